Context: an optimization exercise on an open-source flow, tuned for small area. The choices shown serve that exercise and are no tape-out recipe.
Function was checked by simulation only, so behaviour that the tests miss may differ from the original.
Order is by start time. A run may have started before the one above it ended, and the first run may already hold edits.
Some runs may be left out. An edit can pass the tests and still lose a function that they never use.
Power is estimated from default activity; no workload was simulated.

## flow/run.sh

```bash
#!/bin/bash
# synth_recipe.tcl (not shown) runs the flow's synth.tcl, then flattens the netlist and writes it again
# the make line also repeats each setting of config.mk as NAME=value (left out here)
make -C /OpenROAD-flow-scripts/flow DESIGN_CONFIG=/design/flow/config.mk WORK_HOME=/design/flow/orfs CLKGATE_MAP_FILE= SYNTH_SCRIPT=/design/flow/synth_recipe.tcl finish
```

## flow/config.mk

```make
export PLATFORM = sky130hd
export DESIGN_NAME = csr_unit_top
export DESIGN_NICKNAME = csr_unit_top
export VERILOG_FILES = /design/flow/design.v
export SDC_FILE = /design/flow/constraint.sdc
export NUM_CORES = 4
export LEC_CHECK = 0
export CAP_MARGIN = 20
export CORE_MARGIN = 2
export CORE_UTILIZATION = 40
export SLEW_MARGIN = 20
```

## flow/constraint.sdc

```tcl
create_clock -name core_clock -period 10.0 [get_ports {clk_i}]
set_input_delay 2.0000 -clock core_clock [delete_from_list [all_inputs] [get_ports {clk_i}]]
set_output_delay 2.0000 -clock core_clock [all_outputs]
set_load 0.01 [all_outputs]
```

## flow/design.v

```verilog
`default_nettype none
package csr_pkg;
  localparam int unsigned XLEN              = 32;
  localparam int unsigned NUM_PERF_COUNTERS = 9;
  localparam logic [1:0] MXL_RV32         = 2'd1;   
  localparam int unsigned MSTATUS_MIE_BIT  = 3;
  localparam int unsigned MSTATUS_MPIE_BIT = 7;
  localparam logic [1:0] PRIV_LVL_M       = 2'd3;   
  localparam logic [1:0] PCMR_RESET       = 2'd3;   
  localparam logic [6:0] PCCR_BASE_UPPER = 7'b0111100;
  typedef enum logic [1:0] {
    CSR_OP_NONE  = 2'd0,
    CSR_OP_WRITE = 2'd1,
    CSR_OP_SET   = 2'd2,
    CSR_OP_CLEAR = 2'd3
  } csr_op_e;
  typedef enum logic [11:0] {
    CSR_MSTATUS = 12'h300,
    CSR_MISA    = 12'h301,
    CSR_MTVEC   = 12'h305,
    CSR_MEPC    = 12'h341,
    CSR_MCAUSE  = 12'h342,
    CSR_PCCR31  = 12'h79F,   
    CSR_PCER    = 12'h7A0,
    CSR_PCMR    = 12'h7A1,
    CSR_MHARTID = 12'hF14
  } csr_num_e;
  typedef enum int unsigned {
    EV_CYCLE        = 0,
    EV_INSTR        = 1,
    EV_IMISS        = 2,
    EV_LOAD         = 3,
    EV_STORE        = 4,
    EV_JUMP         = 5,
    EV_BRANCH       = 6,
    EV_BRANCH_TAKEN = 7,
    EV_COMPRESSED   = 8
  } perf_event_e;
endpackage
`default_nettype wire
`timescale 1ns/1ns
`default_nettype none
import csr_pkg::*;
module csr_access (
  input  logic            csr_access_i,
  input  logic [1:0]              csr_op_i,
  input  logic [csr_pkg::XLEN-1:0] csr_wdata_i,
  input  logic [csr_pkg::XLEN-1:0] machine_rdata_i,
  input  logic [csr_pkg::XLEN-1:0] perf_rdata_i,
  input  logic            perf_hit_i,
  output logic [csr_pkg::XLEN-1:0] csr_rdata_o,
  output logic [csr_pkg::XLEN-1:0] csr_wdata_o,
  output logic            csr_we_o
);
  assign csr_rdata_o = perf_hit_i ? perf_rdata_i : machine_rdata_i;
  always_comb begin
    csr_wdata_o = csr_wdata_i;
    unique case (csr_op_i)
      CSR_OP_WRITE: csr_wdata_o = csr_wdata_i;                 
      CSR_OP_SET:   csr_wdata_o = csr_wdata_i | csr_rdata_o;   
      CSR_OP_CLEAR: csr_wdata_o = ~csr_wdata_i & csr_rdata_o;  
      CSR_OP_NONE:  csr_wdata_o = csr_wdata_i;                 
      default:      csr_wdata_o = csr_wdata_i;
    endcase
  end
  always_comb begin
    csr_we_o = 1'b0;
    if (csr_access_i) begin
      csr_we_o = (csr_op_i != CSR_OP_NONE);  
    end
  end
endmodule
`default_nettype wire
`timescale 1ns/1ns
`default_nettype none
import csr_pkg::*;
module machine_csrs #(
  parameter bit RV32E = 1'b0,
  parameter bit RV32M = 1'b1
) (
  input  logic            clk_i,
  input  logic            rst_ni,
  input  logic [11:0]             csr_addr_i,
  input  logic [csr_pkg::XLEN-1:0] csr_wdata_i,
  input  logic            csr_we_i,
  input  logic [csr_pkg::XLEN-1:0] boot_addr_i,
  input  logic [3:0]      core_id_i,
  input  logic [5:0]      cluster_id_i,
  input  logic [csr_pkg::XLEN-1:0] pc_if_i,
  input  logic [csr_pkg::XLEN-1:0] pc_id_i,
  input  logic            csr_save_if_i,
  input  logic            csr_save_id_i,
  input  logic            csr_save_cause_i,
  input  logic [5:0]      csr_cause_i,        
  input  logic            csr_restore_mret_i,
  output logic [csr_pkg::XLEN-1:0] csr_rdata_o,
  output logic            m_irq_enable_o,
  output logic [csr_pkg::XLEN-1:0] mepc_o
);
  localparam logic [XLEN-1:0] MISA_VALUE =
      (XLEN'(1)     <<  2)    
    | (XLEN'(RV32E) <<  4)    
    | (XLEN'(1)     <<  8)    
    | (XLEN'(RV32M) << 12)    
    | (XLEN'(MXL_RV32) << 30);
  logic            mie_q, mie_n;      
  logic            mpie_q, mpie_n;    
  logic [XLEN-1:0] mepc_q, mepc_n;
  logic [5:0]      mcause_q, mcause_n;
  logic [XLEN-1:0] exception_pc;
  always_comb begin
    csr_rdata_o = '0;
    case (csr_addr_i)
      CSR_MSTATUS: begin
        csr_rdata_o[12:11]            = PRIV_LVL_M;  
        csr_rdata_o[MSTATUS_MPIE_BIT] = mpie_q;
        csr_rdata_o[MSTATUS_MIE_BIT]  = mie_q;
      end
      CSR_MISA:    csr_rdata_o = MISA_VALUE;
      CSR_MTVEC:   csr_rdata_o = boot_addr_i;    
      CSR_MEPC:    csr_rdata_o = mepc_q;
      CSR_MCAUSE:  csr_rdata_o = {mcause_q[5], 26'b0, mcause_q[4:0]};
      CSR_MHARTID: csr_rdata_o = {21'b0, cluster_id_i, 1'b0, core_id_i};
      default:     csr_rdata_o = '0;            
    endcase
  end
  assign exception_pc = (csr_save_if_i && !csr_save_id_i) ? pc_if_i : pc_id_i;
  always_comb begin
    mie_n    = mie_q;
    mpie_n   = mpie_q;
    mepc_n   = mepc_q;
    mcause_n = mcause_q;
    if (csr_we_i) begin
      case (csr_addr_i)
        CSR_MSTATUS: begin
          mie_n  = csr_wdata_i[MSTATUS_MIE_BIT];
          mpie_n = csr_wdata_i[MSTATUS_MPIE_BIT];
        end
        CSR_MEPC:   mepc_n   = csr_wdata_i;
        CSR_MCAUSE: mcause_n = {csr_wdata_i[XLEN-1], csr_wdata_i[4:0]};
        default: ;
      endcase
    end
    if (csr_save_cause_i) begin
      mepc_n   = exception_pc;
      mcause_n = csr_cause_i;
      mpie_n   = mie_q;   
      mie_n    = 1'b0;    
    end else if (csr_restore_mret_i) begin
      mie_n  = mpie_q;    
      mpie_n = 1'b1;
    end
  end
  always_ff @(posedge clk_i or negedge rst_ni) begin
    if (!rst_ni) begin
      mie_q    <= 1'b0;
      mpie_q   <= 1'b0;
      mepc_q   <= '0;
      mcause_q <= '0;
    end else begin
      mie_q    <= mie_n;
      mpie_q   <= mpie_n;
      mepc_q   <= mepc_n;
      mcause_q <= mcause_n;
    end
  end
  assign m_irq_enable_o = mie_q;
  assign mepc_o         = mepc_q;
endmodule
`default_nettype wire
`timescale 1ns/1ns
`default_nettype none
import csr_pkg::*;
module perf_counters (
  input  logic            clk_i,
  input  logic            rst_ni,
  input  logic            csr_access_i,
  input  logic [11:0]             csr_addr_i,
  input  logic [csr_pkg::XLEN-1:0] csr_wdata_i,
  input  logic            csr_we_i,
  input  logic            if_valid_i,       
  input  logic            id_valid_i,       
  input  logic            is_compressed_i,
  input  logic            is_decoding_i,    
  input  logic            imiss_i,          
  input  logic            pc_set_i,         
  input  logic            jump_i,
  input  logic            branch_i,
  input  logic            branch_taken_i,
  input  logic            mem_load_i,
  input  logic            mem_store_i,
  output logic [csr_pkg::XLEN-1:0] perf_rdata_o,
  output logic            perf_hit_o
);
  localparam int unsigned PCMR_EN  = 0;   
  localparam int unsigned PCMR_SAT = 1;   
  logic [11:0]                  csr_addr;
  logic                         is_pcer;
  logic                         is_pcmr;
  logic                         is_pccr;
  logic                         pccr_all_sel;
  logic [4:0]                   pccr_index;
  logic [NUM_PERF_COUNTERS-1:0] pccr_in;      
  logic [NUM_PERF_COUNTERS-1:0] pccr_inc;     
  logic [NUM_PERF_COUNTERS-1:0] pccr_inc_q;   
  logic [NUM_PERF_COUNTERS-1:0][XLEN-1:0] pccr_q, pccr_n;
  logic [NUM_PERF_COUNTERS-1:0] pcer_q, pcer_n;
  logic [1:0]                   pcmr_q, pcmr_n;
  assign pccr_in[EV_CYCLE]        = 1'b1;
  assign pccr_in[EV_INSTR]        = if_valid_i;
  assign pccr_in[EV_IMISS]        = imiss_i & ~pc_set_i;  
  assign pccr_in[EV_LOAD]         = mem_load_i;
  assign pccr_in[EV_STORE]        = mem_store_i;
  assign pccr_in[EV_JUMP]         = jump_i;
  assign pccr_in[EV_BRANCH]       = branch_i;
  assign pccr_in[EV_BRANCH_TAKEN] = branch_taken_i;
  assign pccr_in[EV_COMPRESSED]   = id_valid_i & is_decoding_i & is_compressed_i;
  assign pccr_inc = pccr_in & pcer_q & {NUM_PERF_COUNTERS{pcmr_q[PCMR_EN]}};
  assign csr_addr     = csr_addr_i;
  assign is_pcer      = (csr_addr_i == CSR_PCER);
  assign is_pcmr      = (csr_addr_i == CSR_PCMR);
  assign is_pccr      = (csr_addr[11:5] == PCCR_BASE_UPPER);  
  assign pccr_all_sel = (csr_addr_i == CSR_PCCR31);
  assign pccr_index   = csr_addr[4:0];
  assign perf_hit_o = csr_access_i & (is_pcer | is_pcmr | is_pccr);
  always_comb begin
    perf_rdata_o = '0;
    if (is_pcer) begin
      perf_rdata_o = XLEN'(pcer_q);
    end else if (is_pcmr) begin
      perf_rdata_o = XLEN'(pcmr_q);
    end else if (is_pccr) begin
      for (int c = 0; c < NUM_PERF_COUNTERS; c++) begin
        if (pccr_index == 5'(c)) begin
          perf_rdata_o = pccr_q[c];
        end
      end
    end
  end
  always_comb begin
    for (int c = 0; c < NUM_PERF_COUNTERS; c++) begin
      pccr_n[c] = pccr_q[c];
      if (pccr_inc_q[c] && (!pcmr_q[PCMR_SAT] || (pccr_q[c] != '1))) begin
        pccr_n[c] = pccr_q[c] + XLEN'(1);  
      end
      if (csr_we_i && is_pccr && (pccr_all_sel || (pccr_index == 5'(c)))) begin
        pccr_n[c] = csr_wdata_i;
      end
    end
  end
  always_comb begin
    pcer_n = pcer_q;
    pcmr_n = pcmr_q;
    if (csr_we_i && is_pcer) pcer_n = csr_wdata_i[NUM_PERF_COUNTERS-1:0];
    if (csr_we_i && is_pcmr) pcmr_n = csr_wdata_i[1:0];
  end
  always_ff @(posedge clk_i or negedge rst_ni) begin
    if (!rst_ni) begin
      pcer_q     <= '0;           
      pcmr_q     <= PCMR_RESET;
      pccr_inc_q <= '0;
      pccr_q     <= '0;
    end else begin
      pcer_q     <= pcer_n;
      pcmr_q     <= pcmr_n;
      pccr_inc_q <= pccr_inc;    
      pccr_q     <= pccr_n;
    end
  end
endmodule
`default_nettype wire
`timescale 1ns/1ns
`default_nettype none
import csr_pkg::*;
module csr_unit_top #(
  parameter bit RV32E = 1'b0,
  parameter bit RV32M = 1'b1
) (
  input  logic            clk_i,
  input  logic            rst_ni,
  input  logic [csr_pkg::XLEN-1:0] boot_addr_i,
  input  logic [3:0]      core_id_i,
  input  logic [5:0]      cluster_id_i,
  input  logic            csr_access_i,
  input  logic [11:0]             csr_addr_i,
  input  logic [csr_pkg::XLEN-1:0] csr_wdata_i,
  input  logic [1:0]              csr_op_i,
  output logic [csr_pkg::XLEN-1:0] csr_rdata_o,
  input  logic [csr_pkg::XLEN-1:0] pc_if_i,
  input  logic [csr_pkg::XLEN-1:0] pc_id_i,
  input  logic            csr_save_if_i,
  input  logic            csr_save_id_i,
  input  logic            csr_save_cause_i,
  input  logic [5:0]      csr_cause_i,
  input  logic            csr_restore_mret_i,
  output logic            m_irq_enable_o,
  output logic [csr_pkg::XLEN-1:0] mepc_o,
  input  logic            if_valid_i,
  input  logic            id_valid_i,
  input  logic            is_compressed_i,
  input  logic            is_decoding_i,
  input  logic            imiss_i,
  input  logic            pc_set_i,
  input  logic            jump_i,
  input  logic            branch_i,
  input  logic            branch_taken_i,
  input  logic            mem_load_i,
  input  logic            mem_store_i
);
  logic [XLEN-1:0] machine_rdata;
  logic [XLEN-1:0] perf_rdata;
  logic            perf_hit;
  logic [XLEN-1:0] csr_wdata;   
  logic            csr_we;
  csr_access u_access (
    .csr_access_i    (csr_access_i),
    .csr_op_i        (csr_op_i),
    .csr_wdata_i     (csr_wdata_i),
    .machine_rdata_i (machine_rdata),
    .perf_rdata_i    (perf_rdata),
    .perf_hit_i      (perf_hit),
    .csr_rdata_o     (csr_rdata_o),
    .csr_wdata_o     (csr_wdata),
    .csr_we_o        (csr_we)
  );
  machine_csrs #(
    .RV32E (RV32E),
    .RV32M (RV32M)
  ) u_machine (
    .clk_i              (clk_i),
    .rst_ni             (rst_ni),
    .csr_addr_i         (csr_addr_i),
    .csr_wdata_i        (csr_wdata),
    .csr_we_i           (csr_we),
    .boot_addr_i        (boot_addr_i),
    .core_id_i          (core_id_i),
    .cluster_id_i       (cluster_id_i),
    .pc_if_i            (pc_if_i),
    .pc_id_i            (pc_id_i),
    .csr_save_if_i      (csr_save_if_i),
    .csr_save_id_i      (csr_save_id_i),
    .csr_save_cause_i   (csr_save_cause_i),
    .csr_cause_i        (csr_cause_i),
    .csr_restore_mret_i (csr_restore_mret_i),
    .csr_rdata_o        (machine_rdata),
    .m_irq_enable_o     (m_irq_enable_o),
    .mepc_o             (mepc_o)
  );
  perf_counters u_perf (
    .clk_i           (clk_i),
    .rst_ni          (rst_ni),
    .csr_access_i    (csr_access_i),
    .csr_addr_i      (csr_addr_i),
    .csr_wdata_i     (csr_wdata),
    .csr_we_i        (csr_we),
    .if_valid_i      (if_valid_i),
    .id_valid_i      (id_valid_i),
    .is_compressed_i (is_compressed_i),
    .is_decoding_i   (is_decoding_i),
    .imiss_i         (imiss_i),
    .pc_set_i        (pc_set_i),
    .jump_i          (jump_i),
    .branch_i        (branch_i),
    .branch_taken_i  (branch_taken_i),
    .mem_load_i      (mem_load_i),
    .mem_store_i     (mem_store_i),
    .perf_rdata_o    (perf_rdata),
    .perf_hit_o      (perf_hit)
  );
endmodule
`default_nettype wire
```

==> summary.md, run 1 <==
| Metric | Value |
|---|---|
| Io pins | 241 |
| Synth cell types | 102 |
| ANT nets after route | 0 |
| CP max stage cell | clkdlybuf4s50_1 |
| Pin count of the biggest net entering global routing | 80 |
| Routed vias/inst | 6.59 |
| Num CTS Buffers | 44 |
| Area Growth Syn to Fin | 19.2% |
| Commonest non-fill, non-tap cell in the layout | dfrtp_1 |
| Post-CTS setup buffer count | 0 |
| Crit-path leading delay family | buffers and inverters |
| 1st-iter DRT viols | 3427 |
| Crit end category | output port |
| EDFF count, synth | 0 |
| Hold buffer count at cts | 0 |
| Fin. max-slew vios | 0 |
| Clk sinks | 348 |
| Min-Delay Path Class | reg2reg |
| Fillcell total | approximately 5.8k |
| Power share of the clock group | 0.452 |
| DIE AREA | 0.0635 mm2 |
| Cell mode on critical path | clkdlybuf4s50_1 |
| DR WL/cell | 35.1 um |
| Startpoint types | primary input |
| Final Net Count | about 3.2k |
| Seq pwr share | 0.407 |
| Number of port buffers | 240 |
| VDD IR-drop max | 0.000129 V |
| Worst path depth | 8 |
| CTS tree | built |
| Fraction of the mapped netlist area in simple logic gates | 0.234 |
| Via count | 25.4k |
| Die Span X | 252 um |
| Yosys warning count | 3 |
| Maximum clock insertion buffer count | 3 |
| Unrepaired setup endpoints after global routing | false |
| Switch share | 0.295 |
| R2r setup slk | 6.54 ns |
| Clock-pin slew of the registers on the worst-case setup and hold paths | 0.06 ns |
| WP data arrival | about 6.4 ns |
| CP max stage delay | 0.91 ns |
| Slew margin rel. | 0.221 |
| First-pass GRT wire length | 187000 um |
| Worst Skew | 0.0288 ns |
| Area fraction in compound gates after synthesis | 0.194 |
| # resized after CTS | 0 |
| Multi-input gate area | about 0.015 mm2 |
| Total GRT Usage | 0.418 |
| Maximum clock frequency | around 120 MHz |
| PwrDens | 124 mW/mm2 |
| Die height | 252 um |
| Slew @ Worst Pin | roughly 1.2 ns |
| Register Area | roughly 0.0087 mm2 |
| Gr ovfl total | 0 |
| Ratio of cells with drive above 1 in the final layout | 0.0803 |
| Post-synthesis xor/xnor area fraction | 0.0972 |
| Crit path kind | in2out |
| Cells after synthesis | between 2k and 3k |
| R2R cell count | 7 |
| # rows | 90 |
| Total placed instance area | 0.0278 mm2 |
| Most frequent cells in the layout | dfrtp_1, nand2_1, clkdlybuf4s50_1 |
| Outcome | complete, no violations |
| Multiplexer share of the synthesized area | 0.0703 |
| DP Wirelength | 103000 um |
| Final period util | 0.837 |
| Insertion delay of the later-clocked pin in the worst-skew pair | roughly 0.60 ns |
| Leakage | around 11 nW |
| Seq/Total Area, Yosys | 0.354 |
| Hold Crit Depth | 2 |
| Routability Congestion | 1.04 |
| Setup TNS | 0 ns |
| Largest family of logic cells by synthesized area | simple AND/OR/NAND/NOR gates |
| H-tree depth | 2 |
| Worst path cell trace | clkdlybuf4s50_1 -> buf_4 -> nand4bb_1 -> nor2_1 -> a221o_1 -> nor3_1 -> o21ai_0 -> clkdlybuf4s50_1 |
| Cell area after layout | 0.0293 mm2 |
| Internal Power | 0.00257 W |
| Final setup vio count | 0 |
| Switch Pwr | 0.00108 W |
| DRC viols | 0 |
| Max cap viols | 0 |
| Adder-cell share of the synthesized area | 0.00458 |
| Syn Nets | between 3k and 4k |
| Register bit total from synthesis | about 350 |
| Final hold violation count | 0 |
| Core box area | 0.0606 mm2 |
| Synth Flop Type | dfrtp_1 |
| Max FO, Critical Path | 17 |
| Post-Syn Area per Cell | 8.55 um2 |
| Root buffer cell | clkbuf_16 |
| Worst EP required | 8.00 ns |
| Initial antenna violation count | 12 |
| Worst Path Buf+Inv | 3 |
| Drt first pass iters | 7 |
| Total routed wirelength | 136000 um |
| Vias in the first global route | 23.9k |
| Area of the mapped netlist | 0.0246 mm2 |
| Combinational power share | 0.141 |
| Minimum clock period after layout | 8.37 ns |
| Initial Utilization | 0.406 |
| Ys async rst share | 1.00 |
state kept, by name, indices dropped and copies added (netlist names):
| name | cells |
|---|---|
| u_machine.mpie_q | 1 |
| u_perf.pccr_q | 288 |
| u_machine.mie_q | 1 |
| u_machine.mcause_q | 6 |
| u_perf.pcer_q | 9 |
| u_machine.mepc_q | 32 |
| u_perf.pcmr_q | 2 |
| u_perf.pccr_inc_q | 9 |
power groups by stage:
stage / combinational, W / clock, W / sequential, W
after global routing: 0.000527 / 0.00172 / 0.00148
after detailed placement: 0.000496 / 0 / 0.00151
final: 0.000515 / 0.00165 / 0.00148
after floorplan: 0.000191 / 0 / 0.00149
after CTS: 0.000499 / 0.00166 / 0.00148
after global placement: 0.000493 / 0 / 0.00150
worst reg2reg max path, delay by kind of cell, from the launching register on:
kind,cells,cell delay (ns)
flops,1,0.44
simple gates,1,0.17
compound gates,6,2.68
worst paths after layout:
check	from	to
worst max-delay path	csr_addr_i[4]	csr_rdata_o[9]
worst max register to register	u_perf.pccr_q[7]	u_machine.mepc_q[7]
max in group asynchronous	rst_ni	u_perf.pccr_q[49]
worst min register to register	u_perf.pcer_q[8]	u_perf.pcer_q[8]
worst min-delay path	u_perf.pcer_q[8]	u_perf.pcer_q[8]
min in group asynchronous	rst_ni	u_perf.pccr_q[285]
cells by family after synthesis:
| family | count (synthesis) |
|---|---|
| simple gates | 1118 |
| compound gates | 711 |
| flops | 348 |
| xor+xnor | 273 |
| buf+inv | 247 |
| mux | 171 |
| fa+ha+maj | 9 |
layer usage:
metal	up-vias	global-route usage	share of wire
li1	10900	-	-
met3	351	0.0737	0.094
met1	12600	0.550	0.40
met4	6	0.236	0.068
met5	-	0	0.00033
met2	1623	0.651	0.44
synthesized netlist by cell type, drive strengths merged (15+ instances only):
cell type / n / share of area
a211oi: 17 / 0.0052
a21oi: 170 / 0.036
a221o: 19 / 0.0077
a221oi: 16 / 0.0062
a22o: 26 / 0.0093
a22oi: 57 / 0.018
a31oi: 29 / 0.0092
and2: 34 / 0.0086
and3: 88 / 0.022
and4: 24 / 0.0085
buf: 92 / 0.022
clkbuf: 96 / 0.015
dfrtp: 346 / 0.35
inv: 59 / 0.0090
mux2: 15 / 0.0069
mux2i: 156 / 0.063
nand2: 259 / 0.040
nand2b: 15 / 0.0038
nand3: 179 / 0.036
nand4: 93 / 0.024
nor2: 237 / 0.037
nor2b: 22 / 0.0056
nor3: 70 / 0.015
nor4: 26 / 0.0072
o211ai: 20 / 0.0069
o21ai: 198 / 0.041
o22ai: 26 / 0.0066
xnor2: 146 / 0.052
xor2: 127 / 0.045
area by class of cell:
cell class	instances	share of cell area
sequential	348	0.297
antenna	2	0.000171
tap	782	0.0334
multi-input combinational	2282	0.512
inverter	59	0.00755
clock buffer	62	0.0426
timing repair buffer	308	0.101
clock inverter	17	0.00700
through the flow:
step                hold WS [ns]   util  std cells  setup slack [ns]  power (W)
floorplan                  0.458      -       2877              4.23    0.00168
global placement           0.501  0.459       3775              1.85    0.00200
detailed placement         0.507  0.459       3777              1.76    0.00200
CTS                        0.524  0.483       3856              1.76    0.00364
global route               0.569  0.484       3859              1.60    0.00373
finish                     0.522  0.484       3860              1.63    0.00365
==> inputs of run 2 (changes only) <==
==> flow/design.v (replaced) <==
`default_nettype none
package csr_pkg;
  localparam int unsigned XLEN              = 32;
  localparam int unsigned NUM_PERF_COUNTERS = 9;
  localparam logic [1:0] MXL_RV32         = 2'd1;   
  localparam int unsigned MSTATUS_MIE_BIT  = 3;
  localparam int unsigned MSTATUS_MPIE_BIT = 7;
  localparam logic [1:0] PRIV_LVL_M       = 2'd3;   
  localparam logic [1:0] PCMR_RESET       = 2'd3;   
  localparam logic [6:0] PCCR_BASE_UPPER = 7'b0111100;
  typedef enum logic [1:0] {
    CSR_OP_NONE  = 2'd0,
    CSR_OP_WRITE = 2'd1,
    CSR_OP_SET   = 2'd2,
    CSR_OP_CLEAR = 2'd3
  } csr_op_e;
  typedef enum logic [11:0] {
    CSR_MSTATUS = 12'h300,
    CSR_MISA    = 12'h301,
    CSR_MTVEC   = 12'h305,
    CSR_MEPC    = 12'h341,
    CSR_MCAUSE  = 12'h342,
    CSR_PCCR31  = 12'h79F,   
    CSR_PCER    = 12'h7A0,
    CSR_PCMR    = 12'h7A1,
    CSR_MHARTID = 12'hF14
  } csr_num_e;
  typedef enum int unsigned {
    EV_CYCLE        = 0,
    EV_INSTR        = 1,
    EV_IMISS        = 2,
    EV_LOAD         = 3,
    EV_STORE        = 4,
    EV_JUMP         = 5,
    EV_BRANCH       = 6,
    EV_BRANCH_TAKEN = 7,
    EV_COMPRESSED   = 8
  } perf_event_e;
endpackage
`default_nettype wire
`timescale 1ns/1ns
`default_nettype none
import csr_pkg::*;
module csr_unit_top #(
  parameter bit RV32E = 1'b0,
  parameter bit RV32M = 1'b1
) (
  input  logic            clk_i,
  input  logic            rst_ni,
  input  logic [csr_pkg::XLEN-1:0] boot_addr_i,
  input  logic [3:0]      core_id_i,
  input  logic [5:0]      cluster_id_i,
  input  logic            csr_access_i,
  input  logic [11:0]             csr_addr_i,
  input  logic [csr_pkg::XLEN-1:0] csr_wdata_i,
  input  logic [1:0]              csr_op_i,
  output logic [csr_pkg::XLEN-1:0] csr_rdata_o,
  input  logic [csr_pkg::XLEN-1:0] pc_if_i,
  input  logic [csr_pkg::XLEN-1:0] pc_id_i,
  input  logic            csr_save_if_i,
  input  logic            csr_save_id_i,
  input  logic            csr_save_cause_i,
  input  logic [5:0]      csr_cause_i,
  input  logic            csr_restore_mret_i,
  output logic            m_irq_enable_o,
  output logic [csr_pkg::XLEN-1:0] mepc_o,
  input  logic            if_valid_i,
  input  logic            id_valid_i,
  input  logic            is_compressed_i,
  input  logic            is_decoding_i,
  input  logic            imiss_i,
  input  logic            pc_set_i,
  input  logic            jump_i,
  input  logic            branch_i,
  input  logic            branch_taken_i,
  input  logic            mem_load_i,
  input  logic            mem_store_i
);
  localparam int unsigned NC = NUM_PERF_COUNTERS;
  localparam logic [XLEN-1:0] MISA_VALUE =
      (XLEN'(1)     <<  2)
    | (XLEN'(RV32E) <<  4)
    | (XLEN'(1)     <<  8)
    | (XLEN'(RV32M) << 12)
    | (XLEN'(MXL_RV32) << 30);
  logic            mie_q, mpie_q;
  logic [XLEN-1:0] mepc_q;
  logic [5:0]      mcause_q;
  logic [NC-1:0]   pcer_q;
  logic [1:0]      pcmr_q;
  logic [NC-1:0]   pend_q;                
  logic [NC-1:0][XLEN-1:0] cnt_q;
  logic [11:0] a;
  assign a = csr_addr_i;
  logic sel_mstatus, sel_misa, sel_mtvec, sel_mepc, sel_mcause, sel_mhartid;
  logic sel_pcer, sel_pcmr, sel_all, in_pccr;
  logic [NC-1:0] sel_cnt;
  assign sel_mstatus = (a == CSR_MSTATUS);
  assign sel_misa    = (a == CSR_MISA);
  assign sel_mtvec   = (a == CSR_MTVEC);
  assign sel_mepc    = (a == CSR_MEPC);
  assign sel_mcause  = (a == CSR_MCAUSE);
  assign sel_mhartid = (a == CSR_MHARTID);
  assign sel_pcer    = (a == CSR_PCER);
  assign sel_pcmr    = (a == CSR_PCMR);
  assign sel_all     = (a == CSR_PCCR31);
  assign in_pccr     = (a[11:5] == PCCR_BASE_UPPER);
  always_comb begin
    for (int c = 0; c < NC; c++) sel_cnt[c] = in_pccr && (a[4:0] == 5'(c));
  end
  always_comb begin
    csr_rdata_o = '0;
    if (sel_mstatus) begin
      csr_rdata_o[12:11]            = PRIV_LVL_M;
      csr_rdata_o[MSTATUS_MPIE_BIT] = mpie_q;
      csr_rdata_o[MSTATUS_MIE_BIT]  = mie_q;
    end
    csr_rdata_o = csr_rdata_o
                | ({XLEN{sel_misa}}    & MISA_VALUE)
                | ({XLEN{sel_mtvec}}   & boot_addr_i)
                | ({XLEN{sel_mepc}}    & mepc_q)
                | ({XLEN{sel_mcause}}  & {mcause_q[5], 26'b0, mcause_q[4:0]})
                | ({XLEN{sel_mhartid}} & {21'b0, cluster_id_i, 1'b0, core_id_i})
                | ({XLEN{sel_pcer}}    & XLEN'(pcer_q))
                | ({XLEN{sel_pcmr}}    & XLEN'(pcmr_q));
    for (int c = 0; c < NC; c++) csr_rdata_o = csr_rdata_o | ({XLEN{sel_cnt[c]}} & cnt_q[c]);
  end
  logic            we;
  logic [XLEN-1:0] wdata;
  assign we = csr_access_i & (csr_op_i != CSR_OP_NONE);
  always_comb begin
    unique case (csr_op_i)
      CSR_OP_SET:   wdata = csr_wdata_i | csr_rdata_o;
      CSR_OP_CLEAR: wdata = ~csr_wdata_i & csr_rdata_o;
      default:      wdata = csr_wdata_i;
    endcase
  end
  logic            mie_n, mpie_n;
  logic [XLEN-1:0] mepc_n;
  logic [5:0]      mcause_n;
  always_comb begin
    mie_n    = mie_q;
    mpie_n   = mpie_q;
    mepc_n   = mepc_q;
    mcause_n = mcause_q;
    if (we && sel_mstatus) begin
      mie_n  = wdata[MSTATUS_MIE_BIT];
      mpie_n = wdata[MSTATUS_MPIE_BIT];
    end
    if (we && sel_mepc)   mepc_n   = wdata;
    if (we && sel_mcause) mcause_n = {wdata[XLEN-1], wdata[4:0]};
    if (csr_save_cause_i) begin
      mepc_n   = (csr_save_if_i && !csr_save_id_i) ? pc_if_i : pc_id_i;
      mcause_n = csr_cause_i;
      mpie_n   = mie_q;
      mie_n    = 1'b0;
    end else if (csr_restore_mret_i) begin
      mie_n  = mpie_q;
      mpie_n = 1'b1;
    end
  end
  assign m_irq_enable_o = mie_q;
  assign mepc_o         = mepc_q;
  logic [NC-1:0] ev;
  assign ev[EV_CYCLE]        = 1'b1;
  assign ev[EV_INSTR]        = if_valid_i;
  assign ev[EV_IMISS]        = imiss_i & ~pc_set_i;
  assign ev[EV_LOAD]         = mem_load_i;
  assign ev[EV_STORE]        = mem_store_i;
  assign ev[EV_JUMP]         = jump_i;
  assign ev[EV_BRANCH]       = branch_i;
  assign ev[EV_BRANCH_TAKEN] = branch_taken_i;
  assign ev[EV_COMPRESSED]   = id_valid_i & is_decoding_i & is_compressed_i;
  logic [NC-1:0][XLEN-1:0] cnt_n;
  for (genvar c = 0; c < NC; c++) begin : g_cnt
    logic [XLEN:0]   cy;    
    logic [XLEN-1:0] inc;
    logic wr, blk;
    assign cy[0] = pend_q[c];
    assign wr    = we && (sel_cnt[c] || sel_all);
    assign blk   = pcmr_q[1] & cy[XLEN] & ~wr;
    for (genvar b = 0; b < XLEN; b++) begin : g_bit
      assign inc[b]  = cnt_q[c][b] ^ cy[b];
      assign cy[b+1] = cnt_q[c][b] & cy[b];
    end
    assign cnt_n[c] = (wr ? wdata : inc) | {XLEN{blk}};
  end
  always_ff @(posedge clk_i or negedge rst_ni) begin
    if (!rst_ni) begin
      mie_q    <= 1'b0;
      mpie_q   <= 1'b0;
      mepc_q   <= '0;
      mcause_q <= '0;
      pcer_q   <= '0;
      pcmr_q   <= PCMR_RESET;
      pend_q   <= '0;
      cnt_q    <= '0;
    end else begin
      mie_q    <= mie_n;
      mpie_q   <= mpie_n;
      mepc_q   <= mepc_n;
      mcause_q <= mcause_n;
      if (we && sel_pcer) pcer_q <= wdata[NC-1:0];
      if (we && sel_pcmr) pcmr_q <= wdata[1:0];
      pend_q   <= ev & pcer_q & {NC{pcmr_q[0]}};
      cnt_q    <= cnt_n;
    end
  end
endmodule
`default_nettype wire
--- a/flow/config.mk
+++ b/flow/config.mk
@@ -8,4 +8,5 @@
 export CAP_MARGIN = 20
 export CORE_MARGIN = 2
 export CORE_UTILIZATION = 40
+export CTS_BUF_LIST = sky130_fd_sc_hd__clkbuf_4
 export SLEW_MARGIN = 20
==> summary.md, run 2 <==
| Metric | Value |
|---|---|
| Hold endpoint | mcause_q[0] |
| Minimum clock period after layout | 8.58 ns |
| First-pass GRT wire length | 125000 um |
| Number of port buffers | 240 |
| Synth top cells by count | dfrtp_1, a21oi_1, nor3_1 |
| Commonest non-fill, non-tap cell in the layout | dfrtp_1 |
| Ys async rst share | 1.00 |
| Total placed instance area | 0.0242 mm2 |
| DRC viols | 0 |
| Root buffer cell | clkbuf_4 |
| Insertion delay of the later-clocked pin in the worst-skew pair | roughly 0.86 ns |
| Fillcell total | between 4k and 5k |
| Leading post-synthesis cells by cell area | dfrtp_1, ha_1, a21oi_1 |
| Startpoint types | primary input |
| Synth Flop Type | dfrtp_1 |
| FF-to-FF Start | cnt_q[192] |
| VDD IR-drop max | ~0.000064 V |
| Area Growth Syn to Fin | 19.5% |
| Ratio of cells with drive above 1 in the final layout | 0.137 |
| R2R cell count | 35 |
| Die Span X | 235 um |
| Outcome | complete, no violations |
| Hold buffer count at cts | 0 |
| Clk sinks | around 350 |
| Slew margin rel. | 0.181 |
| Yosys warning count | 1 |
| Setup TNS | 0 ns |
| 1st-iter DRT viols | 1972 |
| Final Net Count | 2831 |
| Register Area | 0.00871 mm2 |
| Total routed wirelength | 84500 um |
| Initial Utilization | 0.405 |
| Worst Path Buf+Inv | 2 |
| Slew @ Worst Pin | about 1.2 ns |
| CTS tree | built |
| PwrDens | 126 mW/mm2 |
| DIE AREA | 0.0552 mm2 |
| H-tree depth | 3 |
| Max FO, Critical Path | 14 |
| Max cap viols | 0 |
| Final setup vio count | 0 |
| WP data arrival | 6.58 ns |
| Vias in the first global route | 19.0k |
| Count leader, synth | dfrtp_1 |
| Crit end category | output port |
| Clock-pin slew of the registers on the worst-case setup and hold paths | ~0.060 ns |
| HP Start | mcause_q[0] |
| Multi-input gate area | 0.0118 mm2 |
| Top reg by flops | cnt_q |
| Final period util | 0.858 |
| Gr ovfl total | 0 |
| R2r setup slk | roughly 2.3 ns |
| Maximum clock insertion buffer count | 3 |
| Leakage | 12.9 nW |
| Cells after synthesis | 2154 |
| Fin. max-slew vios | 0 |
| Seq/Total Area, Yosys | 0.408 |
| Max reg flops | 288 |
| CP max stage cell | nor3_1 |
| Worst Skew | slightly below 0.06 ns |
| CP max stage delay | ~1.1 ns |
| Synth cell types | 89 |
| Most frequent cells in the layout | dfrtp_1, a21oi_1, nor3_1 |
| Cell mode on critical path | clkdlybuf4s50_1 |
| # rows | 84 |
| Unrepaired setup endpoints after global routing | false |
| Post-Syn Area per Cell | about 9.9 um2 |
| Initial antenna violation count | 1 |
| Worst path cell trace | clkdlybuf4s50_1 -> nor3_1 -> nand3_1 -> nor2_1 -> a221oi_1 -> o211ai_1 -> clkdlybuf4s50_1 |
| Largest registers | cnt_q (288), mepc_q (32) |
| Post-CTS setup buffer count | 0 |
| Maximum clock frequency | 117 MHz |
| Tightest hold margin | ~0.51 ns |
| ANT nets after route | 0 |
| DP Wirelength | 60400 um |
| Core box area | between 0.05 and 0.06 mm2 |
| EDFF count, synth | 0 |
| DR WL/cell | 27.0 um |
| Final hold violation count | 0 |
| Routed vias/inst | 6.16 |
| Die height | between 200 and 250 um |
| Syn Nets | 2618 |
| Drt first pass iters | 8 |
| Crit path kind | in2out |
| Crit-path leading delay family | simple AND/OR/NAND/NOR gates |
| Total GRT Usage | 0.302 |
| Pin count of the biggest net entering global routing | 148 |
| Num CTS Buffers | 99 |
| Worst EP required | 8.00 ns |
| Min-Delay Path Class | reg2reg |
| Cell area after layout | 0.0255 mm2 |
| Area of the mapped netlist | 0.0213 mm2 |
| Reg2reg end | cnt_q[196] |
| Hold Crit Depth | 2 |
| Area leader, netlist | dfrtp_1 |
| Register bit total from synthesis | 348 |
| Via count | 19.3k |
| Routability Congestion | 0.962 |
| Io pins | ~240 |
| Synth top area share | 0.406 |
| # resized after CTS | 0 |
run 2: cell types whose count changed after synthesis, moves of 46 or more:
| cell | before | now |
|---|---|---|
| nor2_1 | 232 | 40 |
| nor3_1 | 68 | 301 |
| and3_1 | 88 | 11 |
| xnor2_1 | 146 | 0 |
| xor2_1 | 127 | 0 |
| a21oi_1 | 161 | 337 |
| nand2_1 | 258 | 148 |
| o21ai_0 | 176 | 43 |
| inv_1 | 58 | 12 |
| ha_1 | 9 | 288 |
| nand3_1 | 179 | 47 |
| nand4_1 | 92 | 8 |
| mux2i_1 | 156 | 32 |
run 2: power breakdown:
part	switching (W)	internal (W)	leakage [nW]	total [W]
sequential	0.0000355	0.00144	4.77	0.00148
combinational	0.000219	0.000149	7.34	0.000368
clock	0.000655	0.000704	0.755	0.00136
total	0.000910	0.00229	12.9	0.00321
run 2: worst max-delay path by stage:
| stage | start | end | depth (start not counted) |
|---|---|---|---|
| 2_1_floorplan | cnt_q[96] | cnt_q[100] | 37 |
| 3_3_place_gp | csr_addr_i[6] | csr_rdata_o[10] | 7 |
| 3_5_place_dp | csr_addr_i[6] | csr_rdata_o[10] | 7 |
| 4_1_cts | csr_addr_i[6] | csr_rdata_o[10] | 7 |
| 5_1_grt | csr_addr_i[6] | csr_rdata_o[10] | 7 |
| 6_report | csr_addr_i[6] | csr_rdata_o[10] | 7 |
run 2: area by class of cell:
| class | instances | area share |
|---|---|---|
| Antenna cell | 1 | 0.0000982 |
| Clock buffer | 157 | 0.0463 |
| Clock inverter | 17 | 0.00290 |
| Inverter | 15 | 0.00221 |
| Multi-Input combinational cell | 1614 | 0.464 |
| Sequential cell | 348 | 0.342 |
| Tap cell | 688 | 0.0338 |
| Timing Repair Buffer | 289 | 0.109 |
run 2: logic make-up (layout without fill, tap and decap cells):
logic type / Yosys count / count (layout) / share of synthesized area
buf+inv: 192 / 478 / 0.0427
fa+ha+maj: 288 / 288 / 0.169
other cells: 0 / 1 / 0
mux: 58 / 58 / 0.0303
compound gates: 601 / 601 / 0.182
flops: 348 / 348 / 0.408
simple gates: 667 / 667 / 0.168
run 2: worst register-to-register path: cells and delay by family, from the launching register on:
family	cells	cell delay (ns)
AO/OA/AOI/OAI	1	0.04
adder cells (fa/ha/maj)	32	6.32
flip-flops	1	0.42
AND/OR/NAND/NOR	2	0.79
run 2: per-stage QoR:
stage | power, W | setup slack (ns) | cells | util
final | 0.00321 | 1.42 | 3129 | 0.484
after global routing | 0.00334 | 1.52 | 3129 | 0.484
after CTS | 0.00323 | 1.71 | 3128 | 0.484
after detailed placement | 0.00187 | 1.72 | 2954 | 0.460
after global placement | 0.00186 | 1.71 | 2954 | 0.460
after floorplan | 0.00164 | 3.30 | 2154 | -
run 2: per-layer routing:
metal / GRT usage / part of all wire / vias up / routed length (um)
li1: - / - / 8630 / -
met1: 0.411 / 0.43 / 9489 / 36100
met2: 0.464 / 0.45 / 959 / 37700
met3: 0.0679 / 0.090 / 183 / 7590
met4: 0.125 / 0.036 / 0 / 3080
met5: 0 / 0 / - / 0
==> inputs of run 3 (changes only) <==
==> flow/flow/run.sh (new file) <==
#!/bin/bash
# Standard ORFS layout (standard.sh) with buf_1 port buffers and a
# leaner clock tree (larger sink clusters, no dummy loads).
set -euo pipefail
export BUFFER_PORTS_ARGS="-buffer_cell sky130_fd_sc_hd__buf_1"
export CTS_ARGS="-sink_clustering_enable -repair_clock_nets -buf_list sky130_fd_sc_hd__clkbuf_16 -sink_clustering_size 30 -sink_clustering_max_diameter 60 -dont_use_dummy_load"
bash standard.sh > standard.log 2>&1
==> flow/standard.sh (new file) <==
#!/bin/bash
# synth_recipe.tcl (not shown) runs the flow's synth.tcl, then flattens the netlist and writes it again
# the make line also repeats each setting of config.mk as NAME=value (left out here)
make -C /OpenROAD-flow-scripts/flow DESIGN_CONFIG=/design/flow/config.mk WORK_HOME=/design/flow/orfs CLKGATE_MAP_FILE= SYNTH_SCRIPT=/design/flow/synth_recipe.tcl "${@:-finish}"
removed: flow/run.sh
==> summary.md, run 3 <==
| Metric | Value |
|---|---|
| Outcome | complete, no violations |
| Final setup vio count | 0 |
| Register Area | 0.00871 mm2 |
| Count leader, synth | dfrtp_1 |
| Area leader, netlist | dfrtp_1 |
| Cell mode on critical path | ha_1 |
| Drt first pass iters | 7 |
| Slew margin rel. | 0.128 |
| Largest registers | cnt_q (288), mepc_q (32) |
| Clk sinks | 348 |
| Final Net Count | 2769 |
| DIE AREA | 0.0552 mm2 |
| Register bit total from synthesis | between 300 and 400 |
| Pin count of the biggest net entering global routing | roughly 140 |
| # resized after CTS | 0 |
| Min-Delay Path Class | reg2reg |
| CP max stage cell | dfrtp_1 |
| Synth cell types | 89 |
| Root buffer cell | clkbuf_16 |
| Seq/Total Area, Yosys | 0.408 |
| DP Wirelength | roughly 58000 um |
| FF-to-FF Start | cnt_q[192] |
| Fillcell total | 5177 |
| Io pins | 241 |
| Startpoint types | register |
| Slew @ Worst Pin | 1.30 ns |
| Final period util | 0.771 |
| Fin util | 0.448 |
| Area of the mapped netlist | 0.0213 mm2 |
| Total GRT Usage | 0.291 |
| VDD IR-drop max | 0.000151 V |
| Most frequent cells in the layout | dfrtp_1, a21oi_1, nor3_1 |
| DRC viols | 0 |
| Crit path kind | reg2reg |
| Die Span X | 235 um |
| HP Start | mcause_q[5] |
| Synth top cells by count | dfrtp_1, a21oi_1, nor3_1 |
| Final hold violation count | 0 |
| Post-Syn Area per Cell | ~9.9 um2 |
| Maximum clock insertion buffer count | 3 |
| Clock-pin slew of the registers on the worst-case setup and hold paths | 0.07 ns |
| PwrDens | 121 mW/mm2 |
| Number of port buffers | 240 |
| Ratio of cells with drive above 1 in the final layout | 0.0908 |
| Via count | 18.8k |
| EDFF count, synth | 0 |
| Cells after synthesis | approximately 2.2k |
| Leading post-synthesis cells by cell area | dfrtp_1, ha_1, a21oi_1 |
| Leakage | about 12 nW |
| Max FO, Critical Path | 32 |
| Area Growth Syn to Fin | 10.6% |
| Synth Flop Type | dfrtp_1 |
| Yosys warning count | 1 |
| Fin. max-slew vios | 0 |
| Top reg by flops | cnt_q |
| Unrepaired setup endpoints after global routing | false |
| Core box area | 0.0527 mm2 |
| Post-CTS setup buffer count | 0 |
| H-tree depth | 1 |
| Commonest non-fill, non-tap cell in the layout | dfrtp_1 |
| Hold buffer count at cts | 0 |
| Setup TNS | 0 ns |
| Worst Skew | 0.0296 ns |
| Insertion delay of the later-clocked pin in the worst-skew pair | a little over 0.6 ns |
| Synth top area share | 0.406 |
| 1st-iter DRT viols | 2120 |
| Multi-input gate area | 0.0118 mm2 |
| CP max stage delay | 0.39 ns |
| First-pass GRT wire length | 121000 um |
| Worst Setup SP | cnt_q[192] |
| WP data arrival | 8.16 ns |
| Minimum clock period after layout | 7.71 ns |
| Initial Utilization | 0.405 |
| CTS tree | built |
| Gr ovfl total | 0 |
| Die height | between 200 and 250 um |
| Initial antenna violation count | 2 |
| Num CTS Buffers | 31 |
| Routability Congestion | around 0.94 |
| Ys async rst share | 1.00 |
| Routed vias/inst | roughly 6.3 |
| Worst EP required | 10.46 ns |
| Vias in the first global route | 18.3k |
| ANT nets after route | 0 |
| Maximum clock frequency | approximately 130 MHz |
| Total routed wirelength | roughly 82000 um |
| # rows | 84 |
| Syn Nets | 2618 |
| DR WL/cell | 27.4 um |
| Max reg flops | roughly 290 |
| Max cap viols | 0 |
| Crit end category | register |
## run 3: cell counts after synthesis
No cell type changed its count.
## run 3: path summary, 6_finish.rpt
check / end / slack, ns / cells past startpoint
max: cnt_q[194] / 2.29 / 36
min: mcause_q[5] / 0.50 / 2
max reg2reg: cnt_q[194] / 2.29 / 36
min reg2reg: mcause_q[5] / 0.50 / 2
max in group asynchronous: mepc_q[1] / 6.70 / 3
min in group asynchronous: mepc_q[17] / 1.42 / 1
## run 3: layer usage
layer,GRT usage,routed length (um),vias to the layer above
li1,-,-,8423
met1,0.395,34900,9320
met2,0.455,36400,913
met3,0.0638,7710,176
met4,0.105,3110,2
met5,0,14,-
## run 3: power by group
part           internal (W)  leakage (nW)  switching (W)
registers           0.00144          4.77      0.0000351
clock network      0.000540         0.382       0.000527
logic             0.0000863          6.76       0.000215
total               0.00207          11.9       0.000777
## run 3: final cells by class
class | instances | area share
antenna | 2 | 0.000212
clock buffer | 31 | 0.0329
inverter | 15 | 0.00239
multi-input combinational | 1614 | 0.501
sequential | 348 | 0.369
tap | 688 | 0.0365
timing repair buffer | 295 | 0.0573
## run 3: critical path: cells and delay by family (launching register included)
| kind | cells | cell delay, ns |
|---|---|---|
| AOI/OAI and AO/OA | 1 | 0.07 |
| adders and majority gates | 32 | 6.35 |
| buffers and inverters | 1 | 0.31 |
| DFF | 1 | 0.39 |
| and+or+nand+nor | 2 | 0.43 |
## run 3: kinds of logic after synthesis
kind of cell,after synthesis,synth area share
simple gates,667,0.168
compound gates,601,0.182
flops,348,0.408
fa+ha+maj,288,0.169
buf+inv,192,0.0427
mux,58,0.0303
## run 3: stage by stage
step | cells | setup slack (ns) | power [W] | cell area (um2) | hold WS (ns)
finish | 2993 | 2.29 | 0.00285 | 23600 | 0.504
CTS | 2991 | 2.33 | 0.00285 | 23600 | 0.506
detailed placement | 2960 | 2.36 | 0.00180 | 22800 | 0.492
floorplan | 2154 | 3.30 | 0.00164 | 21300 | 0.456
global placement | 2960 | 2.45 | 0.00179 | 22800 | 0.478
global route | 2991 | 2.01 | 0.00293 | 23600 | 0.553
==> inputs of run 4 (changes only) <==
==> flow/flow/run.sh (replaced) <==
#!/bin/bash
# Standard ORFS layout (standard.sh) with buf_1 port buffers and a
# leaner clock tree (larger sink clusters, no dummy loads).
set -euo pipefail
export BUFFER_PORTS_ARGS="-buffer_cell sky130_fd_sc_hd__buf_1"
export CTS_ARGS="-sink_clustering_enable -repair_clock_nets -buf_list sky130_fd_sc_hd__clkbuf_8 -sink_clustering_size 14 -sink_clustering_max_diameter 50 -dont_use_dummy_load"
bash standard.sh > standard.log 2>&1
==> summary.md, run 4 <==
| Metric | Value |
|---|---|
| Clock-pin slew of the registers on the worst-case setup and hold paths | 0.08 ns |
| Synth cell types | 89 |
| Global routing's busiest layer | met2 |
| Total GRT Usage | 0.293 |
| Drt first pass iters | 7 |
| Max reg flops | ~290 |
| Synth top area share | 0.406 |
| Initial antenna violation count | 3 |
| Register bit total from synthesis | 348 |
| Cells after synthesis | 2154 |
| Core box area | 0.0527 mm2 |
| Area leader, netlist | dfrtp_1 |
| Switch Pwr | between 0.0007 and 0.0008 W |
| Switch share | 0.290 |
| Final setup vio count | 0 |
| Area of the mapped netlist | 0.0213 mm2 |
| VDD IR-drop max | 0.0000730 V |
| Die Span X | 235 um |
| Worst Setup SP | cnt_q[192] |
| Ratio of cells with drive above 1 in the final layout | 0.0951 |
| Seq/Total Area, Yosys | 0.408 |
| Outcome | complete, no violations |
| Initial Utilization | 0.405 |
| Area Growth Syn to Fin | 9.65% |
| 1st-iter DRT viols | 2295 |
| Unrepaired setup endpoints after global routing | false |
| Maximum clock insertion buffer count | 3 |
| Number of port buffers | 240 |
| Setup TNS | 0 ns |
| Via count | 18.9k |
| Reg2reg end | cnt_q[194] |
| FF-to-FF Start | cnt_q[192] |
| Max FO, Critical Path | 32 |
| GRT met1 Usage | 0.397 |
| First-pass GRT wire length | about 120000 um |
| DRC viols | 0 |
| # rows | 84 |
| Gr ovfl total | 0 |
| Leakage | 11.8 nW |
| Final period util | 0.773 |
| Synth top cells by count | dfrtp_1, a21oi_1, nor3_1 |
| Die height | between 200 and 250 um |
| Largest registers | cnt_q (288), mepc_q (32) |
| Most frequent cells in the layout | dfrtp_1, a21oi_1, nor3_1 |
| Vias in the first global route | approximately 18k |
| R2r setup slk | 2.27 ns |
| Worst Skew | 0.0768 ns |
| Root buffer cell | clkbuf_8 |
| Count leader, synth | dfrtp_1 |
| Fin. max-slew vios | 0 |
| Total routed wirelength | between 80000 and 90000 um |
| Grt met2 use | 0.453 |
| ANT nets after route | 0 |
| Combinational power share | 0.112 |
| R2R cell count | 36 |
| PwrDens | 114 mW/mm2 |
| Power share of the clock group | 0.336 |
| Insertion delay of the later-clocked pin in the worst-skew pair | 0.66 ns |
| Max cap viols | 0 |
| Commonest non-fill, non-tap cell in the layout | dfrtp_1 |
| DR WL/cell | 27.3 um |
| DP Wirelength | 58400 um |
| Routability Congestion | 0.936 |
| Post-Syn Area per Cell | 9.90 um2 |
| Final hold violation count | 0 |
| Min-Delay Path Class | reg2reg |
| H-tree depth | 2 |
| Crit path kind | reg2reg |
| Crit end category | register |
| Leading post-synthesis cells by cell area | dfrtp_1, ha_1, a21oi_1 |
| EDFF count, synth | 0 |
| Maximum clock frequency | between 100 and 150 MHz |
| Ys async rst share | 1.00 |
| Crit path to | cnt_q[194] |
| Yosys warning count | 1 |
| Seq pwr share | 0.552 |
| Minimum clock period after layout | between 7 and 8 ns |
| Internal Power | ~0.0019 W |
| Top reg by flops | cnt_q |
| Synth Flop Type | dfrtp_1 |
| WP data arrival | 8.19 ns |
| Syn Nets | approximately 2.6k |
| CP max stage delay | 0.40 ns |
| CP max stage cell | dfrtp_1 |
| Slew @ Worst Pin | 1.16 ns |
| Worst EP required | 10.46 ns |
| Slew margin rel. | 0.223 |
| DIE AREA | 0.0552 mm2 |
| Num CTS Buffers | 42 |
| Cell mode on critical path | ha_1 |
| Final Net Count | roughly 2.8k |
| Tightest hold margin | 0.504 ns |
| # resized after CTS | 0 |
| Clk sinks | 348 |
| GRT met3 Usage | 0.0739 |
| Routed vias/inst | 6.28 |
| Hold buffer count at cts | 0 |
| CTS tree | built |
| Pin count of the biggest net entering global routing | around 140 |
| Startpoint types | register |
| Post-CTS setup buffer count | 0 |
| Io pins | 241 |
==> run 4: kinds of logic after synthesis <==
group                      after synthesis  share of synthesized area
AOI/OAI and AO/OA                      601                      0.182
buffers and inverters                  192                     0.0427
DFF                                    348                      0.408
muxes                                   58                     0.0303
and+or+nand+nor                        667                      0.168
adders and majority gates              288                      0.169
==> run 4: worst min path at each step <==
stage | start | end | slack, ns | cells after the start
floorplan | mcause_q[0] | mcause_q[0] | 0.46 | 2
finish | mcause_q[5] | mcause_q[5] | 0.50 | 2
detailed placement | mcause_q[5] | mcause_q[5] | 0.49 | 2
global route | pcer_q[3] | pend_q[3] | 0.55 | 1
CTS | mcause_q[5] | mcause_q[5] | 0.50 | 2
global placement | mcause_q[0] | mcause_q[0] | 0.48 | 2
==> run 4: area by class of cell <==
type                            count  area (um2)
Tap cell                          688         861
Fill cell                        5195       29300
Antenna cell                        1        2.50
Clock buffer                       42         578
Multi-Input combinational cell   1614       11800
Inverter                           15        56.3
Timing Repair Buffer              295        1350
Sequential cell                   348        8710
==> run 4: power groups by stage <==
| stage | clock [W] | combinational, W | sequential, W |
|---|---|---|---|
| after floorplan | 0 | 0.000142 | 0.00149 |
| after global routing | 0.000961 | 0.000325 | 0.00148 |
| after detailed placement | 0 | 0.000298 | 0.00150 |
| after CTS | 0.000906 | 0.000298 | 0.00147 |
| after global placement | 0 | 0.000294 | 0.00150 |
| final | 0.000900 | 0.000300 | 0.00148 |
==> run 4: metal layers <==
| metal | share of wire | routed length [um] |
|---|---|---|
| met1 | 0.42 | 34800 |
| met4 | 0.039 | 3180 |
| met3 | 0.096 | 7890 |
| met5 | 0.00017 | 14 |
| met2 | 0.44 | 36300 |
==> run 4: per-stage QoR <==
step | power [W] | util | worst slack [ns] | instance area [um2] | std cells
after floorplan | 0.00164 | - | 3.30 | 21300 | 2154
after global placement | 0.00179 | 0.433 | 2.45 | 22800 | 2960
after detailed placement | 0.00180 | 0.433 | 2.36 | 22800 | 2960
after CTS | 0.00268 | 0.444 | 2.30 | 23400 | 3002
after global routing | 0.00276 | 0.444 | 2.02 | 23400 | 3003
final | 0.00268 | 0.444 | 2.27 | 23400 | 3003
==> run 4: worst max-delay path, delay by kind of cell, from the launching register on <==
kind	cells	cell delay, ns
simple gates	2	0.43
buf+inv	1	0.31
fa+ha+maj	32	6.36
flops	1	0.40
compound gates	1	0.07
==> inputs of run 5 (changes only) <==
==> flow/flow/run.sh (replaced) <==
#!/bin/bash
# The standard ORFS layout (standard.sh) with three changes:
#  - synthesis maps with an area-oriented ABC script (flow/my_synth.tcl),
#  - port buffers are buf_1 instead of the default clkdlybuf4s50_1,
#  - CTS uses larger sink clusters and no dummy loads.
set -euo pipefail
export FLOW_WORK=$PWD
export BUFFER_PORTS_ARGS="-buffer_cell sky130_fd_sc_hd__buf_1"
export CTS_ARGS="-sink_clustering_enable -repair_clock_nets -buf_list sky130_fd_sc_hd__clkbuf_8 -sink_clustering_size 14 -sink_clustering_max_diameter 50 -dont_use_dummy_load"
bash standard.sh SYNTH_SCRIPT=$PWD/flow/my_synth.tcl finish > standard.log 2>&1
==> flow/flow/abc_area.script (new file) <==
strash
balance
rewrite
refactor
balance
rewrite
rewrite -z
balance
refactor -z
rewrite -z
balance
dc2
&get -n
&dch -f
&nf -a -R 1000
&put
==> flow/flow/my_synth.tcl (new file) <==
# The standard synthesis (synth_recipe.tcl in the work folder), with one
# change: the final ABC technology mapping uses flow/abc_area.script, an
# area-oriented script, instead of ORFS's speed script. Registers are mapped
# by dfflibmap before ABC runs, so they are the standard synthesis's.
proc abc {args} {
  set i [lsearch $args -script]
  if {$i >= 0} { lset args [expr {$i + 1}] $::env(FLOW_WORK)/flow/abc_area.script }
  yosys abc {*}$args
}
source $::env(FLOW_WORK)/synth_recipe.tcl
--- a/flow/config.mk
+++ b/flow/config.mk
@@ -8,5 +8,4 @@
 export CAP_MARGIN = 20
 export CORE_MARGIN = 2
 export CORE_UTILIZATION = 40
-export CTS_BUF_LIST = sky130_fd_sc_hd__clkbuf_4
 export SLEW_MARGIN = 20
==> summary.md, run 5 <==
| Metric | Value |
|---|---|
| Slew @ Worst Pin | 1.20 ns |
| Final hold violation count | 0 |
| # rows | 78 |
| Register bit total from synthesis | 348 |
| Initial Utilization | 0.407 |
| Max reg flops | 288 |
| Num CTS Buffers | 42 |
| Adder-cell share of the synthesized area | 0.194 |
| Largest family of logic cells by synthesized area | compound AO/OA/AOI/OAI gates |
| ANT nets after route | 0 |
| Combinational power share | 0.081 |
| Root buffer cell | clkbuf_8 |
| Worst Skew | 0.0489 ns |
| R2R cell count | 37 |
| Max cap viols | 0 |
| Max FO, Critical Path | 17 |
| Drt first pass iters | 9 |
| EDFF count, synth | 0 |
| Switch Pwr | 0.000682 W |
| Worst Setup SP | cnt_q[160] |
| Crit path kind | reg2reg |
| Seq pwr share | 0.574 |
| Tightest hold margin | 0.493 ns |
| WP data arrival | ~8.5 ns |
| Core box area | around 0.046 mm2 |
| Unrepaired setup endpoints after global routing | false |
| Min-Delay Path Class | reg2reg |
| Maximum clock frequency | 123 MHz |
| Area fraction in compound gates after synthesis | 0.215 |
| Final Net Count | 2539 |
| Tot Pwr | 0.00256 W |
| Area leader, netlist | dfrtp_1 |
| Final period util | 0.811 |
| Fin. max-slew vios | 0 |
| R2r setup slk | 1.89 ns |
| Cell mode on critical path | ha_1 |
| Synth top cells by count | dfrtp_1, nor2_1, ha_1 |
| Syn Nets | 2199 |
| DR WL/cell | 26.1 um |
| Post-synthesis xor/xnor area fraction | 0 |
| Post-CTS setup buffer count | 0 |
| Multiplexer share of the synthesized area | 0.00182 |
| CP max stage delay | 0.55 ns |
| CTS tree | built |
| Total routed wirelength | 69900 um |
| Largest registers | cnt_q (288), mepc_q (32) |
| Clk sinks | about 350 |
| Area of the mapped netlist | around 0.019 mm2 |
| Synth Flop Type | dfrtp_1 |
| Ratio of cells with drive above 1 in the final layout | 0.0617 |
| Total GRT Usage | 0.294 |
| Reg2reg end | cnt_q[186] |
| Post-Syn Area per Cell | approximately 11 um2 |
| DP Wirelength | 46600 um |
| DIE AREA | 0.0481 mm2 |
| Crit path to | cnt_q[186] |
| Count leader, synth | dfrtp_1 |
| Setup TNS | 0 ns |
| Most frequent cells in the layout | dfrtp_1, nor2_1, ha_1 |
| Worst EP required | approximately 10 ns |
| Fraction of the mapped netlist area in simple logic gates | 0.116 |
| Hold buffer count at cts | 0 |
| Seq/Total Area, Yosys | 0.470 |
| Final setup vio count | 0 |
| Routability Congestion | 0.872 |
| Routed vias/inst | 6.07 |
| Ys async rst share | 1.00 |
| Area Growth Syn to Fin | 15.2% |
| Die height | 219 um |
| Slew margin rel. | 0.200 |
| Cells after synthesis | 1735 |
| FF-to-FF Start | cnt_q[160] |
| Die Span X | 219 um |
| Top reg by flops | cnt_q |
| Maximum clock insertion buffer count | 3 |
| H-tree depth | 2 |
| Startpoint types | register |
| PwrDens | 120 mW/mm2 |
| Synth cell types | 39 |
| Via count | 16.2k |
| 1st-iter DRT viols | 1714 |
| Clock-pin slew of the registers on the worst-case setup and hold paths | 0.09 ns |
| Insertion delay of the later-clocked pin in the worst-skew pair | 0.63 ns |
| Ant diodes | 0 |
| Vias in the first global route | ~16k |
| VDD IR-drop max | 0.0000789 V |
| Leakage | between 8 and 9 nW |
| Pin count of the biggest net entering global routing | 74 |
| Initial antenna violation count | 0 |
| First-pass GRT wire length | 104000 um |
| Synth top area share | 0.467 |
| Switch share | 0.267 |
| Gr ovfl total | 0 |
| Power share of the clock group | 0.345 |
| Yosys warning count | 1 |
| Minimum clock period after layout | 8.11 ns |
| Leading post-synthesis cells by cell area | dfrtp_1, ha_1, a21oi_1 |
| Internal Power | 0.00188 W |
| CP max stage cell | nand2_1 |
| Commonest non-fill, non-tap cell in the layout | dfrtp_1 |
| Number of port buffers | 240 |
| # resized after CTS | 0 |
| Io pins | 241 |
| Outcome | complete, no violations |
| Crit end category | register |
| DRC viols | 0 |
## run 5: how the worst min path moves through the flow
stage                            from          end  slack, ns  cells past startpoint
final                     mcause_q[5]  mcause_q[5]       0.49                      2
after global routing      mcause_q[5]  mcause_q[5]       0.51                      2
after CTS                 mcause_q[5]  mcause_q[5]       0.49                      2
after detailed placement  mcause_q[5]  mcause_q[5]       0.48                      2
after global placement    mcause_q[5]  mcause_q[5]       0.47                      2
after floorplan           mcause_q[4]  mcause_q[4]       0.46                      2
## run 5: cell type report
type                            count  area, um2
Clock buffer                       42        578
Sequential cell                   348       8710
Fill cell                        4372      24200
Multi-Input combinational cell   1374       9900
Tap cell                          600        751
Inverter                           13       48.8
Timing Repair Buffer              296       1380
## run 5: cells by family after synthesis
logic type      Yosys count
compound gates          597
simple gates            486
flops                   348
fa+ha+maj               288
buf+inv                  13
mux                       3
## run 5: critical path: cells and delay by family (launching register included)
kind	cells	cell delay [ns]
AND/OR/NAND/NOR	3	0.72
adder cells (fa/ha/maj)	32	6.21
buffers and inverters	1	0.48
flip-flops	1	0.40
AO/OA/AOI/OAI	1	0.05
## run 5: per-stage QoR
step / instances / utilization / worst slack (ns) / instance area, um2
after floorplan: 1735 / - / 2.25 / 18500
after CTS: 2673 / 0.469 / 1.95 / 21400
after global placement: 2627 / 0.454 / 1.98 / 20700
after detailed placement: 2631 / 0.456 / 2.02 / 20800
after global routing: 2673 / 0.469 / 1.62 / 21400
final: 2673 / 0.469 / 1.89 / 21400
## run 5: layer usage
layer  part of all wire  GRT usage  wire length [um]
met5                  0          0                 0
met2               0.46      0.476             32400
met3              0.083     0.0545              5790
met4              0.035      0.107              2430
met1               0.42      0.393             29300
## run 5: power by group through the flow
| stage | sequential [W] | clock (W) | combinational, W |
|---|---|---|---|
| floorplan | 0.00149 | 0 | 0.0000776 |
| global placement | 0.00149 | 0 | 0.000206 |
| detailed placement | 0.00149 | 0 | 0.000209 |
| CTS | 0.00147 | 0.000900 | 0.000210 |
| global route | 0.00147 | 0.000951 | 0.000232 |
| finish | 0.00147 | 0.000883 | 0.000207 |
==> inputs of run 6 (changes only) <==
--- a/flow/flow/run.sh
+++ b/flow/flow/run.sh
@@ -6,5 +6,5 @@
 set -euo pipefail
 export FLOW_WORK=$PWD
 export BUFFER_PORTS_ARGS="-buffer_cell sky130_fd_sc_hd__buf_1"
-export CTS_ARGS="-sink_clustering_enable -repair_clock_nets -buf_list sky130_fd_sc_hd__clkbuf_8 -sink_clustering_size 14 -sink_clustering_max_diameter 50 -dont_use_dummy_load"
+export CTS_ARGS="-sink_clustering_enable -repair_clock_nets -buf_list sky130_fd_sc_hd__clkbuf_8 -sink_clustering_size 18 -sink_clustering_max_diameter 50 -dont_use_dummy_load"
 bash standard.sh SYNTH_SCRIPT=$PWD/flow/my_synth.tcl finish > standard.log 2>&1
--- a/flow/config.mk
+++ b/flow/config.mk
@@ -7,5 +7,6 @@
 export LEC_CHECK = 0
 export CAP_MARGIN = 20
 export CORE_MARGIN = 2
-export CORE_UTILIZATION = 40
+export CORE_UTILIZATION = 65
+export PLACE_DENSITY = 0.75
 export SLEW_MARGIN = 20
==> summary.md, run 6 <==
| Metric | Value |
|---|---|
| Outcome | complete, no violations |
| Max reg flops | 288 |
| Synth cell types | 39 |
| DIE AREA | approximately 0.03 mm2 |
| Hold endpoint | mcause_q[5] |
| Final setup vio count | 0 |
| Synth top cells by count | dfrtp_1, nor2_1, ha_1 |
| Final period util | 0.787 |
| Hold Crit Depth | 2 |
| Crit path kind | reg2reg |
| Seq/Total Area, Yosys | 0.470 |
| Number of port buffers | 240 |
| Ant diodes | 0 |
| CP max stage delay | around 0.42 ns |
| Maximum clock frequency | about 130 MHz |
| Yosys warning count | 1 |
| Count leader, synth | dfrtp_1 |
| Routability Congestion | 0.883 |
| Total routed wirelength | 63200 um |
| Top reg by flops | cnt_q |
| Register bit total from synthesis | roughly 350 |
| Largest registers | cnt_q (288), mepc_q (32) |
| Fin util | 0.751 |
| Die Span X | 173 um |
| Initial antenna violation count | 0 |
| Worst Skew | 0.0584 ns |
| First-pass GRT wire length | 97000 um |
| Tightest hold margin | 0.499 ns |
| # resized after CTS | 0 |
| Final Net Count | approximately 2.5k |
| Hold buffer count at cts | 0 |
| Insertion delay of the later-clocked pin in the worst-skew pair | between 0.5 and 0.6 ns |
| Io pins | roughly 240 |
| Max FO, Critical Path | 20 |
| Area Growth Syn to Fin | 13.1% |
| Via count | 16.7k |
| H-tree depth | 2 |
| Vias in the first global route | 16.7k |
| Gr ovfl total | 0 |
| VDD IR-drop max | between 0.0001 and 0.00015 V |
| Total GRT Usage | 0.423 |
| Drt first pass iters | 12 |
| Area leader, netlist | dfrtp_1 |
| # rows | 61 |
| Worst EP required | 10.39 ns |
| Core box area | 0.0279 mm2 |
| Slew @ Worst Pin | 1.15 ns |
| DRC viols | 0 |
| Syn Nets | 2199 |
| DR WL/cell | 25.9 um |
| Unrepaired setup endpoints after global routing | false |
| Commonest non-fill, non-tap cell in the layout | dfrtp_1 |
| R2r setup slk | around 2.1 ns |
| Num CTS Buffers | 37 |
| Fin. max-slew vios | 0 |
| R2R cell count | 37 |
| Crit end category | register |
| Routed vias/inst | 6.85 |
| Cell mode on critical path | ha_1 |
| CTS tree | built |
| Ys async rst share | 1.00 |
| Max cap viols | 0 |
| Min-Delay Path Class | reg2reg |
| CP max stage cell | buf_4 |
| Leakage | 8.23 nW |
| Leading post-synthesis cells by cell area | dfrtp_1, ha_1, a21oi_1 |
| Setup TNS | 0 ns |
| Synth Flop Type | dfrtp_1 |
| Most frequent cells in the layout | dfrtp_1, nor2_1, ha_1 |
| HP Start | mcause_q[5] |
| Maximum clock insertion buffer count | 3 |
| ANT nets after route | 0 |
| Synth top area share | 0.467 |
| Ratio of cells with drive above 1 in the final layout | 0.0571 |
| Slew margin rel. | 0.232 |
| Reg2reg end | cnt_q[188] |
| PwrDens | about 120 mW/mm2 |
| Clock-pin slew of the registers on the worst-case setup and hold paths | 0.08 ns |
| Die height | roughly 170 um |
| Minimum clock period after layout | 7.87 ns |
| Startpoint types | register |
| Initial Utilization | 0.664 |
| Post-Syn Area per Cell | between 10 and 15 um2 |
| Post-CTS setup buffer count | 0 |
| Cell area after layout | 0.0210 mm2 |
| Area of the mapped netlist | 0.0185 mm2 |
| EDFF count, synth | 0 |
| WP data arrival | 8.26 ns |
| Cells after synthesis | 1735 |
| FF-to-FF Start | cnt_q[160] |
| Root buffer cell | clkbuf_8 |
| Total placed instance area | around 0.020 mm2 |
| Pin count of the biggest net entering global routing | 151 |
| 1st-iter DRT viols | 2206 |
| Final hold violation count | 0 |
| DP Wirelength | around 42000 um |
| Clk sinks | roughly 350 |
-- run 6: logic make-up after synthesis --
family	after synthesis	share of synthesized area
buffers and inverters	13	0.00263
flip-flops	348	0.470
adder cells (fa/ha/maj)	288	0.194
AO/OA/AOI/OAI	597	0.215
multiplexers	3	0.00182
AND/OR/NAND/NOR	486	0.116
-- run 6: power by group --
| part | total (W) | internal [W] | switching, W |
|---|---|---|---|
| combinational | 0.000206 | 0.0000642 | 0.000141 |
| sequential | 0.00147 | 0.00144 | 0.0000286 |
| clock | 0.000807 | 0.000331 | 0.000477 |
-- run 6: cell type report --
| cell class | count | area (um2) |
|---|---|---|
| fillers | 2104 | 6960 |
| repair buffers | 293 | 1340 |
| multi-input cells | 1374 | 9890 |
| flip-flops and latches | 348 | 8710 |
| inverters | 13 | 48.8 |
| well taps | 378 | 473 |
| clock buffers | 37 | 509 |
-- run 6: worst max path at each step --
stage | startpoint | to | slack (ns) | cells after the start
5_1_grt | cnt_q[160] | cnt_q[183] | 1.77 | 37
3_3_place_gp | cnt_q[256] | cnt_q[267] | 2.11 | 35
4_1_cts | cnt_q[160] | cnt_q[187] | 2.18 | 37
6_report | cnt_q[160] | cnt_q[188] | 2.13 | 37
3_5_place_dp | cnt_q[160] | cnt_q[178] | 2.23 | 37
2_1_floorplan | csr_addr_i[8] | csr_rdata_o[0] | 2.25 | 7
-- run 6: worst max-delay path, delay by kind of cell (launching register included) --
kind / cells / cell delay [ns]
compound gates: 1 / 0.05
buf+inv: 1 / 0.42
simple gates: 3 / 0.60
fa+ha+maj: 32 / 6.21
flops: 1 / 0.40
-- run 6: metrics by stage --
stage	setup slack, ns	power (W)	std cells
5_1_grt	1.77	0.00256	2443
3_5_place_dp	2.23	0.00169	2405
2_1_floorplan	2.25	0.00157	1735
3_3_place_gp	2.11	0.00169	2405
4_1_cts	2.18	0.00248	2442
6_report	2.13	0.00248	2443
-- run 6: per-layer routing --
metal  routed length (um)  GRT usage  up-vias  share of wire
met4                 3310      0.206        0          0.052
met5                    0          0        -              0
met3                 6970     0.0864      221           0.11
met2                29100      0.677     1094           0.46
met1                23900      0.553     8088           0.38
li1                     -          -     7334              -
==> inputs of run 7 (changes only) <==
==> flow/flow/abc_area.script (replaced) <==
strash
balance
rewrite
refactor
balance
rewrite
rewrite -z
balance
refactor -z
rewrite -z
balance
dc2
&get -n
&dch -f
&nf -a -p -F 8 -A 8 -C 32 -R 1000
&put
--- a/flow/config.mk
+++ b/flow/config.mk
@@ -5,8 +5,8 @@
 export SDC_FILE = /design/flow/constraint.sdc
 export NUM_CORES = 4
 export LEC_CHECK = 0
-export CAP_MARGIN = 20
+export CAP_MARGIN = 5
 export CORE_MARGIN = 2
 export CORE_UTILIZATION = 65
 export PLACE_DENSITY = 0.75
-export SLEW_MARGIN = 20
+export SLEW_MARGIN = 5
==> summary.md, run 7 <==
| Metric | Value |
|---|---|
| Outcome | complete, no violations |
| Initial antenna violation count | 0 |
| Worst EP required | 10.42 ns |
| Area Growth Syn to Fin | 12.6% |
| EDFF count, synth | 0 |
| Leakage | 8.19 nW |
| Synth cell types | 39 |
| Final period util | 0.811 |
| Unrepaired setup endpoints after global routing | false |
| Syn Nets | 2200 |
| Gr ovfl total | 0 |
| Leading post-synthesis cells by cell area | dfrtp_1, ha_1, a21oi_1 |
| DR WL/cell | 25.9 um |
| Switch Pwr | 0.000653 W |
| Crit-path leading delay family | adder cells |
| Min-Delay Path Class | reg2reg |
| Startpoint types | register |
| Power share of the clock group | 0.329 |
| Top reg by flops | cnt_q |
| CP max stage delay | 0.58 ns |
| Crit end category | register |
| Io pins | 241 |
| Ant diodes | 0 |
| Max reg flops | ~290 |
| Drt first pass iters | 9 |
| Area of the mapped netlist | 0.0184 mm2 |
| Initial Utilization | 0.662 |
| Post-Syn Area per Cell | 10.6 um2 |
| Hold buffer count at cts | 0 |
| Post-CTS setup buffer count | 0 |
| Fin util | 0.745 |
| Root buffer cell | clkbuf_8 |
| ANT nets after route | 0 |
| Synth top cells by count | dfrtp_1, nor2_1, ha_1 |
| DRC viols | 0 |
| Clk sinks | 348 |
| CTS tree | built |
| Crit path kind | reg2reg |
| Routability Congestion | 0.893 |
| Final Net Count | 2517 |
| Routed vias/inst | 6.91 |
| Num CTS Buffers | 37 |
| Max cap viols | 0 |
| # rows | 61 |
| Slew @ Worst Pin | 1.33 ns |
| Number of port buffers | 240 |
| Max FO, Critical Path | 32 |
| Maximum clock frequency | about 120 MHz |
| Synth top area share | 0.470 |
| Core box area | 0.0279 mm2 |
| Cell mode on critical path | ha_1 |
| WP data arrival | 8.53 ns |
| DIE AREA | 0.0297 mm2 |
| Final hold violation count | 0 |
| PwrDens | 120 mW/mm2 |
| Via count | 16.8k |
| Insertion delay of the later-clocked pin in the worst-skew pair | roughly 0.57 ns |
| Internal Power | 0.00183 W |
| Yosys warning count | 1 |
| Minimum clock period after layout | 8.11 ns |
| # resized after CTS | 0 |
| Cells after synthesis | 1736 |
| Total routed wirelength | approximately 63000 um |
| Vias in the first global route | 16.5k |
| Most frequent cells in the layout | dfrtp_1, nor2_1, ha_1 |
| First-pass GRT wire length | ~95000 um |
| Largest registers | cnt_q (288), mepc_q (32) |
| Switch share | 0.263 |
| 1st-iter DRT viols | between 2k and 2.5k |
| Maximum clock insertion buffer count | 3 |
| Worst Path Buf+Inv | 0 |
| Synth Flop Type | dfrtp_1 |
| CP max stage cell | nand2_2 |
| H-tree depth | 2 |
| Register bit total from synthesis | approximately 350 |
| Fin. max-slew vios | 0 |
| VDD IR-drop max | around 0.00013 V |
| Slew margin rel. | 0.116 |
| Commonest non-fill, non-tap cell in the layout | dfrtp_1 |
| Die height | 172 um |
| Total GRT Usage | 0.430 |
| Area leader, netlist | dfrtp_1 |
| Clock-pin slew of the registers on the worst-case setup and hold paths | 0.10 ns |
| Pin count of the biggest net entering global routing | 192 |
| Count leader, synth | dfrtp_1 |
| Setup TNS | 0 ns |
| Seq/Total Area, Yosys | 0.473 |
| Ys async rst share | 1.00 |
| Die Span X | 172 um |
| Worst Skew | about 0.040 ns |
| Combinational power share | 0.080 |
| Final setup vio count | 0 |
| Seq pwr share | 0.591 |
| DP Wirelength | 40800 um |
| Ratio of cells with drive above 1 in the final layout | 0.0507 |
-- run 7: changes by cell type after synthesis, moves of 8 or more --
cell / previous run / this run
nand3_1: 23 / 10
o221ai_1: 0 / 28
nand2_1: 73 / 98
o22a_1: 81 / 36
a21oi_1: 256 / 284
a221oi_1: 14 / 22
a22oi_1: 50 / 34
a221o_1: 16 / 6
nor2_1: 297 / 312
o21ai_0: 81 / 58
nand4_1: 13 / 25
-- run 7: layer usage --
metal / share of wire / track usage / vias up / wire length [um]
li1: - / - / 7298 / -
met1: 0.38 / 0.551 / 8140 / 23800
met4: 0.055 / 0.240 / 0 / 3490
met5: 0 / 0 / - / 0
met2: 0.46 / 0.680 / 1098 / 29100
met3: 0.10 / 0.0945 / 245 / 6620
-- run 7: logic make-up after synthesis --
group,count (synthesis),share of synthesized area
multiplexers,3,0.00176
buffers and inverters,8,0.00163
flip-flops,348,0.473
AND/OR/NAND/NOR,515,0.123
AO/OA/AOI/OAI,574,0.205
adder cells (fa/ha/maj),288,0.196
-- run 7: worst paths after layout --
kind                             startpoint           to  slack, ns  cells past startpoint
worst min-delay path            mcause_q[5]  mcause_q[5]       0.51                      2
max in group asynchronous            rst_ni     cnt_q[2]       6.21                      3
worst max-delay path             cnt_q[128]   cnt_q[159]       1.89                     35
worst max register to register   cnt_q[128]   cnt_q[159]       1.89                     35
min in group asynchronous            rst_ni   cnt_q[145]       1.45                      1
worst min register to register  mcause_q[5]  mcause_q[5]       0.51                      2
-- run 7: final cells by class --
type	count	area, um2
fillers	2142	7110
multi-input cells	1380	9790
well taps	378	473
inverters	8	30.0
clock buffers	37	509
repair buffers	278	1230
flip-flops and latches	348	8710
-- run 7: stage by stage --
step           worst slack (ns)  power (W)  cells  instance area (um2)  hold slack, ns
2_1_floorplan              2.23    0.00156   1736                18400           0.458
4_1_cts                    2.07    0.00247   2428                20700           0.514
3_3_place_gp               2.03    0.00168   2390                20200           0.482
5_1_grt                    1.60    0.00255   2429                20700           0.541
3_5_place_dp               2.12    0.00169   2391                20200           0.494
6_report                   1.89    0.00248   2429                20700           0.514
-- run 7: worst register-to-register path, delay by kind of cell, from the launching register on --
kind            cells  cell delay, ns
compound gates      1            0.48
fa+ha+maj          32            6.46
flops               1            0.40
simple gates        2            0.66
-- run 7: power groups by stage --
stage               sequential (W)  clock [W]  combinational, W
floorplan                  0.00149          0         0.0000741
global placement           0.00149          0          0.000191
detailed placement         0.00149          0          0.000195
CTS                        0.00147   0.000812          0.000196
global route               0.00147   0.000863          0.000219
finish                     0.00147   0.000817          0.000198
==> inputs of run 8 (changes only) <==
--- a/flow/flow/run.sh
+++ b/flow/flow/run.sh
@@ -6,5 +6,5 @@
 set -euo pipefail
 export FLOW_WORK=$PWD
 export BUFFER_PORTS_ARGS="-buffer_cell sky130_fd_sc_hd__buf_1"
-export CTS_ARGS="-sink_clustering_enable -repair_clock_nets -buf_list sky130_fd_sc_hd__clkbuf_8 -sink_clustering_size 18 -sink_clustering_max_diameter 50 -dont_use_dummy_load"
+export CTS_ARGS="-sink_clustering_enable -repair_clock_nets -buf_list sky130_fd_sc_hd__clkbuf_16 -sink_clustering_size 30 -sink_clustering_max_diameter 80 -dont_use_dummy_load"
 bash standard.sh SYNTH_SCRIPT=$PWD/flow/my_synth.tcl finish > standard.log 2>&1
==> summary.md, run 8 <==
| Metric | Value |
|---|---|
| Max reg flops | 288 |
| Ratio of cells with drive above 1 in the final layout | 0.0409 |
| Ant diodes | 0 |
| Syn Nets | 2200 |
| Die height | 172 um |
| Area leader, netlist | dfrtp_1 |
| Startpoint types | register |
| Setup WS pre-CTS | roughly 2.1 ns |
| Slew @ Worst Pin | 1.33 ns |
| Core box area | 0.0279 mm2 |
| Routability Congestion | 0.893 |
| Register bit total from synthesis | 348 |
| Adder-cell share of the synthesized area | 0.196 |
| Slew margin rel. | 0.113 |
| Largest registers | cnt_q (288), mepc_q (32) |
| Die Span X | between 150 and 200 um |
| Multiplexer share of the synthesized area | 0.00176 |
| ANT nets after route | 0 |
| CP max stage cell | nand2_2 |
| FF-to-FF Start | cnt_q[128] |
| Multi-input gate area | 0.00980 mm2 |
| H-tree depth | 1 |
| Worst EP required | between 10 and 15 ns |
| Maximum clock frequency | 124 MHz |
| Cells after synthesis | about 1.7k |
| Routed vias/inst | ~6.9 |
| Minimum clock period after layout | 8.06 ns |
| PnR worst setup slack | 1.94 ns |
| Fin. max-slew vios | 0 |
| Synth cell types | 39 |
| Via count | 16.5k |
| Count leader, synth | dfrtp_1 |
| WP data arrival | 8.38 ns |
| Outcome | complete, no violations |
| # rows | a little over 60 |
| 1st-iter DRT viols | 2319 |
| Tightest hold margin | 0.515 ns |
| Worst Skew | 0.0576 ns |
| Leading post-synthesis cells by cell area | dfrtp_1, ha_1, a21oi_1 |
| Internal Power | 0.00179 W |
| Io pins | roughly 240 |
| Clk sinks | 348 |
| PwrDens | 116 mW/mm2 |
| Final setup vio count | 0 |
| Combinational power share | 0.082 |
| DR WL/cell | 25.9 um |
| Fin cells | 2407 |
| Final hold violation count | 0 |
| First-pass GRT wire length | between 90000 and 100000 um |
| Pin count of the biggest net entering global routing | 192 |
| Gr ovfl total | 0 |
| Min-Delay Path Class | reg2reg |
| Area of the mapped netlist | roughly 0.018 mm2 |
| Final Net Count | approximately 2.5k |
| Vias in the first global route | 16.2k |
| Initial Utilization | 0.662 |
| Final period util | 0.806 |
| Drt first pass iters | 10 |
| Register Area | 0.00871 mm2 |
| Crit end category | register |
| Most frequent cells in the layout | dfrtp_1, nor2_1, ha_1 |
| Top reg by flops | cnt_q |
| Worst Setup SP | cnt_q[128] |
| Fillcell total | around 2.1k |
| Fraction of the mapped netlist area in simple logic gates | 0.123 |
| EDFF count, synth | 0 |
| Power share of the clock group | 0.307 |
| Num CTS Buffers | 16 |
| Clock-pin slew of the registers on the worst-case setup and hold paths | 0.12 ns |
| Crit-path leading delay family | adder cells |
| Crit path kind | reg2reg |
| Commonest non-fill, non-tap cell in the layout | dfrtp_1 |
| Yosys warning count | 1 |
| Initial antenna violation count | 0 |
| Seq pwr share | 0.611 |
| Switch share | 0.255 |
| Area Growth Syn to Fin | 11.9% |
| Max cap viols | 0 |
| Root buffer cell | clkbuf_16 |
| Largest family of logic cells by synthesized area | compound AO/OA/AOI/OAI gates |
| Post-CTS setup buffer count | 0 |
| Fin util | 0.740 |
| Unrepaired setup endpoints after global routing | false |
| Total routed wirelength | 62400 um |
| Leakage | 8.11 nW |
| Max FO, Critical Path | 32 |
| VDD IR-drop max | 0.0000911 V |
| Switch Pwr | 0.000612 W |
| DRC viols | 0 |
| Total GRT Usage | 0.422 |
| Post-Syn Area per Cell | 10.6 um2 |
| DIE AREA | slightly below 0.03 mm2 |
| # resized after CTS | 0 |
| Cells after DPL | 2391 |
| Post-synthesis xor/xnor area fraction | 0 |
| Area fraction in compound gates after synthesis | 0.205 |
| Synth top area share | 0.470 |
| Reg2reg end | cnt_q[141] |
| Synth top cells by count | dfrtp_1, nor2_1, ha_1 |
| HP Start | mcause_q[4] |
| Hold buffer count at cts | 0 |
| Insertion delay of the later-clocked pin in the worst-skew pair | 0.53 ns |
| CP max stage delay | 0.59 ns |
| Crit path to | cnt_q[141] |
| Worst path depth | 36 |
| Number of port buffers | 240 |
| Synth Flop Type | dfrtp_1 |
| CTS tree | built |
| R2R cell count | 36 |
| Worst Path Buf+Inv | 0 |
| Seq/Total Area, Yosys | 0.473 |
| Ys async rst share | 1.00 |
| Maximum clock insertion buffer count | 3 |
| Cell mode on critical path | ha_1 |
| Setup TNS | 0 ns |
| R2r setup slk | just under 2 ns |
| DP Wirelength | between 40000 and 50000 um |
[run 8: how the worst min path moves through the flow]
stage               depth (start not counted)  slack [ns]     endpoint
global route                                2        0.53  mcause_q[4]
CTS                                         2        0.52  mcause_q[4]
finish                                      2        0.52  mcause_q[4]
floorplan                                   2        0.46  mcause_q[4]
global placement                            2        0.48    pcer_q[0]
detailed placement                          2        0.49  mcause_q[4]
[run 8: cell type report]
class	count	area share
clock buffers	16	0.0194
repair buffers	277	0.0590
well taps	378	0.0229
inverters	8	0.00146
multi-input cells	1380	0.475
flip-flops and latches	348	0.422
[run 8: metal layers]
metal,GRT usage,vias to the layer above,share of wire
met5,0,-,0
met4,0.210,0,0.053
met3,0.0742,206,0.099
met2,0.691,1025,0.47
met1,0.545,8054,0.38
li1,-,7245,-
[run 8: power by group through the flow]
| stage | clock [W] | sequential, W | combinational, W |
|---|---|---|---|
| 2_1_floorplan | 0 | 0.00149 | 0.0000741 |
| 3_3_place_gp | 0 | 0.00149 | 0.000191 |
| 3_5_place_dp | 0 | 0.00149 | 0.000195 |
| 4_1_cts | 0.000739 | 0.00147 | 0.000196 |
| 5_1_grt | 0.000785 | 0.00147 | 0.000218 |
| 6_report | 0.000736 | 0.00147 | 0.000197 |
[run 8: through the flow]
step | area (um2) | power, W
after CTS | 20600 | 0.00240
after floorplan | 18400 | 0.00156
after global routing | 20600 | 0.00247
after detailed placement | 20200 | 0.00169
after global placement | 20200 | 0.00168
final | 20600 | 0.00240
[run 8: kinds of logic (layout without fill, tap and decap cells)]
| logic type | count (synthesis) | after routing |
|---|---|---|
| AO/OA/AOI/OAI | 574 | 574 |
| AND/OR/NAND/NOR | 515 | 515 |
| flip-flops | 348 | 348 |
| adder cells (fa/ha/maj) | 288 | 288 |
| buffers and inverters | 8 | 301 |
| multiplexers | 3 | 3 |
[run 8: worst reg2reg max path, delay by kind of cell, from the launching register on]
family	cells	cell delay [ns]
flops	1	0.40
fa+ha+maj	32	6.39
simple gates	3	0.99
compound gates	1	0.07
==> inputs of run 9 (changes only) <==
--- a/flow/flow/run.sh
+++ b/flow/flow/run.sh
@@ -6,5 +6,5 @@
 set -euo pipefail
 export FLOW_WORK=$PWD
 export BUFFER_PORTS_ARGS="-buffer_cell sky130_fd_sc_hd__buf_1"
-export CTS_ARGS="-sink_clustering_enable -repair_clock_nets -buf_list sky130_fd_sc_hd__clkbuf_16 -sink_clustering_size 30 -sink_clustering_max_diameter 80 -dont_use_dummy_load"
+export CTS_ARGS="-sink_clustering_enable -repair_clock_nets -buf_list sky130_fd_sc_hd__clkbuf_16 -sink_clustering_size 20 -sink_clustering_max_diameter 60 -dont_use_dummy_load"
 bash standard.sh SYNTH_SCRIPT=$PWD/flow/my_synth.tcl finish > standard.log 2>&1
==> summary.md, run 9 <==
| Metric | Value |
|---|---|
| Fin. max-slew vios | 0 |
| Synth top cells by count | dfrtp_1, nor2_1, ha_1 |
| Max cap viols | 0 |
| Initial Utilization | 0.662 |
| Area leader, netlist | dfrtp_1 |
| Adder-cell share of the synthesized area | 0.196 |
| Post-CTS setup buffer count | 0 |
| Cell area after layout | 0.0210 mm2 |
| Area Growth Syn to Fin | 13.8% |
| Slew @ Worst Pin | 1.36 ns |
| Total routed wirelength | between 60000 and 70000 um |
| Register bit total from synthesis | 348 |
| Ys async rst share | 1.00 |
| Worst Path Buf+Inv | 0 |
| Worst Skew | 0.0535 ns |
| Max reg flops | between 200 and 300 |
| Largest family of logic cells by synthesized area | compound AO/OA/AOI/OAI gates |
| DIE AREA | between 0.02 and 0.03 mm2 |
| Maximum clock insertion buffer count | 3 |
| Most frequent cells in the layout | dfrtp_1, nor2_1, ha_1 |
| Final period util | 0.808 |
| Leakage | 8.28 nW |
| Final hold violation count | 0 |
| Insertion delay of the later-clocked pin in the worst-skew pair | 0.59 ns |
| # resized after CTS | 0 |
| CP max stage delay | 0.59 ns |
| Area of the mapped netlist | 0.0184 mm2 |
| Vias in the first global route | 16.3k |
| Synth cell types | 39 |
| Maximum clock frequency | roughly 120 MHz |
| Synth Flop Type | dfrtp_1 |
| Unrepaired setup endpoints after global routing | false |
| Cells after synthesis | 1736 |
| Crit end category | register |
| Crit path kind | reg2reg |
| Total GRT Usage | 0.429 |
| Post-Syn Area per Cell | between 10 and 15 um2 |
| Max FO, Critical Path | 32 |
| Routed vias/inst | 6.92 |
| Final setup vio count | 0 |
| Post-synthesis xor/xnor area fraction | 0 |
| Fin util | 0.753 |
| Hold endpoint | mcause_q[4] |
| Count leader, synth | dfrtp_1 |
| H-tree depth | 1 |
| Drt first pass iters | 9 |
| First-pass GRT wire length | 95100 um |
| Minimum clock period after layout | 8.08 ns |
| Total placed instance area | 0.0202 mm2 |
| Area fraction in compound gates after synthesis | 0.205 |
| Top reg by flops | cnt_q |
| Io pins | between 200 and 250 |
| Gr ovfl total | 0 |
| 1st-iter DRT viols | 2503 |
| Root buffer cell | clkbuf_16 |
| Die height | between 150 and 200 um |
| GRT met1 Usage | 0.556 |
| ANT nets after route | 0 |
| Yosys warning count | 1 |
| Die Span X | roughly 170 um |
| Via count | about 17k |
| Setup WS pre-CTS | around 2.1 ns |
| Hold buffer count at cts | 0 |
| PwrDens | between 100 and 150 mW/mm2 |
| Setup TNS | 0 ns |
| Grt met2 use | 0.689 |
| Slew margin rel. | 0.0931 |
| Outcome | complete, no violations |
| Crit-path leading delay family | adder cells |
| GRT met3 Usage | 0.0808 |
| R2r setup slk | between 1.5 and 2 ns |
| DR WL/cell | 26.2 um |
| Fraction of the mapped netlist area in simple logic gates | 0.123 |
| EDFF count, synth | 0 |
| Global routing's busiest layer | met2 |
| Syn Nets | 2200 |
| DP Wirelength | 40800 um |
| PnR worst setup slack | around 1.9 ns |
| Startpoint types | register |
| Number of port buffers | 240 |
| Largest registers | cnt_q (288), mepc_q (32) |
| Reg2reg end | cnt_q[159] |
| Hold Crit Depth | 2 |
| Synth top area share | 0.470 |
| Final Net Count | 2509 |
| Ant diodes | 0 |
| Core box area | 0.0279 mm2 |
| Worst EP required | 10.44 ns |
| CP max stage cell | nand2_2 |
| VDD IR-drop max | 0.000119 V |
| Routability Congestion | ~0.89 |
| CTS tree | built |
| DRC viols | 0 |
| FF-to-FF Start | cnt_q[128] |
| Ratio of cells with drive above 1 in the final layout | 0.0475 |
| WP data arrival | 8.53 ns |
| Seq/Total Area, Yosys | 0.473 |
| HP Start | mcause_q[4] |
| Min-Delay Path Class | reg2reg |
| Clk sinks | 348 |
| Multiplexer share of the synthesized area | 0.00176 |
| R2R cell count | 35 |
| Fillcell total | 2077 |
| Pin count of the biggest net entering global routing | 192 |
| Leading post-synthesis cells by cell area | dfrtp_1, ha_1, a21oi_1 |
| Initial antenna violation count | 0 |
| # rows | 61 |
| Commonest non-fill, non-tap cell in the layout | dfrtp_1 |
| Cell mode on critical path | ha_1 |
| Num CTS Buffers | 30 |
| Tot Pwr | 0.00269 W |
| Clock-pin slew of the registers on the worst-case setup and hold paths | 0.08 ns |
-- run 9: changes by cell type in the layout (fill, tap and decap cells not counted) --
| cell | delta |
|---|---|
| clkbuf_16 | +14 |
-- run 9: worst max-delay path by stage --
stage	startpoint	slack [ns]	depth (start not counted)	to
finish	cnt_q[128]	1.92	35	cnt_q[159]
global route	cnt_q[128]	1.68	36	cnt_q[141]
CTS	cnt_q[128]	2.12	35	cnt_q[159]
detailed placement	cnt_q[128]	2.12	35	cnt_q[159]
global placement	cnt_q[0]	2.03	35	cnt_q[31]
floorplan	csr_addr_i[8]	2.23	7	csr_rdata_o[0]
-- run 9: cells by family after synthesis --
| logic type | count (synthesis) |
|---|---|
| simple gates | 515 |
| compound gates | 574 |
| flops | 348 |
| fa+ha+maj | 288 |
| buf+inv | 8 |
| mux | 3 |
-- run 9: tightest hold or removal path, delay by kind of cell (launching register included) --
kind / cells / cell delay, ns
flip-flops: 1 / 0.35
buffers and inverters: 1 / 0.05
AO/OA/AOI/OAI: 1 / 0.08
-- run 9: power breakdown --
| part | total [W] | internal [W] | leakage, nW | switching (W) |
|---|---|---|---|---|
| combinational | 0.000198 | 0.0000604 | 4.61 | 0.000138 |
| clock | 0.00102 | 0.000524 | 0.370 | 0.000498 |
| sequential | 0.00147 | 0.00144 | 3.31 | 0.0000302 |
| total | 0.00269 | 0.00202 | 8.28 | 0.000666 |
-- run 9: through the flow --
stage                     instances  hold WS, ns
final                          2421        0.505
after global routing           2421        0.519
after CTS                      2421        0.506
after detailed placement       2391        0.494
after global placement         2390        0.482
after floorplan                1736        0.458
-- run 9: cell type report --
cell class	count	area [um2]	share of cell area
multi-input cells	1380	9800	0.467
clock buffers	30	751	0.0358
well taps	378	473	0.0225
repair buffers	277	1220	0.0580
flip-flops and latches	348	8710	0.415
inverters	8	30.0	0.00143
-- run 9: routing by layer --
metal  vias to the layer above  part of all wire
met1                      8140              0.37
li1                       7279                 -
met5                         -                 0
met2                      1105              0.47
met3                       219              0.11
met4                         0             0.055
==> inputs of run 10 (changes only) <==
--- a/flow/flow/run.sh
+++ b/flow/flow/run.sh
@@ -6,5 +6,5 @@
 set -euo pipefail
 export FLOW_WORK=$PWD
 export BUFFER_PORTS_ARGS="-buffer_cell sky130_fd_sc_hd__buf_1"
-export CTS_ARGS="-sink_clustering_enable -repair_clock_nets -buf_list sky130_fd_sc_hd__clkbuf_16 -sink_clustering_size 20 -sink_clustering_max_diameter 60 -dont_use_dummy_load"
+export CTS_ARGS="-sink_clustering_enable -repair_clock_nets -buf_list sky130_fd_sc_hd__clkbuf_16 -sink_clustering_size 24 -sink_clustering_max_diameter 70 -dont_use_dummy_load"
 bash standard.sh SYNTH_SCRIPT=$PWD/flow/my_synth.tcl finish > standard.log 2>&1
==> summary.md, run 10 <==
| Metric | Value |
|---|---|
| Outcome | complete, no violations |
| Syn Nets | 2200 |
| Core box area | 0.0279 mm2 |
| Maximum clock insertion buffer count | 3 |
| Seq/Total Area, Yosys | 0.473 |
| Synth cell types | 39 |
| CTS tree | built |
| CP max stage delay | around 0.6 ns |
| R2r setup slk | 1.93 ns |
| Internal Power | 0.00191 W |
| Crit end category | register |
| Area of the mapped netlist | 0.0184 mm2 |
| Routability Congestion | 0.893 |
| Tightest hold margin | 0.515 ns |
| Power share of the clock group | 0.348 |
| Leakage | 8.20 nW |
| DRC viols | 0 |
| Minimum clock period after layout | between 8 and 9 ns |
| Seq pwr share | 0.574 |
| Post-Syn Area per Cell | 10.6 um2 |
| Worst Path Buf+Inv | 0 |
| Setup TNS | 0 ns |
| Area Growth Syn to Fin | 12.9% |
| Combinational power share | 0.077 |
| Total GRT Usage | 0.425 |
| Yosys warning count | 1 |
| Worst EP required | 10.42 ns |
| Synth top cells by count | dfrtp_1, nor2_1, ha_1 |
| Maximum clock frequency | 124 MHz |
| Crit-path leading delay family | adder cells |
| Clock-pin slew of the registers on the worst-case setup and hold paths | roughly 0.10 ns |
| Initial antenna violation count | 0 |
| CP max stage cell | nand2_2 |
| Fillcell total | approximately 2.1k |
| Vias in the first global route | 16.2k |
| WP data arrival | 8.49 ns |
| Routed vias/inst | 6.92 |
| DP Wirelength | 40800 um |
| 1st-iter DRT viols | 2347 |
| Max reg flops | roughly 290 |
| H-tree depth | 1 |
| # resized after CTS | 0 |
| Min-Delay Path Class | reg2reg |
| Ant diodes | 0 |
| Drt first pass iters | 11 |
| EDFF count, synth | 0 |
| Count leader, synth | dfrtp_1 |
| VDD IR-drop max | approximately 0.00011 V |
| Final setup vio count | 0 |
| Io pins | between 200 and 250 |
| Leading post-synthesis cells by cell area | dfrtp_1, ha_1, a21oi_1 |
| Pin count of the biggest net entering global routing | 192 |
| Cell mode on critical path | ha_1 |
| ANT nets after route | 0 |
| Die Span X | 172 um |
| Initial Utilization | 0.662 |
| Root buffer cell | clkbuf_16 |
| Insertion delay of the later-clocked pin in the worst-skew pair | 0.56 ns |
| Switch Pwr | 0.000649 W |
| Final period util | 0.807 |
| Final hold violation count | 0 |
| Register bit total from synthesis | 348 |
| Register Area | 0.00871 mm2 |
| Ratio of cells with drive above 1 in the final layout | 0.0442 |
| Area leader, netlist | dfrtp_1 |
| Ys async rst share | 1.00 |
| Switch share | 0.254 |
| Synth Flop Type | dfrtp_1 |
| Total routed wirelength | 62900 um |
| Gr ovfl total | 0 |
| Max cap viols | 0 |
| Cells after synthesis | 1736 |
| Slew margin rel. | 0.135 |
| # rows | 61 |
| Commonest non-fill, non-tap cell in the layout | dfrtp_1 |
| Slew @ Worst Pin | 1.30 ns |
| Final Net Count | between 2k and 3k |
| Max FO, Critical Path | 32 |
| Post-CTS setup buffer count | 0 |
| Multi-input gate area | 0.00980 mm2 |
| Number of port buffers | 240 |
| Hold buffer count at cts | 0 |
| Clk sinks | 348 |
| Crit path kind | reg2reg |
| PwrDens | ~120 mW/mm2 |
| Num CTS Buffers | 23 |
| Die height | 172 um |
| First-pass GRT wire length | 94000 um |
| Largest registers | cnt_q (288), mepc_q (32) |
| Top reg by flops | cnt_q |
| Worst Skew | 0.0522 ns |
| DR WL/cell | 26.0 um |
| Via count | roughly 17k |
| DIE AREA | 0.0297 mm2 |
| Synth top area share | 0.470 |
| Unrepaired setup endpoints after global routing | false |
| Startpoint types | register |
| Most frequent cells in the layout | dfrtp_1, nor2_1, ha_1 |
| Fin. max-slew vios | 0 |
## run 10: kinds of logic after synthesis
group	Yosys count	synth area share
mux	3	0.00176
simple gates	515	0.123
compound gates	574	0.205
buf+inv	8	0.00163
fa+ha+maj	288	0.196
flops	348	0.473
## run 10: path summary, 6_finish.rpt
kind,from,depth (start not counted),end
setup / recovery,cnt_q[128],35,cnt_q[159]
hold / removal,mcause_q[4],2,mcause_q[4]
setup reg to reg,cnt_q[128],35,cnt_q[159]
hold reg to reg,mcause_q[4],2,mcause_q[4]
max in group asynchronous,rst_ni,3,pend_q[0]
min in group asynchronous,rst_ni,1,mepc_q[13]
## run 10: cell type report
cell class	instances	share of cell area
tap	378	0.0227
multi-input combinational	1380	0.471
timing repair buffer	277	0.0585
sequential	348	0.419
clock buffer	23	0.0277
inverter	8	0.00144
## run 10: worst min-delay path, delay by kind of cell, from the launching register on
kind / cells / cell delay, ns
DFF: 1 / 0.37
buffers and inverters: 1 / 0.05
AOI/OAI and AO/OA: 1 / 0.08
## run 10: routing by layer
| layer | track usage | share of wire | up-vias |
|---|---|---|---|
| met4 | 0.219 | 0.056 | 0 |
| li1 | - | - | 7272 |
| met2 | 0.689 | 0.47 | 1066 |
| met5 | 0 | 0 | - |
| met3 | 0.0863 | 0.11 | 228 |
| met1 | 0.542 | 0.37 | 8131 |
## run 10: power by group through the flow
stage                     clock network [W]  registers (W)   logic, W
after floorplan                           0        0.00149  0.0000741
after global placement                    0        0.00149   0.000191
after detailed placement                  0        0.00149   0.000195
after CTS                          0.000887        0.00147   0.000196
after global routing               0.000943        0.00147   0.000218
final                              0.000890        0.00147   0.000198
## run 10: metrics by stage
step,utilization,power [W],cell area [um2],setup slack [ns],cells
after global routing,0.747,0.00263,20800,1.77,2414
after CTS,0.747,0.00255,20800,2.09,2414
after global placement,0.725,0.00168,20200,2.03,2390
final,0.747,0.00256,20800,1.93,2414
after floorplan,-,0.00156,18400,2.23,1736
after detailed placement,0.726,0.00169,20200,2.12,2391
==> inputs of run 11 (changes only) <==
--- a/flow/design.v
+++ b/flow/design.v
@@ -108,6 +108,21 @@
   always_comb begin
     for (int c = 0; c < NC; c++) sel_cnt[c] = in_pccr && (a[4:0] == 5'(c));
   end
+  logic [XLEN-1:0] cnt_rd;
+  always_comb begin
+    case (a[3:0])
+      4'd0: cnt_rd = cnt_q[0];
+      4'd1: cnt_rd = cnt_q[1];
+      4'd2: cnt_rd = cnt_q[2];
+      4'd3: cnt_rd = cnt_q[3];
+      4'd4: cnt_rd = cnt_q[4];
+      4'd5: cnt_rd = cnt_q[5];
+      4'd6: cnt_rd = cnt_q[6];
+      4'd7: cnt_rd = cnt_q[7];
+      4'd8: cnt_rd = cnt_q[8];
+      default: cnt_rd = '0;
+    endcase
+  end
   always_comb begin
     csr_rdata_o = '0;
     if (sel_mstatus) begin
@@ -123,7 +138,7 @@
                 | ({XLEN{sel_mhartid}} & {21'b0, cluster_id_i, 1'b0, core_id_i})
                 | ({XLEN{sel_pcer}}    & XLEN'(pcer_q))
                 | ({XLEN{sel_pcmr}}    & XLEN'(pcmr_q));
-    for (int c = 0; c < NC; c++) csr_rdata_o = csr_rdata_o | ({XLEN{sel_cnt[c]}} & cnt_q[c]);
+    csr_rdata_o = csr_rdata_o | ({XLEN{in_pccr & ~a[4]}} & cnt_rd);
   end
   logic            we;
   logic [XLEN-1:0] wdata;
@@ -141,16 +156,13 @@
   always_comb begin
     mie_n    = mie_q;
     mpie_n   = mpie_q;
-    mepc_n   = mepc_q;
     mcause_n = mcause_q;
     if (we && sel_mstatus) begin
       mie_n  = wdata[MSTATUS_MIE_BIT];
       mpie_n = wdata[MSTATUS_MPIE_BIT];
     end
-    if (we && sel_mepc)   mepc_n   = wdata;
     if (we && sel_mcause) mcause_n = {wdata[XLEN-1], wdata[4:0]};
     if (csr_save_cause_i) begin
-      mepc_n   = (csr_save_if_i && !csr_save_id_i) ? pc_if_i : pc_id_i;
       mcause_n = csr_cause_i;
       mpie_n   = mie_q;
       mie_n    = 1'b0;
@@ -159,6 +171,13 @@
       mpie_n = 1'b1;
     end
   end
+  logic mepc_s_if, mepc_s_id, mepc_s_wr, mepc_s_hold;
+  assign mepc_s_if   = csr_save_cause_i & csr_save_if_i & ~csr_save_id_i;
+  assign mepc_s_id   = csr_save_cause_i & ~(csr_save_if_i & ~csr_save_id_i);
+  assign mepc_s_wr   = ~csr_save_cause_i & we & sel_mepc;
+  assign mepc_s_hold = ~csr_save_cause_i & ~(we & sel_mepc);
+  assign mepc_n = ({XLEN{mepc_s_if}} & pc_if_i) | ({XLEN{mepc_s_id}} & pc_id_i)
+                | ({XLEN{mepc_s_wr}} & wdata)   | ({XLEN{mepc_s_hold}} & mepc_q);
   assign m_irq_enable_o = mie_q;
   assign mepc_o         = mepc_q;
   logic [NC-1:0] ev;
@@ -183,7 +202,7 @@
       assign inc[b]  = cnt_q[c][b] ^ cy[b];
       assign cy[b+1] = cnt_q[c][b] & cy[b];
     end
-    assign cnt_n[c] = (wr ? wdata : inc) | {XLEN{blk}};
+    assign cnt_n[c] = ({XLEN{~wr}} | wdata) & (inc | {XLEN{wr | blk}});
   end
   always_ff @(posedge clk_i or negedge rst_ni) begin
     if (!rst_ni) begin
--- a/flow/flow/run.sh
+++ b/flow/flow/run.sh
@@ -6,5 +6,5 @@
 set -euo pipefail
 export FLOW_WORK=$PWD
 export BUFFER_PORTS_ARGS="-buffer_cell sky130_fd_sc_hd__buf_1"
-export CTS_ARGS="-sink_clustering_enable -repair_clock_nets -buf_list sky130_fd_sc_hd__clkbuf_16 -sink_clustering_size 24 -sink_clustering_max_diameter 70 -dont_use_dummy_load"
+export CTS_ARGS="-sink_clustering_enable -repair_clock_nets -buf_list sky130_fd_sc_hd__clkbuf_8 -sink_clustering_size 18 -sink_clustering_max_diameter 50 -dont_use_dummy_load"
 bash standard.sh SYNTH_SCRIPT=$PWD/flow/my_synth.tcl finish > standard.log 2>&1
==> summary.md, run 11 <==
| Metric | Value |
|---|---|
| H-tree depth | 2 |
| Area leader, netlist | dfrtp_1 |
| CP max stage cell | a21o_1 |
| PnR worst setup slack | 2.24 ns |
| Clk sinks | between 300 and 400 |
| Worst EP required | 10.37 ns |
| Synth top cells by count | dfrtp_1, a21oi_1, nor2_1 |
| Crit end category | register |
| Total GRT Usage | 0.428 |
| Routability Congestion | 0.890 |
| Yosys warning count | 1 |
| Final Net Count | 2451 |
| Outcome | complete, no violations |
| Root buffer cell | clkbuf_8 |
| Max cap viols | 0 |
| Routed vias/inst | 6.98 |
| CP max stage delay | 0.43 ns |
| Hold buffer count at cts | 0 |
| Leakage | roughly 11 nW |
| First-pass GRT wire length | 93400 um |
| Max FO, Critical Path | 18 |
| Top reg by flops | cnt_q |
| Ys async rst share | 1.00 |
| Final setup vio count | 0 |
| ANT nets after route | 0 |
| Largest registers | cnt_q (288), mepc_q (32) |
| CTS tree | built |
| Slew @ Worst Pin | 1.39 ns |
| DP Wirelength | just over 40000 um |
| Setup TNS | 0 ns |
| Final hold violation count | 0 |
| Fraction of the mapped netlist area in simple logic gates | 0.102 |
| Ratio of cells with drive above 1 in the final layout | 0.0589 |
| Multiplexer share of the synthesized area | 0 |
| Total placed instance area | 0.0200 mm2 |
| Area Growth Syn to Fin | 13.3% |
| DR WL/cell | between 20 and 30 um |
| Initial antenna violation count | 5 |
| Area fraction in compound gates after synthesis | 0.217 |
| Via count | 16.5k |
| Commonest non-fill, non-tap cell in the layout | dfrtp_1 |
| PwrDens | 121 mW/mm2 |
| Final period util | 0.776 |
| Pin count of the biggest net entering global routing | 76 |
| Post-CTS setup buffer count | 0 |
| WP data arrival | 8.13 ns |
| Number of port buffers | 240 |
| # resized after CTS | 0 |
| VDD IR-drop max | between 0.0001 and 0.00015 V |
| Post-Syn Area per Cell | around 11 um2 |
| Num CTS Buffers | 36 |
| Drt first pass iters | 9 |
| Tot Pwr | ~0.0025 W |
| Initial Utilization | 0.656 |
| # rows | a little over 60 |
| Minimum clock period after layout | 7.76 ns |
| Most frequent cells in the layout | dfrtp_1, a21oi_1, nor2_1 |
| Adder-cell share of the synthesized area | 0.199 |
| Startpoint types | register |
| DIE AREA | 0.0292 mm2 |
| Register bit total from synthesis | 348 |
| Io pins | 241 |
| Area of the mapped netlist | 0.0181 mm2 |
| Cells after synthesis | 1657 |
| Synth cell types | 35 |
| Count leader, synth | dfrtp_1 |
| Syn Nets | 2121 |
| Vias in the first global route | 16.1k |
| DRC viols | 0 |
| Max reg flops | 288 |
| Largest family of logic cells by synthesized area | compound AO/OA/AOI/OAI gates |
| Cell area after layout | 0.0205 mm2 |
| Min-Delay Path Class | reg2reg |
| Total routed wirelength | 62200 um |
| Synth Flop Type | dfrtp_1 |
| Cell mode on critical path | ha_1 |
| Synth top area share | 0.478 |
| Clock-pin slew of the registers on the worst-case setup and hold paths | 0.09 ns |
| Unrepaired setup endpoints after global routing | false |
| Die Span X | 171 um |
| Die height | 171 um |
| Setup WS pre-CTS | 2.36 ns |
| Maximum clock frequency | 129 MHz |
| Worst Skew | 0.0448 ns |
| Seq/Total Area, Yosys | 0.481 |
| Maximum clock insertion buffer count | 3 |
| 1st-iter DRT viols | ~2.6k |
| Crit path kind | reg2reg |
| EDFF count, synth | 0 |
| Insertion delay of the later-clocked pin in the worst-skew pair | slightly below 0.6 ns |
| Slew margin rel. | 0.0736 |
| Gr ovfl total | 0 |
| Post-synthesis xor/xnor area fraction | 0 |
| Fin. max-slew vios | 0 |
| Leading post-synthesis cells by cell area | dfrtp_1, ha_1, a21oi_1 |
| Core box area | 0.0276 mm2 |
-- run 11: worst max-delay path, delay by kind of cell, from the launching register on --
family / cells / cell delay [ns]
and+or+nand+nor: 1 / 0.13
DFF: 1 / 0.40
buffers and inverters: 1 / 0.36
adders and majority gates: 32 / 6.20
AOI/OAI and AO/OA: 2 / 0.48
-- run 11: logic make-up after synthesis --
group	after synthesis
flops	348
compound gates	602
simple gates	416
fa+ha+maj	288
buf+inv	3
-- run 11: layer usage --
layer	GRT usage	wire, um	part of all wire
met2	0.649	27600	0.44
met3	0.131	8670	0.14
met4	0.210	3110	0.050
met5	0	13	0.00021
met1	0.562	22700	0.37
-- run 11: through the flow --
| stage | instances | utilization | hold slack, ns |
|---|---|---|---|
| final | 2368 | 0.743 | 0.515 |
| after CTS | 2362 | 0.741 | 0.516 |
| after floorplan | 1657 | - | 0.470 |
| after global routing | 2366 | 0.743 | 0.541 |
| after detailed placement | 2326 | 0.723 | 0.498 |
| after global placement | 2326 | 0.723 | 0.495 |
-- run 11: worst paths after layout --
kind / end / start / depth (start not counted) / slack, ns
setup / recovery: cnt_q[189] / cnt_q[160] / 36 / 2.24
hold / removal: mcause_q[5] / mcause_q[5] / 2 / 0.52
setup reg to reg: cnt_q[189] / cnt_q[160] / 36 / 2.24
hold reg to reg: mcause_q[5] / mcause_q[5] / 2 / 0.52
max in group asynchronous: mepc_q[8] / rst_ni / 3 / 6.18
min in group asynchronous: cnt_q[119] / rst_ni / 1 / 1.47
-- run 11: area by class of cell --
class                      count  area (um2)
fill                        2102        7110
sequential                   348        8710
inverter                       3        11.3
tap                          378         473
timing repair buffer         292        1320
multi-input combinational   1306        9500
clock buffer                  36         495
antenna                        5        12.5
-- run 11: power breakdown --
group / internal [W] / switching (W) / total [W] / leakage (nW)
sequential: 0.00144 / 0.0000289 / 0.00147 / 4.78
clock: 0.000322 / 0.000470 / 0.000792 / 0.259
combinational: 0.0000632 / 0.000152 / 0.000215 / 5.79
==> inputs of run 12 (changes only) <==
--- a/flow/flow/run.sh
+++ b/flow/flow/run.sh
@@ -6,5 +6,5 @@
 set -euo pipefail
 export FLOW_WORK=$PWD
 export BUFFER_PORTS_ARGS="-buffer_cell sky130_fd_sc_hd__buf_1"
-export CTS_ARGS="-sink_clustering_enable -repair_clock_nets -buf_list sky130_fd_sc_hd__clkbuf_8 -sink_clustering_size 18 -sink_clustering_max_diameter 50 -dont_use_dummy_load"
+export CTS_ARGS="-sink_clustering_enable -repair_clock_nets -buf_list {sky130_fd_sc_hd__clkbuf_8 sky130_fd_sc_hd__clkbuf_16} -sink_clustering_size 24 -sink_clustering_max_diameter 60 -dont_use_dummy_load"
 bash standard.sh SYNTH_SCRIPT=$PWD/flow/my_synth.tcl finish > standard.log 2>&1
==> summary.md, run 12 <==
| Metric | Value |
|---|---|
| Largest family of logic cells by synthesized area | compound AO/OA/AOI/OAI gates |
| Unrepaired setup endpoints after global routing | false |
| Synth top cells by count | dfrtp_1, a21oi_1, nor2_1 |
| Io pins | 241 |
| Synth cell types | 35 |
| Fraction of the mapped netlist area in simple logic gates | 0.102 |
| Clk sinks | 348 |
| Cells after synthesis | 1657 |
| CP max stage cell | a21o_1 |
| Global routing's busiest layer | met2 |
| Largest registers | cnt_q (288), mepc_q (32) |
| Total routed wirelength | about 63000 um |
| Fillcell total | slightly above 2k |
| Max cap viols | 0 |
| Crit path kind | reg2reg |
| Startpoint types | register |
| Total GRT Usage | 0.431 |
| Initial antenna violation count | 5 |
| Final period util | 0.784 |
| Leakage | 10.9 nW |
| Final setup vio count | 0 |
| Worst Skew | 0.0665 ns |
| Grt met2 use | 0.664 |
| Max reg flops | about 290 |
| Vias in the first global route | approximately 16k |
| Outcome | complete, no violations |
| Total placed instance area | 0.0200 mm2 |
| Max FO, Critical Path | 32 |
| Gr ovfl total | 0 |
| Final hold violation count | 0 |
| CP max stage delay | 0.65 ns |
| Tot Pwr | 0.00266 W |
| Synth Flop Type | dfrtp_1 |
| Area Growth Syn to Fin | 14.3% |
| DP Wirelength | 41600 um |
| H-tree depth | 1 |
| VDD IR-drop max | 0.000169 V |
| DIE AREA | around 0.029 mm2 |
| GRT met1 Usage | 0.562 |
| Post-synthesis xor/xnor area fraction | 0 |
| Syn Nets | 2121 |
| DRC viols | 0 |
| Setup WS pre-CTS | 2.36 ns |
| Final Net Count | approximately 2.4k |
| Hold buffer count at cts | 0 |
| Die height | between 150 and 200 um |
| Min-Delay Path Class | reg2reg |
| Worst EP required | 10.37 ns |
| Adder-cell share of the synthesized area | 0.199 |
| PnR worst setup slack | 2.16 ns |
| Crit end category | register |
| First-pass GRT wire length | 94400 um |
| Minimum clock period after layout | 7.84 ns |
| Maximum clock frequency | roughly 130 MHz |
| Register Area | about 0.0087 mm2 |
| Multiplexer share of the synthesized area | 0 |
| Area fraction in compound gates after synthesis | 0.217 |
| Pin count of the biggest net entering global routing | between 70 and 80 |
| Top reg by flops | cnt_q |
| Most frequent cells in the layout | dfrtp_1, a21oi_1, nor2_1 |
| Area of the mapped netlist | 0.0181 mm2 |
| CTS tree | built |
| Commonest non-fill, non-tap cell in the layout | dfrtp_1 |
| GRT met3 Usage | 0.132 |
| Drt first pass iters | 10 |
| Clock-pin slew of the registers on the worst-case setup and hold paths | 0.07 ns |
| Synth top area share | 0.478 |
| Die Span X | 171 um |
| Num CTS Buffers | 28 |
| Ys async rst share | 1.00 |
| Maximum clock insertion buffer count | 3 |
| Slew @ Worst Pin | 1.39 ns |
| Post-Syn Area per Cell | 10.9 um2 |
| Fin util | 0.749 |
| Leading post-synthesis cells by cell area | dfrtp_1, ha_1, a21oi_1 |
| R2r setup slk | 2.16 ns |
| # rows | 61 |
| Area leader, netlist | dfrtp_1 |
| Core box area | 0.0276 mm2 |
| ANT nets after route | 0 |
| Fin. max-slew vios | 0 |
| Post-CTS setup buffer count | 0 |
| WP data arrival | 8.21 ns |
| Routability Congestion | 0.890 |
| Number of port buffers | 240 |
| DR WL/cell | between 20 and 30 um |
| Ratio of cells with drive above 1 in the final layout | 0.0547 |
| # resized after CTS | 0 |
| Multi-input gate area | 0.00950 mm2 |
| Initial Utilization | 0.656 |
| Cell mode on critical path | ha_1 |
| Cell area after layout | 0.0207 mm2 |
| Seq/Total Area, Yosys | 0.481 |
| Count leader, synth | dfrtp_1 |
| Setup TNS | 0 ns |
| Insertion delay of the later-clocked pin in the worst-skew pair | between 0.5 and 0.6 ns |
| Routed vias/inst | 6.98 |
| 1st-iter DRT viols | 2701 |
| Register bit total from synthesis | between 300 and 400 |
| Via count | 16.5k |
| PwrDens | ~130 mW/mm2 |
| EDFF count, synth | 0 |
| Yosys warning count | 1 |
| Root buffer cell | clkbuf_16 |
| Slew margin rel. | 0.0719 |
[run 12: cell counts after synthesis]
Identical to the previous run, type by type.
[run 12: logic make-up after synthesis]
family / Yosys count
compound gates: 602
flops: 348
buf+inv: 3
simple gates: 416
fa+ha+maj: 288
[run 12: final cells by class]
class,count,share of cell area
Tap cell,378,0.0229
Antenna cell,4,0.000484
Timing Repair Buffer,291,0.0623
Inverter,3,0.000544
Multi-Input combinational cell,1306,0.459
Clock buffer,28,0.0339
Sequential cell,348,0.421
[run 12: final timing paths]
| path | from | to | depth (start not counted) |
|---|---|---|---|
| min | mcause_q[1] | mcause_q[1] | 2 |
| min reg2reg | mcause_q[1] | mcause_q[1] | 2 |
| max in group asynchronous | rst_ni | cnt_q[193] | 3 |
| max | pend_q[2] | cnt_q[79] | 35 |
| min in group asynchronous | rst_ni | cnt_q[215] | 1 |
| max reg2reg | pend_q[2] | cnt_q[79] | 35 |
[run 12: critical path, delay by kind of cell (launching register included)]
family	cells	cell delay, ns
adder cells (fa/ha/maj)	32	6.18
AO/OA/AOI/OAI	2	0.72
flip-flops	1	0.42
AND/OR/NAND/NOR	1	0.32
[run 12: stage by stage]
step,std cells,hold slack [ns]
after floorplan,1657,0.470
after global placement,2326,0.495
after detailed placement,2326,0.498
after CTS,2354,0.517
after global routing,2355,0.533
final,2358,0.512
[run 12: where the power goes]
part / leakage, nW / internal, W / switching, W
Combinational: 5.78 / 0.0000633 / 0.000152
Clock: 0.345 / 0.000490 / 0.000482
Sequential: 4.78 / 0.00144 / 0.0000291
[run 12: per-layer routing]
metal	up-vias	wire length, um
met5	-	13
met1	7926	22900
li1	7159	-
met4	2	2880
met3	203	8790
met2	1178	28000
==> inputs of run 13 (changes only) <==
==> flow/flow/run.sh (replaced) <==
#!/bin/bash
# The standard ORFS layout (standard.sh) with three changes:
#  - synthesis maps with an area-oriented ABC script (flow/my_synth.tcl),
#  - port buffers are buf_1 instead of the default clkdlybuf4s50_1,
#  - CTS uses larger sink clusters and no dummy loads.
set -euo pipefail
export FLOW_WORK=$PWD
export BUFFER_PORTS_ARGS="-buffer_cell sky130_fd_sc_hd__buf_1"
export CTS_ARGS="-sink_clustering_enable -repair_clock_nets -buf_list sky130_fd_sc_hd__clkbuf_16 -sink_clustering_size 30 -sink_clustering_max_diameter 70 -dont_use_dummy_load"
bash standard.sh SYNTH_SCRIPT=$PWD/flow/my_synth.tcl finish > standard.log 2>&1
==> summary.md, run 13 <==
| Metric | Value |
|---|---|
| Hold endpoint | mcause_q[1] |
| Synth cell types | 35 |
| Total placed instance area | 0.0200 mm2 |
| Io pins | 241 |
| Most frequent cells in the layout | dfrtp_1, a21oi_1, nor2_1 |
| Fin. max-slew vios | 0 |
| DP Wirelength | 41600 um |
| Vias in the first global route | 16.2k |
| Area leader, netlist | dfrtp_1 |
| Slew @ Worst Pin | 1.39 ns |
| Slew margin rel. | 0.0700 |
| Max FO, Critical Path | 18 |
| Final period util | 0.781 |
| Register Area | between 0.008 and 0.009 mm2 |
| EDFF count, synth | 0 |
| Switch share | 0.255 |
| Cells after DPL | 2326 |
| Cell area after layout | 0.0205 mm2 |
| Min-Delay Path Class | reg2reg |
| Clock-pin slew of the registers on the worst-case setup and hold paths | 0.12 ns |
| Post-Syn Area per Cell | 10.9 um2 |
| Root buffer cell | clkbuf_16 |
| Gr ovfl total | 0 |
| 1st-iter DRT viols | 2673 |
| Final Net Count | around 2.4k |
| Maximum clock insertion buffer count | 3 |
| FF-to-FF Start | cnt_q[160] |
| Tightest hold margin | 0.519 ns |
| Via count | 16.5k |
| PnR worst setup slack | 2.19 ns |
| Final hold violation count | 0 |
| ANT nets after route | 0 |
| WP data arrival | slightly above 8 ns |
| HP Start | mcause_q[1] |
| Ys async rst share | 1.00 |
| Reg2reg end | cnt_q[178] |
| Cells after synthesis | 1657 |
| Top reg by flops | cnt_q |
| Max reg flops | 288 |
| Synth Flop Type | dfrtp_1 |
| Combinational power share | 0.086 |
| Number of port buffers | 240 |
| Routed vias/inst | 7.05 |
| Clk sinks | 348 |
| Crit end category | register |
| Cell mode on critical path | ha_1 |
| CP max stage delay | between 0.4 and 0.5 ns |
| Outcome | complete, no violations |
| Area Growth Syn to Fin | 13.1% |
| Power share of the clock group | 0.325 |
| Fin cells | 2349 |
| Total routed wirelength | 62300 um |
| Yosys warning count | 1 |
| Core box area | 0.0276 mm2 |
| DR WL/cell | 26.5 um |
| Insertion delay of the later-clocked pin in the worst-skew pair | 0.55 ns |
| Leakage | approximately 11 nW |
| Multi-input gate area | 0.00950 mm2 |
| Seq/Total Area, Yosys | 0.481 |
| PwrDens | 122 mW/mm2 |
| First-pass GRT wire length | about 94000 um |
| Ratio of cells with drive above 1 in the final layout | 0.0508 |
| Initial antenna violation count | 3 |
| Startpoint types | register |
| Count leader, synth | dfrtp_1 |
| Worst EP required | 10.36 ns |
| Setup TNS | 0 ns |
| Die Span X | 171 um |
| Area of the mapped netlist | roughly 0.018 mm2 |
| Maximum clock frequency | about 130 MHz |
| R2R cell count | 36 |
| Routability Congestion | ~0.89 |
| Post-CTS setup buffer count | 0 |
| Seq pwr share | 0.588 |
| # resized after CTS | 0 |
| Largest registers | cnt_q (288), mepc_q (32) |
| Drt first pass iters | 9 |
| Total GRT Usage | 0.427 |
| Initial Utilization | 0.656 |
| Hold Crit Depth | 2 |
| Internal Power | around 0.0019 W |
| Max cap viols | 0 |
| Register bit total from synthesis | 348 |
| Leading post-synthesis cells by cell area | dfrtp_1, ha_1, a21oi_1 |
| Synth top cells by count | dfrtp_1, a21oi_1, nor2_1 |
| Hold buffer count at cts | 0 |
| Num CTS Buffers | 20 |
| Minimum clock period after layout | 7.81 ns |
| Setup WS pre-CTS | 2.36 ns |
| Unrepaired setup endpoints after global routing | false |
| # rows | 61 |
| DRC viols | 0 |
| Fillcell total | 2086 |
| VDD IR-drop max | 0.000132 V |
| Die height | 171 um |
| CTS tree | built |
| Switch Pwr | approximately 0.00064 W |
| Commonest non-fill, non-tap cell in the layout | dfrtp_1 |
| Pin count of the biggest net entering global routing | 76 |
| Synth top area share | 0.478 |
| Syn Nets | 2121 |
| H-tree depth | 1 |
| R2r setup slk | 2.19 ns |
| Final setup vio count | 0 |
| CP max stage cell | a21o_1 |
| Worst Skew | about 0.042 ns |
| DIE AREA | ~0.029 mm2 |
| Crit path kind | reg2reg |
## run 13: metal layers
| metal | up-vias | GRT usage | share of wire |
|---|---|---|---|
| li1 | 7133 | - | - |
| met1 | 8067 | 0.567 | 0.38 |
| met2 | 1142 | 0.659 | 0.44 |
| met3 | 205 | 0.119 | 0.13 |
| met4 | 2 | 0.190 | 0.049 |
| met5 | - | 0 | 0.00021 |
## run 13: layout make-up
class	count	share of cell area
Inverter	3	0.000549
Sequential cell	348	0.425
Multi-Input combinational cell	1306	0.464
Timing Repair Buffer	291	0.0629
Clock buffer	20	0.0244
Antenna cell	3	0.000366
Tap cell	378	0.0231
## run 13: critical path: cells and delay by family, from the launching register on
kind                     cells  cell delay (ns)
adder cells (fa/ha/maj)     32             6.19
buffers and inverters        1             0.37
AND/OR/NAND/NOR              1             0.12
AO/OA/AOI/OAI                2             0.51
flip-flops                   1             0.41
## run 13: metrics by stage
stage	util	power [W]
after floorplan	-	0.00157
after global placement	0.723	0.00170
after detailed placement	0.723	0.00170
after CTS	0.742	0.00249
after global routing	0.742	0.00257
final	0.742	0.00250
## run 13: cells by family after synthesis
group / synth area share
adders and majority gates: 0.199
and+or+nand+nor: 0.102
DFF: 0.481
buffers and inverters: 0.000622
AOI/OAI and AO/OA: 0.217
## run 13: power by group through the flow
| stage | Clock, W | Combinational, W | Sequential [W] |
|---|---|---|---|
| after global routing | 0.000866 | 0.000234 | 0.00147 |
| after CTS | 0.000818 | 0.000210 | 0.00147 |
| after global placement | 0 | 0.000205 | 0.00149 |
| final | 0.000811 | 0.000215 | 0.00147 |
| after floorplan | 0 | 0.0000788 | 0.00149 |
| after detailed placement | 0 | 0.000210 | 0.00149 |
## run 13: worst max-delay path by stage
stage                        from              to  slack [ns]  depth (start not counted)
finish                 cnt_q[160]      cnt_q[178]        2.19                         36
global route            pend_q[2]       cnt_q[89]        1.92                         35
CTS                    cnt_q[160]      cnt_q[189]        2.32                         36
detailed placement      pend_q[2]       cnt_q[79]        2.36                         35
global placement        pend_q[2]       cnt_q[78]        2.41                         35
floorplan           csr_addr_i[1]  csr_rdata_o[1]        0.68                          6
==> inputs of run 14 (changes only) <==
--- a/flow/flow/run.sh
+++ b/flow/flow/run.sh
@@ -6,5 +6,5 @@
 set -euo pipefail
 export FLOW_WORK=$PWD
 export BUFFER_PORTS_ARGS="-buffer_cell sky130_fd_sc_hd__buf_1"
-export CTS_ARGS="-sink_clustering_enable -repair_clock_nets -buf_list sky130_fd_sc_hd__clkbuf_16 -sink_clustering_size 30 -sink_clustering_max_diameter 70 -dont_use_dummy_load"
+export CTS_ARGS="-sink_clustering_enable -repair_clock_nets -buf_list sky130_fd_sc_hd__clkbuf_16 -sink_clustering_size 26 -sink_clustering_max_diameter 90 -dont_use_dummy_load"
 bash standard.sh SYNTH_SCRIPT=$PWD/flow/my_synth.tcl finish > standard.log 2>&1
==> summary.md, run 14 <==
| Metric | Value |
|---|---|
| EDFF count, synth | 0 |
| Synth Flop Type | dfrtp_1 |
| Top reg by flops | cnt_q |
| Initial antenna violation count | 3 |
| Hold buffer count at cts | 0 |
| Setup TNS | 0 ns |
| Via count | around 16k |
| H-tree depth | 1 |
| Leading post-synthesis cells by cell area | dfrtp_1, ha_1, a21oi_1 |
| Pin count of the biggest net entering global routing | 76 |
| Final setup vio count | 0 |
| Worst EP required | ~10 ns |
| Cell mode on critical path | ha_1 |
| Cells after DPL | 2326 |
| Post-Syn Area per Cell | 10.9 um2 |
| Total GRT Usage | 0.427 |
| Cells after synthesis | 1657 |
| Syn Nets | roughly 2.1k |
| First-pass GRT wire length | about 93000 um |
| Seq/Total Area, Yosys | 0.481 |
| Core box area | 0.0276 mm2 |
| Crit end category | register |
| Crit-path leading delay family | adder cells |
| Crit path kind | reg2reg |
| Largest registers | cnt_q (288), mepc_q (32) |
| Num CTS Buffers | 17 |
| Max cap viols | 0 |
| Fin util | 0.739 |
| Final period util | 0.779 |
| Total routed wirelength | between 60000 and 70000 um |
| DR WL/cell | between 20 and 30 um |
| Max FO, Critical Path | 18 |
| Maximum clock frequency | 128 MHz |
| Fin cells | 2346 |
| Leakage | ~11 nW |
| Setup WS pre-CTS | 2.36 ns |
| Drt first pass iters | 9 |
| WP data arrival | 8.12 ns |
| Slew margin rel. | 0.0616 |
| CTS tree | built |
| Synth top area share | 0.478 |
| # resized after CTS | 0 |
| CP max stage delay | around 0.44 ns |
| Fillcell total | roughly 2.1k |
| Clock-pin slew of the registers on the worst-case setup and hold paths | 0.10 ns |
| Number of port buffers | 240 |
| Register bit total from synthesis | 348 |
| Maximum clock insertion buffer count | 3 |
| Ratio of cells with drive above 1 in the final layout | 0.0494 |
| Worst Path Buf+Inv | 1 |
| Count leader, synth | dfrtp_1 |
| CP max stage cell | a21o_1 |
| 1st-iter DRT viols | about 2.5k |
| Insertion delay of the later-clocked pin in the worst-skew pair | 0.53 ns |
| Die height | around 170 um |
| Most frequent cells in the layout | dfrtp_1, a21oi_1, nor2_1 |
| ANT nets after route | 0 |
| Unrepaired setup endpoints after global routing | false |
| Area leader, netlist | dfrtp_1 |
| # rows | 61 |
| Min-Delay Path Class | reg2reg |
| Final hold violation count | 0 |
| Final Net Count | roughly 2.4k |
| Synth cell types | 35 |
| Worst Skew | 0.0359 ns |
| Commonest non-fill, non-tap cell in the layout | dfrtp_1 |
| DRC viols | 0 |
| PwrDens | between 100 and 150 mW/mm2 |
| Routability Congestion | 0.890 |
| Post-CTS setup buffer count | 0 |
| Fin. max-slew vios | 0 |
| Initial Utilization | 0.656 |
| Minimum clock period after layout | 7.79 ns |
| Max reg flops | between 200 and 300 |
| Ys async rst share | 1.00 |
| Clk sinks | 348 |
| PnR worst setup slack | 2.21 ns |
| Outcome | complete, no violations |
| Routed vias/inst | 7.02 |
| Area of the mapped netlist | ~0.018 mm2 |
| Gr ovfl total | 0 |
| Die Span X | 171 um |
| Root buffer cell | clkbuf_16 |
| Startpoint types | register |
| Synth top cells by count | dfrtp_1, a21oi_1, nor2_1 |
| DIE AREA | a little under 0.03 mm2 |
| Area Growth Syn to Fin | 12.7% |
| Slew @ Worst Pin | 1.40 ns |
| Io pins | 241 |
| VDD IR-drop max | 0.000155 V |
| Vias in the first global route | ~16k |
| DP Wirelength | 41600 um |
| Yosys warning count | 1 |
## run 14: cell counts after synthesis
No cell type changed its count.
## run 14: power breakdown
part           internal (W)  switching, W  leakage, nW
clock network      0.000307      0.000448        0.210
logic             0.0000633      0.000152         5.78
registers           0.00144     0.0000292         4.78
## run 14: final cells by class
cell class | instances | area, um2 | area share
Inverter | 3 | 11.3 | 0.000551
Timing Repair Buffer | 291 | 1290 | 0.0631
Tap cell | 378 | 473 | 0.0232
Antenna cell | 3 | 7.51 | 0.000368
Clock buffer | 17 | 425 | 0.0208
Sequential cell | 348 | 8710 | 0.427
Multi-Input combinational cell | 1306 | 9500 | 0.465
## run 14: final timing paths
check / from / endpoint / slack (ns) / cells after the start
setup / recovery: cnt_q[160] / cnt_q[176] / 2.21 / 36
hold / removal: mcause_q[5] / mcause_q[5] / 0.52 / 2
setup reg to reg: cnt_q[160] / cnt_q[176] / 2.21 / 36
hold reg to reg: mcause_q[5] / mcause_q[5] / 0.52 / 2
max in group asynchronous: rst_ni / cnt_q[230] / 6.24 / 3
min in group asynchronous: rst_ni / cnt_q[23] / 1.48 / 1
## run 14: worst register-to-register path: cells and delay by family, from the launching register on
kind	cells	cell delay, ns
flops	1	0.40
fa+ha+maj	32	6.20
buf+inv	1	0.37
compound gates	2	0.49
simple gates	1	0.13
## run 14: metrics by stage
step	area (um2)	hold WS, ns	total power (W)
floorplan	18100	0.470	0.00157
global placement	20000	0.495	0.00170
detailed placement	20000	0.498	0.00170
CTS	20400	0.523	0.00244
global route	20400	0.546	0.00251
finish	20400	0.517	0.00244
## run 14: metal layers
layer / track usage / share of wire
met1: 0.567 / 0.37
met2: 0.660 / 0.45
met3: 0.122 / 0.14
met4: 0.179 / 0.046
met5: 0 / 0.00021
## run 14: cell families after synthesis
kind of cell    count (synthesis)  synth area share
compound gates                602             0.217
fa+ha+maj                     288             0.199
buf+inv                         3          0.000622
flops                         348             0.481
simple gates                  416             0.102
==> inputs of run 15 (changes only) <==
--- a/flow/flow/run.sh
+++ b/flow/flow/run.sh
@@ -6,5 +6,5 @@
 set -euo pipefail
 export FLOW_WORK=$PWD
 export BUFFER_PORTS_ARGS="-buffer_cell sky130_fd_sc_hd__buf_1"
-export CTS_ARGS="-sink_clustering_enable -repair_clock_nets -buf_list sky130_fd_sc_hd__clkbuf_16 -sink_clustering_size 26 -sink_clustering_max_diameter 90 -dont_use_dummy_load"
+export CTS_ARGS="-sink_clustering_enable -repair_clock_nets -buf_list sky130_fd_sc_hd__clkbuf_16 -sink_clustering_size 28 -sink_clustering_max_diameter 100 -dont_use_dummy_load"
 bash standard.sh SYNTH_SCRIPT=$PWD/flow/my_synth.tcl finish > standard.log 2>&1
==> summary.md, run 15 <==
| Metric | Value |
|---|---|
| Top reg by flops | cnt_q |
| VDD IR-drop max | approximately 0.00016 V |
| Final hold violation count | 0 |
| Final Net Count | ~2.4k |
| Area Growth Syn to Fin | 12.6% |
| Synth cell types | 35 |
| Area leader, netlist | dfrtp_1 |
| DIE AREA | 0.0292 mm2 |
| Leading post-synthesis cells by cell area | dfrtp_1, ha_1, a21oi_1 |
| Synth Flop Type | dfrtp_1 |
| Die Span X | ~170 um |
| Max cap viols | 0 |
| Fin util | 0.738 |
| PnR worst setup slack | 2.22 ns |
| DR WL/cell | ~26 um |
| Die height | 171 um |
| Final period util | 0.778 |
| Min-Delay Path Class | reg2reg |
| # rows | between 60 and 70 |
| Ratio of cells with drive above 1 in the final layout | 0.0489 |
| Initial Utilization | 0.656 |
| Clk sinks | 348 |
| Reg2reg end | cnt_q[79] |
| Setup TNS | 0 ns |
| Routed vias/inst | roughly 7 |
| Core box area | 0.0276 mm2 |
| Most frequent cells in the layout | dfrtp_1, a21oi_1, nor2_1 |
| Tot Pwr | 0.00241 W |
| Synth top area share | 0.478 |
| CTS tree | built |
| Slew @ Worst Pin | approximately 1.4 ns |
| Crit path kind | reg2reg |
| Area of the mapped netlist | 0.0181 mm2 |
| Clock-pin slew of the registers on the worst-case setup and hold paths | 0.11 ns |
| Largest registers | cnt_q (288), mepc_q (32) |
| Insertion delay of the later-clocked pin in the worst-skew pair | roughly 0.53 ns |
| Routability Congestion | 0.890 |
| ANT nets after route | 0 |
| 1st-iter DRT viols | 2729 |
| Slew margin rel. | 0.0612 |
| Total placed instance area | around 0.02 mm2 |
| Post-CTS setup buffer count | 0 |
| Unrepaired setup endpoints after global routing | false |
| Root buffer cell | clkbuf_16 |
| H-tree depth | 1 |
| Count leader, synth | dfrtp_1 |
| Total routed wirelength | 62000 um |
| Worst Skew | 0.0494 ns |
| Max layer used | met5 |
| Cells after synthesis | around 1.7k |
| Io pins | 241 |
| DP Wirelength | roughly 42000 um |
| Cell area after layout | 0.0204 mm2 |
| Total GRT Usage | 0.423 |
| R2r setup slk | 2.22 ns |
| Fin. max-slew vios | 0 |
| Outcome | complete, no violations |
| Max FO, Critical Path | 32 |
| Commonest non-fill, non-tap cell in the layout | dfrtp_1 |
| DRC viols | 0 |
| Ys async rst share | 1.00 |
| First-pass GRT wire length | 92900 um |
| Num CTS Buffers | 16 |
| Setup WS pre-CTS | 2.36 ns |
| Yosys warning count | 1 |
| Hold buffer count at cts | 0 |
| Maximum clock frequency | roughly 130 MHz |
| Max reg flops | around 290 |
| Number of port buffers | between 200 and 250 |
| Fillcell total | 2112 |
| Worst EP required | between 10 and 15 ns |
| Met1 wire length | approximately 23000 um |
| # resized after CTS | 0 |
| Post-Syn Area per Cell | 10.9 um2 |
| Via count | 16.4k |
| Vias in the first global route | 16.0k |
| Maximum clock insertion buffer count | 3 |
| Syn Nets | ~2.1k |
| PwrDens | about 120 mW/mm2 |
| WP data arrival | about 8.1 ns |
| Initial antenna violation count | 4 |
| Startpoint types | register |
| Pin count of the biggest net entering global routing | 76 |
| Metal3 WL | ~8100 um |
| Seq/Total Area, Yosys | 0.481 |
| Crit path to | cnt_q[79] |
| R2R cell count | 35 |
| Leakage | roughly 11 nW |
| FF-to-FF Start | pend_q[2] |
| CP max stage cell | a21o_1 |
| CP max stage delay | 0.67 ns |
| EDFF count, synth | 0 |
| Register bit total from synthesis | between 300 and 400 |
| Met2 wire len | 27800 um |
| Gr ovfl total | 0 |
| Drt first pass iters | 12 |
| Worst Setup SP | pend_q[2] |
| Crit end category | register |
| Cell mode on critical path | ha_1 |
| Minimum clock period after layout | 7.78 ns |
| Synth top cells by count | dfrtp_1, a21oi_1, nor2_1 |
| Final setup vio count | 0 |
[run 15: cell counts after synthesis]
No cell type changed its count.
[run 15: cell type report]
type	instances	area (um2)	area share
antenna	3	7.51	0.000368
multi-input combinational	1306	9500	0.466
tap	378	473	0.0232
inverter	3	11.3	0.000552
clock buffer	16	400	0.0196
sequential	348	8710	0.427
timing repair buffer	291	1290	0.0632
[run 15: worst min path at each step]
stage,cells past startpoint,from,end,slack [ns]
after floorplan,2,mcause_q[0],mcause_q[0],0.47
after global placement,2,mcause_q[5],mcause_q[5],0.49
after detailed placement,2,mcause_q[5],mcause_q[5],0.50
after CTS,2,mcause_q[5],mcause_q[5],0.53
after global routing,2,mcause_q[1],mcause_q[1],0.55
final,2,mcause_q[5],mcause_q[5],0.52
[run 15: power breakdown]
part | switching (W) | internal, W | leakage [nW] | total [W]
Clock | 0.000437 | 0.000291 | 0.197 | 0.000728
Combinational | 0.000152 | 0.0000632 | 5.78 | 0.000216
Sequential | 0.0000288 | 0.00144 | 4.78 | 0.00147
Total | 0.000618 | 0.00179 | 10.8 | 0.00241
[run 15: critical path, delay by kind of cell, from the launching register on]
kind | cells | cell delay [ns]
simple gates | 1 | 0.31
compound gates | 2 | 0.74
fa+ha+maj | 32 | 6.13
flops | 1 | 0.43
[run 15: kinds of logic after synthesis]
group,count (synthesis),share of synthesized area
AO/OA/AOI/OAI,602,0.217
adder cells (fa/ha/maj),288,0.199
buffers and inverters,3,0.000622
flip-flops,348,0.481
AND/OR/NAND/NOR,416,0.102
[run 15: stage by stage]
stage | cells | hold slack, ns
floorplan | 1657 | 0.470
global placement | 2326 | 0.495
detailed placement | 2326 | 0.498
CTS | 2342 | 0.526
global route | 2344 | 0.548
finish | 2345 | 0.524
[run 15: per-layer routing]
layer	vias to the layer above	global-route usage
met4	2	0.183
li1	7117	-
met1	7985	0.562
met5	-	0
met2	1136	0.654
met3	173	0.120
==> inputs of run 16 (changes only) <==
--- a/flow/flow/run.sh
+++ b/flow/flow/run.sh
@@ -6,5 +6,5 @@
 set -euo pipefail
 export FLOW_WORK=$PWD
 export BUFFER_PORTS_ARGS="-buffer_cell sky130_fd_sc_hd__buf_1"
-export CTS_ARGS="-sink_clustering_enable -repair_clock_nets -buf_list sky130_fd_sc_hd__clkbuf_16 -sink_clustering_size 28 -sink_clustering_max_diameter 100 -dont_use_dummy_load"
+export CTS_ARGS="-sink_clustering_enable -repair_clock_nets -buf_list sky130_fd_sc_hd__clkbuf_16 -sink_clustering_size 26 -sink_clustering_max_diameter 90 -dont_use_dummy_load"
 bash standard.sh SYNTH_SCRIPT=$PWD/flow/my_synth.tcl finish > standard.log 2>&1
--- a/flow/config.mk
+++ b/flow/config.mk
@@ -5,8 +5,8 @@
 export SDC_FILE = /design/flow/constraint.sdc
 export NUM_CORES = 4
 export LEC_CHECK = 0
-export CAP_MARGIN = 5
+export CAP_MARGIN = 0
 export CORE_MARGIN = 2
 export CORE_UTILIZATION = 65
 export PLACE_DENSITY = 0.75
-export SLEW_MARGIN = 5
+export SLEW_MARGIN = 0
==> summary.md, run 16 <==
| Metric | Value |
|---|---|
| Outcome | complete, no violations |
| Worst EP required | 10.33 ns |
| Final hold violation count | 0 |
| GRT met3 Usage | 0.122 |
| Fraction of the mapped netlist area in simple logic gates | 0.102 |
| Leading post-synthesis cells by cell area | dfrtp_1, ha_1, a21oi_1 |
| Worst Setup SP | cnt_q[160] |
| Max FO, Critical Path | 18 |
| Cells after DPL | 2326 |
| Total routed wirelength | 62300 um |
| GRT met1 Usage | 0.567 |
| # resized after CTS | 0 |
| Area leader, netlist | dfrtp_1 |
| Ys async rst share | 1.00 |
| Commonest non-fill, non-tap cell in the layout | dfrtp_1 |
| WP data arrival | just over 8 ns |
| Leakage | 10.8 nW |
| Setup WS pre-CTS | roughly 2.4 ns |
| Largest family of logic cells by synthesized area | compound AO/OA/AOI/OAI gates |
| PnR worst setup slack | 2.21 ns |
| Count leader, synth | dfrtp_1 |
| CTS tree | built |
| CP max stage cell | a21o_1 |
| Seq/Total Area, Yosys | 0.481 |
| Cell area after layout | 0.0204 mm2 |
| CP max stage delay | ~0.44 ns |
| Initial antenna violation count | 3 |
| FF-to-FF Start | cnt_q[160] |
| Final period util | 0.779 |
| Area of the mapped netlist | 0.0181 mm2 |
| Startpoint types | register |
| Multiplexer share of the synthesized area | 0 |
| HP Start | mcause_q[5] |
| Min-Delay Path Class | reg2reg |
| ANT nets after route | 0 |
| Num CTS Buffers | 17 |
| Initial Utilization | 0.656 |
| Clk sinks | around 350 |
| Root buffer cell | clkbuf_16 |
| Worst Skew | about 0.036 ns |
| Pin count of the biggest net entering global routing | 76 |
| Max reg flops | 288 |
| Synth Flop Type | dfrtp_1 |
| Routability Congestion | 0.890 |
| Slew @ Worst Pin | 1.40 ns |
| EDFF count, synth | 0 |
| Io pins | ~240 |
| Final setup vio count | 0 |
| DP Wirelength | roughly 42000 um |
| Insertion delay of the later-clocked pin in the worst-skew pair | 0.53 ns |
| First-pass GRT wire length | 93500 um |
| Post-CTS setup buffer count | 0 |
| Crit end category | register |
| Synth cell types | 35 |
| Most frequent cells in the layout | dfrtp_1, a21oi_1, nor2_1 |
| Hold buffer count at cts | 0 |
| Area Growth Syn to Fin | 12.7% |
| Syn Nets | about 2.1k |
| Top reg by flops | cnt_q |
| Maximum clock insertion buffer count | 3 |
| Total GRT Usage | 0.427 |
| DRC viols | 0 |
| Drt first pass iters | 9 |
| Fin. max-slew vios | 0 |
| Register Area | 0.00871 mm2 |
| Cells after synthesis | 1657 |
| Adder-cell share of the synthesized area | 0.199 |
| Multi-input gate area | 0.00950 mm2 |
| Max cap viols | 0 |
| Unrepaired setup endpoints after global routing | false |
| Final Net Count | 2431 |
| Die Span X | 171 um |
| Setup TNS | 0 ns |
| Die height | 171 um |
| Fillcell total | 2102 |
| Via count | 16.5k |
| 1st-iter DRT viols | about 2.5k |
| Synth top area share | 0.478 |
| Grt met2 use | 0.660 |
| Global routing's busiest layer | met2 |
| Cell mode on critical path | ha_1 |
| VDD IR-drop max | 0.000155 V |
| Synth top cells by count | dfrtp_1, a21oi_1, nor2_1 |
| Post-Syn Area per Cell | between 10 and 15 um2 |
| Clock-pin slew of the registers on the worst-case setup and hold paths | 0.10 ns |
| Ratio of cells with drive above 1 in the final layout | 0.0494 |
| Routed vias/inst | between 7 and 8 |
| H-tree depth | 1 |
| Gr ovfl total | 0 |
| PwrDens | 119 mW/mm2 |
| Worst Path Buf+Inv | 1 |
| Total placed instance area | 0.0200 mm2 |
| Register bit total from synthesis | ~350 |
| Fin cells | 2346 |
| DIE AREA | 0.0292 mm2 |
| Area fraction in compound gates after synthesis | 0.217 |
| Post-synthesis xor/xnor area fraction | 0 |
| Number of port buffers | 240 |
| Yosys warning count | 1 |
| Crit-path leading delay family | adder cells |
| Largest registers | cnt_q (288), mepc_q (32) |
| Tightest hold margin | 0.517 ns |
| Core box area | about 0.028 mm2 |
| # rows | 61 |
| Crit path kind | reg2reg |
| Vias in the first global route | 16.0k |
| Maximum clock frequency | between 100 and 150 MHz |
| Minimum clock period after layout | 7.79 ns |
| DR WL/cell | 26.6 um |
| Slew margin rel. | 0.0616 |
run 16: cell counts after synthesis:
Identical to the previous run, type by type.
run 16: worst min-delay path: stages (launching register included):
cell     delay [ns]
dfrtp_1        0.36
a22oi_1        0.06
o21ai_0        0.06
run 16: area by class of cell:
| cell class | instances | area share |
|---|---|---|
| Timing Repair Buffer | 291 | 0.0631 |
| Sequential cell | 348 | 0.427 |
| Inverter | 3 | 0.000551 |
| Clock buffer | 17 | 0.0208 |
| Antenna cell | 3 | 0.000368 |
| Multi-Input combinational cell | 1306 | 0.465 |
| Tap cell | 378 | 0.0232 |
run 16: worst paths after layout:
path                          endpoint  slack, ns  depth (start not counted)
max                         cnt_q[176]       2.21                         36
min in group asynchronous    cnt_q[23]       1.48                          1
max reg2reg                 cnt_q[176]       2.21                         36
min reg2reg                mcause_q[5]       0.52                          2
max in group asynchronous   cnt_q[230]       6.24                          3
min                        mcause_q[5]       0.52                          2
run 16: cell families (layout without fill, tap and decap cells):
group / Yosys count / after routing
adders and majority gates: 288 / 288
and+or+nand+nor: 416 / 416
other: 0 / 3
buffers and inverters: 3 / 311
AOI/OAI and AO/OA: 602 / 602
DFF: 348 / 348
run 16: through the flow:
step	util	power (W)
after global placement	0.723	0.00170
after floorplan	-	0.00157
after CTS	0.739	0.00244
after detailed placement	0.723	0.00170
final	0.739	0.00244
after global routing	0.739	0.00251
run 16: power by group:
part / total (W) / leakage (nW) / switching (W) / internal [W]
registers: 0.00147 / 4.78 / 0.0000292 / 0.00144
logic: 0.000215 / 5.78 / 0.000152 / 0.0000633
clock network: 0.000755 / 0.210 / 0.000448 / 0.000307
run 16: layer usage:
layer | routed length, um | part of all wire
met1 | 22900 | 0.37
met2 | 27900 | 0.45
met3 | 8570 | 0.14
met4 | 2870 | 0.046
met5 | 13 | 0.00021
==> inputs of run 17 (changes only) <==
==> flow/flow/run.sh (replaced) <==
#!/bin/bash
# The standard ORFS layout (standard.sh) with three changes:
#  - synthesis maps with an area-oriented ABC script (flow/my_synth.tcl),
#  - port buffers are buf_1 instead of the default clkdlybuf4s50_1,
#  - CTS uses larger sink clusters and no dummy loads,
#  - repairs use buffers no larger than buf_2 (flow/small_bufs.tcl).
set -euo pipefail
export FLOW_WORK=$PWD
export BUFFER_PORTS_ARGS="-buffer_cell sky130_fd_sc_hd__buf_1"
export CTS_ARGS="-sink_clustering_enable -repair_clock_nets -buf_list sky130_fd_sc_hd__clkbuf_16 -sink_clustering_size 26 -sink_clustering_max_diameter 90 -dont_use_dummy_load"
for s in GLOBAL_PLACE RESIZE CTS GLOBAL_ROUTE; do export PRE_${s}_TCL=$PWD/flow/small_bufs.tcl; done
bash standard.sh SYNTH_SCRIPT=$PWD/flow/my_synth.tcl finish > standard.log 2>&1
==> flow/flow/small_bufs.tcl (new file) <==
# Repair buffers: keep the resizer to the small buffer sizes.
set_dont_use [get_lib_cells {sky130_fd_sc_hd__buf_4 sky130_fd_sc_hd__buf_6 sky130_fd_sc_hd__buf_8 sky130_fd_sc_hd__buf_12 sky130_fd_sc_hd__buf_16}]
--- a/flow/config.mk
+++ b/flow/config.mk
@@ -5,8 +5,8 @@
 export SDC_FILE = /design/flow/constraint.sdc
 export NUM_CORES = 4
 export LEC_CHECK = 0
-export CAP_MARGIN = 0
+export CAP_MARGIN = 5
 export CORE_MARGIN = 2
 export CORE_UTILIZATION = 65
 export PLACE_DENSITY = 0.75
-export SLEW_MARGIN = 0
+export SLEW_MARGIN = 5
==> summary.md, run 17 <==
| Metric | Value |
|---|---|
| Io pins | roughly 240 |
| Fin cells | around 2.3k |
| VDD IR-drop max | 0.000137 V |
| Area fraction in compound gates after synthesis | 0.217 |
| CP max stage cell | dlygate4sd1_1 |
| Initial Utilization | 0.656 |
| Post-Syn Area per Cell | 10.9 um2 |
| DIE AREA | 0.0292 mm2 |
| Post-synthesis xor/xnor area fraction | 0 |
| Maximum clock insertion buffer count | 3 |
| Synth top cells by count | dfrtp_1, a21oi_1, nor2_1 |
| Min-Delay Path Class | reg2reg |
| PwrDens | 119 mW/mm2 |
| Adder-cell share of the synthesized area | 0.199 |
| Tightest hold margin | 0.530 ns |
| Pin count of the biggest net entering global routing | between 150 and 200 |
| Area leader, netlist | dfrtp_1 |
| CTS tree | built |
| Multiplexer share of the synthesized area | 0 |
| Minimum clock period after layout | 8.33 ns |
| DRC viols | 0 |
| Fin. max-slew vios | 0 |
| EDFF count, synth | 0 |
| # resized after CTS | 0 |
| Leakage | 10.9 nW |
| Max cap viols | 0 |
| Setup WS pre-CTS | 1.82 ns |
| Slew @ Worst Pin | 1.36 ns |
| Via count | about 17k |
| Final hold violation count | 0 |
| Total GRT Usage | 0.436 |
| Root buffer cell | clkbuf_16 |
| Outcome | complete, no violations |
| Ys async rst share | 1.00 |
| Maximum clock frequency | 120 MHz |
| Hold buffer count at cts | 0 |
| Routability Congestion | between 0.9 and 1 |
| Startpoint types | register |
| 1st-iter DRT viols | 2659 |
| Max reg flops | 288 |
| Ratio of cells with drive above 1 in the final layout | 0.0301 |
| Total routed wirelength | around 64000 um |
| Synth Flop Type | dfrtp_1 |
| Cell mode on critical path | ha_1 |
| Num CTS Buffers | 17 |
| Routed vias/inst | 7.06 |
| Area Growth Syn to Fin | 13.2% |
| Final Net Count | roughly 2.4k |
| Largest family of logic cells by synthesized area | compound AO/OA/AOI/OAI gates |
| Commonest non-fill, non-tap cell in the layout | dfrtp_1 |
| Tot Pwr | 0.00244 W |
| Synth cell types | 35 |
| Clk sinks | 348 |
| Top reg by flops | cnt_q |
| CP max stage delay | 0.70 ns |
| First-pass GRT wire length | ~95000 um |
| Count leader, synth | dfrtp_1 |
| Cells after synthesis | 1657 |
| Drt first pass iters | 10 |
| Seq/Total Area, Yosys | 0.481 |
| Die height | 171 um |
| Final period util | 0.833 |
| Fraction of the mapped netlist area in simple logic gates | 0.102 |
| Leading post-synthesis cells by cell area | dfrtp_1, ha_1, a21oi_1 |
| Final setup vio count | 0 |
| Slew margin rel. | 0.0928 |
| Most frequent cells in the layout | dfrtp_1, a21oi_1, nor2_1 |
| DP Wirelength | 43600 um |
| Max FO, Critical Path | 19 |
| Crit end category | register |
| Largest registers | cnt_q (288), mepc_q (32) |
| WP data arrival | 8.69 ns |
| Core box area | 0.0276 mm2 |
| Number of port buffers | 240 |
| Setup TNS | 0 ns |
| Register bit total from synthesis | 348 |
| Cells after DPL | 2320 |
| Vias in the first global route | between 15k and 20k |
| Syn Nets | 2121 |
| Initial antenna violation count | 7 |
| Die Span X | between 150 and 200 um |
| Yosys warning count | 1 |
| Crit path kind | reg2reg |
| Clock-pin slew of the registers on the worst-case setup and hold paths | about 0.1 ns |
| ANT nets after route | 0 |
| H-tree depth | 1 |
| PnR worst setup slack | 1.67 ns |
| Synth top area share | 0.478 |
| Post-CTS setup buffer count | 0 |
| Worst Skew | 0.0251 ns |
| Gr ovfl total | 0 |
| Area of the mapped netlist | 0.0181 mm2 |
| # rows | just over 60 |
| Worst EP required | 10.36 ns |
| Insertion delay of the later-clocked pin in the worst-skew pair | 0.53 ns |
| Unrepaired setup endpoints after global routing | false |
| DR WL/cell | roughly 27 um |
[run 17: logic make-up (layout without fill, tap and decap cells)]
family | Yosys count | after routing
AO/OA/AOI/OAI | 602 | 602
adder cells (fa/ha/maj) | 288 | 288
buffers and inverters | 3 | 306
flip-flops | 348 | 348
other | 0 | 3
AND/OR/NAND/NOR | 416 | 416
[run 17: area by class of cell]
cell class                      instances  area (um2)
Antenna cell                            3        7.51
Clock buffer                           17         425
Fill cell                            2034        7120
Inverter                                3        11.3
Multi-Input combinational cell       1306        9500
Sequential cell                       348        8710
Tap cell                              378         473
Timing Repair Buffer                  286        1380
[run 17: worst max-delay path: cells and delay by family, from the launching register on]
family          cells  cell delay (ns)
compound gates      2             0.50
flops               1             0.40
buf+inv             1             0.70
simple gates        1             0.24
fa+ha+maj          32             6.31
[run 17: final timing paths]
| kind | start | to | slack [ns] | depth (start not counted) |
|---|---|---|---|---|
| worst max-delay path | cnt_q[32] | cnt_q[49] | 1.67 | 36 |
| worst min-delay path | mcause_q[5] | mcause_q[5] | 0.53 | 2 |
| worst max register to register | cnt_q[32] | cnt_q[49] | 1.67 | 36 |
| min in group asynchronous | rst_ni | cnt_q[184] | 1.62 | 1 |
| worst min register to register | mcause_q[5] | mcause_q[5] | 0.53 | 2 |
| max in group asynchronous | rst_ni | cnt_q[175] | 6.66 | 2 |
[run 17: per-layer routing]
layer  up-vias  global-route usage  wire (um)
li1       7119                   -          -
met1      8009               0.568      23600
met2      1161               0.664      28000
met3       242               0.145       8740
met4         6               0.197       3190
met5         -                   0         41
[run 17: metrics by stage]
step	utilization	instance area, um2
2_1_floorplan	-	18100
3_3_place_gp	0.726	20100
3_5_place_dp	0.726	20100
4_1_cts	0.742	20500
5_1_grt	0.742	20500
6_report	0.742	20500
[run 17: power breakdown]
group          switching [W]  internal [W]
Clock               0.000448      0.000307
Sequential         0.0000284       0.00144
Combinational       0.000152     0.0000629
==> inputs of run 18 (changes only) <==
==> flow/flow/small_bufs.tcl (replaced) <==
# Repair buffers: keep the resizer to buf_1/buf_2 (clkbuf_16 stays for CTS).
set_dont_use [get_lib_cells {sky130_fd_sc_hd__buf_4 sky130_fd_sc_hd__buf_6 sky130_fd_sc_hd__buf_8 sky130_fd_sc_hd__buf_12 sky130_fd_sc_hd__buf_16 sky130_fd_sc_hd__bufbuf_* sky130_fd_sc_hd__dlygate* sky130_fd_sc_hd__clkdlybuf* sky130_fd_sc_hd__dlymetal* sky130_fd_sc_hd__clkbuf_1 sky130_fd_sc_hd__clkbuf_2 sky130_fd_sc_hd__clkbuf_4 sky130_fd_sc_hd__clkbuf_8}]
==> summary.md, run 18 <==
| Metric | Value |
|---|---|
| Outcome | complete, no violations |
| Fin cells | 2360 |
| Final Net Count | between 2k and 2.5k |
| Tightest hold margin | 0.517 ns |
| Max FO, Critical Path | 18 |
| Initial Utilization | 0.656 |
| Switch share | 0.260 |
| Total routed wirelength | 64400 um |
| PnR worst setup slack | 1.75 ns |
| EDFF count, synth | 0 |
| Combinational power share | 0.089 |
| CP max stage delay | 0.59 ns |
| Cells after DPL | about 2.3k |
| Final setup vio count | 0 |
| Fillcell total | 2111 |
| Number of port buffers | 240 |
| Count leader, synth | dfrtp_1 |
| Ratio of cells with drive above 1 in the final layout | 0.0399 |
| ANT nets after route | 0 |
| Area of the mapped netlist | 0.0181 mm2 |
| Cells after synthesis | ~1.7k |
| Final period util | 0.825 |
| Internal Power | 0.00181 W |
| Yosys warning count | 1 |
| Leading post-synthesis cells by cell area | dfrtp_1, ha_1, a21oi_1 |
| DIE AREA | 0.0292 mm2 |
| Worst EP required | between 10 and 15 ns |
| Synth top cells by count | dfrtp_1, a21oi_1, nor2_1 |
| Initial antenna violation count | 4 |
| Max reg flops | 288 |
| Core box area | 0.0276 mm2 |
| Crit end category | register |
| # rows | 61 |
| R2R cell count | 36 |
| Fin. max-slew vios | 0 |
| Area leader, netlist | dfrtp_1 |
| First-pass GRT wire length | 96200 um |
| Maximum clock frequency | approximately 120 MHz |
| R2r setup slk | 1.75 ns |
| Vias in the first global route | 16.3k |
| Seq/Total Area, Yosys | 0.481 |
| Slew margin rel. | 0.0486 |
| Leakage | around 11 nW |
| Post-CTS setup buffer count | 0 |
| Worst Path Buf+Inv | 1 |
| CTS tree | built |
| Root buffer cell | clkbuf_16 |
| Power share of the clock group | 0.311 |
| Min-Delay Path Class | reg2reg |
| Cell mode on critical path | ha_1 |
| Slew @ Worst Pin | ~1.4 ns |
| Drt first pass iters | 13 |
| Synth Flop Type | dfrtp_1 |
| PwrDens | 120 mW/mm2 |
| Startpoint types | register |
| Io pins | approximately 240 |
| Clock-pin slew of the registers on the worst-case setup and hold paths | around 0.1 ns |
| Routability Congestion | 0.916 |
| Syn Nets | 2121 |
| VDD IR-drop max | 0.000132 V |
| Register Area | 0.00871 mm2 |
| DR WL/cell | 27.3 um |
| Area Growth Syn to Fin | 12.2% |
| Seq pwr share | 0.601 |
| Worst Skew | around 0.033 ns |
| HP Start | mcause_q[0] |
| Hold buffer count at cts | 0 |
| Hold Crit Depth | 2 |
| Gr ovfl total | 0 |
| Post-Syn Area per Cell | 10.9 um2 |
| Switch Pwr | around 0.00063 W |
| Die Span X | 171 um |
| Most frequent cells in the layout | dfrtp_1, a21oi_1, nor2_1 |
| Register bit total from synthesis | 348 |
| Multi-input gate area | 0.00952 mm2 |
| Minimum clock period after layout | 8.25 ns |
| Top reg by flops | cnt_q |
| Hold endpoint | mcause_q[0] |
| Clk sinks | 348 |
| Total GRT Usage | 0.441 |
| Commonest non-fill, non-tap cell in the layout | dfrtp_1 |
| Insertion delay of the later-clocked pin in the worst-skew pair | 0.53 ns |
| Setup WS pre-CTS | 1.95 ns |
| FF-to-FF Start | cnt_q[64] |
| Num CTS Buffers | 17 |
| Die height | 171 um |
| Via count | ~17k |
| Ys async rst share | 1.00 |
| Maximum clock insertion buffer count | 3 |
| Pin count of the biggest net entering global routing | 34 |
| Unrepaired setup endpoints after global routing | false |
| Synth top area share | 0.478 |
| H-tree depth | 1 |
| DP Wirelength | 45500 um |
| Synth cell types | 35 |
| Tot Pwr | 0.00244 W |
| Max cap viols | 0 |
| CP max stage cell | buf_1 |
| Reg2reg end | cnt_q[78] |
| 1st-iter DRT viols | 2799 |
| Routed vias/inst | approximately 7.1 |
| DRC viols | 0 |
| WP data arrival | 8.57 ns |
| # resized after CTS | 0 |
| Final hold violation count | 0 |
| Setup TNS | 0 ns |
| Crit path kind | reg2reg |
| Largest registers | cnt_q (288), mepc_q (32) |
| Crit-path leading delay family | adder cells |
[run 18: worst max-delay path by stage]
stage,from,cells past startpoint,to,slack [ns]
detailed placement,pend_q[2],36,cnt_q[88],1.95
global placement,pend_q[2],36,cnt_q[87],2.02
finish,cnt_q[64],36,cnt_q[78],1.75
CTS,cnt_q[64],36,cnt_q[89],1.89
floorplan,csr_addr_i[1],6,csr_rdata_o[1],0.68
global route,cnt_q[64],36,cnt_q[88],1.52
[run 18: worst register-to-register path: cells and delay by family, from the launching register on]
family | cells | cell delay (ns)
adders and majority gates | 32 | 6.31
buffers and inverters | 1 | 0.60
AOI/OAI and AO/OA | 2 | 0.49
DFF | 1 | 0.41
and+or+nand+nor | 1 | 0.24
[run 18: cell families after synthesis]
kind of cell,after synthesis,share of synthesized area
flip-flops,348,0.481
adder cells (fa/ha/maj),288,0.199
AO/OA/AOI/OAI,602,0.217
AND/OR/NAND/NOR,416,0.102
buffers and inverters,3,0.000622
[run 18: per-layer routing]
metal  wire length (um)  vias to the layer above  GRT usage  part of all wire
met5                  0                        -          0                 0
met2              28100                     1333      0.658              0.44
met4               3100                        0      0.211             0.048
li1                   -                     7164          -                 -
met3               9230                      212      0.142              0.14
met1              24000                     8069      0.587              0.37
[run 18: metrics by stage]
| stage | area [um2] | utilization |
|---|---|---|
| final | 20300 | 0.736 |
| after global placement | 19900 | 0.720 |
| after global routing | 20300 | 0.736 |
| after floorplan | 18100 | - |
| after detailed placement | 19900 | 0.720 |
| after CTS | 20300 | 0.735 |
[run 18: cell type report]
cell class,instances,share of cell area
multi-input cells,1306,0.468
flip-flops and latches,348,0.428
repair buffers,304,0.0581
well taps,378,0.0233
clock buffers,17,0.0209
inverters,3,0.000554
diodes,4,0.000492
[run 18: power by group through the flow]
stage	registers (W)	clock network (W)	logic [W]
finish	0.00147	0.000759	0.000216
global route	0.00147	0.000805	0.000234
CTS	0.00147	0.000755	0.000211
detailed placement	0.00149	0	0.000210
global placement	0.00149	0	0.000205
floorplan	0.00149	0	0.0000788
==> inputs of run 19 (changes only) <==
==> flow/flow/small_bufs.tcl (replaced) <==
# Repair buffers: keep the resizer to buf_1 (clkbuf_16 stays for CTS).
set_dont_use [get_lib_cells {sky130_fd_sc_hd__buf_2 sky130_fd_sc_hd__buf_4 sky130_fd_sc_hd__buf_6 sky130_fd_sc_hd__buf_8 sky130_fd_sc_hd__buf_12 sky130_fd_sc_hd__buf_16 sky130_fd_sc_hd__bufbuf_* sky130_fd_sc_hd__dlygate* sky130_fd_sc_hd__clkdlybuf* sky130_fd_sc_hd__dlymetal* sky130_fd_sc_hd__clkbuf_1 sky130_fd_sc_hd__clkbuf_2 sky130_fd_sc_hd__clkbuf_4 sky130_fd_sc_hd__clkbuf_8}]
==> summary.md, run 19 <==
| Metric | Value |
|---|---|
| Die height | between 150 and 200 um |
| Ratio of cells with drive above 1 in the final layout | 0.0214 |
| Switch share | 0.259 |
| Insertion delay of the later-clocked pin in the worst-skew pair | 0.53 ns |
| Cells after DPL | 2373 |
| Internal Power | around 0.0018 W |
| Final Net Count | 2479 |
| Worst EP required | 10.37 ns |
| Final setup vio count | 0 |
| Fillcell total | around 2.1k |
| EDFF count, synth | 0 |
| Clk sinks | 348 |
| Ys async rst share | 1.00 |
| Synth top area share | 0.478 |
| Switch Pwr | between 0.0006 and 0.0007 W |
| Num CTS Buffers | 17 |
| Post-synthesis xor/xnor area fraction | 0 |
| Hold buffer count at cts | 0 |
| Largest registers | cnt_q (288), mepc_q (32) |
| Register Area | 0.00871 mm2 |
| Cell mode on critical path | ha_1 |
| Leading post-synthesis cells by cell area | dfrtp_1, ha_1, a21oi_1 |
| # rows | 61 |
| DR WL/cell | 27.1 um |
| Slew @ Worst Pin | 1.37 ns |
| Gr ovfl total | 0 |
| Vias in the first global route | 16.5k |
| Area of the mapped netlist | roughly 0.018 mm2 |
| Number of port buffers | 240 |
| VDD IR-drop max | between 0.00015 and 0.0002 V |
| Total routed wirelength | approximately 65000 um |
| Minimum clock period after layout | 8.15 ns |
| Tot Pwr | ~0.0024 W |
| Commonest non-fill, non-tap cell in the layout | dfrtp_1 |
| Seq/Total Area, Yosys | 0.481 |
| Combinational power share | 0.090 |
| Die Span X | 171 um |
| Clock-pin slew of the registers on the worst-case setup and hold paths | 0.10 ns |
| Power share of the clock group | 0.308 |
| Syn Nets | around 2.1k |
| Setup TNS | 0 ns |
| Max cap viols | 0 |
| Post-CTS setup buffer count | 0 |
| Multi-input gate area | roughly 0.0095 mm2 |
| CTS tree | built |
| H-tree depth | 1 |
| ANT nets after route | 0 |
| Root buffer cell | clkbuf_16 |
| Adder-cell share of the synthesized area | 0.199 |
| Crit end category | register |
| Via count | 16.8k |
| Post-Syn Area per Cell | 10.9 um2 |
| CP max stage delay | ~0.59 ns |
| Area fraction in compound gates after synthesis | 0.217 |
| Leakage | 10.6 nW |
| Largest family of logic cells by synthesized area | compound AO/OA/AOI/OAI gates |
| Drt first pass iters | 10 |
| Maximum clock frequency | around 120 MHz |
| Multiplexer share of the synthesized area | 0 |
| First-pass GRT wire length | 97100 um |
| Count leader, synth | dfrtp_1 |
| DP Wirelength | 47000 um |
| Final period util | 0.815 |
| Fraction of the mapped netlist area in simple logic gates | 0.102 |
| Top reg by flops | cnt_q |
| Slew margin rel. | 0.0856 |
| 1st-iter DRT viols | 2750 |
| Register bit total from synthesis | about 350 |
| Total placed instance area | 0.0200 mm2 |
| WP data arrival | 8.52 ns |
| Synth Flop Type | dfrtp_1 |
| Yosys warning count | 1 |
| Routed vias/inst | 7.01 |
| Max FO, Critical Path | 14 |
| Area Growth Syn to Fin | 12.7% |
| Fin. max-slew vios | 0 |
| # resized after CTS | 0 |
| Fin cells | about 2.4k |
| Max reg flops | 288 |
| Initial antenna violation count | 6 |
| Synth top cells by count | dfrtp_1, a21oi_1, nor2_1 |
| Maximum clock insertion buffer count | 3 |
| DRC viols | 0 |
| Outcome | complete, no violations |
| Cells after synthesis | 1657 |
| Io pins | around 240 |
| Area leader, netlist | dfrtp_1 |
| Pin count of the biggest net entering global routing | 27 |
| Crit path kind | reg2reg |
| CP max stage cell | buf_1 |
| DIE AREA | between 0.02 and 0.03 mm2 |
| Routability Congestion | 0.943 |
| Core box area | 0.0276 mm2 |
| Synth cell types | 35 |
| Total GRT Usage | 0.447 |
| Startpoint types | register |
| Final hold violation count | 0 |
| Min-Delay Path Class | reg2reg |
| Initial Utilization | 0.656 |
| Unrepaired setup endpoints after global routing | false |
| PwrDens | around 120 mW/mm2 |
| Cell area after layout | 0.0204 mm2 |
| Worst Skew | 0.0553 ns |
| Most frequent cells in the layout | dfrtp_1, a21oi_1, buf_1 |
| Seq pwr share | 0.602 |
-- run 19: cell counts after synthesis --
Identical to the previous run, type by type.
-- run 19: final cells by class --
| type | instances | share of cell area |
|---|---|---|
| inverters | 3 | 0.000552 |
| multi-input cells | 1306 | 0.466 |
| repair buffers | 339 | 0.0623 |
| clock buffers | 17 | 0.0208 |
| flip-flops and latches | 348 | 0.427 |
| diodes | 5 | 0.000613 |
| well taps | 378 | 0.0232 |
-- run 19: logic make-up (layout without fill, tap and decap cells) --
kind of cell | Yosys count | count (layout)
buf+inv | 3 | 359
other cells | 0 | 5
flops | 348 | 348
compound gates | 602 | 602
simple gates | 416 | 416
fa+ha+maj | 288 | 288
-- run 19: power groups by stage --
stage / clock, W / combinational [W] / sequential (W)
after floorplan: 0 / 0.0000788 / 0.00149
after CTS: 0.000759 / 0.000214 / 0.00147
after global routing: 0.000807 / 0.000239 / 0.00147
final: 0.000752 / 0.000220 / 0.00147
after detailed placement: 0 / 0.000213 / 0.00149
after global placement: 0 / 0.000208 / 0.00149
-- run 19: per-layer routing --
layer / part of all wire / GRT usage
met1: 0.37 / 0.586
met5: 0.00020 / 0
met3: 0.15 / 0.159
met2: 0.43 / 0.658
met4: 0.051 / 0.228
-- run 19: critical path, delay by kind of cell, from the launching register on --
kind                       cells  cell delay [ns]
buffers and inverters          1             0.59
and+or+nand+nor                1             0.29
adders and majority gates     32             6.34
DFF                            1             0.40
AOI/OAI and AO/OA              2             0.35
-- run 19: path summary, 6_finish.rpt --
kind / startpoint / endpoint / slack (ns) / cells past startpoint
min reg2reg: mcause_q[2] / mcause_q[2] / 0.52 / 2
max: cnt_q[128] / cnt_q[137] / 1.85 / 36
max in group asynchronous: rst_ni / cnt_q[18] / 6.17 / 4
min: mcause_q[2] / mcause_q[2] / 0.52 / 2
min in group asynchronous: rst_ni / cnt_q[58] / 1.70 / 2
max reg2reg: cnt_q[128] / cnt_q[137] / 1.85 / 36
-- run 19: through the flow --
step	utilization	hold WS [ns]	worst slack (ns)
2_1_floorplan	-	0.470	0.675
4_1_cts	0.738	0.527	2.02
5_1_grt	0.739	0.566	1.60
3_5_place_dp	0.723	0.503	2.07
6_report	0.739	0.522	1.85
3_3_place_gp	0.723	0.491	2.16
==> inputs of run 20 (changes only) <==
--- a/flow/design.v
+++ b/flow/design.v
@@ -194,7 +194,7 @@
   for (genvar c = 0; c < NC; c++) begin : g_cnt
     logic [XLEN:0]   cy;    
     logic [XLEN-1:0] inc;
-    logic wr, blk;
+    logic            wr, blk;
     assign cy[0] = pend_q[c];
     assign wr    = we && (sel_cnt[c] || sel_all);
     assign blk   = pcmr_q[1] & cy[XLEN] & ~wr;
--- a/flow/flow/run.sh
+++ b/flow/flow/run.sh
@@ -1,5 +1,5 @@
 #!/bin/bash
-# The standard ORFS layout (standard.sh) with three changes:
+# The standard ORFS layout (standard.sh) with four changes:
 #  - synthesis maps with an area-oriented ABC script (flow/my_synth.tcl),
 #  - port buffers are buf_1 instead of the default clkdlybuf4s50_1,
 #  - CTS uses larger sink clusters and no dummy loads,
==> flow/flow/small_bufs.tcl (replaced) <==
# Repair buffers: keep the resizer to buf_1/buf_2 (clkbuf_16 stays for CTS).
set_dont_use [get_lib_cells {sky130_fd_sc_hd__buf_4 sky130_fd_sc_hd__buf_6 sky130_fd_sc_hd__buf_8 sky130_fd_sc_hd__buf_12 sky130_fd_sc_hd__buf_16 sky130_fd_sc_hd__bufbuf_* sky130_fd_sc_hd__dlygate* sky130_fd_sc_hd__clkdlybuf* sky130_fd_sc_hd__dlymetal* sky130_fd_sc_hd__clkbuf_1 sky130_fd_sc_hd__clkbuf_2 sky130_fd_sc_hd__clkbuf_4 sky130_fd_sc_hd__clkbuf_8}]
==> summary.md, run 20 <==
| Metric | Value |
|---|---|
| Outcome | complete, no violations |
| DP Wirelength | approximately 46000 um |
| Insertion delay of the later-clocked pin in the worst-skew pair | between 0.5 and 0.6 ns |
| Number of port buffers | 240 |
| Die Span X | 171 um |
| Leading post-synthesis cells by cell area | dfrtp_1, ha_1, a21oi_1 |
| Cell mode on critical path | ha_1 |
| Worst Path Buf+Inv | 1 |
| Area leader, netlist | dfrtp_1 |
| Top reg by flops | cnt_q |
| Setup TNS | 0 ns |
| Max cap viols | 0 |
| Worst EP required | 10.33 ns |
| Post-CTS setup buffer count | 0 |
| # rows | 61 |
| Maximum clock frequency | 121 MHz |
| # resized after CTS | 0 |
| Synth top area share | 0.478 |
| Cell area after layout | 0.0203 mm2 |
| Minimum clock period after layout | a little over 8 ns |
| Max FO, Critical Path | 18 |
| Synth top cells by count | dfrtp_1, a21oi_1, nor2_1 |
| Total GRT Usage | 0.441 |
| ANT nets after route | 0 |
| Yosys warning count | 1 |
| Min-Delay Path Class | reg2reg |
| Synth Flop Type | dfrtp_1 |
| First-pass GRT wire length | 96200 um |
| Final period util | 0.825 |
| Worst Skew | approximately 0.033 ns |
| VDD IR-drop max | 0.000132 V |
| Register Area | 0.00871 mm2 |
| Vias in the first global route | 16.3k |
| Largest registers | cnt_q (288), mepc_q (32) |
| Clock-pin slew of the registers on the worst-case setup and hold paths | 0.10 ns |
| Final Net Count | 2444 |
| Initial antenna violation count | 4 |
| Post-Syn Area per Cell | approximately 11 um2 |
| Final hold violation count | 0 |
| Routed vias/inst | roughly 7.1 |
| CP max stage cell | buf_1 |
| Via count | around 17k |
| Slew margin rel. | 0.0486 |
| PwrDens | 120 mW/mm2 |
| Initial Utilization | 0.656 |
| Drt first pass iters | 13 |
| Hold buffer count at cts | 0 |
| Leakage | 10.7 nW |
| Max reg flops | 288 |
| Count leader, synth | dfrtp_1 |
| Multi-input gate area | about 0.0095 mm2 |
| Ys async rst share | 1.00 |
| Area Growth Syn to Fin | 12.2% |
| Cells after synthesis | 1657 |
| Num CTS Buffers | 17 |
| Fillcell total | 2111 |
| Pin count of the biggest net entering global routing | 34 |
| DIE AREA | 0.0292 mm2 |
| Most frequent cells in the layout | dfrtp_1, a21oi_1, nor2_1 |
| Crit end category | register |
| Synth cell types | 35 |
| 1st-iter DRT viols | 2799 |
| Unrepaired setup endpoints after global routing | false |
| Total placed instance area | 0.0199 mm2 |
| H-tree depth | 1 |
| Syn Nets | 2121 |
| Area of the mapped netlist | 0.0181 mm2 |
| Die height | 171 um |
| Routability Congestion | 0.916 |
| Ratio of cells with drive above 1 in the final layout | 0.0399 |
| Commonest non-fill, non-tap cell in the layout | dfrtp_1 |
| Root buffer cell | clkbuf_16 |
| Maximum clock insertion buffer count | 3 |
| Crit-path leading delay family | adder cells |
| DRC viols | 0 |
| Seq/Total Area, Yosys | 0.481 |
| CTS tree | built |
| DR WL/cell | 27.3 um |
| Clk sinks | 348 |
| Gr ovfl total | 0 |
| EDFF count, synth | 0 |
| CP max stage delay | 0.59 ns |
| WP data arrival | 8.57 ns |
| Total routed wirelength | 64400 um |
| Register bit total from synthesis | 348 |
| Slew @ Worst Pin | 1.43 ns |
| Tightest hold margin | 0.517 ns |
| Startpoint types | register |
| Io pins | 241 |
| Core box area | roughly 0.028 mm2 |
| Fin. max-slew vios | 0 |
| Crit path kind | reg2reg |
| Final setup vio count | 0 |
## run 20: changes by cell type in the layout (fill, tap and decap cells not counted)
cell	before	now
nor4b_2	0	1
a21o_1	10	7
a21o_2	0	3
nor2_2	12	13
buf_1	339	272
nor2_4	1	0
nor4b_1	2	1
nor3_4	0	1
buf_2	0	32
nor3_2	5	4
diode_2	5	4
## run 20: layout make-up
class / count / area share
timing repair buffer: 304 / 0.0581
tap: 378 / 0.0233
inverter: 3 / 0.000554
clock buffer: 17 / 0.0209
multi-input combinational: 1306 / 0.468
antenna: 4 / 0.000492
sequential: 348 / 0.428
## run 20: routing by layer
| metal | part of all wire | GRT usage | routed length, um |
|---|---|---|---|
| met1 | 0.37 | 0.587 | 24000 |
| met2 | 0.44 | 0.658 | 28100 |
| met3 | 0.14 | 0.142 | 9230 |
| met4 | 0.048 | 0.211 | 3100 |
| met5 | 0 | 0 | 0 |
## run 20: worst register-to-register path, delay by kind of cell, from the launching register on
| family | cells | cell delay, ns |
|---|---|---|
| simple gates | 1 | 0.24 |
| compound gates | 2 | 0.49 |
| flops | 1 | 0.41 |
| fa+ha+maj | 32 | 6.31 |
| buf+inv | 1 | 0.60 |
## run 20: cells by family (layout without fill, tap and decap cells)
kind of cell	Yosys count	in the layout	synth area share
AOI/OAI and AO/OA	602	602	0.217
and+or+nand+nor	416	416	0.102
DFF	348	348	0.481
adders and majority gates	288	288	0.199
buffers and inverters	3	324	0.000622
other	0	4	0
## run 20: metrics by stage
stage          cells  setup slack (ns)  utilization  total power (W)
6_report        2360              1.75        0.736          0.00244
5_1_grt         2359              1.52        0.736          0.00251
4_1_cts         2356              1.89        0.735          0.00243
3_5_place_dp    2339              1.95        0.720          0.00170
3_3_place_gp    2339              2.02        0.720          0.00170
2_1_floorplan   1657             0.675            -          0.00157
## run 20: power by group
group / switching (W) / internal, W
Clock: 0.000451 / 0.000308
Combinational: 0.000155 / 0.0000614
Sequential: 0.0000287 / 0.00144
## run 20: final timing paths
kind | start | endpoint | slack, ns | cells past startpoint
setup / recovery | cnt_q[64] | cnt_q[78] | 1.75 | 36
hold / removal | mcause_q[0] | mcause_q[0] | 0.52 | 2
setup reg to reg | cnt_q[64] | cnt_q[78] | 1.75 | 36
hold reg to reg | mcause_q[0] | mcause_q[0] | 0.52 | 2
max in group asynchronous | rst_ni | cnt_q[236] | 6.20 | 4
min in group asynchronous | rst_ni | cnt_q[152] | 1.37 | 1
==> inputs of run 21 (changes only) <==
--- a/flow/config.mk
+++ b/flow/config.mk
@@ -7,6 +7,6 @@
 export LEC_CHECK = 0
 export CAP_MARGIN = 5
 export CORE_MARGIN = 2
-export CORE_UTILIZATION = 65
-export PLACE_DENSITY = 0.75
+export CORE_UTILIZATION = 55
+export PLACE_DENSITY = 0.7
 export SLEW_MARGIN = 5
==> summary.md, run 21 <==
| Metric | Value |
|---|---|
| Startpoint types | register |
| Syn Nets | 2121 |
| DP Wirelength | 47200 um |
| Total routed wirelength | ~66000 um |
| Unrepaired setup endpoints after global routing | false |
| Area leader, netlist | dfrtp_1 |
| Clk sinks | between 300 and 400 |
| Slew @ Worst Pin | 1.42 ns |
| Yosys warning count | 1 |
| Crit end category | register |
| H-tree depth | 1 |
| Via count | roughly 17k |
| VDD IR-drop max | 0.000107 V |
| PwrDens | 119 mW/mm2 |
| PnR worst setup slack | 1.59 ns |
| Post-CTS setup buffer count | 0 |
| Leakage | 10.7 nW |
| Ratio of cells with drive above 1 in the final layout | 0.0397 |
| 1st-iter DRT viols | 2370 |
| Initial Utilization | 0.558 |
| Worst Skew | 0.0537 ns |
| Hold buffer count at cts | 0 |
| Ant diodes | 0 |
| Largest family of logic cells by synthesized area | compound AO/OA/AOI/OAI gates |
| Met1 wire length | around 25000 um |
| Post-synthesis xor/xnor area fraction | 0 |
| Final hold violation count | 0 |
| Area fraction in compound gates after synthesis | 0.217 |
| Final period util | 0.841 |
| Cells after synthesis | 1657 |
| DIE AREA | 0.0344 mm2 |
| Io pins | 241 |
| Seq/Total Area, Yosys | 0.481 |
| Synth cell types | 35 |
| Max reg flops | 288 |
| Maximum clock insertion buffer count | 3 |
| Routability Congestion | 0.941 |
| Multiplexer share of the synthesized area | 0 |
| R2r setup slk | between 1.5 and 2 ns |
| Max layer used | met5 |
| Metal3 WL | about 7500 um |
| Adder-cell share of the synthesized area | 0.199 |
| Synth Flop Type | dfrtp_1 |
| Ys async rst share | 1.00 |
| Number of port buffers | 240 |
| Synth top cells by count | dfrtp_1, a21oi_1, nor2_1 |
| Core box area | 0.0325 mm2 |
| CP max stage cell | buf_1 |
| Die height | 185 um |
| Synth top area share | 0.478 |
| Fin. max-slew vios | 0 |
| DR WL/cell | around 27 um |
| Cell mode on critical path | ha_1 |
| Fraction of the mapped netlist area in simple logic gates | 0.102 |
| DRC viols | 0 |
| Setup WS pre-CTS | around 1.7 ns |
| Root buffer cell | clkbuf_16 |
| Insertion delay of the later-clocked pin in the worst-skew pair | 0.54 ns |
| Clock-pin slew of the registers on the worst-case setup and hold paths | 0.10 ns |
| ANT nets after route | 0 |
| Leading post-synthesis cells by cell area | dfrtp_1, ha_1, a21oi_1 |
| Count leader, synth | dfrtp_1 |
| Vias in the first global route | 16.2k |
| Final setup vio count | 0 |
| EDFF count, synth | 0 |
| Total GRT Usage | 0.384 |
| # resized after CTS | 0 |
| Min-Delay Path Class | reg2reg |
| Area of the mapped netlist | between 0.015 and 0.02 mm2 |
| Minimum clock period after layout | 8.41 ns |
| Post-Syn Area per Cell | 10.9 um2 |
| First-pass GRT wire length | ~98000 um |
| Drt first pass iters | 10 |
| Met2 wire len | slightly below 30000 um |
| Num CTS Buffers | 17 |
| Gr ovfl total | 0 |
| Maximum clock frequency | 119 MHz |
| Initial antenna violation count | 1 |
| CP max stage delay | slightly below 0.7 ns |
| Routed vias/inst | around 6.8 |
| Most frequent cells in the layout | dfrtp_1, a21oi_1, nor2_1 |
| Commonest non-fill, non-tap cell in the layout | dfrtp_1 |
| Top reg by flops | cnt_q |
| Die Span X | 185 um |
| Crit path kind | reg2reg |
| Register bit total from synthesis | between 300 and 400 |
| Outcome | complete, no violations |
| Area Growth Syn to Fin | 12.9% |
| Final Net Count | 2454 |
| CTS tree | built |
| Max cap viols | 0 |
| Largest registers | cnt_q (288), mepc_q (32) |
| Worst EP required | between 10 and 15 ns |
| # rows | 66 |
| Pin count of the biggest net entering global routing | 33 |
| WP data arrival | 8.75 ns |
| Setup TNS | 0 ns |
| Max FO, Critical Path | 17 |
| Slew margin rel. | 0.0553 |
run 21: cell counts after synthesis:
Identical to the previous run, type by type.
run 21: metrics by stage:
stage	utilization	hold WS, ns	instance area, um2	instances	total power (W)
final	0.630	0.520	20400	2430	0.00244
after global routing	0.630	0.549	20400	2430	0.00251
after CTS	0.630	0.518	20400	2428	0.00244
after detailed placement	0.616	0.496	20000	2411	0.00171
after global placement	0.616	0.489	20000	2411	0.00170
after floorplan	-	0.470	18100	1657	0.00157
run 21: worst paths after layout:
kind	depth (start not counted)	start	endpoint
worst max-delay path	36	cnt_q[160]	cnt_q[185]
worst min-delay path	2	mcause_q[1]	mcause_q[1]
worst max register to register	36	cnt_q[160]	cnt_q[185]
worst min register to register	2	mcause_q[1]	mcause_q[1]
max in group asynchronous	4	rst_ni	cnt_q[74]
min in group asynchronous	1	rst_ni	cnt_q[182]
run 21: worst max-delay path: cells and delay by family (launching register included):
family                     cells  cell delay (ns)
AOI/OAI and AO/OA              2             0.54
adders and majority gates     32             6.28
buffers and inverters          1             0.68
DFF                            1             0.40
and+or+nand+nor                1             0.27
run 21: report_power, final:
| group | leakage (nW) | total, W | internal [W] | switching, W |
|---|---|---|---|---|
| registers | 4.78 | 0.00147 | 0.00144 | 0.0000287 |
| logic | 5.71 | 0.000217 | 0.0000618 | 0.000155 |
| clock network | 0.209 | 0.000753 | 0.000307 | 0.000446 |
run 21: kinds of logic (layout without fill, tap and decap cells):
logic type	count (synthesis)	count (layout)
compound gates	602	602
fa+ha+maj	288	288
buf+inv	3	334
flops	348	348
simple gates	416	416
run 21: cell type report:
| type | instances | area, um2 |
|---|---|---|
| Clock buffer | 17 | 425 |
| Fill cell | 2734 | 12000 |
| Inverter | 3 | 11.3 |
| Multi-Input combinational cell | 1306 | 9530 |
| Timing Repair Buffer | 314 | 1220 |
| Tap cell | 442 | 553 |
| Sequential cell | 348 | 8710 |
run 21: metal layers:
layer | vias up | track usage
met1 | 8030 | 0.511
li1 | 7181 | -
met5 | - | 0
met3 | 222 | 0.0894
met4 | 2 | 0.193
met2 | 1108 | 0.592
==> inputs of run 22 (changes only) <==
--- a/flow/config.mk
+++ b/flow/config.mk
@@ -7,6 +7,6 @@
 export LEC_CHECK = 0
 export CAP_MARGIN = 5
 export CORE_MARGIN = 2
-export CORE_UTILIZATION = 55
-export PLACE_DENSITY = 0.7
+export CORE_UTILIZATION = 70
+export PLACE_DENSITY = 0.8
 export SLEW_MARGIN = 5
==> summary.md, run 22 <==
| Metric | Value |
|---|---|
| Outcome | complete, no violations |
| Maximum clock insertion buffer count | 3 |
| Area fraction in compound gates after synthesis | 0.217 |
| 1st-iter DRT viols | 3156 |
| Multiplexer share of the synthesized area | 0 |
| Fraction of the mapped netlist area in simple logic gates | 0.102 |
| DP Wirelength | 44900 um |
| Top reg by flops | cnt_q |
| Drt first pass iters | 10 |
| Via count | between 15k and 20k |
| DIE AREA | 0.0272 mm2 |
| Gr ovfl total | 0 |
| CP max stage cell | buf_1 |
| Final setup vio count | 0 |
| Synth top cells by count | dfrtp_1, a21oi_1, nor2_1 |
| DR WL/cell | 27.5 um |
| Io pins | 241 |
| Adder-cell share of the synthesized area | 0.199 |
| Register bit total from synthesis | 348 |
| Insertion delay of the later-clocked pin in the worst-skew pair | roughly 0.53 ns |
| Routability Congestion | 0.964 |
| Vias in the first global route | 16.9k |
| Reg2reg end | cnt_q[3] |
| Max FO, Critical Path | 17 |
| Core box area | 0.0253 mm2 |
| # resized after CTS | 0 |
| VDD IR-drop max | 0.000136 V |
| Slew @ Worst Pin | 1.42 ns |
| Area Growth Syn to Fin | 11.9% |
| H-tree depth | 1 |
| Cells after synthesis | about 1.7k |
| R2r setup slk | between 1 and 1.5 ns |
| Synth top area share | 0.478 |
| First-pass GRT wire length | 96400 um |
| Fillcell total | 1710 |
| Num CTS Buffers | 17 |
| Post-Syn Area per Cell | ~11 um2 |
| Yosys warning count | 1 |
| WP data arrival | around 9 ns |
| FF-to-FF Start | cnt_q[0] |
| Final hold violation count | 0 |
| Fin. max-slew vios | 0 |
| Hold buffer count at cts | 0 |
| Slew margin rel. | 0.0562 |
| EDFF count, synth | 0 |
| Die Span X | about 160 um |
| Leading post-synthesis cells by cell area | dfrtp_1, ha_1, a21oi_1 |
| # rows | 58 |
| Syn Nets | 2121 |
| Post-synthesis xor/xnor area fraction | 0 |
| Die height | around 160 um |
| Synth Flop Type | dfrtp_1 |
| Largest registers | cnt_q (288), mepc_q (32) |
| Area leader, netlist | dfrtp_1 |
| Max cap viols | 0 |
| CTS tree | built |
| Final period util | 0.858 |
| Largest family of logic cells by synthesized area | compound AO/OA/AOI/OAI gates |
| Max reg flops | around 290 |
| HP Start | mcause_q[0] |
| Clk sinks | 348 |
| Seq/Total Area, Yosys | 0.481 |
| Setup TNS | 0 ns |
| Worst EP required | just over 10 ns |
| Pin count of the biggest net entering global routing | 33 |
| Most frequent cells in the layout | dfrtp_1, a21oi_1, nor2_1 |
| Initial Utilization | 0.715 |
| Tightest hold margin | 0.528 ns |
| Maximum clock frequency | 116 MHz |
| Ys async rst share | 1.00 |
| Total GRT Usage | 0.475 |
| R2R cell count | 36 |
| Area of the mapped netlist | 0.0181 mm2 |
| Cell mode on critical path | ha_1 |
| Crit path kind | reg2reg |
| PwrDens | 120 mW/mm2 |
| Fin util | 0.800 |
| Number of port buffers | 240 |
| Final Net Count | 2445 |
| DRC viols | 0 |
| ANT nets after route | 0 |
| Min-Delay Path Class | reg2reg |
| Routed vias/inst | 7.34 |
| Total routed wirelength | ~64000 um |
| Ratio of cells with drive above 1 in the final layout | 0.0364 |
| Root buffer cell | clkbuf_16 |
| Commonest non-fill, non-tap cell in the layout | dfrtp_1 |
| Unrepaired setup endpoints after global routing | false |
| Minimum clock period after layout | 8.58 ns |
| Clock-pin slew of the registers on the worst-case setup and hold paths | 0.10 ns |
| Startpoint types | register |
| Initial antenna violation count | 7 |
| CP max stage delay | ~0.7 ns |
| Count leader, synth | dfrtp_1 |
| Leakage | 10.7 nW |
| Synth cell types | 35 |
| Hold endpoint | mcause_q[0] |
| Hold Crit Depth | 2 |
| Crit end category | register |
| Worst Skew | 0.0387 ns |
| Post-CTS setup buffer count | 0 |
[run 22: where the power goes]
group | total (W) | internal (W) | leakage, nW | switching [W]
Combinational | 0.000215 | 0.0000612 | 5.68 | 0.000154
Clock | 0.000755 | 0.000308 | 0.210 | 0.000447
Sequential | 0.00147 | 0.00144 | 4.78 | 0.0000292
Total | 0.00244 | 0.00181 | 10.7 | 0.000630
[run 22: through the flow]
step / cells / setup WS, ns / area, um2 / power, W
6_report: 2315 / 1.42 / 20300 / 0.00244
5_1_grt: 2313 / 1.28 / 20300 / 0.00250
4_1_cts: 2308 / 1.65 / 20200 / 0.00243
3_5_place_dp: 2291 / 1.72 / 19800 / 0.00170
3_3_place_gp: 2291 / 1.79 / 19800 / 0.00169
2_1_floorplan: 1657 / 0.675 / 18100 / 0.00157
[run 22: critical path: cells and delay by family, from the launching register on]
kind | cells | cell delay (ns)
compound gates | 2 | 0.57
fa+ha+maj | 32 | 6.39
flops | 1 | 0.40
buf+inv | 1 | 0.70
simple gates | 1 | 0.34
[run 22: kinds of logic after synthesis]
group | after synthesis
flops | 348
simple gates | 416
compound gates | 602
fa+ha+maj | 288
buf+inv | 3
[run 22: worst max path at each step]
| stage | from | end | slack [ns] |
|---|---|---|---|
| global placement | cnt_q[0] | cnt_q[9] | 1.79 |
| finish | cnt_q[0] | cnt_q[3] | 1.42 |
| floorplan | csr_addr_i[1] | csr_rdata_o[1] | 0.68 |
| CTS | cnt_q[0] | cnt_q[8] | 1.65 |
| global route | cnt_q[0] | cnt_q[3] | 1.28 |
| detailed placement | cnt_q[0] | cnt_q[3] | 1.72 |
[run 22: layout make-up]
type / instances / area [um2] / share of cell area
inverter: 3 / 11.3 / 0.000556
tap: 330 / 413 / 0.0204
multi-input combinational: 1306 / 9510 / 0.469
sequential: 348 / 8710 / 0.430
clock buffer: 17 / 425 / 0.0210
timing repair buffer: 305 / 1180 / 0.0582
antenna: 6 / 15.0 / 0.000741
[run 22: routing by layer]
metal | part of all wire | vias to the layer above | GRT usage
li1 | - | 7166 | -
met1 | 0.35 | 8132 | 0.620
met2 | 0.44 | 1407 | 0.709
met3 | 0.15 | 272 | 0.159
met4 | 0.051 | 4 | 0.247
met5 | 0.00042 | - | 0
==> inputs of run 23 (changes only) <==
--- a/flow/flow/run.sh
+++ b/flow/flow/run.sh
@@ -7,6 +7,6 @@
 set -euo pipefail
 export FLOW_WORK=$PWD
 export BUFFER_PORTS_ARGS="-buffer_cell sky130_fd_sc_hd__buf_1"
-export CTS_ARGS="-sink_clustering_enable -repair_clock_nets -buf_list sky130_fd_sc_hd__clkbuf_16 -sink_clustering_size 26 -sink_clustering_max_diameter 90 -dont_use_dummy_load"
+export CTS_ARGS="-sink_clustering_enable -repair_clock_nets -buf_list sky130_fd_sc_hd__clkbuf_16 -sink_clustering_size 28 -sink_clustering_max_diameter 100 -dont_use_dummy_load"
 for s in GLOBAL_PLACE RESIZE CTS GLOBAL_ROUTE; do export PRE_${s}_TCL=$PWD/flow/small_bufs.tcl; done
 bash standard.sh SYNTH_SCRIPT=$PWD/flow/my_synth.tcl finish > standard.log 2>&1
--- a/flow/config.mk
+++ b/flow/config.mk
@@ -7,6 +7,6 @@
 export LEC_CHECK = 0
 export CAP_MARGIN = 5
 export CORE_MARGIN = 2
-export CORE_UTILIZATION = 70
-export PLACE_DENSITY = 0.8
+export CORE_UTILIZATION = 65
+export PLACE_DENSITY = 0.75
 export SLEW_MARGIN = 5
==> summary.md, run 23 <==
| Metric | Value |
|---|---|
| Outcome | complete, no violations |
| Drt first pass iters | 8 |
| Post-CTS setup buffer count | 0 |
| Startpoint types | register |
| Synth cell types | 35 |
| Tightest hold margin | 0.514 ns |
| HP Start | mcause_q[5] |
| Crit-path leading delay family | adder cells |
| R2R cell count | 36 |
| Total placed instance area | 0.0199 mm2 |
| Pin count of the biggest net entering global routing | 34 |
| Count leader, synth | dfrtp_1 |
| Fillcell total | about 2.1k |
| PwrDens | 119 mW/mm2 |
| Global routing's busiest layer | met2 |
| Max FO, Critical Path | 18 |
| Cell mode on critical path | ha_1 |
| H-tree depth | 1 |
| Fin util | 0.735 |
| Total GRT Usage | 0.436 |
| Top reg by flops | cnt_q |
| Cells after DPL | 2339 |
| Io pins | 241 |
| # resized after CTS | 0 |
| Maximum clock frequency | 122 MHz |
| ANT nets after route | 0 |
| FF-to-FF Start | cnt_q[64] |
| 1st-iter DRT viols | 2828 |
| Area of the mapped netlist | approximately 0.018 mm2 |
| Initial Utilization | 0.656 |
| Min-Delay Path Class | reg2reg |
| Synth top cells by count | dfrtp_1, a21oi_1, nor2_1 |
| Yosys warning count | 1 |
| Vias in the first global route | 16.2k |
| Slew margin rel. | 0.0290 |
| Largest registers | cnt_q (288), mepc_q (32) |
| Worst Skew | between 0.03 and 0.04 ns |
| Clk sinks | 348 |
| Fin cells | around 2.4k |
| Minimum clock period after layout | 8.18 ns |
| GRT met1 Usage | 0.579 |
| R2r setup slk | 1.82 ns |
| Area leader, netlist | dfrtp_1 |
| Final Net Count | 2443 |
| Max reg flops | 288 |
| Die height | between 150 and 200 um |
| CTS tree | built |
| Via count | about 17k |
| Worst EP required | a little over 10 ns |
| Num CTS Buffers | 16 |
| DP Wirelength | around 46000 um |
| Crit end category | register |
| Routability Congestion | 0.916 |
| Initial antenna violation count | 7 |
| Gr ovfl total | 0 |
| Seq/Total Area, Yosys | 0.481 |
| Syn Nets | between 2k and 2.5k |
| Number of port buffers | 240 |
| Ys async rst share | 1.00 |
| Hold Crit Depth | 2 |
| WP data arrival | 8.54 ns |
| Core box area | 0.0276 mm2 |
| CP max stage cell | buf_1 |
| Ratio of cells with drive above 1 in the final layout | 0.0395 |
| Insertion delay of the later-clocked pin in the worst-skew pair | 0.53 ns |
| Die Span X | 171 um |
| Area Growth Syn to Fin | 12.1% |
| Register bit total from synthesis | 348 |
| Slew @ Worst Pin | 1.45 ns |
| Reg2reg end | cnt_q[88] |
| EDFF count, synth | 0 |
| Hold endpoint | mcause_q[5] |
| Commonest non-fill, non-tap cell in the layout | dfrtp_1 |
| Cell area after layout | 0.0203 mm2 |
| DRC viols | 0 |
| Final period util | 0.818 |
| Cells after synthesis | 1657 |
| CP max stage delay | 0.56 ns |
| Synth Flop Type | dfrtp_1 |
| Leading post-synthesis cells by cell area | dfrtp_1, ha_1, a21oi_1 |
| Crit path kind | reg2reg |
| Final hold violation count | 0 |
| VDD IR-drop max | 0.000142 V |
| Synth top area share | 0.478 |
| Final setup vio count | 0 |
| Setup TNS | 0 ns |
| Fin. max-slew vios | 0 |
| Routed vias/inst | 7.10 |
| First-pass GRT wire length | 94700 um |
| Clock-pin slew of the registers on the worst-case setup and hold paths | 0.11 ns |
| Unrepaired setup endpoints after global routing | false |
| Post-Syn Area per Cell | 10.9 um2 |
| GRT met3 Usage | 0.124 |
| Most frequent cells in the layout | dfrtp_1, a21oi_1, nor2_1 |
| Grt met2 use | 0.665 |
| Max cap viols | 0 |
| Maximum clock insertion buffer count | 3 |
| Total routed wirelength | 64100 um |
| DIE AREA | 0.0292 mm2 |
| Hold buffer count at cts | 0 |
| # rows | 61 |
| Worst Path Buf+Inv | 1 |
| Root buffer cell | clkbuf_16 |
| DR WL/cell | 27.1 um |
| Leakage | 10.7 nW |
==> run 23: cell counts after synthesis <==
Identical to the previous run, type by type.
==> run 23: how the worst max path moves through the flow <==
| stage | from | to | slack [ns] | cells after the start |
|---|---|---|---|---|
| 3_5_place_dp | pend_q[2] | cnt_q[88] | 1.95 | 36 |
| 3_3_place_gp | pend_q[2] | cnt_q[87] | 2.02 | 36 |
| 2_1_floorplan | csr_addr_i[1] | csr_rdata_o[1] | 0.68 | 6 |
| 5_1_grt | cnt_q[64] | cnt_q[88] | 1.55 | 36 |
| 4_1_cts | cnt_q[64] | cnt_q[78] | 1.89 | 36 |
| 6_report | cnt_q[64] | cnt_q[88] | 1.82 | 36 |
==> run 23: worst min-delay path, cell delays in order (launching register included) <==
cell,delay (ns)
dfrtp_1,0.35
a22oi_1,0.06
o21ai_0,0.07
==> run 23: cells by family (layout without fill, tap and decap cells) <==
kind of cell	Yosys count	after routing	share of synthesized area
other cells	0	5	0
fa+ha+maj	288	288	0.199
simple gates	416	416	0.102
flops	348	348	0.481
buf+inv	3	323	0.000622
compound gates	602	602	0.217
==> run 23: layout make-up <==
class / instances / area [um2] / share of cell area
clock buffers: 16 / 400 / 0.0197
repair buffers: 304 / 1180 / 0.0582
flip-flops and latches: 348 / 8710 / 0.429
diodes: 5 / 12.5 / 0.000616
inverters: 3 / 11.3 / 0.000555
multi-input cells: 1306 / 9510 / 0.469
well taps: 378 / 473 / 0.0233
==> run 23: power by group <==
group / switching (W) / internal, W
logic: 0.000154 / 0.0000614
clock network: 0.000450 / 0.000291
registers: 0.0000290 / 0.00144
==> run 23: layer usage <==
layer / share of wire / vias up
li1: - / 7160
met1: 0.37 / 8090
met2: 0.44 / 1295
met3: 0.14 / 217
met4: 0.050 / 4
met5: 0.00041 / -
==> run 23: per-stage QoR <==
stage | worst slack (ns) | power (W)
after global routing | 1.55 | 0.00249
after detailed placement | 1.95 | 0.00170
final | 1.82 | 0.00242
after CTS | 1.89 | 0.00241
after global placement | 2.02 | 0.00170
after floorplan | 0.675 | 0.00157
==> inputs of run 24 (changes only) <==
--- a/flow/flow/run.sh
+++ b/flow/flow/run.sh
@@ -7,6 +7,6 @@
 set -euo pipefail
 export FLOW_WORK=$PWD
 export BUFFER_PORTS_ARGS="-buffer_cell sky130_fd_sc_hd__buf_1"
-export CTS_ARGS="-sink_clustering_enable -repair_clock_nets -buf_list sky130_fd_sc_hd__clkbuf_16 -sink_clustering_size 28 -sink_clustering_max_diameter 100 -dont_use_dummy_load"
+export CTS_ARGS="-sink_clustering_enable -repair_clock_nets -buf_list sky130_fd_sc_hd__clkbuf_16 -sink_clustering_size 24 -sink_clustering_max_diameter 110 -dont_use_dummy_load"
 for s in GLOBAL_PLACE RESIZE CTS GLOBAL_ROUTE; do export PRE_${s}_TCL=$PWD/flow/small_bufs.tcl; done
 bash standard.sh SYNTH_SCRIPT=$PWD/flow/my_synth.tcl finish > standard.log 2>&1
==> summary.md, run 24 <==
| Metric | Value |
|---|---|
| Insertion delay of the later-clocked pin in the worst-skew pair | 0.53 ns |
| Max cap viols | 0 |
| Fin. max-slew vios | 0 |
| Clk sinks | approximately 350 |
| Fraction of the mapped netlist area in simple logic gates | 0.102 |
| Pin count of the biggest net entering global routing | 34 |
| Post-Syn Area per Cell | 10.9 um2 |
| Multiplexer share of the synthesized area | 0 |
| Area of the mapped netlist | 0.0181 mm2 |
| Hold buffer count at cts | 0 |
| Initial antenna violation count | 4 |
| Routed vias/inst | 7.06 |
| Synth Flop Type | dfrtp_1 |
| Largest family of logic cells by synthesized area | compound AO/OA/AOI/OAI gates |
| Commonest non-fill, non-tap cell in the layout | dfrtp_1 |
| Cells after synthesis | 1657 |
| # resized after CTS | 0 |
| Area leader, netlist | dfrtp_1 |
| Slew margin rel. | 0.0331 |
| CP max stage cell | buf_1 |
| Final hold violation count | 0 |
| Minimum clock period after layout | 8.23 ns |
| 1st-iter DRT viols | 2663 |
| First-pass GRT wire length | about 96000 um |
| EDFF count, synth | 0 |
| CP max stage delay | 0.57 ns |
| Startpoint types | register |
| Area fraction in compound gates after synthesis | 0.217 |
| Count leader, synth | dfrtp_1 |
| Most frequent cells in the layout | dfrtp_1, a21oi_1, nor2_1 |
| Worst Skew | 0.0473 ns |
| Routability Congestion | 0.916 |
| Io pins | 241 |
| Synth top cells by count | dfrtp_1, a21oi_1, nor2_1 |
| DP Wirelength | 45500 um |
| GRT met1 Usage | 0.578 |
| DRC viols | 0 |
| Synth cell types | 35 |
| Register bit total from synthesis | approximately 350 |
| Vias in the first global route | 16.3k |
| Clock-pin slew of the registers on the worst-case setup and hold paths | around 0.090 ns |
| Slew @ Worst Pin | roughly 1.5 ns |
| Final Net Count | 2445 |
| Final setup vio count | 0 |
| Yosys warning count | 1 |
| R2r setup slk | about 1.8 ns |
| PwrDens | about 120 mW/mm2 |
| Maximum clock frequency | about 120 MHz |
| Leakage | 10.7 nW |
| Seq/Total Area, Yosys | 0.481 |
| Root buffer cell | clkbuf_16 |
| Min-Delay Path Class | reg2reg |
| Max FO, Critical Path | 18 |
| Fin util | 0.737 |
| Cell mode on critical path | ha_1 |
| Ratio of cells with drive above 1 in the final layout | 0.0404 |
| DIE AREA | 0.0292 mm2 |
| Ys async rst share | 1.00 |
| DR WL/cell | 27.4 um |
| Max reg flops | about 290 |
| Synth top area share | 0.478 |
| Area Growth Syn to Fin | 12.4% |
| WP data arrival | 8.54 ns |
| Crit end category | register |
| Leading post-synthesis cells by cell area | dfrtp_1, ha_1, a21oi_1 |
| Die height | 171 um |
| # rows | between 60 and 70 |
| Core box area | 0.0276 mm2 |
| Initial Utilization | 0.656 |
| Die Span X | roughly 170 um |
| Maximum clock insertion buffer count | 3 |
| Tot Pwr | 0.00246 W |
| Gr ovfl total | 0 |
| Total routed wirelength | 64600 um |
| Via count | 16.7k |
| GRT met3 Usage | 0.149 |
| Crit path kind | reg2reg |
| Post-synthesis xor/xnor area fraction | 0 |
| Grt met2 use | 0.651 |
| Num CTS Buffers | 18 |
| Outcome | complete, no violations |
| Adder-cell share of the synthesized area | 0.199 |
| Top reg by flops | cnt_q |
| Unrepaired setup endpoints after global routing | false |
| CTS tree | built |
| Drt first pass iters | 10 |
| Total GRT Usage | 0.441 |
| Largest registers | cnt_q (288), mepc_q (32) |
| Post-CTS setup buffer count | 0 |
| H-tree depth | 1 |
| Setup TNS | 0 ns |
| Number of port buffers | 240 |
| ANT nets after route | 0 |
| Tightest hold margin | between 0.5 and 0.6 ns |
| Syn Nets | 2121 |
| Fin cells | 2360 |
| Final period util | 0.823 |
| VDD IR-drop max | 0.0000925 V |
| Global routing's busiest layer | met2 |
| Cells after DPL | 2339 |
| Worst EP required | 10.31 ns |
[run 24: cell counts after synthesis]
No cell type changed its count.
[run 24: through the flow]
stage / area (um2) / setup WS, ns
floorplan: 18100 / 0.675
global placement: 19900 / 2.02
detailed placement: 19900 / 1.95
CTS: 20300 / 1.90
global route: 20300 / 1.59
finish: 20400 / 1.77
[run 24: area by class of cell]
cell class / count / area [um2]
Inverter: 3 / 11.3
Multi-Input combinational cell: 1306 / 9520
Antenna cell: 3 / 7.51
Clock buffer: 18 / 450
Tap cell: 378 / 473
Timing Repair Buffer: 304 / 1180
Fill cell: 2116 / 7280
Sequential cell: 348 / 8710
[run 24: cell families (layout without fill, tap and decap cells)]
group / after synthesis / count (layout)
adders and majority gates: 288 / 288
other: 0 / 3
buffers and inverters: 3 / 325
DFF: 348 / 348
and+or+nand+nor: 416 / 416
AOI/OAI and AO/OA: 602 / 602
[run 24: worst paths after layout]
path | start | cells after the start | endpoint
hold / removal | mcause_q[1] | 2 | mcause_q[1]
hold reg to reg | mcause_q[1] | 2 | mcause_q[1]
min in group asynchronous | rst_ni | 1 | cnt_q[120]
setup / recovery | cnt_q[64] | 36 | cnt_q[78]
setup reg to reg | cnt_q[64] | 36 | cnt_q[78]
max in group asynchronous | rst_ni | 4 | cnt_q[271]
[run 24: critical path: cells and delay by family, from the launching register on]
kind                     cells  cell delay [ns]
buffers and inverters        1             0.57
AND/OR/NAND/NOR              1             0.23
adder cells (fa/ha/maj)     32             6.30
AO/OA/AOI/OAI                2             0.47
flip-flops                   1             0.41
[run 24: power by group]
part	internal (W)	switching, W
clock network	0.000324	0.000447
registers	0.00144	0.0000295
logic	0.0000614	0.000155
total	0.00182	0.000632
[run 24: routing by layer]
metal  vias to the layer above  routed length (um)
met3                       227                9070
met4                         0                3560
met5                         -                   0
met1                      8021               24100
li1                       7146                   -
met2                      1278               27900

==> port drivers added, routing unchanged <==
The results above use ideal ports. As a check the final layouts listed here were re-extracted and re-timed, cells and wires unchanged.
Step 1, drivers: a clkbuf_16 drives clk_i and a buf_2 each remaining input, both assumed.
Step 2 times the ports against the registers' clock, not the clock port: input delays grow and output delays shrink by t, the midpoint of the rising clock arrivals with the driver on.
Slacks: ideal / step 1 / step 2; pairs: ideal / step 1.
| run | t (ns) | setup slack, ns | hold WS [ns] | worst setup path at the end |
|---|---|---|---|---|
| run 1 | 0.653 | 1.632 / 1.593 / 1.593 | 0.522 / 0.522 / 0.522 | input to output |
| run 2 | 0.891 | 1.421 / 1.377 / 1.377 | 0.507 / 0.507 / 0.507 | input to output |
| run 3 | 0.647 | 2.294 / 2.294 / 2.294 | 0.504 / 0.504 / 0.504 | register to register |
| run 4 | 0.675 | 2.275 / 2.275 / 2.275 | 0.504 / 0.504 / 0.504 | register to register |
| run 5 | 0.653 | 1.889 / 1.889 / 1.889 | 0.493 / 0.493 / 0.493 | register to register |
| run 6 | 0.599 | 2.127 / 2.127 / 2.127 | 0.499 / 0.499 / 0.499 | register to register |
| run 7 | 0.603 | 1.894 / 1.894 / 1.894 | 0.514 / 0.514 / 0.514 | register to register |
| run 8 | 0.560 | 1.940 / 1.940 / 1.940 | 0.515 / 0.515 / 0.515 | register to register |
| run 9 | 0.615 | 1.916 / 1.916 / 1.916 | 0.505 / 0.505 / 0.505 | register to register |
| run 10 | 0.596 | 1.929 / 1.929 / 1.929 | 0.515 / 0.515 / 0.515 | register to register |
| run 11 | 0.603 | 2.244 / 2.244 / 2.244 | 0.515 / 0.515 / 0.515 | register to register |
| run 12 | 0.604 | 2.156 / 2.156 / 2.156 | 0.512 / 0.512 / 0.512 | register to register |
| run 13 | 0.580 | 2.191 / 2.191 / 2.191 | 0.519 / 0.519 / 0.519 | register to register |
| run 14 | 0.566 | 2.213 / 2.213 / 2.213 | 0.517 / 0.517 / 0.517 | register to register |
| run 15 | 0.559 | 2.221 / 2.221 / 2.221 | 0.524 / 0.524 / 0.524 | register to register |
| run 16 | 0.566 | 2.213 / 2.213 / 2.213 | 0.517 / 0.517 / 0.517 | register to register |
| run 17 | 0.568 | 1.672 / 1.672 / 1.672 | 0.530 / 0.530 / 0.530 | register to register |
| run 18 | 0.563 | 1.752 / 1.752 / 1.752 | 0.517 / 0.517 / 0.517 | register to register |
| run 19 | 0.553 | 1.850 / 1.850 / 1.850 | 0.522 / 0.522 / 0.522 | register to register |
| run 20 | 0.563 | 1.752 / 1.752 / 1.752 | 0.517 / 0.517 / 0.517 | register to register |
| run 21 | 0.569 | 1.587 / 1.587 / 1.587 | 0.520 / 0.520 / 0.520 | register to register |
| run 22 | 0.562 | 1.416 / 1.416 / 1.416 | 0.528 / 0.528 / 0.528 | register to register |
| run 23 | 0.570 | 1.821 / 1.821 / 1.821 | 0.514 / 0.514 / 0.514 | register to register |
| run 24 | 0.559 | 1.769 / 1.769 / 1.769 | 0.521 / 0.521 / 0.521 | register to register |
After both steps setup and hold are still met in every run listed. The setup slack of run 2, which loses most, moves by -0.044 ns with the drivers and by -0.044 ns with both steps.
